Source: an optimization exercise on an open RTL-to-GDS flow (aim: a short achievable clock period and few clock cycles per item). Production flows keep margins and buffers that such runs may drop. Where RTL was checked, it was by simulation tests only, not by an equivalence proof against the original. Order is by start time. A run may have started before the one above it ended, and the first run may already hold edits. Some runs may be left out. An edit can pass the tests and still lose a function that they never use. The RTL of runs 3, 6, 10 and 11 was laid out without a check of its function. Power is estimated from default activity; no workload was simulated.

==> flow/design.v <==
`default_nettype none
package sp_pkg;
	localparam int ELEM_W = 9;
	localparam int LEN    = 6;
	localparam logic [ELEM_W-1:0] MODULUS = 9'd509;
	typedef logic [ELEM_W-1:0] elem_t;
	typedef struct packed {
		logic sort_en;
		logic inv_en;
	} mode_t;
	function automatic logic [8:0] addmod(input logic [8:0] x, input logic [8:0] y);
		logic [9:0] t;
		t = 10'(x) + 10'(y);
		addmod = (t >= 10'd509) ? 9'(t - 10'd509) : t[8:0];
	endfunction
	function automatic logic [8:0] mod3(input logic [10:0] t);
		if (t >= 11'd1018) begin
			mod3 = 9'(t - 11'd1018);
		end else if (t >= 11'd509) begin
			mod3 = 9'(t - 11'd509);
		end else begin
			mod3 = t[8:0];
		end
	endfunction
	function automatic logic [8:0] mod4(input logic [10:0] t);
		if (t >= 11'd1527) begin
			mod4 = 9'(t - 11'd1527);
		end else if (t >= 11'd1018) begin
			mod4 = 9'(t - 11'd1018);
		end else if (t >= 11'd509) begin
			mod4 = 9'(t - 11'd509);
		end else begin
			mod4 = t[8:0];
		end
	endfunction
endpackage
`default_nettype wire
`default_nettype none
module mod_inverse (
	input  wire logic [8:0] value,
	output logic      [8:0] result
);
	always_comb begin
		result = 9'd0;
		case (value)
			9'd0: result = 9'd0;
			9'd1: result = 9'd1;
			9'd2: result = 9'd255;
			9'd3: result = 9'd170;
			9'd4: result = 9'd382;
			9'd5: result = 9'd102;
			9'd6: result = 9'd85;
			9'd7: result = 9'd291;
			9'd8: result = 9'd191;
			9'd9: result = 9'd396;
			9'd10: result = 9'd51;
			9'd11: result = 9'd324;
			9'd12: result = 9'd297;
			9'd13: result = 9'd235;
			9'd14: result = 9'd400;
			9'd15: result = 9'd34;
			9'd16: result = 9'd350;
			9'd17: result = 9'd30;
			9'd18: result = 9'd198;
			9'd19: result = 9'd134;
			9'd20: result = 9'd280;
			9'd21: result = 9'd97;
			9'd22: result = 9'd162;
			9'd23: result = 9'd332;
			9'd24: result = 9'd403;
			9'd25: result = 9'd224;
			9'd26: result = 9'd372;
			9'd27: result = 9'd132;
			9'd28: result = 9'd200;
			9'd29: result = 9'd158;
			9'd30: result = 9'd17;
			9'd31: result = 9'd312;
			9'd32: result = 9'd175;
			9'd33: result = 9'd108;
			9'd34: result = 9'd15;
			9'd35: result = 9'd160;
			9'd36: result = 9'd99;
			9'd37: result = 9'd454;
			9'd38: result = 9'd67;
			9'd39: result = 9'd248;
			9'd40: result = 9'd140;
			9'd41: result = 9'd149;
			9'd42: result = 9'd303;
			9'd43: result = 9'd438;
			9'd44: result = 9'd81;
			9'd45: result = 9'd181;
			9'd46: result = 9'd166;
			9'd47: result = 9'd65;
			9'd48: result = 9'd456;
			9'd49: result = 9'd187;
			9'd50: result = 9'd112;
			9'd51: result = 9'd10;
			9'd52: result = 9'd186;
			9'd53: result = 9'd461;
			9'd54: result = 9'd66;
			9'd55: result = 9'd472;
			9'd56: result = 9'd100;
			9'd57: result = 9'd384;
			9'd58: result = 9'd79;
			9'd59: result = 9'd440;
			9'd60: result = 9'd263;
			9'd61: result = 9'd242;
			9'd62: result = 9'd156;
			9'd63: result = 9'd202;
			9'd64: result = 9'd342;
			9'd65: result = 9'd47;
			9'd66: result = 9'd54;
			9'd67: result = 9'd38;
			9'd68: result = 9'd262;
			9'd69: result = 9'd450;
			9'd70: result = 9'd80;
			9'd71: result = 9'd466;
			9'd72: result = 9'd304;
			9'd73: result = 9'd258;
			9'd74: result = 9'd227;
			9'd75: result = 9'd414;
			9'd76: result = 9'd288;
			9'd77: result = 9'd119;
			9'd78: result = 9'd124;
			9'd79: result = 9'd58;
			9'd80: result = 9'd70;
			9'd81: result = 9'd44;
			9'd82: result = 9'd329;
			9'd83: result = 9'd92;
			9'd84: result = 9'd406;
			9'd85: result = 9'd6;
			9'd86: result = 9'd219;
			9'd87: result = 9'd392;
			9'd88: result = 9'd295;
			9'd89: result = 9'd326;
			9'd90: result = 9'd345;
			9'd91: result = 9'd179;
			9'd92: result = 9'd83;
			9'd93: result = 9'd104;
			9'd94: result = 9'd287;
			9'd95: result = 9'd434;
			9'd96: result = 9'd228;
			9'd97: result = 9'd21;
			9'd98: result = 9'd348;
			9'd99: result = 9'd36;
			9'd100: result = 9'd56;
			9'd101: result = 9'd126;
			9'd102: result = 9'd5;
			9'd103: result = 9'd425;
			9'd104: result = 9'd93;
			9'd105: result = 9'd223;
			9'd106: result = 9'd485;
			9'd107: result = 9'd333;
			9'd108: result = 9'd33;
			9'd109: result = 9'd495;
			9'd110: result = 9'd236;
			9'd111: result = 9'd321;
			9'd112: result = 9'd50;
			9'd113: result = 9'd500;
			9'd114: result = 9'd192;
			9'd115: result = 9'd270;
			9'd116: result = 9'd294;
			9'd117: result = 9'd422;
			9'd118: result = 9'd220;
			9'd119: result = 9'd77;
			9'd120: result = 9'd386;
			9'd121: result = 9'd122;
			9'd122: result = 9'd121;
			9'd123: result = 9'd389;
			9'd124: result = 9'd78;
			9'd125: result = 9'd452;
			9'd126: result = 9'd101;
			9'd127: result = 9'd505;
			9'd128: result = 9'd171;
			9'd129: result = 9'd146;
			9'd130: result = 9'd278;
			9'd131: result = 9'd136;
			9'd132: result = 9'd27;
			9'd133: result = 9'd310;
			9'd134: result = 9'd19;
			9'd135: result = 9'd230;
			9'd136: result = 9'd131;
			9'd137: result = 9'd483;
			9'd138: result = 9'd225;
			9'd139: result = 9'd260;
			9'd140: result = 9'd40;
			9'd141: result = 9'd361;
			9'd142: result = 9'd233;
			9'd143: result = 9'd299;
			9'd144: result = 9'd152;
			9'd145: result = 9'd337;
			9'd146: result = 9'd129;
			9'd147: result = 9'd232;
			9'd148: result = 9'd368;
			9'd149: result = 9'd41;
			9'd150: result = 9'd207;
			9'd151: result = 9'd209;
			9'd152: result = 9'd144;
			9'd153: result = 9'd173;
			9'd154: result = 9'd314;
			9'd155: result = 9'd266;
			9'd156: result = 9'd62;
			9'd157: result = 9'd308;
			9'd158: result = 9'd29;
			9'd159: result = 9'd493;
			9'd160: result = 9'd35;
			9'd161: result = 9'd411;
			9'd162: result = 9'd22;
			9'd163: result = 9'd178;
			9'd164: result = 9'd419;
			9'd165: result = 9'd327;
			9'd166: result = 9'd46;
			9'd167: result = 9'd445;
			9'd168: result = 9'd203;
			9'd169: result = 9'd253;
			9'd170: result = 9'd3;
			9'd171: result = 9'd128;
			9'd172: result = 9'd364;
			9'd173: result = 9'd153;
			9'd174: result = 9'd196;
			9'd175: result = 9'd32;
			9'd176: result = 9'd402;
			9'd177: result = 9'd486;
			9'd178: result = 9'd163;
			9'd179: result = 9'd91;
			9'd180: result = 9'd427;
			9'd181: result = 9'd45;
			9'd182: result = 9'd344;
			9'd183: result = 9'd420;
			9'd184: result = 9'd296;
			9'd185: result = 9'd498;
			9'd186: result = 9'd52;
			9'd187: result = 9'd49;
			9'd188: result = 9'd398;
			9'd189: result = 9'd237;
			9'd190: result = 9'd217;
			9'd191: result = 9'd8;
			9'd192: result = 9'd114;
			9'd193: result = 9'd240;
			9'd194: result = 9'd265;
			9'd195: result = 9'd355;
			9'd196: result = 9'd174;
			9'd197: result = 9'd478;
			9'd198: result = 9'd18;
			9'd199: result = 9'd376;
			9'd200: result = 9'd28;
			9'd201: result = 9'd352;
			9'd202: result = 9'd63;
			9'd203: result = 9'd168;
			9'd204: result = 9'd257;
			9'd205: result = 9'd437;
			9'd206: result = 9'd467;
			9'd207: result = 9'd150;
			9'd208: result = 9'd301;
			9'd209: result = 9'd151;
			9'd210: result = 9'd366;
			9'd211: result = 9'd234;
			9'd212: result = 9'd497;
			9'd213: result = 9'd325;
			9'd214: result = 9'd421;
			9'd215: result = 9'd393;
			9'd216: result = 9'd271;
			9'd217: result = 9'd190;
			9'd218: result = 9'd502;
			9'd219: result = 9'd86;
			9'd220: result = 9'd118;
			9'd221: result = 9'd433;
			9'd222: result = 9'd415;
			9'd223: result = 9'd105;
			9'd224: result = 9'd25;
			9'd225: result = 9'd138;
			9'd226: result = 9'd250;
			9'd227: result = 9'd74;
			9'd228: result = 9'd96;
			9'd229: result = 9'd489;
			9'd230: result = 9'd135;
			9'd231: result = 9'd379;
			9'd232: result = 9'd147;
			9'd233: result = 9'd142;
			9'd234: result = 9'd211;
			9'd235: result = 9'd13;
			9'd236: result = 9'd110;
			9'd237: result = 9'd189;
			9'd238: result = 9'd293;
			9'd239: result = 9'd394;
			9'd240: result = 9'd193;
			9'd241: result = 9'd245;
			9'd242: result = 9'd61;
			9'd243: result = 9'd354;
			9'd244: result = 9'd315;
			9'd245: result = 9'd241;
			9'd246: result = 9'd449;
			9'd247: result = 9'd441;
			9'd248: result = 9'd39;
			9'd249: result = 9'd370;
			9'd250: result = 9'd226;
			9'd251: result = 9'd436;
			9'd252: result = 9'd305;
			9'd253: result = 9'd169;
			9'd254: result = 9'd507;
			9'd255: result = 9'd2;
			9'd256: result = 9'd340;
			9'd257: result = 9'd204;
			9'd258: result = 9'd73;
			9'd259: result = 9'd283;
			9'd260: result = 9'd139;
			9'd261: result = 9'd470;
			9'd262: result = 9'd68;
			9'd263: result = 9'd60;
			9'd264: result = 9'd268;
			9'd265: result = 9'd194;
			9'd266: result = 9'd155;
			9'd267: result = 9'd448;
			9'd268: result = 9'd264;
			9'd269: result = 9'd316;
			9'd270: result = 9'd115;
			9'd271: result = 9'd216;
			9'd272: result = 9'd320;
			9'd273: result = 9'd399;
			9'd274: result = 9'd496;
			9'd275: result = 9'd298;
			9'd276: result = 9'd367;
			9'd277: result = 9'd362;
			9'd278: result = 9'd130;
			9'd279: result = 9'd374;
			9'd280: result = 9'd20;
			9'd281: result = 9'd413;
			9'd282: result = 9'd435;
			9'd283: result = 9'd259;
			9'd284: result = 9'd371;
			9'd285: result = 9'd484;
			9'd286: result = 9'd404;
			9'd287: result = 9'd94;
			9'd288: result = 9'd76;
			9'd289: result = 9'd391;
			9'd290: result = 9'd423;
			9'd291: result = 9'd7;
			9'd292: result = 9'd319;
			9'd293: result = 9'd238;
			9'd294: result = 9'd116;
			9'd295: result = 9'd88;
			9'd296: result = 9'd184;
			9'd297: result = 9'd12;
			9'd298: result = 9'd275;
			9'd299: result = 9'd143;
			9'd300: result = 9'd358;
			9'd301: result = 9'd208;
			9'd302: result = 9'd359;
			9'd303: result = 9'd42;
			9'd304: result = 9'd72;
			9'd305: result = 9'd252;
			9'd306: result = 9'd341;
			9'd307: result = 9'd446;
			9'd308: result = 9'd157;
			9'd309: result = 9'd481;
			9'd310: result = 9'd133;
			9'd311: result = 9'd491;
			9'd312: result = 9'd31;
			9'd313: result = 9'd335;
			9'd314: result = 9'd154;
			9'd315: result = 9'd244;
			9'd316: result = 9'd269;
			9'd317: result = 9'd395;
			9'd318: result = 9'd501;
			9'd319: result = 9'd292;
			9'd320: result = 9'd272;
			9'd321: result = 9'd111;
			9'd322: result = 9'd460;
			9'd323: result = 9'd457;
			9'd324: result = 9'd11;
			9'd325: result = 9'd213;
			9'd326: result = 9'd89;
			9'd327: result = 9'd165;
			9'd328: result = 9'd464;
			9'd329: result = 9'd82;
			9'd330: result = 9'd418;
			9'd331: result = 9'd346;
			9'd332: result = 9'd23;
			9'd333: result = 9'd107;
			9'd334: result = 9'd477;
			9'd335: result = 9'd313;
			9'd336: result = 9'd356;
			9'd337: result = 9'd145;
			9'd338: result = 9'd381;
			9'd339: result = 9'd506;
			9'd340: result = 9'd256;
			9'd341: result = 9'd306;
			9'd342: result = 9'd64;
			9'd343: result = 9'd463;
			9'd344: result = 9'd182;
			9'd345: result = 9'd90;
			9'd346: result = 9'd331;
			9'd347: result = 9'd487;
			9'd348: result = 9'd98;
			9'd349: result = 9'd474;
			9'd350: result = 9'd16;
			9'd351: result = 9'd480;
			9'd352: result = 9'd201;
			9'd353: result = 9'd447;
			9'd354: result = 9'd243;
			9'd355: result = 9'd195;
			9'd356: result = 9'd336;
			9'd357: result = 9'd365;
			9'd358: result = 9'd300;
			9'd359: result = 9'd302;
			9'd360: result = 9'd468;
			9'd361: result = 9'd141;
			9'd362: result = 9'd277;
			9'd363: result = 9'd380;
			9'd364: result = 9'd172;
			9'd365: result = 9'd357;
			9'd366: result = 9'd210;
			9'd367: result = 9'd276;
			9'd368: result = 9'd148;
			9'd369: result = 9'd469;
			9'd370: result = 9'd249;
			9'd371: result = 9'd284;
			9'd372: result = 9'd26;
			9'd373: result = 9'd378;
			9'd374: result = 9'd279;
			9'd375: result = 9'd490;
			9'd376: result = 9'd199;
			9'd377: result = 9'd482;
			9'd378: result = 9'd373;
			9'd379: result = 9'd231;
			9'd380: result = 9'd363;
			9'd381: result = 9'd338;
			9'd382: result = 9'd4;
			9'd383: result = 9'd408;
			9'd384: result = 9'd57;
			9'd385: result = 9'd431;
			9'd386: result = 9'd120;
			9'd387: result = 9'd388;
			9'd388: result = 9'd387;
			9'd389: result = 9'd123;
			9'd390: result = 9'd432;
			9'd391: result = 9'd289;
			9'd392: result = 9'd87;
			9'd393: result = 9'd215;
			9'd394: result = 9'd239;
			9'd395: result = 9'd317;
			9'd396: result = 9'd9;
			9'd397: result = 9'd459;
			9'd398: result = 9'd188;
			9'd399: result = 9'd273;
			9'd400: result = 9'd14;
			9'd401: result = 9'd476;
			9'd402: result = 9'd176;
			9'd403: result = 9'd24;
			9'd404: result = 9'd286;
			9'd405: result = 9'd416;
			9'd406: result = 9'd84;
			9'd407: result = 9'd504;
			9'd408: result = 9'd383;
			9'd409: result = 9'd453;
			9'd410: result = 9'd473;
			9'd411: result = 9'd161;
			9'd412: result = 9'd488;
			9'd413: result = 9'd281;
			9'd414: result = 9'd75;
			9'd415: result = 9'd222;
			9'd416: result = 9'd405;
			9'd417: result = 9'd426;
			9'd418: result = 9'd330;
			9'd419: result = 9'd164;
			9'd420: result = 9'd183;
			9'd421: result = 9'd214;
			9'd422: result = 9'd117;
			9'd423: result = 9'd290;
			9'd424: result = 9'd503;
			9'd425: result = 9'd103;
			9'd426: result = 9'd417;
			9'd427: result = 9'd180;
			9'd428: result = 9'd465;
			9'd429: result = 9'd439;
			9'd430: result = 9'd451;
			9'd431: result = 9'd385;
			9'd432: result = 9'd390;
			9'd433: result = 9'd221;
			9'd434: result = 9'd95;
			9'd435: result = 9'd282;
			9'd436: result = 9'd251;
			9'd437: result = 9'd205;
			9'd438: result = 9'd43;
			9'd439: result = 9'd429;
			9'd440: result = 9'd59;
			9'd441: result = 9'd247;
			9'd442: result = 9'd471;
			9'd443: result = 9'd455;
			9'd444: result = 9'd462;
			9'd445: result = 9'd167;
			9'd446: result = 9'd307;
			9'd447: result = 9'd353;
			9'd448: result = 9'd267;
			9'd449: result = 9'd246;
			9'd450: result = 9'd69;
			9'd451: result = 9'd430;
			9'd452: result = 9'd125;
			9'd453: result = 9'd409;
			9'd454: result = 9'd37;
			9'd455: result = 9'd443;
			9'd456: result = 9'd48;
			9'd457: result = 9'd323;
			9'd458: result = 9'd499;
			9'd459: result = 9'd397;
			9'd460: result = 9'd322;
			9'd461: result = 9'd53;
			9'd462: result = 9'd444;
			9'd463: result = 9'd343;
			9'd464: result = 9'd328;
			9'd465: result = 9'd428;
			9'd466: result = 9'd71;
			9'd467: result = 9'd206;
			9'd468: result = 9'd360;
			9'd469: result = 9'd369;
			9'd470: result = 9'd261;
			9'd471: result = 9'd442;
			9'd472: result = 9'd55;
			9'd473: result = 9'd410;
			9'd474: result = 9'd349;
			9'd475: result = 9'd494;
			9'd476: result = 9'd401;
			9'd477: result = 9'd334;
			9'd478: result = 9'd197;
			9'd479: result = 9'd492;
			9'd480: result = 9'd351;
			9'd481: result = 9'd309;
			9'd482: result = 9'd377;
			9'd483: result = 9'd137;
			9'd484: result = 9'd285;
			9'd485: result = 9'd106;
			9'd486: result = 9'd177;
			9'd487: result = 9'd347;
			9'd488: result = 9'd412;
			9'd489: result = 9'd229;
			9'd490: result = 9'd375;
			9'd491: result = 9'd311;
			9'd492: result = 9'd479;
			9'd493: result = 9'd159;
			9'd494: result = 9'd475;
			9'd495: result = 9'd109;
			9'd496: result = 9'd274;
			9'd497: result = 9'd212;
			9'd498: result = 9'd185;
			9'd499: result = 9'd458;
			9'd500: result = 9'd113;
			9'd501: result = 9'd318;
			9'd502: result = 9'd218;
			9'd503: result = 9'd424;
			9'd504: result = 9'd407;
			9'd505: result = 9'd127;
			9'd506: result = 9'd339;
			9'd507: result = 9'd254;
			9'd508: result = 9'd508;
			9'd509: result = 9'd0;
			9'd510: result = 9'd1;
			9'd511: result = 9'd255;
		endcase
	end
endmodule
`default_nettype wire
`default_nettype none
module sp_top (
	input  wire logic          clk,
	input  wire logic          rst_n,
	input  wire logic          in_valid,
	input  wire sp_pkg::elem_t in_data,
	input  wire sp_pkg::mode_t in_mode,
	output logic               out_valid,
	output sp_pkg::elem_t      out_data
);
	localparam logic [8:0] INF = 9'h1FF;
	logic       v1;
	logic [2:0] idx;
	logic [2:0] k1;
	logic [8:0] x;
	logic [1:0] mx;
	always_ff @(posedge clk or negedge rst_n) begin
		if (!rst_n) begin
			v1  <= 1'b0;
			idx <= '0;
		end else begin
			v1 <= in_valid;
			if (in_valid) begin
				idx <= (idx == 3'd5) ? 3'd0 : idx + 3'd1;
			end
		end
	end
	always_ff @(posedge clk) begin
		x  <= in_data;
		mx <= in_mode;
		k1 <= idx;
	end
	logic [1:0] mode;
	logic       inv_now;
	logic [8:0] rom;
	logic [8:0] bi;
	logic [5:0][8:0] a;
	logic [5:0][8:0] b;
	logic [5:0][8:0] s;
	logic [5:0][8:0] s_in;
	logic [5:0][8:0] s_ins;
	logic [5:0]      lt;
	logic [5:0][8:0] p;
	logic [5:0][8:0] q;
	mod_inverse u_inv (
		.value  (x),
		.result (rom)
	);
	assign inv_now = (k1 == 3'd0) ? mx[0] : mode[0];
	assign bi      = inv_now ? rom : x;
	always_comb begin
		for (int j = 0; j < 6; j++) begin
			s_in[j] = (k1 == 3'd0) ? INF : s[j];
		end
		for (int j = 0; j < 6; j++) begin
			lt[j] = bi < s_in[j];
		end
		for (int j = 0; j < 6; j++) begin
			if (!lt[j]) begin
				s_ins[j] = s_in[j];
			end else if (j == 0) begin
				s_ins[j] = bi;
			end else begin
				s_ins[j] = lt[j-1] ? s_in[j-1] : bi;
			end
		end
	end
	always_ff @(posedge clk) begin
		if (v1) begin
			a[k1] <= x;
			b[k1] <= bi;
			s     <= s_ins;
			if (k1 == 3'd0) begin
				mode <= mx;
			end
		end
	end
	logic       v2;
	logic [2:0] k2;
	logic [8:0] a2;
	logic [8:0] b2;
	always_ff @(posedge clk or negedge rst_n) begin
		if (!rst_n) begin
			v2 <= 1'b0;
		end else begin
			v2 <= v1;
		end
	end
	always_ff @(posedge clk) begin
		k2 <= k1;
		a2 <= x;
		b2 <= bi;
		if (v2) begin
			p[k2] <= sp_pkg::mod3(11'(a2) + (11'(b2) << 1));
			q[k2] <= sp_pkg::mod4(11'(a2) + (11'(b2) << 1) + 11'(b2));
		end
	end
	logic [8:0] e0;
	logic [8:0] e_sel;
	logic [2:0] oc;
	assign e0 = !mode[1] ? q[0] :
		(lt[0] ? sp_pkg::addmod(p[0], bi) : sp_pkg::addmod(p[0], s[0]));
	always_comb begin
		e_sel = '0;
		for (int j = 1; j < 6; j++) begin
			if (oc == 3'(j)) begin
				e_sel = mode[1] ? sp_pkg::addmod(p[j], s[j]) : q[j];
			end
		end
	end
	always_ff @(posedge clk or negedge rst_n) begin
		if (!rst_n) begin
			out_valid <= 1'b0;
			out_data  <= '0;
			oc        <= '0;
		end else begin
			if (v1 && k1 == 3'd5) begin
				out_valid <= 1'b1;
				out_data  <= e0;
				oc        <= 3'd1;
			end else if (out_valid && oc != 3'd6) begin
				out_data <= e_sel;
				oc       <= oc + 3'd1;
			end else begin
				out_valid <= 1'b0;
				out_data  <= '0;
				oc        <= '0;
			end
		end
	end
endmodule
`default_nettype wire
==> flow/run.sh <==
#!/bin/bash
# synth_recipe.tcl (not shown) runs the flow's synth.tcl, then flattens the netlist and writes it again
# the make line also repeats each setting of config.mk as NAME=value (left out here)
make -C /OpenROAD-flow-scripts/flow DESIGN_CONFIG=/design/flow/config.mk WORK_HOME=/design/flow/orfs CLKGATE_MAP_FILE= SYNTH_SCRIPT=/design/flow/synth_recipe.tcl finish
==> flow/config.mk <==
export PLATFORM = sky130hd
export DESIGN_NAME = sp_top
export DESIGN_NICKNAME = sp_top
export VERILOG_FILES = /design/flow/design.v
export SDC_FILE = /design/flow/constraint.sdc
export NUM_CORES = 4
export LEC_CHECK = 0
export CAP_MARGIN = 20
export CORE_MARGIN = 2
export CORE_UTILIZATION = 40
export SLEW_MARGIN = 20
==> flow/constraint.sdc <==
create_clock -name core_clock -period 10.0 [get_ports {clk}]
set_input_delay 2.0000 -clock core_clock [delete_from_list [all_inputs] [get_ports {clk}]]
set_output_delay 2.0000 -clock core_clock [all_outputs]
set_load 0.01 [all_outputs]
==> results.toml, run 1 <==
[status]
stop_error = "ERROR: TCL interpreter returned an error: Source files actually used in the design:"
status = "did not finish"
lastStage = "synthesis"

[yosys]
yosys_warnings = 2
Testbench counts, summed over its fixed seeds: cycles 2,312, jobs 192.
==> run 2, diff against run 1 <==
==> flow/design.v (replaced) <==
`default_nettype none
package sp_pkg;
	localparam int ELEM_W = 9;
	localparam int LEN    = 6;
	localparam logic [ELEM_W-1:0] MODULUS = 9'd509;
	typedef logic [ELEM_W-1:0] elem_t;
	typedef struct packed {
		logic sort_en;
		logic inv_en;
	} mode_t;
	function automatic logic [8:0] addmod(input logic [8:0] x, input logic [8:0] y);
		logic [9:0] t;
		t = 10'(x) + 10'(y);
		addmod = (t >= 10'd509) ? 9'(t - 10'd509) : t[8:0];
	endfunction
	function automatic logic [8:0] mod3(input logic [10:0] t);
		if (t >= 11'd1018) begin
			mod3 = 9'(t - 11'd1018);
		end else if (t >= 11'd509) begin
			mod3 = 9'(t - 11'd509);
		end else begin
			mod3 = t[8:0];
		end
	endfunction
	function automatic logic [8:0] mod4(input logic [10:0] t);
		if (t >= 11'd1527) begin
			mod4 = 9'(t - 11'd1527);
		end else if (t >= 11'd1018) begin
			mod4 = 9'(t - 11'd1018);
		end else if (t >= 11'd509) begin
			mod4 = 9'(t - 11'd509);
		end else begin
			mod4 = t[8:0];
		end
	endfunction
endpackage
`default_nettype wire
`default_nettype none
module mod_inverse (
	input  wire logic [8:0] value,
	output logic      [8:0] result
);
	localparam logic [511:0] BIT0 = 512'hc714fedf5564aef5eff6f7516f00bfb31d46262f0c86f0fa73f44c1e1e12441c71f76de1e1f3740c683c27b3c2e6e751cc80bfc25d4424021422b655412035c6;
	localparam logic [511:0] BIT1 = 512'h8f697ca12b8c968b7f5d63b6c11127323bf0408e3fa83e122788dc3e9cfa4638c71897ce5f0ec479121f057f1c4083f713392220db71aebfb45a4c75214fa5bc;
	localparam logic [511:0] BIT2 = 512'h9b22bf13ed4ee85e3ea72b7983534f0a4d4bbfe2098550a6db5e5a7fe39221e309067a405f67a53034a252e4f24008a478fa6f6f433b681f55206f272c8f0b74;
	localparam logic [511:0] BIT3 = 512'h9aecf1bdae9b48b911fe0006f59b7c2790bc1ae3268ce85e379b8bb1823ab59e6094baafc38d0db4f17833c2de69f01996c86bb464cec802ccbb0587b093331c;
	localparam logic [511:0] BIT4 = 512'h9f777dd717a0e5b2471e3971a5decb65a47fcd16632edb614d1e25d0d784e4a95ab625857e12e5e34e49228e7593007686430336dc58e9c568963a80e5134554;
	localparam logic [511:0] BIT5 = 512'h9ab48e6689b265dae3d02fda19a44ce71ea438e6992da482c8aad17434bc60807fbe70b4b65d2e9b2fb692d9b638f6a1c63374b9a902f50e29166c9b8660b5bc;
	localparam logic [511:0] BIT6 = 512'h9e5ad6a5ec3d96169e365364d7c227243fa6693dbecd6b6e4aa770e1b0b5ca67466b14bc9c3c42ab624a532080da6680f6c6ef25364d64e1a5e590f216a52874;
	localparam logic [511:0] BIT7 = 512'h99ce7348da8a4caa3eb3fd3b9ea6665a8b87530fa98a45ac6cfa292666468e326ce3a76666dae83272976b9a83cd478ba966668188d00ca0eab36ba93b4c630c;
	localparam logic [511:0] BIT8 = 512'h15a95d97bef3dea9dc89f58737b2a8dab6eaadf2acbdcd0df2ac54167ebf39295ad8c0a065f572ac13d310b2ac12aa24a93aac84c7941bb11aa10c2085915a90;
	assign result[0] = BIT0[value];
	assign result[1] = BIT1[value];
	assign result[2] = BIT2[value];
	assign result[3] = BIT3[value];
	assign result[4] = BIT4[value];
	assign result[5] = BIT5[value];
	assign result[6] = BIT6[value];
	assign result[7] = BIT7[value];
	assign result[8] = BIT8[value];
endmodule
`default_nettype wire
`default_nettype none
module sp_top (
	input  wire logic          clk,
	input  wire logic          rst_n,
	input  wire logic          in_valid,
	input  wire sp_pkg::elem_t in_data,
	input  wire sp_pkg::mode_t in_mode,
	output logic               out_valid,
	output sp_pkg::elem_t      out_data
);
	localparam logic [8:0] INF = 9'h1FF;
	logic       v1;
	logic [2:0] idx;
	logic [2:0] k1;
	logic [8:0] x;
	logic [1:0] mx;
	always_ff @(posedge clk or negedge rst_n) begin
		if (!rst_n) begin
			v1  <= 1'b0;
			idx <= '0;
		end else begin
			v1 <= in_valid;
			if (in_valid) begin
				idx <= (idx == 3'd5) ? 3'd0 : idx + 3'd1;
			end
		end
	end
	always_ff @(posedge clk) begin
		x  <= in_data;
		mx <= in_mode;
		k1 <= idx;
	end
	logic [1:0] mode;
	logic       inv_now;
	logic [8:0] rom;
	logic [8:0] bi;
	logic [5:0][8:0] a;
	logic [5:0][8:0] b;
	logic [5:0][8:0] s;
	logic [5:0][8:0] s_in;
	logic [5:0][8:0] s_ins;
	logic [5:0]      lt;
	logic [5:0][8:0] p;
	logic [5:0][8:0] q;
	mod_inverse u_inv (
		.value  (x),
		.result (rom)
	);
	assign inv_now = (k1 == 3'd0) ? mx[0] : mode[0];
	assign bi      = inv_now ? rom : x;
	always_comb begin
		for (int j = 0; j < 6; j++) begin
			s_in[j] = (k1 == 3'd0) ? INF : s[j];
		end
		for (int j = 0; j < 6; j++) begin
			lt[j] = bi < s_in[j];
		end
		for (int j = 0; j < 6; j++) begin
			if (!lt[j]) begin
				s_ins[j] = s_in[j];
			end else if (j == 0) begin
				s_ins[j] = bi;
			end else begin
				s_ins[j] = lt[j-1] ? s_in[j-1] : bi;
			end
		end
	end
	always_ff @(posedge clk) begin
		if (v1) begin
			a[k1] <= x;
			b[k1] <= bi;
			s     <= s_ins;
			if (k1 == 3'd0) begin
				mode <= mx;
			end
		end
	end
	logic       v2;
	logic [2:0] k2;
	logic [8:0] a2;
	logic [8:0] b2;
	always_ff @(posedge clk or negedge rst_n) begin
		if (!rst_n) begin
			v2 <= 1'b0;
		end else begin
			v2 <= v1;
		end
	end
	always_ff @(posedge clk) begin
		k2 <= k1;
		a2 <= x;
		b2 <= bi;
		if (v2) begin
			p[k2] <= sp_pkg::mod3(11'(a2) + (11'(b2) << 1));
			q[k2] <= sp_pkg::mod4(11'(a2) + (11'(b2) << 1) + 11'(b2));
		end
	end
	logic [8:0] e0;
	logic [8:0] e_sel;
	logic [2:0] oc;
	assign e0 = !mode[1] ? q[0] :
		(lt[0] ? sp_pkg::addmod(p[0], bi) : sp_pkg::addmod(p[0], s[0]));
	always_comb begin
		e_sel = '0;
		for (int j = 1; j < 6; j++) begin
			if (oc == 3'(j)) begin
				e_sel = mode[1] ? sp_pkg::addmod(p[j], s[j]) : q[j];
			end
		end
	end
	always_ff @(posedge clk or negedge rst_n) begin
		if (!rst_n) begin
			out_valid <= 1'b0;
			out_data  <= '0;
			oc        <= '0;
		end else begin
			if (v1 && k1 == 3'd5) begin
				out_valid <= 1'b1;
				out_data  <= e0;
				oc        <= 3'd1;
			end else if (out_valid && oc != 3'd6) begin
				out_data <= e_sel;
				oc       <= oc + 3'd1;
			end else begin
				out_valid <= 1'b0;
				out_data  <= '0;
				oc        <= '0;
			end
		end
	end
endmodule
`default_nettype wire
==> results.toml, run 2 <==
[status]
status = "complete, no violations"

[job]
drv_cap = 0

[critical_path]
worstSetupStartpointType = "flip-flop"
crit_type = "reg2reg"
r2r_end = "out_data[5]$_DFF_PN0_"
cp.arrival_ns = 9.02
regToRegSetupSlack_ns = 1.45
cp-end-kind = "flip-flop"
r2r-start = "x[0]$_DFF_P_"
required_ns = 10.46
r2r_cells = 25
crit_path_max_fanout = 31

[clock_tree]
post_cts_resized = 0
cts_hold_buf = 0
htreeDepth = 1
cts_tree = "done"
cts_buffer_depth = 3
ctsRootBufferMaster = "clkbuf_16"
clk_pin_slew_worst_paths_ns = 0.06
clock-sinks = 217
clock_latency_ns = 0.55
post_cts_buffers = 0
cts_buffers = 24

[die]
die_y_um = 247
io-pin-count = 24
die_w_um = 247
initial_core_util_pct = 40.7
rows = 88
dieArea_um2 = 60800
core-area_um2 = 57900

[sta]
rsz0062_at_grt = "no"
worst_slew_pin_slew_ns = 1.23
finalSetupViolCount = 0
final-max-slew-violation-count = 0
slew_headroom_pct = 17.3
fin_crit_sh_pct = 85.5
fmax_ghz = 0.117
tns_ns = 0
timing.final.crit_period_ns = 8.55
skew_ns = 0.0178
finalHoldViolations = 0

[grt]
grt_pass1_wl_mm = 159
grt_use_total_pct = 35.2
first_global_vias = 23578
antenna_found_initial = 9
grt_overflow = 0
grt_start_max_net_pins = 150

[placed_design]
portBuffers = 23
dp.cells = 3605
place_congestion = 1.05
placedInstanceArea_um2 = 24300
hpwlAfterDp_mm = 81.1

[min_path]
holdPathStages = 0
hold_start = "x[6]$_DFF_P_"
holdPathEnd = "a2[6]$_DFF_P_"
min_path_type = "reg2reg"

[yosys]
yosys-top-cells-count = "312 x nand2_1, 303 x o21ai_0, 256 x nor2_1"
syn_area_um2 = 23500
synth_area_leaders = "edfxtp_1 21%, ha_1 9.6%, o21ai_0 6.4%"
synth_compound_area_share_pct = 29.2
synth.avg_cell_area_um2 = 7.90
synth_largest_area_cell = "edfxtp_1"
yosysSeqAreaShare_pct = 25.8
postSynth.asyncResetShare_pct = 8.29
ys.flop_type = "edfxtp_1"
synth_edf_count = 164
synthMuxAreaShare_pct = 5.12
yosys_warnings = 1
synth_cell_types = 94
synth_most_common_cell = "nand2_1"
synthCells = 2982
synth_top_area_share_pct = 20.9
synthSimpleGateAreaFrac_pct = 19.9
synth-seq-cells = 217
synth_comb_area_leader = "compound AO/OA/AOI/OAI gates"
synth_adder_area_share_pct = 10.3
synthesis.nets = 3185
synth-xor-area-share_pct = 4.05

[layout]
reg_top3 = "p (54), q (54), s (54)"
drive_gt1_share_pct = 7.52
instances_no_fill = 3652
multiInputGateArea_um2 = 16200
final_cell_area_um2 = 25200
final_nets = 3069
fin_util_pct = 43.5
layout_commonest_cell = "nand2_1"
regArea_um2 = 6090
fillers = 5988
layout_common_cells = "312 x nand2_1, 303 x o21ai_0, 255 x nor2_1"
areaGrowthSynthToFinish_pct = 6.92

[route]
dr_total_vias = 25357
totalWireLength_mm = 110
postRouteAntennaNets = 0
routedWlPerCell_um = 30.1
first_iter_violations = 3727
drtPass1Iterations = 7
route.detailed.drc = 0
vias_per_cell = 6.94

[power_and_ir_drop]
switching_share_pct = 54.7
pwr-share-comb_pct = 72.9
peakVddDrop_v = 0.000421
powerDensity_nw_per_um2 = 417
seq_power_share_pct = 18.1
p_int_mw = 4.76
leakage_nw = 9.80
p_switching_mw = 5.75
clockPowerShare_pct = 9.0
-- run 2: cell type report --
class | count | area share (%)
Antenna cell | 3 | 0.0298
Sequential cell | 217 | 24.2
Clock buffer | 35 | 3.05
Timing Repair Buffer | 83 | 2.88
Clock inverter | 9 | 0.248
Tap cell | 765 | 3.80
Multi-Input combinational cell | 2444 | 64.4
Inverter | 96 | 1.43
-- run 2: worst max path at each step --
| stage | from | end |
|---|---|---|
| after global routing | x[0]$_DFF_P_ | out_data[5]$_DFF_PN0_ |
| after floorplan | x[1]$_DFF_P_ | out_data[5]$_DFF_PN0_ |
| final | x[0]$_DFF_P_ | out_data[5]$_DFF_PN0_ |
| after detailed placement | x[0]$_DFF_P_ | s[41]$_DFFE_PP_ |
| after CTS | x[0]$_DFF_P_ | s[42]$_DFFE_PP_ |
| after global placement | x[0]$_DFF_P_ | out_data[5]$_DFF_PN0_ |
-- run 2: critical path, stage by stage, from the launching register on --
cell	delay (ns)
dfxtp_1	0.30
buf_4	0.32
inv_1	0.19
ha_1	0.96
or2_1	0.72
nor2_1	0.12
a21oi_1	0.57
a311oi_1	0.35
a21oi_1	0.22
o21ai_0	0.10
a21oi_1	0.20
o21ai_0	0.10
o22ai_1	0.82
inv_1	0.62
ha_1	0.52
inv_1	0.09
nor3_1	0.18
a21o_1	0.10
a311oi_1	0.07
nor4_1	0.47
a41oi_1	0.40
nor3b_1	0.36
nand2_1	0.10
xnor2_1	0.13
a211o_1	0.32
o211ai_1	0.09
-- run 2: power by group through the flow --
stage	combinational (mW)	sequential, mW	clock, mW
after floorplan	5.26	1.75	0
after global placement	7.19	1.90	0
after detailed placement	7.37	1.91	0
after CTS	7.41	1.90	0.955
after global routing	8.29	1.94	0.988
final	7.66	1.91	0.946
-- run 2: cells by family after synthesis --
kind of cell | count (synthesis)
buffers and inverters | 321
flip-flops | 217
multiplexers | 89
adder cells (fa/ha/maj) | 189
XOR/XNOR | 108
AO/OA/AOI/OAI | 1059
AND/OR/NAND/NOR | 999
-- run 2: per-stage QoR --
step | setup WS (ns) | hold WS [ns] | power [mW]
2_1_floorplan | 3.68 | 0.326 | 7.00
3_3_place_gp | 2.10 | 0.340 | 9.10
3_5_place_dp | 1.92 | 0.346 | 9.28
4_1_cts | 1.80 | 0.357 | 10.3
5_1_grt | 0.978 | 0.359 | 11.2
6_report | 1.45 | 0.354 | 10.5
-- run 2: routing by layer --
metal  vias up  global-route usage [%]  wire length [um]
met1     12343                    50.3             46800
met2      1741                    48.2             43100
met3       285                    13.1             15700
li1      10984                       -                 -
met5         -                       0                29
met4         4                    11.5              4280
Testbench counts for the RTL of run 2, summed over its fixed seeds: cycles 2,312, jobs 192.
==> run 3, diff against run 2 <==
==> flow/design.v (replaced) <==
`default_nettype none
package sp_pkg;
	localparam int ELEM_W = 9;
	localparam int LEN    = 6;
	localparam logic [ELEM_W-1:0] MODULUS = 9'd509;
	typedef logic [ELEM_W-1:0] elem_t;
	typedef struct packed {
		logic sort_en;
		logic inv_en;
	} mode_t;
	function automatic logic lt9(input logic [8:0] x, input logic [8:0] y);
		logic [8:0] g;
		logic [8:0] e;
		logic [8:0] g1;
		logic [8:0] e1;
		logic [8:0] g2;
		logic [8:0] e2;
		logic [8:0] g3;
		logic [8:0] e3;
		for (int i = 0; i < 9; i++) begin
			g[i] = !x[i] && y[i];
			e[i] = !(x[i] ^ y[i]);
		end
		for (int i = 0; i < 9; i++) begin
			if (i >= 1) begin
				g1[i] = g[i] || (e[i] && g[i-1]);
				e1[i] = e[i] && e[i-1];
			end else begin
				g1[i] = g[i];
				e1[i] = e[i];
			end
		end
		for (int i = 0; i < 9; i++) begin
			if (i >= 2) begin
				g2[i] = g1[i] || (e1[i] && g1[i-2]);
				e2[i] = e1[i] && e1[i-2];
			end else begin
				g2[i] = g1[i];
				e2[i] = e1[i];
			end
		end
		for (int i = 0; i < 9; i++) begin
			if (i >= 4) begin
				g3[i] = g2[i] || (e2[i] && g2[i-4]);
				e3[i] = e2[i] && e2[i-4];
			end else begin
				g3[i] = g2[i];
				e3[i] = e2[i];
			end
		end
		lt9 = g3[8] || (e3[8] && g3[0]);
	endfunction
	function automatic logic [9:0] add9(input logic [8:0] x, input logic [8:0] y, input logic c);
		logic [8:0] p;
		logic [8:0] g;
		logic [8:0] gg;
		logic [8:0] pp;
		logic [8:0] gn;
		logic [8:0] pn;
		logic [9:0] cy;
		p = x ^ y;
		for (int i = 0; i < 9; i++) begin
			g[i] = x[i] & y[i];
		end
		g[0] = g[0] | (p[0] & c);
		gg = g;
		pp = p;
		for (int d = 1; d < 9; d = d * 2) begin
			for (int i = 0; i < 9; i++) begin
				if (i >= d) begin
					gn[i] = gg[i] | (pp[i] & gg[i-d]);
					pn[i] = pp[i] & pp[i-d];
				end else begin
					gn[i] = gg[i];
					pn[i] = pp[i];
				end
			end
			gg = gn;
			pp = pn;
		end
		cy[0] = c;
		for (int i = 1; i < 10; i++) begin
			cy[i] = gg[i-1];
		end
		add9 = {cy[9], p ^ cy[8:0]};
	endfunction
	function automatic logic [8:0] addmod3(input logic [8:0] x, input logic [8:0] xp3,
			input logic [8:0] y);
		logic [9:0] t;
		logic [9:0] u;
		t = add9(x, y, 1'b0);
		u = add9(xp3, y, 1'b0);
		addmod3 = u[9] ? u[8:0] : t[8:0];
	endfunction
	function automatic logic [8:0] addmod(input logic [8:0] x, input logic [8:0] y);
		logic [9:0] t;
		logic [9:0] u;
		t = add9(x, y, 1'b0);
		u = add9(t[8:0], 9'd3, 1'b0);
		addmod = (t[9] || u[9]) ? u[8:0] : t[8:0];
	endfunction
	function automatic logic [8:0] mod3(input logic [10:0] t);
		if (t >= 11'd1018) begin
			mod3 = 9'(t - 11'd1018);
		end else if (t >= 11'd509) begin
			mod3 = 9'(t - 11'd509);
		end else begin
			mod3 = t[8:0];
		end
	endfunction
	function automatic logic [8:0] mod4(input logic [10:0] t);
		if (t >= 11'd1527) begin
			mod4 = 9'(t - 11'd1527);
		end else if (t >= 11'd1018) begin
			mod4 = 9'(t - 11'd1018);
		end else if (t >= 11'd509) begin
			mod4 = 9'(t - 11'd509);
		end else begin
			mod4 = t[8:0];
		end
	endfunction
endpackage
`default_nettype wire
`default_nettype none
module mod_inverse (
	input  wire logic       clk,
	input  wire logic [4:0] value_lo,
	input  wire logic [3:0] value_hi_q,
	output logic      [8:0] result
);
	localparam logic [31:0] T0_0 = 32'h412035c6;
	localparam logic [31:0] T0_1 = 32'h1422b655;
	localparam logic [31:0] T0_2 = 32'h5d442402;
	localparam logic [31:0] T0_3 = 32'hcc80bfc2;
	localparam logic [31:0] T0_4 = 32'hc2e6e751;
	localparam logic [31:0] T0_5 = 32'h683c27b3;
	localparam logic [31:0] T0_6 = 32'he1f3740c;
	localparam logic [31:0] T0_7 = 32'h71f76de1;
	localparam logic [31:0] T0_8 = 32'h1e12441c;
	localparam logic [31:0] T0_9 = 32'h73f44c1e;
	localparam logic [31:0] T0_10 = 32'h0c86f0fa;
	localparam logic [31:0] T0_11 = 32'h1d46262f;
	localparam logic [31:0] T0_12 = 32'h6f00bfb3;
	localparam logic [31:0] T0_13 = 32'heff6f751;
	localparam logic [31:0] T0_14 = 32'h5564aef5;
	localparam logic [31:0] T0_15 = 32'hc714fedf;
	localparam logic [31:0] T1_0 = 32'h214fa5bc;
	localparam logic [31:0] T1_1 = 32'hb45a4c75;
	localparam logic [31:0] T1_2 = 32'hdb71aebf;
	localparam logic [31:0] T1_3 = 32'h13392220;
	localparam logic [31:0] T1_4 = 32'h1c4083f7;
	localparam logic [31:0] T1_5 = 32'h121f057f;
	localparam logic [31:0] T1_6 = 32'h5f0ec479;
	localparam logic [31:0] T1_7 = 32'hc71897ce;
	localparam logic [31:0] T1_8 = 32'h9cfa4638;
	localparam logic [31:0] T1_9 = 32'h2788dc3e;
	localparam logic [31:0] T1_10 = 32'h3fa83e12;
	localparam logic [31:0] T1_11 = 32'h3bf0408e;
	localparam logic [31:0] T1_12 = 32'hc1112732;
	localparam logic [31:0] T1_13 = 32'h7f5d63b6;
	localparam logic [31:0] T1_14 = 32'h2b8c968b;
	localparam logic [31:0] T1_15 = 32'h8f697ca1;
	localparam logic [31:0] T2_0 = 32'h2c8f0b74;
	localparam logic [31:0] T2_1 = 32'h55206f27;
	localparam logic [31:0] T2_2 = 32'h433b681f;
	localparam logic [31:0] T2_3 = 32'h78fa6f6f;
	localparam logic [31:0] T2_4 = 32'hf24008a4;
	localparam logic [31:0] T2_5 = 32'h34a252e4;
	localparam logic [31:0] T2_6 = 32'h5f67a530;
	localparam logic [31:0] T2_7 = 32'h09067a40;
	localparam logic [31:0] T2_8 = 32'he39221e3;
	localparam logic [31:0] T2_9 = 32'hdb5e5a7f;
	localparam logic [31:0] T2_10 = 32'h098550a6;
	localparam logic [31:0] T2_11 = 32'h4d4bbfe2;
	localparam logic [31:0] T2_12 = 32'h83534f0a;
	localparam logic [31:0] T2_13 = 32'h3ea72b79;
	localparam logic [31:0] T2_14 = 32'hed4ee85e;
	localparam logic [31:0] T2_15 = 32'h9b22bf13;
	localparam logic [31:0] T3_0 = 32'hb093331c;
	localparam logic [31:0] T3_1 = 32'hccbb0587;
	localparam logic [31:0] T3_2 = 32'h64cec802;
	localparam logic [31:0] T3_3 = 32'h96c86bb4;
	localparam logic [31:0] T3_4 = 32'hde69f019;
	localparam logic [31:0] T3_5 = 32'hf17833c2;
	localparam logic [31:0] T3_6 = 32'hc38d0db4;
	localparam logic [31:0] T3_7 = 32'h6094baaf;
	localparam logic [31:0] T3_8 = 32'h823ab59e;
	localparam logic [31:0] T3_9 = 32'h379b8bb1;
	localparam logic [31:0] T3_10 = 32'h268ce85e;
	localparam logic [31:0] T3_11 = 32'h90bc1ae3;
	localparam logic [31:0] T3_12 = 32'hf59b7c27;
	localparam logic [31:0] T3_13 = 32'h11fe0006;
	localparam logic [31:0] T3_14 = 32'hae9b48b9;
	localparam logic [31:0] T3_15 = 32'h9aecf1bd;
	localparam logic [31:0] T4_0 = 32'he5134554;
	localparam logic [31:0] T4_1 = 32'h68963a80;
	localparam logic [31:0] T4_2 = 32'hdc58e9c5;
	localparam logic [31:0] T4_3 = 32'h86430336;
	localparam logic [31:0] T4_4 = 32'h75930076;
	localparam logic [31:0] T4_5 = 32'h4e49228e;
	localparam logic [31:0] T4_6 = 32'h7e12e5e3;
	localparam logic [31:0] T4_7 = 32'h5ab62585;
	localparam logic [31:0] T4_8 = 32'hd784e4a9;
	localparam logic [31:0] T4_9 = 32'h4d1e25d0;
	localparam logic [31:0] T4_10 = 32'h632edb61;
	localparam logic [31:0] T4_11 = 32'ha47fcd16;
	localparam logic [31:0] T4_12 = 32'ha5decb65;
	localparam logic [31:0] T4_13 = 32'h471e3971;
	localparam logic [31:0] T4_14 = 32'h17a0e5b2;
	localparam logic [31:0] T4_15 = 32'h9f777dd7;
	localparam logic [31:0] T5_0 = 32'h8660b5bc;
	localparam logic [31:0] T5_1 = 32'h29166c9b;
	localparam logic [31:0] T5_2 = 32'ha902f50e;
	localparam logic [31:0] T5_3 = 32'hc63374b9;
	localparam logic [31:0] T5_4 = 32'hb638f6a1;
	localparam logic [31:0] T5_5 = 32'h2fb692d9;
	localparam logic [31:0] T5_6 = 32'hb65d2e9b;
	localparam logic [31:0] T5_7 = 32'h7fbe70b4;
	localparam logic [31:0] T5_8 = 32'h34bc6080;
	localparam logic [31:0] T5_9 = 32'hc8aad174;
	localparam logic [31:0] T5_10 = 32'h992da482;
	localparam logic [31:0] T5_11 = 32'h1ea438e6;
	localparam logic [31:0] T5_12 = 32'h19a44ce7;
	localparam logic [31:0] T5_13 = 32'he3d02fda;
	localparam logic [31:0] T5_14 = 32'h89b265da;
	localparam logic [31:0] T5_15 = 32'h9ab48e66;
	localparam logic [31:0] T6_0 = 32'h16a52874;
	localparam logic [31:0] T6_1 = 32'ha5e590f2;
	localparam logic [31:0] T6_2 = 32'h364d64e1;
	localparam logic [31:0] T6_3 = 32'hf6c6ef25;
	localparam logic [31:0] T6_4 = 32'h80da6680;
	localparam logic [31:0] T6_5 = 32'h624a5320;
	localparam logic [31:0] T6_6 = 32'h9c3c42ab;
	localparam logic [31:0] T6_7 = 32'h466b14bc;
	localparam logic [31:0] T6_8 = 32'hb0b5ca67;
	localparam logic [31:0] T6_9 = 32'h4aa770e1;
	localparam logic [31:0] T6_10 = 32'hbecd6b6e;
	localparam logic [31:0] T6_11 = 32'h3fa6693d;
	localparam logic [31:0] T6_12 = 32'hd7c22724;
	localparam logic [31:0] T6_13 = 32'h9e365364;
	localparam logic [31:0] T6_14 = 32'hec3d9616;
	localparam logic [31:0] T6_15 = 32'h9e5ad6a5;
	localparam logic [31:0] T7_0 = 32'h3b4c630c;
	localparam logic [31:0] T7_1 = 32'heab36ba9;
	localparam logic [31:0] T7_2 = 32'h88d00ca0;
	localparam logic [31:0] T7_3 = 32'ha9666681;
	localparam logic [31:0] T7_4 = 32'h83cd478b;
	localparam logic [31:0] T7_5 = 32'h72976b9a;
	localparam logic [31:0] T7_6 = 32'h66dae832;
	localparam logic [31:0] T7_7 = 32'h6ce3a766;
	localparam logic [31:0] T7_8 = 32'h66468e32;
	localparam logic [31:0] T7_9 = 32'h6cfa2926;
	localparam logic [31:0] T7_10 = 32'ha98a45ac;
	localparam logic [31:0] T7_11 = 32'h8b87530f;
	localparam logic [31:0] T7_12 = 32'h9ea6665a;
	localparam logic [31:0] T7_13 = 32'h3eb3fd3b;
	localparam logic [31:0] T7_14 = 32'hda8a4caa;
	localparam logic [31:0] T7_15 = 32'h99ce7348;
	localparam logic [31:0] T8_0 = 32'h85915a90;
	localparam logic [31:0] T8_1 = 32'h1aa10c20;
	localparam logic [31:0] T8_2 = 32'hc7941bb1;
	localparam logic [31:0] T8_3 = 32'ha93aac84;
	localparam logic [31:0] T8_4 = 32'hac12aa24;
	localparam logic [31:0] T8_5 = 32'h13d310b2;
	localparam logic [31:0] T8_6 = 32'h65f572ac;
	localparam logic [31:0] T8_7 = 32'h5ad8c0a0;
	localparam logic [31:0] T8_8 = 32'h7ebf3929;
	localparam logic [31:0] T8_9 = 32'hf2ac5416;
	localparam logic [31:0] T8_10 = 32'hacbdcd0d;
	localparam logic [31:0] T8_11 = 32'hb6eaadf2;
	localparam logic [31:0] T8_12 = 32'h37b2a8da;
	localparam logic [31:0] T8_13 = 32'hdc89f587;
	localparam logic [31:0] T8_14 = 32'hbef3dea9;
	localparam logic [31:0] T8_15 = 32'h15a95d97;
	logic [8:0][15:0] part;
	always_ff @(posedge clk) begin
		part[0][0] <= T0_0[value_lo];
		part[0][1] <= T0_1[value_lo];
		part[0][2] <= T0_2[value_lo];
		part[0][3] <= T0_3[value_lo];
		part[0][4] <= T0_4[value_lo];
		part[0][5] <= T0_5[value_lo];
		part[0][6] <= T0_6[value_lo];
		part[0][7] <= T0_7[value_lo];
		part[0][8] <= T0_8[value_lo];
		part[0][9] <= T0_9[value_lo];
		part[0][10] <= T0_10[value_lo];
		part[0][11] <= T0_11[value_lo];
		part[0][12] <= T0_12[value_lo];
		part[0][13] <= T0_13[value_lo];
		part[0][14] <= T0_14[value_lo];
		part[0][15] <= T0_15[value_lo];
		part[1][0] <= T1_0[value_lo];
		part[1][1] <= T1_1[value_lo];
		part[1][2] <= T1_2[value_lo];
		part[1][3] <= T1_3[value_lo];
		part[1][4] <= T1_4[value_lo];
		part[1][5] <= T1_5[value_lo];
		part[1][6] <= T1_6[value_lo];
		part[1][7] <= T1_7[value_lo];
		part[1][8] <= T1_8[value_lo];
		part[1][9] <= T1_9[value_lo];
		part[1][10] <= T1_10[value_lo];
		part[1][11] <= T1_11[value_lo];
		part[1][12] <= T1_12[value_lo];
		part[1][13] <= T1_13[value_lo];
		part[1][14] <= T1_14[value_lo];
		part[1][15] <= T1_15[value_lo];
		part[2][0] <= T2_0[value_lo];
		part[2][1] <= T2_1[value_lo];
		part[2][2] <= T2_2[value_lo];
		part[2][3] <= T2_3[value_lo];
		part[2][4] <= T2_4[value_lo];
		part[2][5] <= T2_5[value_lo];
		part[2][6] <= T2_6[value_lo];
		part[2][7] <= T2_7[value_lo];
		part[2][8] <= T2_8[value_lo];
		part[2][9] <= T2_9[value_lo];
		part[2][10] <= T2_10[value_lo];
		part[2][11] <= T2_11[value_lo];
		part[2][12] <= T2_12[value_lo];
		part[2][13] <= T2_13[value_lo];
		part[2][14] <= T2_14[value_lo];
		part[2][15] <= T2_15[value_lo];
		part[3][0] <= T3_0[value_lo];
		part[3][1] <= T3_1[value_lo];
		part[3][2] <= T3_2[value_lo];
		part[3][3] <= T3_3[value_lo];
		part[3][4] <= T3_4[value_lo];
		part[3][5] <= T3_5[value_lo];
		part[3][6] <= T3_6[value_lo];
		part[3][7] <= T3_7[value_lo];
		part[3][8] <= T3_8[value_lo];
		part[3][9] <= T3_9[value_lo];
		part[3][10] <= T3_10[value_lo];
		part[3][11] <= T3_11[value_lo];
		part[3][12] <= T3_12[value_lo];
		part[3][13] <= T3_13[value_lo];
		part[3][14] <= T3_14[value_lo];
		part[3][15] <= T3_15[value_lo];
		part[4][0] <= T4_0[value_lo];
		part[4][1] <= T4_1[value_lo];
		part[4][2] <= T4_2[value_lo];
		part[4][3] <= T4_3[value_lo];
		part[4][4] <= T4_4[value_lo];
		part[4][5] <= T4_5[value_lo];
		part[4][6] <= T4_6[value_lo];
		part[4][7] <= T4_7[value_lo];
		part[4][8] <= T4_8[value_lo];
		part[4][9] <= T4_9[value_lo];
		part[4][10] <= T4_10[value_lo];
		part[4][11] <= T4_11[value_lo];
		part[4][12] <= T4_12[value_lo];
		part[4][13] <= T4_13[value_lo];
		part[4][14] <= T4_14[value_lo];
		part[4][15] <= T4_15[value_lo];
		part[5][0] <= T5_0[value_lo];
		part[5][1] <= T5_1[value_lo];
		part[5][2] <= T5_2[value_lo];
		part[5][3] <= T5_3[value_lo];
		part[5][4] <= T5_4[value_lo];
		part[5][5] <= T5_5[value_lo];
		part[5][6] <= T5_6[value_lo];
		part[5][7] <= T5_7[value_lo];
		part[5][8] <= T5_8[value_lo];
		part[5][9] <= T5_9[value_lo];
		part[5][10] <= T5_10[value_lo];
		part[5][11] <= T5_11[value_lo];
		part[5][12] <= T5_12[value_lo];
		part[5][13] <= T5_13[value_lo];
		part[5][14] <= T5_14[value_lo];
		part[5][15] <= T5_15[value_lo];
		part[6][0] <= T6_0[value_lo];
		part[6][1] <= T6_1[value_lo];
		part[6][2] <= T6_2[value_lo];
		part[6][3] <= T6_3[value_lo];
		part[6][4] <= T6_4[value_lo];
		part[6][5] <= T6_5[value_lo];
		part[6][6] <= T6_6[value_lo];
		part[6][7] <= T6_7[value_lo];
		part[6][8] <= T6_8[value_lo];
		part[6][9] <= T6_9[value_lo];
		part[6][10] <= T6_10[value_lo];
		part[6][11] <= T6_11[value_lo];
		part[6][12] <= T6_12[value_lo];
		part[6][13] <= T6_13[value_lo];
		part[6][14] <= T6_14[value_lo];
		part[6][15] <= T6_15[value_lo];
		part[7][0] <= T7_0[value_lo];
		part[7][1] <= T7_1[value_lo];
		part[7][2] <= T7_2[value_lo];
		part[7][3] <= T7_3[value_lo];
		part[7][4] <= T7_4[value_lo];
		part[7][5] <= T7_5[value_lo];
		part[7][6] <= T7_6[value_lo];
		part[7][7] <= T7_7[value_lo];
		part[7][8] <= T7_8[value_lo];
		part[7][9] <= T7_9[value_lo];
		part[7][10] <= T7_10[value_lo];
		part[7][11] <= T7_11[value_lo];
		part[7][12] <= T7_12[value_lo];
		part[7][13] <= T7_13[value_lo];
		part[7][14] <= T7_14[value_lo];
		part[7][15] <= T7_15[value_lo];
		part[8][0] <= T8_0[value_lo];
		part[8][1] <= T8_1[value_lo];
		part[8][2] <= T8_2[value_lo];
		part[8][3] <= T8_3[value_lo];
		part[8][4] <= T8_4[value_lo];
		part[8][5] <= T8_5[value_lo];
		part[8][6] <= T8_6[value_lo];
		part[8][7] <= T8_7[value_lo];
		part[8][8] <= T8_8[value_lo];
		part[8][9] <= T8_9[value_lo];
		part[8][10] <= T8_10[value_lo];
		part[8][11] <= T8_11[value_lo];
		part[8][12] <= T8_12[value_lo];
		part[8][13] <= T8_13[value_lo];
		part[8][14] <= T8_14[value_lo];
		part[8][15] <= T8_15[value_lo];
	end
	always_comb begin
		for (int k = 0; k < 9; k++) begin
			result[k] = part[k][value_hi_q];
		end
	end
endmodule
`default_nettype wire
`default_nettype none
module sp_top (
	input  wire logic          clk,
	input  wire logic          rst_n,
	input  wire logic          in_valid,
	input  wire sp_pkg::elem_t in_data,
	input  wire sp_pkg::mode_t in_mode,
	output logic               out_valid,
	output sp_pkg::elem_t      out_data
);
	localparam logic [8:0] INF = 9'h1FF;
	logic       v1;
	logic [2:0] idx;
	logic [2:0] k1;
	logic [8:0] x;
	logic [1:0] mx;
	always_ff @(posedge clk or negedge rst_n) begin
		if (!rst_n) begin
			v1  <= 1'b0;
			idx <= '0;
		end else begin
			v1 <= in_valid;
			if (in_valid) begin
				idx <= (idx == 3'd5) ? 3'd0 : idx + 3'd1;
			end
		end
	end
	always_ff @(posedge clk) begin
		x  <= in_data;
		mx <= in_mode;
		k1 <= idx;
	end
	logic [1:0] mode;
	logic       inv_now;
	logic [8:0] rom;
	logic [8:0] bi;
	logic [5:0][8:0] b;
	logic [5:0][8:0] s;
	logic [5:0][8:0] s_in;
	logic [5:0][8:0] s_ins;
	logic [5:0]      lt;
	mod_inverse u_inv (
		.clk        (clk),
		.value_lo   (in_data[4:0]),
		.value_hi_q (x[8:5]),
		.result     (rom)
	);
	assign inv_now = (k1 == 3'd0) ? mx[0] : mode[0];
	assign bi      = inv_now ? rom : x;
	always_comb begin
		for (int j = 0; j < 6; j++) begin
			s_in[j] = (k1 == 3'd0) ? INF : s[j];
		end
		for (int j = 0; j < 6; j++) begin
			lt[j] = sp_pkg::lt9(bi, s_in[j]);
		end
		for (int j = 0; j < 6; j++) begin
			if (!lt[j]) begin
				s_ins[j] = s_in[j];
			end else if (j == 0) begin
				s_ins[j] = bi;
			end else begin
				s_ins[j] = lt[j-1] ? s_in[j-1] : bi;
			end
		end
	end
	always_ff @(posedge clk) begin
		if (v1) begin
			b[k1] <= bi;
			s     <= s_ins;
			if (k1 == 3'd0) begin
				mode <= mx;
			end
		end
	end
	logic        v2;
	logic        v3;
	logic        v4;
	logic [2:0]  k2;
	logic [2:0]  k3;
	logic [2:0]  k4;
	logic [8:0]  a2;
	logic [8:0]  b2;
	logic [8:0]  b3;
	logic [8:0]  b4;
	logic [10:0] tp3;
	logic [8:0]  p4;
	logic [9:0]  tp2;
	logic [5:0][8:0] p;
	logic [5:0][8:0] pp3;
	logic [5:0][8:0] q;
	always_ff @(posedge clk or negedge rst_n) begin
		if (!rst_n) begin
			v2 <= 1'b0;
			v3 <= 1'b0;
			v4 <= 1'b0;
		end else begin
			v2 <= v1;
			v3 <= v2;
			v4 <= v3;
		end
	end
	assign tp2 = sp_pkg::add9({1'b0, a2[8:1]}, b2, 1'b0);
	always_ff @(posedge clk) begin
		k2  <= k1;
		a2  <= x;
		b2  <= bi;
		k3  <= k2;
		b3  <= b2;
		tp3 <= {tp2, a2[0]};
		k4  <= k3;
		b4  <= b3;
		p4  <= sp_pkg::mod3(tp3);
		if (v3) begin
			p[k3] <= sp_pkg::mod3(tp3);
		end
		if (v4) begin
			pp3[k4] <= 9'(sp_pkg::add9(p4, 9'd3, 1'b0));
			q[k4]   <= sp_pkg::addmod(p4, b4);
		end
	end
	logic       fast;
	logic       fire_fast;
	logic       fire_slow;
	logic       last1;
	logic       ltx0;
	logic       ltx1;
	logic [8:0] s0c;
	logic       lt_in;
	logic [8:0] e0_in;
	logic [8:0] e0_x;
	logic [8:0] e0_s;
	logic [8:0] e0_b;
	logic [8:0] e0_fast;
	logic       lt_rom;
	logic [8:0] e0_rom;
	logic [8:0] e0_slow;
	logic [8:0] e1_s0;
	logic [8:0] e1_s1;
	logic [8:0] e1_x;
	logic [8:0] e1_fast;
	logic [5:0][8:0] e_gen;
	logic [8:0] e_sel;
	logic [2:0] oc;
	assign fast      = !(mode[0] && mode[1]);
	assign fire_fast = in_valid && idx == 3'd5 && fast;
	assign last1     = v1 && k1 == 3'd5;
	assign fire_slow = last1 && !fast;
	assign ltx0 = sp_pkg::lt9(x, s[0]);
	assign ltx1 = sp_pkg::lt9(x, s[1]);
	assign s0c     = (v1 && ltx0) ? x : s[0];
	assign lt_in   = sp_pkg::lt9(in_data, s0c);
	assign e0_in   = sp_pkg::addmod3(p[0], pp3[0], in_data);
	assign e0_x    = sp_pkg::addmod3(p[0], pp3[0], x);
	assign e0_s    = sp_pkg::addmod3(p[0], pp3[0], s[0]);
	assign e0_b    = !mode[1] ? q[0] : ((v1 && ltx0) ? e0_x : e0_s);
	assign e0_fast = (mode[1] && lt_in) ? e0_in : e0_b;
	assign lt_rom  = sp_pkg::lt9(rom, s[0]);
	assign e0_rom  = sp_pkg::addmod3(p[0], pp3[0], rom);
	assign e0_slow = lt_rom ? e0_rom : e0_s;
	assign e1_s0   = sp_pkg::addmod3(p[1], pp3[1], s[0]);
	assign e1_s1   = sp_pkg::addmod3(p[1], pp3[1], s[1]);
	assign e1_x    = sp_pkg::addmod3(p[1], pp3[1], x);
	assign e1_fast = !mode[1] ? q[1] : (ltx1 ? (ltx0 ? e1_s0 : e1_x) : e1_s1);
	always_comb begin
		e_sel = '0;
		for (int j = 1; j < 6; j++) begin
			e_gen[j] = mode[1] ? sp_pkg::addmod3(p[j], pp3[j], s[j]) : q[j];
		end
		e_gen[0] = '0;
		for (int j = 1; j < 6; j++) begin
			if (oc == 3'(j)) begin
				e_sel = e_gen[j];
			end
		end
	end
	always_ff @(posedge clk or negedge rst_n) begin
		if (!rst_n) begin
			out_valid <= 1'b0;
			out_data  <= '0;
			oc        <= '0;
		end else begin
			if (fire_fast) begin
				out_valid <= 1'b1;
				out_data  <= e0_fast;
				oc        <= 3'd1;
			end else if (fire_slow) begin
				out_valid <= 1'b1;
				out_data  <= e0_slow;
				oc        <= 3'd1;
			end else if (last1) begin
				out_data <= e1_fast;
				oc       <= 3'd2;
			end else if (out_valid && oc != 3'd6) begin
				out_data <= e_sel;
				oc       <= oc + 3'd1;
			end else begin
				out_valid <= 1'b0;
				out_data  <= '0;
				oc        <= '0;
			end
		end
	end
endmodule
`default_nettype wire
==> flow/flow/run.sh (new file) <==
#!/bin/bash
# Standard layout, with timing repair aimed well below the clock period
# and plain buffers on the ports
set -euo pipefail
bash standard.sh SETUP_SLACK_MARGIN=7.2 "BUFFER_PORTS_ARGS=-buffer_cell sky130_fd_sc_hd__buf_4" finish > standard.log 2>&1
==> flow/standard.sh (new file) <==
#!/bin/bash
# synth_recipe.tcl (not shown) runs the flow's synth.tcl, then flattens the netlist and writes it again
# the make line also repeats each setting of config.mk as NAME=value (left out here)
make -C /OpenROAD-flow-scripts/flow DESIGN_CONFIG=/design/flow/config.mk WORK_HOME=/design/flow/orfs CLKGATE_MAP_FILE= SYNTH_SCRIPT=/design/flow/synth_recipe.tcl "${@:-finish}"
--- a/flow/config.mk
+++ b/flow/config.mk
@@ -9,3 +9,3 @@
 export CORE_MARGIN = 2
-export CORE_UTILIZATION = 40
+export CORE_UTILIZATION = 30
 export SLEW_MARGIN = 20
removed: flow/run.sh
==> results.toml, run 3 <==
[yosys]
synthesis.nets = 4299
syn_area_um2 = 34100
synth_edf_count = 218
synthCells = 3944
yosysSeqAreaShare_pct = 33.8
synth_cell_types = 88
synth_top_area_share_pct = 19.2
synth.avg_cell_area_um2 = 8.64
postSynth.asyncResetShare_pct = 4.34
synth_largest_area_cell = "edfxtp_1"
yosys-top-cells-count = "455 x nand2_1, 431 x o21ai_0, 346 x a21oi_1"
synth_comb_area_leader = "compound AO/OA/AOI/OAI gates"
synth-seq-cells = 461
synth_area_leaders = "edfxtp_1 19%, dfxtp_1 13%, ha_1 12%"
synth-xor-area-share_pct = 4.34
synth_adder_area_share_pct = 13.1
yosys_warnings = 2
synthMuxAreaShare_pct = 5.95
ys.flop_type = "dfxtp_1"
synth_most_common_cell = "nand2_1"
synth_compound_area_share_pct = 23.2
synthSimpleGateAreaFrac_pct = 15.7

[clock_tree]
clock-sinks = 461
clk_pin_slew_worst_paths_ns = 0.07
cts_buffers = 48
cts_tree = "done"
htreeDepth = 2
cts_hold_buf = 0
clock_latency_ns = 0.66
cts_buffer_depth = 3
ctsRootBufferMaster = "clkbuf_16"

[critical_path]
path_cells = "buf_16 > buf_4 > buf_4 > mux4_2 > mux4_2 > buf_12 > ha_4 > o41a_1 > a31o_2 > a21oi_4 > buf_4 > o311ai_4 > o21ai_2 > o32ai_1 > or4b_1"
slowest_stage = "mux4_2"
r2r_cells = 15
worst_path_largest_cell_delay_ns = 0.54
critPathMostFrequentCell = "buf_4"
required_ns = 10.50
worstSetupStartpointType = "flip-flop"
regToRegSetupSlack_ns = 5.71
crit_type = "reg2reg"
cp.arrival_ns = 4.79
cp-end-kind = "flip-flop"
r2r-start = "x[5]$_DFF_P_"
crit_path_max_fanout = 4
r2r_end = "out_data[2]$_DFF_PN0_"

[layout]
regMostFlops = "u_inv.part"
fin_util_pct = 42.3
layout_common_cells = "379 x nand2_1, 285 x ha_1, 257 x o21ai_0"
largest_reg_flops = 144
layout_commonest_cell = "nand2_1"
drive_gt1_share_pct = 32.3
areaGrowthSynthToFinish_pct = 39.6
final_nets = 4637

[route]
dr_total_vias = 35941
vias_per_cell = 6.17
totalWireLength_mm = 164
postRouteAntennaNets = 0
first_iter_violations = 5361
routedWlPerCell_um = 28.1
drtPass1Iterations = 14
route.detailed.drc = 0

[status]
status = "complete, no violations"

[grt]
grt_use_total_pct = 26.0
grt_start_max_net_pins = 72
grt_overflow = 0
grt_pass1_wl_mm = 225
antenna_found_initial = 15
first_global_vias = 33066

[placed_design]
hpwlAfterDp_mm = 101
place_congestion = 1.02
portBuffers = 23

[die]
rows = 123
core-area_um2 = 112000
die_w_um = 341
die_y_um = 341
initial_core_util_pct = 30.3
dieArea_um2 = 116000
io-pin-count = 24

[min_path]
holdPathStages = 0
hold_start = "b3[6]$_DFF_P_"
holdPathEnd = "b4[6]$_DFF_P_"
min_path_type = "reg2reg"

[sta]
rsz0062_at_grt = "yes"
fin_crit_sh_pct = 42.9
fmax_ghz = 0.233
slew_headroom_pct = 32.2
finalHoldViolations = 0
final-max-slew-violation-count = 0
timing.final.crit_period_ns = 4.29
worst_slew_pin_slew_ns = 1.02
finalSetupViolCount = 0
skew_ns = 0.0495
tns_ns = 0

[power_and_ir_drop]
peakVddDrop_v = 0.000326
powerDensity_nw_per_um2 = 376
leakage_nw = 18.6

[job]
drv_cap = 0
run 3: what timing repair did:
item                                    4_1_cts  5_1_grt
hold endpoints to repair                      0        0
pin swaps                                   228      223
endpoints found under the setup margin      314      299
gates resized for setup                     816      429
setup buffers                               272      103
cloned                                       38        7
run 3: worst max-delay path: cells and delay by family (launching register included):
kind | cells | cell delay, ns
compound gates | 6 | 1.24
fa+ha+maj | 1 | 0.23
buf+inv | 5 | 0.74
flops | 1 | 0.38
mux | 2 | 1.08
simple gates | 1 | 0.50
run 3: cell type report:
class / count / area, um2
Fill cell: 10516 / 64900
Multi-Input combinational cell: 3159 / 26200
Sequential cell: 461 / 11600
Timing Repair Buffer: 477 / 5630
Tap cell: 1500 / 1880
Clock buffer: 67 / 1410
Inverter: 131 / 629
Clock inverter: 22 / 210
Timing Repair inverter: 4 / 50.0
Antenna cell: 8 / 20.0
run 3: routing by layer:
layer  wire (um)  track usage [%]
met1       60200             31.4
met4       15200             17.7
met3       18800             7.48
met5         341                0
met2       69400             40.0
run 3: how the worst max path moves through the flow:
stage | cells after the start | slack [ns] | startpoint | end
after floorplan | 13 | 5.61 | in_data[2] | out_data[2]$_DFF_PN0_
after global placement | 12 | 4.09 | in_data[3] | out_data[3]$_DFF_PN0_
after detailed placement | 17 | 4.08 | x[5]$_DFF_P_ | out_data[3]$_DFF_PN0_
after CTS | 14 | 5.85 | x[5]$_DFF_P_ | out_data[2]$_DFF_PN0_
after global routing | 19 | 5.64 | x[5]$_DFF_P_ | s[39]$_DFFE_PP_
final | 15 | 5.71 | x[5]$_DFF_P_ | out_data[2]$_DFF_PN0_
run 3: logic make-up after synthesis:
| logic type | count (synthesis) |
|---|---|
| AO/OA/AOI/OAI | 1296 |
| adder cells (fa/ha/maj) | 341 |
| multiplexers | 143 |
| XOR/XNOR | 169 |
| buffers and inverters | 340 |
| flip-flops | 461 |
| AND/OR/NAND/NOR | 1194 |
run 3: report_power, final:
part           leakage [nW]  internal [mW]  switching, mW
Sequential             4.26           2.87          0.729
Clock                 0.778           1.02          0.871
Combinational          13.6           5.10           7.31
Total                  18.6           8.99           8.91
run 3: through the flow:
step / power [mW] / hold WS [ns] / instance area [um2] / instances / worst slack [ns]
finish: 17.9 / 0.323 / 47600 / 5829 / 5.71
global route: 18.8 / 0.330 / 47500 / 5821 / 5.64
CTS: 16.8 / 0.325 / 44600 / 5711 / 5.85
detailed placement: 13.1 / 0.312 / 36500 / 5312 / 4.08
global placement: 13.0 / 0.313 / 36400 / 5311 / 4.09
floorplan: 10.0 / 0.310 / 35300 / 3944 / 5.61
==> run 4, diff against run 3 <==
==> flow/design.v (replaced) <==
`default_nettype none
package sp_pkg;
	localparam int ELEM_W = 9;
	localparam int LEN    = 6;
	localparam logic [ELEM_W-1:0] MODULUS = 9'd509;
	typedef logic [ELEM_W-1:0] elem_t;
	typedef struct packed {
		logic sort_en;
		logic inv_en;
	} mode_t;
	function automatic logic lt9(input logic [8:0] x, input logic [8:0] y);
		logic [8:0] g;
		logic [8:0] e;
		logic [8:0] g1;
		logic [8:0] e1;
		logic [8:0] g2;
		logic [8:0] e2;
		logic [8:0] g3;
		logic [8:0] e3;
		for (int i = 0; i < 9; i++) begin
			g[i] = !x[i] && y[i];
			e[i] = !(x[i] ^ y[i]);
		end
		for (int i = 0; i < 9; i++) begin
			if (i >= 1) begin
				g1[i] = g[i] || (e[i] && g[i-1]);
				e1[i] = e[i] && e[i-1];
			end else begin
				g1[i] = g[i];
				e1[i] = e[i];
			end
		end
		for (int i = 0; i < 9; i++) begin
			if (i >= 2) begin
				g2[i] = g1[i] || (e1[i] && g1[i-2]);
				e2[i] = e1[i] && e1[i-2];
			end else begin
				g2[i] = g1[i];
				e2[i] = e1[i];
			end
		end
		for (int i = 0; i < 9; i++) begin
			if (i >= 4) begin
				g3[i] = g2[i] || (e2[i] && g2[i-4]);
				e3[i] = e2[i] && e2[i-4];
			end else begin
				g3[i] = g2[i];
				e3[i] = e2[i];
			end
		end
		lt9 = g3[8] || (e3[8] && g3[0]);
	endfunction
	function automatic logic [9:0] add9(input logic [8:0] x, input logic [8:0] y, input logic c);
		logic [8:0] p;
		logic [8:0] g;
		logic [8:0] gg;
		logic [8:0] pp;
		logic [8:0] gn;
		logic [8:0] pn;
		logic [9:0] cy;
		p = x ^ y;
		for (int i = 0; i < 9; i++) begin
			g[i] = x[i] & y[i];
		end
		g[0] = g[0] | (p[0] & c);
		gg = g;
		pp = p;
		for (int d = 1; d < 9; d = d * 2) begin
			for (int i = 0; i < 9; i++) begin
				if (i >= d) begin
					gn[i] = gg[i] | (pp[i] & gg[i-d]);
					pn[i] = pp[i] & pp[i-d];
				end else begin
					gn[i] = gg[i];
					pn[i] = pp[i];
				end
			end
			gg = gn;
			pp = pn;
		end
		cy[0] = c;
		for (int i = 1; i < 10; i++) begin
			cy[i] = gg[i-1];
		end
		add9 = {cy[9], p ^ cy[8:0]};
	endfunction
	function automatic logic [8:0] addmod3(input logic [8:0] x, input logic [8:0] xp3,
			input logic [8:0] y);
		logic [9:0] t;
		logic [9:0] u;
		t = add9(x, y, 1'b0);
		u = add9(xp3, y, 1'b0);
		addmod3 = u[9] ? u[8:0] : t[8:0];
	endfunction
	function automatic logic [8:0] addmod(input logic [8:0] x, input logic [8:0] y);
		logic [9:0] t;
		logic [9:0] u;
		t = add9(x, y, 1'b0);
		u = add9(t[8:0], 9'd3, 1'b0);
		addmod = (t[9] || u[9]) ? u[8:0] : t[8:0];
	endfunction
	function automatic logic [8:0] mod3(input logic [10:0] t);
		if (t >= 11'd1018) begin
			mod3 = 9'(t - 11'd1018);
		end else if (t >= 11'd509) begin
			mod3 = 9'(t - 11'd509);
		end else begin
			mod3 = t[8:0];
		end
	endfunction
	function automatic logic [8:0] mod4(input logic [10:0] t);
		if (t >= 11'd1527) begin
			mod4 = 9'(t - 11'd1527);
		end else if (t >= 11'd1018) begin
			mod4 = 9'(t - 11'd1018);
		end else if (t >= 11'd509) begin
			mod4 = 9'(t - 11'd509);
		end else begin
			mod4 = t[8:0];
		end
	endfunction
endpackage
`default_nettype wire
`default_nettype none
module mod_inverse (
	input  wire logic       clk,
	input  wire logic [8:0] value,
	input  wire logic       inv,
	output logic      [8:0] result
);
	localparam logic [63:0] T0_0 = 64'h1422b655412035c6;
	localparam logic [63:0] T0_1 = 64'hcc80bfc25d442402;
	localparam logic [63:0] T0_2 = 64'h683c27b3c2e6e751;
	localparam logic [63:0] T0_3 = 64'h71f76de1e1f3740c;
	localparam logic [63:0] T0_4 = 64'h73f44c1e1e12441c;
	localparam logic [63:0] T0_5 = 64'h1d46262f0c86f0fa;
	localparam logic [63:0] T0_6 = 64'heff6f7516f00bfb3;
	localparam logic [63:0] T0_7 = 64'hc714fedf5564aef5;
	localparam logic [63:0] T1_0 = 64'hb45a4c75214fa5bc;
	localparam logic [63:0] T1_1 = 64'h13392220db71aebf;
	localparam logic [63:0] T1_2 = 64'h121f057f1c4083f7;
	localparam logic [63:0] T1_3 = 64'hc71897ce5f0ec479;
	localparam logic [63:0] T1_4 = 64'h2788dc3e9cfa4638;
	localparam logic [63:0] T1_5 = 64'h3bf0408e3fa83e12;
	localparam logic [63:0] T1_6 = 64'h7f5d63b6c1112732;
	localparam logic [63:0] T1_7 = 64'h8f697ca12b8c968b;
	localparam logic [63:0] T2_0 = 64'h55206f272c8f0b74;
	localparam logic [63:0] T2_1 = 64'h78fa6f6f433b681f;
	localparam logic [63:0] T2_2 = 64'h34a252e4f24008a4;
	localparam logic [63:0] T2_3 = 64'h09067a405f67a530;
	localparam logic [63:0] T2_4 = 64'hdb5e5a7fe39221e3;
	localparam logic [63:0] T2_5 = 64'h4d4bbfe2098550a6;
	localparam logic [63:0] T2_6 = 64'h3ea72b7983534f0a;
	localparam logic [63:0] T2_7 = 64'h9b22bf13ed4ee85e;
	localparam logic [63:0] T3_0 = 64'hccbb0587b093331c;
	localparam logic [63:0] T3_1 = 64'h96c86bb464cec802;
	localparam logic [63:0] T3_2 = 64'hf17833c2de69f019;
	localparam logic [63:0] T3_3 = 64'h6094baafc38d0db4;
	localparam logic [63:0] T3_4 = 64'h379b8bb1823ab59e;
	localparam logic [63:0] T3_5 = 64'h90bc1ae3268ce85e;
	localparam logic [63:0] T3_6 = 64'h11fe0006f59b7c27;
	localparam logic [63:0] T3_7 = 64'h9aecf1bdae9b48b9;
	localparam logic [63:0] T4_0 = 64'h68963a80e5134554;
	localparam logic [63:0] T4_1 = 64'h86430336dc58e9c5;
	localparam logic [63:0] T4_2 = 64'h4e49228e75930076;
	localparam logic [63:0] T4_3 = 64'h5ab625857e12e5e3;
	localparam logic [63:0] T4_4 = 64'h4d1e25d0d784e4a9;
	localparam logic [63:0] T4_5 = 64'ha47fcd16632edb61;
	localparam logic [63:0] T4_6 = 64'h471e3971a5decb65;
	localparam logic [63:0] T4_7 = 64'h9f777dd717a0e5b2;
	localparam logic [63:0] T5_0 = 64'h29166c9b8660b5bc;
	localparam logic [63:0] T5_1 = 64'hc63374b9a902f50e;
	localparam logic [63:0] T5_2 = 64'h2fb692d9b638f6a1;
	localparam logic [63:0] T5_3 = 64'h7fbe70b4b65d2e9b;
	localparam logic [63:0] T5_4 = 64'hc8aad17434bc6080;
	localparam logic [63:0] T5_5 = 64'h1ea438e6992da482;
	localparam logic [63:0] T5_6 = 64'he3d02fda19a44ce7;
	localparam logic [63:0] T5_7 = 64'h9ab48e6689b265da;
	localparam logic [63:0] T6_0 = 64'ha5e590f216a52874;
	localparam logic [63:0] T6_1 = 64'hf6c6ef25364d64e1;
	localparam logic [63:0] T6_2 = 64'h624a532080da6680;
	localparam logic [63:0] T6_3 = 64'h466b14bc9c3c42ab;
	localparam logic [63:0] T6_4 = 64'h4aa770e1b0b5ca67;
	localparam logic [63:0] T6_5 = 64'h3fa6693dbecd6b6e;
	localparam logic [63:0] T6_6 = 64'h9e365364d7c22724;
	localparam logic [63:0] T6_7 = 64'h9e5ad6a5ec3d9616;
	localparam logic [63:0] T7_0 = 64'heab36ba93b4c630c;
	localparam logic [63:0] T7_1 = 64'ha966668188d00ca0;
	localparam logic [63:0] T7_2 = 64'h72976b9a83cd478b;
	localparam logic [63:0] T7_3 = 64'h6ce3a76666dae832;
	localparam logic [63:0] T7_4 = 64'h6cfa292666468e32;
	localparam logic [63:0] T7_5 = 64'h8b87530fa98a45ac;
	localparam logic [63:0] T7_6 = 64'h3eb3fd3b9ea6665a;
	localparam logic [63:0] T7_7 = 64'h99ce7348da8a4caa;
	localparam logic [63:0] T8_0 = 64'h1aa10c2085915a90;
	localparam logic [63:0] T8_1 = 64'ha93aac84c7941bb1;
	localparam logic [63:0] T8_2 = 64'h13d310b2ac12aa24;
	localparam logic [63:0] T8_3 = 64'h5ad8c0a065f572ac;
	localparam logic [63:0] T8_4 = 64'hf2ac54167ebf3929;
	localparam logic [63:0] T8_5 = 64'hb6eaadf2acbdcd0d;
	localparam logic [63:0] T8_6 = 64'hdc89f58737b2a8da;
	localparam logic [63:0] T8_7 = 64'h15a95d97bef3dea9;
	logic [8:0][7:0] part;
	logic [7:0]      hot;
	always_ff @(posedge clk) begin
		for (int h = 0; h < 8; h++) begin
			hot[h] <= value[8:6] == 3'(h);
		end
		part[0][0] <= inv ? T0_0[value[5:0]] : value[0];
		part[0][1] <= inv ? T0_1[value[5:0]] : value[0];
		part[0][2] <= inv ? T0_2[value[5:0]] : value[0];
		part[0][3] <= inv ? T0_3[value[5:0]] : value[0];
		part[0][4] <= inv ? T0_4[value[5:0]] : value[0];
		part[0][5] <= inv ? T0_5[value[5:0]] : value[0];
		part[0][6] <= inv ? T0_6[value[5:0]] : value[0];
		part[0][7] <= inv ? T0_7[value[5:0]] : value[0];
		part[1][0] <= inv ? T1_0[value[5:0]] : value[1];
		part[1][1] <= inv ? T1_1[value[5:0]] : value[1];
		part[1][2] <= inv ? T1_2[value[5:0]] : value[1];
		part[1][3] <= inv ? T1_3[value[5:0]] : value[1];
		part[1][4] <= inv ? T1_4[value[5:0]] : value[1];
		part[1][5] <= inv ? T1_5[value[5:0]] : value[1];
		part[1][6] <= inv ? T1_6[value[5:0]] : value[1];
		part[1][7] <= inv ? T1_7[value[5:0]] : value[1];
		part[2][0] <= inv ? T2_0[value[5:0]] : value[2];
		part[2][1] <= inv ? T2_1[value[5:0]] : value[2];
		part[2][2] <= inv ? T2_2[value[5:0]] : value[2];
		part[2][3] <= inv ? T2_3[value[5:0]] : value[2];
		part[2][4] <= inv ? T2_4[value[5:0]] : value[2];
		part[2][5] <= inv ? T2_5[value[5:0]] : value[2];
		part[2][6] <= inv ? T2_6[value[5:0]] : value[2];
		part[2][7] <= inv ? T2_7[value[5:0]] : value[2];
		part[3][0] <= inv ? T3_0[value[5:0]] : value[3];
		part[3][1] <= inv ? T3_1[value[5:0]] : value[3];
		part[3][2] <= inv ? T3_2[value[5:0]] : value[3];
		part[3][3] <= inv ? T3_3[value[5:0]] : value[3];
		part[3][4] <= inv ? T3_4[value[5:0]] : value[3];
		part[3][5] <= inv ? T3_5[value[5:0]] : value[3];
		part[3][6] <= inv ? T3_6[value[5:0]] : value[3];
		part[3][7] <= inv ? T3_7[value[5:0]] : value[3];
		part[4][0] <= inv ? T4_0[value[5:0]] : value[4];
		part[4][1] <= inv ? T4_1[value[5:0]] : value[4];
		part[4][2] <= inv ? T4_2[value[5:0]] : value[4];
		part[4][3] <= inv ? T4_3[value[5:0]] : value[4];
		part[4][4] <= inv ? T4_4[value[5:0]] : value[4];
		part[4][5] <= inv ? T4_5[value[5:0]] : value[4];
		part[4][6] <= inv ? T4_6[value[5:0]] : value[4];
		part[4][7] <= inv ? T4_7[value[5:0]] : value[4];
		part[5][0] <= inv ? T5_0[value[5:0]] : value[5];
		part[5][1] <= inv ? T5_1[value[5:0]] : value[5];
		part[5][2] <= inv ? T5_2[value[5:0]] : value[5];
		part[5][3] <= inv ? T5_3[value[5:0]] : value[5];
		part[5][4] <= inv ? T5_4[value[5:0]] : value[5];
		part[5][5] <= inv ? T5_5[value[5:0]] : value[5];
		part[5][6] <= inv ? T5_6[value[5:0]] : value[5];
		part[5][7] <= inv ? T5_7[value[5:0]] : value[5];
		part[6][0] <= inv ? T6_0[value[5:0]] : 1'b0;
		part[6][1] <= inv ? T6_1[value[5:0]] : 1'b1;
		part[6][2] <= inv ? T6_2[value[5:0]] : 1'b0;
		part[6][3] <= inv ? T6_3[value[5:0]] : 1'b1;
		part[6][4] <= inv ? T6_4[value[5:0]] : 1'b0;
		part[6][5] <= inv ? T6_5[value[5:0]] : 1'b1;
		part[6][6] <= inv ? T6_6[value[5:0]] : 1'b0;
		part[6][7] <= inv ? T6_7[value[5:0]] : 1'b1;
		part[7][0] <= inv ? T7_0[value[5:0]] : 1'b0;
		part[7][1] <= inv ? T7_1[value[5:0]] : 1'b0;
		part[7][2] <= inv ? T7_2[value[5:0]] : 1'b1;
		part[7][3] <= inv ? T7_3[value[5:0]] : 1'b1;
		part[7][4] <= inv ? T7_4[value[5:0]] : 1'b0;
		part[7][5] <= inv ? T7_5[value[5:0]] : 1'b0;
		part[7][6] <= inv ? T7_6[value[5:0]] : 1'b1;
		part[7][7] <= inv ? T7_7[value[5:0]] : 1'b1;
		part[8][0] <= inv ? T8_0[value[5:0]] : 1'b0;
		part[8][1] <= inv ? T8_1[value[5:0]] : 1'b0;
		part[8][2] <= inv ? T8_2[value[5:0]] : 1'b0;
		part[8][3] <= inv ? T8_3[value[5:0]] : 1'b0;
		part[8][4] <= inv ? T8_4[value[5:0]] : 1'b1;
		part[8][5] <= inv ? T8_5[value[5:0]] : 1'b1;
		part[8][6] <= inv ? T8_6[value[5:0]] : 1'b1;
		part[8][7] <= inv ? T8_7[value[5:0]] : 1'b1;
	end
	always_comb begin
		for (int k = 0; k < 9; k++) begin
			result[k] = |(part[k] & hot);
		end
	end
endmodule
`default_nettype wire
`default_nettype none
module sp_top (
	input  wire logic          clk,
	input  wire logic          rst_n,
	input  wire logic          in_valid,
	input  wire sp_pkg::elem_t in_data,
	input  wire sp_pkg::mode_t in_mode,
	output logic               out_valid,
	output sp_pkg::elem_t      out_data
);
	localparam logic [8:0] INF = 9'h1FF;
	logic       v1;
	logic [2:0] idx;
	logic [2:0] k1;
	logic [8:0] x;
	logic [1:0] mode;
	always_ff @(posedge clk or negedge rst_n) begin
		if (!rst_n) begin
			v1  <= 1'b0;
			idx <= '0;
		end else begin
			v1 <= in_valid;
			if (in_valid) begin
				idx <= (idx == 3'd5) ? 3'd0 : idx + 3'd1;
			end
		end
	end
	always_ff @(posedge clk) begin
		x  <= in_data;
		k1 <= idx;
		if (in_valid && idx == 3'd0) begin
			mode <= in_mode;
		end
	end
	logic [8:0] bi;
	logic [5:0][8:0] b;
	logic [5:0][8:0] s;
	logic [5:0][8:0] s_in;
	logic [5:0][8:0] s_ins;
	logic [5:0]      lt;
	mod_inverse u_inv (
		.clk    (clk),
		.value  (in_data),
		.inv    ((idx == 3'd0) ? in_mode[0] : mode[0]),
		.result (bi)
	);
	always_comb begin
		for (int j = 0; j < 6; j++) begin
			s_in[j] = (k1 == 3'd0) ? INF : s[j];
		end
		for (int j = 0; j < 6; j++) begin
			lt[j] = sp_pkg::lt9(bi, s_in[j]);
		end
		for (int j = 0; j < 6; j++) begin
			if (!lt[j]) begin
				s_ins[j] = s_in[j];
			end else if (j == 0) begin
				s_ins[j] = bi;
			end else begin
				s_ins[j] = lt[j-1] ? s_in[j-1] : bi;
			end
		end
	end
	always_ff @(posedge clk) begin
		if (v1) begin
			b[k1] <= bi;
			s     <= s_ins;
		end
	end
	logic        v2;
	logic        v3;
	logic        v4;
	logic [2:0]  k2;
	logic [2:0]  k3;
	logic [2:0]  k4;
	logic [8:0]  a2;
	logic [8:0]  b2;
	logic [8:0]  b3;
	logic [8:0]  b4;
	logic [10:0] tp3;
	logic [8:0]  p4;
	logic [9:0]  tp2;
	logic [5:0][8:0] p;
	logic [5:0][8:0] pp3;
	logic [5:0][8:0] q;
	always_ff @(posedge clk or negedge rst_n) begin
		if (!rst_n) begin
			v2 <= 1'b0;
			v3 <= 1'b0;
			v4 <= 1'b0;
		end else begin
			v2 <= v1;
			v3 <= v2;
			v4 <= v3;
		end
	end
	assign tp2 = sp_pkg::add9({1'b0, a2[8:1]}, b2, 1'b0);
	always_ff @(posedge clk) begin
		k2  <= k1;
		a2  <= x;
		b2  <= bi;
		k3  <= k2;
		b3  <= b2;
		tp3 <= {tp2, a2[0]};
		k4  <= k3;
		b4  <= b3;
		p4  <= sp_pkg::mod3(tp3);
		if (v3) begin
			p[k3] <= sp_pkg::mod3(tp3);
		end
		if (v4) begin
			pp3[k4] <= 9'(sp_pkg::add9(p4, 9'd3, 1'b0));
			q[k4]   <= sp_pkg::addmod(p4, b4);
		end
	end
	logic       fast;
	logic       fire_fast;
	logic       fire_slow;
	logic       last1;
	logic       ltx0;
	logic       ltx1;
	logic [8:0] s0c;
	logic       lt_in;
	logic [8:0] e0_in;
	logic [8:0] e0_x;
	logic [8:0] e0_s;
	logic [8:0] e0_b;
	logic [8:0] e0_fast;
	logic       lt_rom;
	logic [8:0] e0_rom;
	logic [8:0] e0_slow;
	logic [8:0] e1_s0;
	logic [8:0] e1_s1;
	logic [8:0] e1_x;
	logic [8:0] e1_fast;
	logic [5:0][8:0] e_gen;
	logic [8:0] e_sel;
	logic [2:0] oc;
	assign fast      = !(mode[0] && mode[1]);
	assign fire_fast = in_valid && idx == 3'd5 && fast;
	assign last1     = v1 && k1 == 3'd5;
	assign fire_slow = last1 && !fast;
	assign ltx0 = sp_pkg::lt9(x, s[0]);
	assign ltx1 = sp_pkg::lt9(x, s[1]);
	assign s0c     = (v1 && ltx0) ? x : s[0];
	assign lt_in   = sp_pkg::lt9(in_data, s0c);
	assign e0_in   = sp_pkg::addmod3(p[0], pp3[0], in_data);
	assign e0_x    = sp_pkg::addmod3(p[0], pp3[0], x);
	assign e0_s    = sp_pkg::addmod3(p[0], pp3[0], s[0]);
	assign e0_b    = !mode[1] ? q[0] : ((v1 && ltx0) ? e0_x : e0_s);
	assign e0_fast = (mode[1] && lt_in) ? e0_in : e0_b;
	assign lt_rom  = sp_pkg::lt9(bi, s[0]);
	assign e0_rom  = sp_pkg::addmod3(p[0], pp3[0], bi);
	assign e0_slow = lt_rom ? e0_rom : e0_s;
	assign e1_s0   = sp_pkg::addmod3(p[1], pp3[1], s[0]);
	assign e1_s1   = sp_pkg::addmod3(p[1], pp3[1], s[1]);
	assign e1_x    = sp_pkg::addmod3(p[1], pp3[1], x);
	assign e1_fast = !mode[1] ? q[1] : (ltx1 ? (ltx0 ? e1_s0 : e1_x) : e1_s1);
	always_comb begin
		e_sel = '0;
		for (int j = 1; j < 6; j++) begin
			e_gen[j] = mode[1] ? sp_pkg::addmod3(p[j], pp3[j], s[j]) : q[j];
		end
		e_gen[0] = '0;
		for (int j = 1; j < 6; j++) begin
			if (oc == 3'(j)) begin
				e_sel = e_gen[j];
			end
		end
	end
	always_ff @(posedge clk or negedge rst_n) begin
		if (!rst_n) begin
			out_valid <= 1'b0;
			out_data  <= '0;
			oc        <= '0;
		end else begin
			if (fire_fast) begin
				out_valid <= 1'b1;
				out_data  <= e0_fast;
				oc        <= 3'd1;
			end else if (fire_slow) begin
				out_valid <= 1'b1;
				out_data  <= e0_slow;
				oc        <= 3'd1;
			end else if (last1) begin
				out_data <= e1_fast;
				oc       <= 3'd2;
			end else if (out_valid && oc != 3'd6) begin
				out_data <= e_sel;
				oc       <= oc + 3'd1;
			end else begin
				out_valid <= 1'b0;
				out_data  <= '0;
				oc        <= '0;
			end
		end
	end
endmodule
`default_nettype wire
==> results.toml, run 4 <==
[critical_path]
cp-end-kind = "flip-flop"
crit_family = "compound AO/OA/AOI/OAI gates"
required_ns = 10.49
cp.arrival_ns = 4.17
path_cells = "buf_16 > ha_4 > inv_1 > fa_2 > nor2b_4 > o21ai_2 > a21boi_2 > o21ai_1 > a21oi_1 > xnor2_1 > o21ai_1 > a32oi_1 > nand4_1"
cp_num_buf_inv = 2
crit_path_max_fanout = 5
worst_path_largest_cell_delay_ns = 0.42
critPathMostFrequentCell = "o21ai_1"
worstSetupStartpointType = "primary input"
slowest_stage = "fa_2"
crit_type = "in2reg"

[route]
routedWlPerCell_um = 28.8
first_iter_violations = 5613
postRouteAntennaNets = 0
vias_per_cell = 6.19
dr_total_vias = 36014
totalWireLength_mm = 167
route.detailed.drc = 0
drtPass1Iterations = 12

[placed_design]
place_ws_ns = 4.50
place_congestion = 1.05
portBuffers = 23
hpwlAfterDp_mm = 107

[sta]
slew_headroom_pct = 27.6
fmax_ghz = 0.272
fin_crit_sh_pct = 36.7
worst_slew_pin_slew_ns = 1.08
skew_ns = 0.0402
finalHoldViolations = 0
finalSetupViolCount = 0
setup_slack_ns = 6.33
timing.final.crit_period_ns = 3.67
rsz0062_at_grt = "yes"
tns_ns = 0
final-max-slew-violation-count = 0

[yosys]
syn_area_um2 = 33100
synth_edf_count = 218
postSynth.asyncResetShare_pct = 5.06
synth_cell_types = 97
yosysSeqAreaShare_pct = 30.8
synthesis.nets = 4313
yosys_warnings = 2
yosys-top-cells-count = "406 x a21oi_1, 394 x nand2_1, 392 x o21ai_0"
synthCells = 3957
ys.flop_type = "edfxtp_1"
synth.avg_cell_area_um2 = 8.36
synth-seq-cells = 395
synth_top_area_share_pct = 19.8
synth_largest_area_cell = "edfxtp_1"
synth_area_leaders = "edfxtp_1 20%, ha_1 12%, dfxtp_1 9.5%"
synth_most_common_cell = "a21oi_1"

[clock_tree]
cts_tree = "done"
clock_latency_ns = 0.65
clk_pin_slew_worst_paths_ns = 0.06
clock-sinks = 395
ctsRootBufferMaster = "clkbuf_16"
cts_buffers = 47
cts_buffer_depth = 3
htreeDepth = 2

[grt]
grt_overflow = 0
first_global_vias = 33349
grt_start_max_net_pins = 92
grt_use_total_pct = 28.3
grt_pass1_wl_mm = 235
antenna_found_initial = 11

[die]
dieArea_um2 = 113000
die_w_um = 336
initial_core_util_pct = 30.3
io-pin-count = 24
core-area_um2 = 109000
rows = 121
die_y_um = 336

[layout]
areaGrowthSynthToFinish_pct = 38.1
largest_reg_flops = 72
regMostFlops = "u_inv.part"
final_nets = 4658
layout_common_cells = "334 x nand2_1, 317 x a21oi_1, 295 x buf_4"
layout_commonest_cell = "nand2_1"
drive_gt1_share_pct = 30.2

[power_and_ir_drop]
p_switching_mw = 8.63
peakVddDrop_v = 0.000243
leakage_nw = 17.8
switching_share_pct = 49.4
powerDensity_nw_per_um2 = 382
clockPowerShare_pct = 10.4
seq_power_share_pct = 19.2
p_int_mw = 8.83
pwr-share-comb_pct = 70.4

[status]
status = "complete, no violations"

[job]
drv_cap = 0

[min_path]
min_path_type = "reg2reg"
-- run 4: cells by family (layout without fill, tap and decap cells) --
group | after synthesis | after routing | synth area share, %
adders and majority gates | 342 | 342 | 13.5
xor gates and xnor gates | 176 | 176 | 4.71
other | 0 | 2 | 0
buffers and inverters | 344 | 725 | 4.13
AOI/OAI and AO/OA | 1433 | 1435 | 27.3
and+or+nand+nor | 1148 | 1149 | 15.7
DFF | 395 | 395 | 30.8
muxes | 119 | 119 | 3.86
-- run 4: what timing repair did --
item / in CTS / in global routing
resized for setup: 740 / 404
hold buffers: 0 / 0
setup buffers: 291 / 109
pin swaps: 190 / 203
cloned: 30 / 3
endpoints found under the setup margin: 252 / 229
-- run 4: final timing paths --
| check | end | cells past startpoint | slack, ns | startpoint |
|---|---|---|---|---|
| max | out_data[8]$_DFF_PN0_ | 13 | 6.33 | in_data[0] |
| min | b4[2]$_DFF_P_ | 0 | 0.30 | b3[2]$_DFF_P_ |
| max reg2reg | out_data[8]$_DFF_PN0_ | 17 | 6.37 | x[1]$_DFF_P_ |
| min reg2reg | b4[2]$_DFF_P_ | 0 | 0.30 | b3[2]$_DFF_P_ |
| max in group asynchronous | v4$_DFF_PN0_ | 1 | 8.46 | rst_n |
| min in group asynchronous | out_data[7]$_DFF_PN0_ | 1 | 1.26 | rst_n |
-- run 4: per-stage QoR --
step	hold WS (ns)	cell area, um2	total power [mW]	utilization (%)	instances
2_1_floorplan	0.310	33800	9.44	-	3957
3_3_place_gp	0.314	35200	12.4	32.2	5296
3_5_place_dp	0.314	35200	12.5	32.2	5296
4_1_cts	0.304	43000	16.4	39.4	5705
5_1_grt	0.321	45700	18.4	41.9	5817
6_report	0.297	45700	17.5	41.9	5819
-- run 4: power by group through the flow --
stage                     clock, mW  combinational [mW]  sequential [mW]
final                          1.82                12.3             3.35
after global routing           1.89                13.1             3.38
after CTS                      1.83                11.2             3.30
after detailed placement          0                9.06             3.42
after global placement            0                8.95             3.42
after floorplan                   0                6.48             2.96
-- run 4: area by class of cell --
type / instances / area (um2)
diodes: 2 / 5.00
clock buffers: 61 / 1330
clock inverters: 27 / 255
fillers: 10432 / 63500
inverters: 121 / 601
multi-input cells: 3221 / 25500
flip-flops and latches: 395 / 10300
well taps: 1476 / 1850
repair buffers: 512 / 5860
repair inverters: 4 / 52.6
-- run 4: worst reg2reg max path, cell delays in order, from the launching register on --
cell,delay [ns]
dfxtp_4,0.40
clkinvlp_4,0.19
ha_4,0.31
nand4b_1,0.11
a211oi_2,0.32
o31ai_4,0.14
buf_6,0.15
buf_16,0.13
nand2_2,0.06
o21ai_2,0.05
ha_1,0.30
and3_4,0.18
nand3_2,0.07
o31a_4,0.42
buf_6,0.16
nor2b_1,0.13
a32oi_1,0.27
nand4_1,0.12
-- run 4: layer usage --
metal | part of all wire [%] | up-vias | GRT usage (%)
met5 | 0.12 | - | 0.383
met4 | 8.5 | 18 | 18.4
met3 | 12 | 848 | 9.30
met2 | 41 | 2522 | 41.6
met1 | 38 | 17117 | 35.4
li1 | - | 15509 | -
Testbench counts for the RTL of run 4, summed over its fixed seeds: cycles 2,165, jobs 192.
==> run 5, diff against run 4 <==
==> flow/design.v (replaced) <==
`default_nettype none
package sp_pkg;
	localparam int ELEM_W = 9;
	localparam int LEN    = 6;
	localparam logic [ELEM_W-1:0] MODULUS = 9'd509;
	typedef logic [ELEM_W-1:0] elem_t;
	typedef struct packed {
		logic sort_en;
		logic inv_en;
	} mode_t;
	function automatic logic lt9(input logic [8:0] x, input logic [8:0] y);
		logic [8:0] g;
		logic [8:0] e;
		logic [8:0] g1;
		logic [8:0] e1;
		logic [8:0] g2;
		logic [8:0] e2;
		logic [8:0] g3;
		logic [8:0] e3;
		for (int i = 0; i < 9; i++) begin
			g[i] = !x[i] && y[i];
			e[i] = !(x[i] ^ y[i]);
		end
		for (int i = 0; i < 9; i++) begin
			if (i >= 1) begin
				g1[i] = g[i] || (e[i] && g[i-1]);
				e1[i] = e[i] && e[i-1];
			end else begin
				g1[i] = g[i];
				e1[i] = e[i];
			end
		end
		for (int i = 0; i < 9; i++) begin
			if (i >= 2) begin
				g2[i] = g1[i] || (e1[i] && g1[i-2]);
				e2[i] = e1[i] && e1[i-2];
			end else begin
				g2[i] = g1[i];
				e2[i] = e1[i];
			end
		end
		for (int i = 0; i < 9; i++) begin
			if (i >= 4) begin
				g3[i] = g2[i] || (e2[i] && g2[i-4]);
				e3[i] = e2[i] && e2[i-4];
			end else begin
				g3[i] = g2[i];
				e3[i] = e2[i];
			end
		end
		lt9 = g3[8] || (e3[8] && g3[0]);
	endfunction
	function automatic logic [9:0] add9(input logic [8:0] x, input logic [8:0] y, input logic c);
		logic [8:0] p;
		logic [8:0] g;
		logic [8:0] gg;
		logic [8:0] pp;
		logic [8:0] gn;
		logic [8:0] pn;
		logic [9:0] cy;
		p = x ^ y;
		for (int i = 0; i < 9; i++) begin
			g[i] = x[i] & y[i];
		end
		g[0] = g[0] | (p[0] & c);
		gg = g;
		pp = p;
		for (int d = 1; d < 9; d = d * 2) begin
			for (int i = 0; i < 9; i++) begin
				if (i >= d) begin
					gn[i] = gg[i] | (pp[i] & gg[i-d]);
					pn[i] = pp[i] & pp[i-d];
				end else begin
					gn[i] = gg[i];
					pn[i] = pp[i];
				end
			end
			gg = gn;
			pp = pn;
		end
		cy[0] = c;
		for (int i = 1; i < 10; i++) begin
			cy[i] = gg[i-1];
		end
		add9 = {cy[9], p ^ cy[8:0]};
	endfunction
	function automatic logic [8:0] addmod3(input logic [8:0] x, input logic [8:0] xp3,
			input logic [8:0] y);
		logic [9:0] t;
		logic [9:0] u;
		t = add9(x, y, 1'b0);
		u = add9(xp3, y, 1'b0);
		addmod3 = u[9] ? u[8:0] : t[8:0];
	endfunction
	function automatic logic [8:0] addmod(input logic [8:0] x, input logic [8:0] y);
		logic [9:0] t;
		logic [9:0] u;
		t = add9(x, y, 1'b0);
		u = add9(t[8:0], 9'd3, 1'b0);
		addmod = (t[9] || u[9]) ? u[8:0] : t[8:0];
	endfunction
	function automatic logic [8:0] mod3(input logic [10:0] t);
		if (t >= 11'd1018) begin
			mod3 = 9'(t - 11'd1018);
		end else if (t >= 11'd509) begin
			mod3 = 9'(t - 11'd509);
		end else begin
			mod3 = t[8:0];
		end
	endfunction
	function automatic logic [8:0] mod4(input logic [10:0] t);
		if (t >= 11'd1527) begin
			mod4 = 9'(t - 11'd1527);
		end else if (t >= 11'd1018) begin
			mod4 = 9'(t - 11'd1018);
		end else if (t >= 11'd509) begin
			mod4 = 9'(t - 11'd509);
		end else begin
			mod4 = t[8:0];
		end
	endfunction
endpackage
`default_nettype wire
`default_nettype none
module mod_inverse (
	input  wire logic       clk,
	input  wire logic [8:0] value,
	input  wire logic       inv,
	input  wire logic [8:0] value_q,
	output logic      [8:0] result
);
	localparam logic [31:0] T0_0 = 32'h412035c6;
	localparam logic [31:0] T0_1 = 32'h1422b655;
	localparam logic [31:0] T0_2 = 32'h5d442402;
	localparam logic [31:0] T0_3 = 32'hcc80bfc2;
	localparam logic [31:0] T0_4 = 32'hc2e6e751;
	localparam logic [31:0] T0_5 = 32'h683c27b3;
	localparam logic [31:0] T0_6 = 32'he1f3740c;
	localparam logic [31:0] T0_7 = 32'h71f76de1;
	localparam logic [31:0] T0_8 = 32'h1e12441c;
	localparam logic [31:0] T0_9 = 32'h73f44c1e;
	localparam logic [31:0] T0_10 = 32'h0c86f0fa;
	localparam logic [31:0] T0_11 = 32'h1d46262f;
	localparam logic [31:0] T0_12 = 32'h6f00bfb3;
	localparam logic [31:0] T0_13 = 32'heff6f751;
	localparam logic [31:0] T0_14 = 32'h5564aef5;
	localparam logic [31:0] T0_15 = 32'hc714fedf;
	localparam logic [31:0] T1_0 = 32'h214fa5bc;
	localparam logic [31:0] T1_1 = 32'hb45a4c75;
	localparam logic [31:0] T1_2 = 32'hdb71aebf;
	localparam logic [31:0] T1_3 = 32'h13392220;
	localparam logic [31:0] T1_4 = 32'h1c4083f7;
	localparam logic [31:0] T1_5 = 32'h121f057f;
	localparam logic [31:0] T1_6 = 32'h5f0ec479;
	localparam logic [31:0] T1_7 = 32'hc71897ce;
	localparam logic [31:0] T1_8 = 32'h9cfa4638;
	localparam logic [31:0] T1_9 = 32'h2788dc3e;
	localparam logic [31:0] T1_10 = 32'h3fa83e12;
	localparam logic [31:0] T1_11 = 32'h3bf0408e;
	localparam logic [31:0] T1_12 = 32'hc1112732;
	localparam logic [31:0] T1_13 = 32'h7f5d63b6;
	localparam logic [31:0] T1_14 = 32'h2b8c968b;
	localparam logic [31:0] T1_15 = 32'h8f697ca1;
	localparam logic [31:0] T2_0 = 32'h2c8f0b74;
	localparam logic [31:0] T2_1 = 32'h55206f27;
	localparam logic [31:0] T2_2 = 32'h433b681f;
	localparam logic [31:0] T2_3 = 32'h78fa6f6f;
	localparam logic [31:0] T2_4 = 32'hf24008a4;
	localparam logic [31:0] T2_5 = 32'h34a252e4;
	localparam logic [31:0] T2_6 = 32'h5f67a530;
	localparam logic [31:0] T2_7 = 32'h09067a40;
	localparam logic [31:0] T2_8 = 32'he39221e3;
	localparam logic [31:0] T2_9 = 32'hdb5e5a7f;
	localparam logic [31:0] T2_10 = 32'h098550a6;
	localparam logic [31:0] T2_11 = 32'h4d4bbfe2;
	localparam logic [31:0] T2_12 = 32'h83534f0a;
	localparam logic [31:0] T2_13 = 32'h3ea72b79;
	localparam logic [31:0] T2_14 = 32'hed4ee85e;
	localparam logic [31:0] T2_15 = 32'h9b22bf13;
	localparam logic [31:0] T3_0 = 32'hb093331c;
	localparam logic [31:0] T3_1 = 32'hccbb0587;
	localparam logic [31:0] T3_2 = 32'h64cec802;
	localparam logic [31:0] T3_3 = 32'h96c86bb4;
	localparam logic [31:0] T3_4 = 32'hde69f019;
	localparam logic [31:0] T3_5 = 32'hf17833c2;
	localparam logic [31:0] T3_6 = 32'hc38d0db4;
	localparam logic [31:0] T3_7 = 32'h6094baaf;
	localparam logic [31:0] T3_8 = 32'h823ab59e;
	localparam logic [31:0] T3_9 = 32'h379b8bb1;
	localparam logic [31:0] T3_10 = 32'h268ce85e;
	localparam logic [31:0] T3_11 = 32'h90bc1ae3;
	localparam logic [31:0] T3_12 = 32'hf59b7c27;
	localparam logic [31:0] T3_13 = 32'h11fe0006;
	localparam logic [31:0] T3_14 = 32'hae9b48b9;
	localparam logic [31:0] T3_15 = 32'h9aecf1bd;
	localparam logic [31:0] T4_0 = 32'he5134554;
	localparam logic [31:0] T4_1 = 32'h68963a80;
	localparam logic [31:0] T4_2 = 32'hdc58e9c5;
	localparam logic [31:0] T4_3 = 32'h86430336;
	localparam logic [31:0] T4_4 = 32'h75930076;
	localparam logic [31:0] T4_5 = 32'h4e49228e;
	localparam logic [31:0] T4_6 = 32'h7e12e5e3;
	localparam logic [31:0] T4_7 = 32'h5ab62585;
	localparam logic [31:0] T4_8 = 32'hd784e4a9;
	localparam logic [31:0] T4_9 = 32'h4d1e25d0;
	localparam logic [31:0] T4_10 = 32'h632edb61;
	localparam logic [31:0] T4_11 = 32'ha47fcd16;
	localparam logic [31:0] T4_12 = 32'ha5decb65;
	localparam logic [31:0] T4_13 = 32'h471e3971;
	localparam logic [31:0] T4_14 = 32'h17a0e5b2;
	localparam logic [31:0] T4_15 = 32'h9f777dd7;
	localparam logic [31:0] T5_0 = 32'h8660b5bc;
	localparam logic [31:0] T5_1 = 32'h29166c9b;
	localparam logic [31:0] T5_2 = 32'ha902f50e;
	localparam logic [31:0] T5_3 = 32'hc63374b9;
	localparam logic [31:0] T5_4 = 32'hb638f6a1;
	localparam logic [31:0] T5_5 = 32'h2fb692d9;
	localparam logic [31:0] T5_6 = 32'hb65d2e9b;
	localparam logic [31:0] T5_7 = 32'h7fbe70b4;
	localparam logic [31:0] T5_8 = 32'h34bc6080;
	localparam logic [31:0] T5_9 = 32'hc8aad174;
	localparam logic [31:0] T5_10 = 32'h992da482;
	localparam logic [31:0] T5_11 = 32'h1ea438e6;
	localparam logic [31:0] T5_12 = 32'h19a44ce7;
	localparam logic [31:0] T5_13 = 32'he3d02fda;
	localparam logic [31:0] T5_14 = 32'h89b265da;
	localparam logic [31:0] T5_15 = 32'h9ab48e66;
	localparam logic [31:0] T6_0 = 32'h16a52874;
	localparam logic [31:0] T6_1 = 32'ha5e590f2;
	localparam logic [31:0] T6_2 = 32'h364d64e1;
	localparam logic [31:0] T6_3 = 32'hf6c6ef25;
	localparam logic [31:0] T6_4 = 32'h80da6680;
	localparam logic [31:0] T6_5 = 32'h624a5320;
	localparam logic [31:0] T6_6 = 32'h9c3c42ab;
	localparam logic [31:0] T6_7 = 32'h466b14bc;
	localparam logic [31:0] T6_8 = 32'hb0b5ca67;
	localparam logic [31:0] T6_9 = 32'h4aa770e1;
	localparam logic [31:0] T6_10 = 32'hbecd6b6e;
	localparam logic [31:0] T6_11 = 32'h3fa6693d;
	localparam logic [31:0] T6_12 = 32'hd7c22724;
	localparam logic [31:0] T6_13 = 32'h9e365364;
	localparam logic [31:0] T6_14 = 32'hec3d9616;
	localparam logic [31:0] T6_15 = 32'h9e5ad6a5;
	localparam logic [31:0] T7_0 = 32'h3b4c630c;
	localparam logic [31:0] T7_1 = 32'heab36ba9;
	localparam logic [31:0] T7_2 = 32'h88d00ca0;
	localparam logic [31:0] T7_3 = 32'ha9666681;
	localparam logic [31:0] T7_4 = 32'h83cd478b;
	localparam logic [31:0] T7_5 = 32'h72976b9a;
	localparam logic [31:0] T7_6 = 32'h66dae832;
	localparam logic [31:0] T7_7 = 32'h6ce3a766;
	localparam logic [31:0] T7_8 = 32'h66468e32;
	localparam logic [31:0] T7_9 = 32'h6cfa2926;
	localparam logic [31:0] T7_10 = 32'ha98a45ac;
	localparam logic [31:0] T7_11 = 32'h8b87530f;
	localparam logic [31:0] T7_12 = 32'h9ea6665a;
	localparam logic [31:0] T7_13 = 32'h3eb3fd3b;
	localparam logic [31:0] T7_14 = 32'hda8a4caa;
	localparam logic [31:0] T7_15 = 32'h99ce7348;
	localparam logic [31:0] T8_0 = 32'h85915a90;
	localparam logic [31:0] T8_1 = 32'h1aa10c20;
	localparam logic [31:0] T8_2 = 32'hc7941bb1;
	localparam logic [31:0] T8_3 = 32'ha93aac84;
	localparam logic [31:0] T8_4 = 32'hac12aa24;
	localparam logic [31:0] T8_5 = 32'h13d310b2;
	localparam logic [31:0] T8_6 = 32'h65f572ac;
	localparam logic [31:0] T8_7 = 32'h5ad8c0a0;
	localparam logic [31:0] T8_8 = 32'h7ebf3929;
	localparam logic [31:0] T8_9 = 32'hf2ac5416;
	localparam logic [31:0] T8_10 = 32'hacbdcd0d;
	localparam logic [31:0] T8_11 = 32'hb6eaadf2;
	localparam logic [31:0] T8_12 = 32'h37b2a8da;
	localparam logic [31:0] T8_13 = 32'hdc89f587;
	localparam logic [31:0] T8_14 = 32'hbef3dea9;
	localparam logic [31:0] T8_15 = 32'h15a95d97;
	logic [8:0][15:0] part;
	logic [15:0]      hot;
	logic             plain;
	always_ff @(posedge clk) begin
		for (int h = 0; h < 16; h++) begin
			hot[h] <= inv && value[8:5] == 4'(h);
		end
		plain <= !inv;
		part[0][0] <= T0_0[value[4:0]];
		part[0][1] <= T0_1[value[4:0]];
		part[0][2] <= T0_2[value[4:0]];
		part[0][3] <= T0_3[value[4:0]];
		part[0][4] <= T0_4[value[4:0]];
		part[0][5] <= T0_5[value[4:0]];
		part[0][6] <= T0_6[value[4:0]];
		part[0][7] <= T0_7[value[4:0]];
		part[0][8] <= T0_8[value[4:0]];
		part[0][9] <= T0_9[value[4:0]];
		part[0][10] <= T0_10[value[4:0]];
		part[0][11] <= T0_11[value[4:0]];
		part[0][12] <= T0_12[value[4:0]];
		part[0][13] <= T0_13[value[4:0]];
		part[0][14] <= T0_14[value[4:0]];
		part[0][15] <= T0_15[value[4:0]];
		part[1][0] <= T1_0[value[4:0]];
		part[1][1] <= T1_1[value[4:0]];
		part[1][2] <= T1_2[value[4:0]];
		part[1][3] <= T1_3[value[4:0]];
		part[1][4] <= T1_4[value[4:0]];
		part[1][5] <= T1_5[value[4:0]];
		part[1][6] <= T1_6[value[4:0]];
		part[1][7] <= T1_7[value[4:0]];
		part[1][8] <= T1_8[value[4:0]];
		part[1][9] <= T1_9[value[4:0]];
		part[1][10] <= T1_10[value[4:0]];
		part[1][11] <= T1_11[value[4:0]];
		part[1][12] <= T1_12[value[4:0]];
		part[1][13] <= T1_13[value[4:0]];
		part[1][14] <= T1_14[value[4:0]];
		part[1][15] <= T1_15[value[4:0]];
		part[2][0] <= T2_0[value[4:0]];
		part[2][1] <= T2_1[value[4:0]];
		part[2][2] <= T2_2[value[4:0]];
		part[2][3] <= T2_3[value[4:0]];
		part[2][4] <= T2_4[value[4:0]];
		part[2][5] <= T2_5[value[4:0]];
		part[2][6] <= T2_6[value[4:0]];
		part[2][7] <= T2_7[value[4:0]];
		part[2][8] <= T2_8[value[4:0]];
		part[2][9] <= T2_9[value[4:0]];
		part[2][10] <= T2_10[value[4:0]];
		part[2][11] <= T2_11[value[4:0]];
		part[2][12] <= T2_12[value[4:0]];
		part[2][13] <= T2_13[value[4:0]];
		part[2][14] <= T2_14[value[4:0]];
		part[2][15] <= T2_15[value[4:0]];
		part[3][0] <= T3_0[value[4:0]];
		part[3][1] <= T3_1[value[4:0]];
		part[3][2] <= T3_2[value[4:0]];
		part[3][3] <= T3_3[value[4:0]];
		part[3][4] <= T3_4[value[4:0]];
		part[3][5] <= T3_5[value[4:0]];
		part[3][6] <= T3_6[value[4:0]];
		part[3][7] <= T3_7[value[4:0]];
		part[3][8] <= T3_8[value[4:0]];
		part[3][9] <= T3_9[value[4:0]];
		part[3][10] <= T3_10[value[4:0]];
		part[3][11] <= T3_11[value[4:0]];
		part[3][12] <= T3_12[value[4:0]];
		part[3][13] <= T3_13[value[4:0]];
		part[3][14] <= T3_14[value[4:0]];
		part[3][15] <= T3_15[value[4:0]];
		part[4][0] <= T4_0[value[4:0]];
		part[4][1] <= T4_1[value[4:0]];
		part[4][2] <= T4_2[value[4:0]];
		part[4][3] <= T4_3[value[4:0]];
		part[4][4] <= T4_4[value[4:0]];
		part[4][5] <= T4_5[value[4:0]];
		part[4][6] <= T4_6[value[4:0]];
		part[4][7] <= T4_7[value[4:0]];
		part[4][8] <= T4_8[value[4:0]];
		part[4][9] <= T4_9[value[4:0]];
		part[4][10] <= T4_10[value[4:0]];
		part[4][11] <= T4_11[value[4:0]];
		part[4][12] <= T4_12[value[4:0]];
		part[4][13] <= T4_13[value[4:0]];
		part[4][14] <= T4_14[value[4:0]];
		part[4][15] <= T4_15[value[4:0]];
		part[5][0] <= T5_0[value[4:0]];
		part[5][1] <= T5_1[value[4:0]];
		part[5][2] <= T5_2[value[4:0]];
		part[5][3] <= T5_3[value[4:0]];
		part[5][4] <= T5_4[value[4:0]];
		part[5][5] <= T5_5[value[4:0]];
		part[5][6] <= T5_6[value[4:0]];
		part[5][7] <= T5_7[value[4:0]];
		part[5][8] <= T5_8[value[4:0]];
		part[5][9] <= T5_9[value[4:0]];
		part[5][10] <= T5_10[value[4:0]];
		part[5][11] <= T5_11[value[4:0]];
		part[5][12] <= T5_12[value[4:0]];
		part[5][13] <= T5_13[value[4:0]];
		part[5][14] <= T5_14[value[4:0]];
		part[5][15] <= T5_15[value[4:0]];
		part[6][0] <= T6_0[value[4:0]];
		part[6][1] <= T6_1[value[4:0]];
		part[6][2] <= T6_2[value[4:0]];
		part[6][3] <= T6_3[value[4:0]];
		part[6][4] <= T6_4[value[4:0]];
		part[6][5] <= T6_5[value[4:0]];
		part[6][6] <= T6_6[value[4:0]];
		part[6][7] <= T6_7[value[4:0]];
		part[6][8] <= T6_8[value[4:0]];
		part[6][9] <= T6_9[value[4:0]];
		part[6][10] <= T6_10[value[4:0]];
		part[6][11] <= T6_11[value[4:0]];
		part[6][12] <= T6_12[value[4:0]];
		part[6][13] <= T6_13[value[4:0]];
		part[6][14] <= T6_14[value[4:0]];
		part[6][15] <= T6_15[value[4:0]];
		part[7][0] <= T7_0[value[4:0]];
		part[7][1] <= T7_1[value[4:0]];
		part[7][2] <= T7_2[value[4:0]];
		part[7][3] <= T7_3[value[4:0]];
		part[7][4] <= T7_4[value[4:0]];
		part[7][5] <= T7_5[value[4:0]];
		part[7][6] <= T7_6[value[4:0]];
		part[7][7] <= T7_7[value[4:0]];
		part[7][8] <= T7_8[value[4:0]];
		part[7][9] <= T7_9[value[4:0]];
		part[7][10] <= T7_10[value[4:0]];
		part[7][11] <= T7_11[value[4:0]];
		part[7][12] <= T7_12[value[4:0]];
		part[7][13] <= T7_13[value[4:0]];
		part[7][14] <= T7_14[value[4:0]];
		part[7][15] <= T7_15[value[4:0]];
		part[8][0] <= T8_0[value[4:0]];
		part[8][1] <= T8_1[value[4:0]];
		part[8][2] <= T8_2[value[4:0]];
		part[8][3] <= T8_3[value[4:0]];
		part[8][4] <= T8_4[value[4:0]];
		part[8][5] <= T8_5[value[4:0]];
		part[8][6] <= T8_6[value[4:0]];
		part[8][7] <= T8_7[value[4:0]];
		part[8][8] <= T8_8[value[4:0]];
		part[8][9] <= T8_9[value[4:0]];
		part[8][10] <= T8_10[value[4:0]];
		part[8][11] <= T8_11[value[4:0]];
		part[8][12] <= T8_12[value[4:0]];
		part[8][13] <= T8_13[value[4:0]];
		part[8][14] <= T8_14[value[4:0]];
		part[8][15] <= T8_15[value[4:0]];
	end
	always_comb begin
		for (int k = 0; k < 9; k++) begin
			result[k] = (|(part[k] & hot)) || (plain && value_q[k]);
		end
	end
endmodule
`default_nettype wire
`default_nettype none
module sp_top (
	input  wire logic          clk,
	input  wire logic          rst_n,
	input  wire logic          in_valid,
	input  wire sp_pkg::elem_t in_data,
	input  wire sp_pkg::mode_t in_mode,
	output logic               out_valid,
	output sp_pkg::elem_t      out_data
);
	localparam logic [8:0] INF = 9'h1FF;
	logic       v1;
	logic [2:0] idx;
	logic [2:0] k1;
	logic [8:0] x;
	logic [1:0] mode;
	always_ff @(posedge clk or negedge rst_n) begin
		if (!rst_n) begin
			v1  <= 1'b0;
			idx <= '0;
		end else begin
			v1 <= in_valid;
			if (in_valid) begin
				idx <= (idx == 3'd5) ? 3'd0 : idx + 3'd1;
			end
		end
	end
	always_ff @(posedge clk) begin
		x  <= in_data;
		k1 <= idx;
		if (in_valid && idx == 3'd0) begin
			mode <= in_mode;
		end
	end
	logic [8:0] bi;
	mod_inverse u_inv (
		.clk     (clk),
		.value   (in_data),
		.inv     ((idx == 3'd0) ? in_mode[0] : mode[0]),
		.value_q (x),
		.result  (bi)
	);
	logic       v2;
	logic [2:0] k2;
	logic [8:0] x2;
	logic [8:0] br;
	logic [8:0] brn;
	logic [8:0] bc;
	always_ff @(posedge clk or negedge rst_n) begin
		if (!rst_n) begin
			v2 <= 1'b0;
		end else begin
			v2 <= v1;
		end
	end
	always_ff @(posedge clk) begin
		k2 <= k1;
		x2 <= x;
		if (v1) begin
			br  <= bi;
			brn <= ~bi;
		end
	end
	assign bc = ~brn;
	logic [5:0][8:0] s;
	logic [5:0][8:0] s_in;
	logic [5:0][8:0] s_ins;
	logic [5:0]      lt;
	logic [9:0]      tp2;
	always_comb begin
		for (int j = 0; j < 6; j++) begin
			s_in[j] = (k2 == 3'd0) ? INF : s[j];
		end
		for (int j = 0; j < 6; j++) begin
			lt[j] = sp_pkg::lt9(br, s_in[j]);
		end
		for (int j = 0; j < 6; j++) begin
			if (!lt[j]) begin
				s_ins[j] = s_in[j];
			end else if (j == 0) begin
				s_ins[j] = br;
			end else begin
				s_ins[j] = lt[j-1] ? s_in[j-1] : br;
			end
		end
	end
	always_ff @(posedge clk) begin
		if (v2) begin
			s <= s_ins;
		end
	end
	assign tp2 = sp_pkg::add9({1'b0, x2[8:1]}, bc, 1'b0);
	logic        v3;
	logic        v4;
	logic [2:0]  k3;
	logic [2:0]  k4;
	logic [8:0]  b3;
	logic [8:0]  b4;
	logic [10:0] tp3;
	logic [8:0]  p4;
	logic [5:0][8:0] r;
	logic [5:0][8:0] r3;
	always_ff @(posedge clk or negedge rst_n) begin
		if (!rst_n) begin
			v3 <= 1'b0;
			v4 <= 1'b0;
		end else begin
			v3 <= v2;
			v4 <= v3;
		end
	end
	always_ff @(posedge clk) begin
		k3  <= k2;
		b3  <= bc;
		tp3 <= {tp2, x2[0]};
		k4  <= k3;
		b4  <= b3;
		p4  <= sp_pkg::mod3(tp3);
		if (v4) begin
			r[k4]  <= mode[1] ? p4 : sp_pkg::addmod(p4, b4);
			r3[k4] <= 9'(sp_pkg::add9(p4, 9'd3, 1'b0));
		end
	end
	logic       fire_slow;
	logic       busy;
	logic [5:0] oc;
	logic       lt_b0;
	logic       lt_bb;
	logic       lt_r0;
	logic       lt_r1;
	logic [8:0] e0_b;
	logic [8:0] e0_r;
	logic [8:0] e0_s;
	logic [8:0] e0_sort;
	logic [8:0] e1_s0;
	logic [8:0] e1_s1;
	logic [8:0] e1_r;
	logic [8:0] e1_sort;
	logic [5:0][8:0] e_gen;
	logic [8:0] e_next;
	assign fire_slow = v1 && k1 == 3'd5 && mode[1];
	assign lt_b0   = sp_pkg::lt9(bi, s[0]);
	assign lt_bb   = sp_pkg::lt9(bi, bc);
	assign lt_r0   = sp_pkg::lt9(bc, s[0]);
	assign e0_b    = sp_pkg::addmod3(r[0], r3[0], bi);
	assign e0_r    = sp_pkg::addmod3(r[0], r3[0], bc);
	assign e0_s    = sp_pkg::addmod3(r[0], r3[0], s[0]);
	assign e0_sort = (lt_b0 && lt_bb) ? e0_b : (lt_r0 ? e0_r : e0_s);
	assign lt_r1   = sp_pkg::lt9(bc, s[1]);
	assign e1_s0   = sp_pkg::addmod3(r[1], r3[1], s[0]);
	assign e1_s1   = sp_pkg::addmod3(r[1], r3[1], s[1]);
	assign e1_r    = sp_pkg::addmod3(r[1], r3[1], bc);
	assign e1_sort = lt_r1 ? (lt_r0 ? e1_s0 : e1_r) : e1_s1;
	always_comb begin
		e_gen[0] = '0;
		e_gen[1] = mode[1] ? e1_sort : r[1];
		for (int j = 2; j < 6; j++) begin
			e_gen[j] = mode[1] ? sp_pkg::addmod3(r[j], r3[j], s[j]) : r[j];
		end
		e_next = '0;
		for (int j = 1; j < 6; j++) begin
			e_next = e_next | (e_gen[j] & {9{oc[j]}});
		end
	end
	logic       armed;
	logic [8:0] d_idle;
	logic [8:0] d_arm;
	assign d_idle = fire_slow ? e0_sort : (busy ? e_next : '0);
	assign d_arm  = armed ? r[0] : '0;
	always_ff @(posedge clk or negedge rst_n) begin
		if (!rst_n) begin
			out_valid <= 1'b0;
			out_data  <= '0;
			busy      <= 1'b0;
			oc        <= '0;
			armed     <= 1'b0;
		end else begin
			armed     <= (in_valid ? idx == 3'd4 : idx == 3'd5) && !mode[1];
			out_valid <= in_valid ? armed : (fire_slow || busy);
			out_data  <= in_valid ? d_arm : d_idle;
			if (in_valid) begin
				busy <= armed;
				oc   <= armed ? 6'b000010 : '0;
			end else if (fire_slow) begin
				busy <= 1'b1;
				oc   <= 6'b000010;
			end else if (busy) begin
				oc   <= {oc[4:0], 1'b0};
				busy <= !oc[5];
			end else begin
				oc   <= '0;
			end
		end
	end
endmodule
`default_nettype wire
--- a/flow/config.mk
+++ b/flow/config.mk
@@ -10,2 +10,3 @@
 export CORE_UTILIZATION = 30
+export PLACE_DENSITY = 0.45
 export SLEW_MARGIN = 20
==> results.toml, run 5 <==
[grt]
antenna_found_initial = 13
grt_use_total_pct = 28.9
first_global_vias = 30043
grt_overflow = 0
grt_start_max_net_pins = 68
grt_pass1_wl_mm = 223

[clock_tree]
clk_pin_slew_worst_paths_ns = 0.07
clock_latency_ns = 0.67
cts_hold_buf = 0
clock-sinks = 435
cts_tree = "done"
cts_buffer_depth = 3
ctsRootBufferMaster = "clkbuf_16"
cts_buffers = 53
htreeDepth = 2

[die]
io-pin-count = 24
dieArea_um2 = 106000
die_y_um = 325
die_w_um = 325
initial_core_util_pct = 30.3
core-area_um2 = 102000
rows = 117

[job]
drv_cap = 1

[sta]
rsz0062_at_grt = "yes"
worst_slew_pin_slew_ns = 1.56
finalSetupViolCount = 0
tns_ns = 0
timing.final.crit_period_ns = 3.52
slew_headroom_pct = -4.70
final-max-slew-violation-count = 7
skew_ns = 0.0305
fin_crit_sh_pct = 35.2
finalHoldViolations = 0
fmax_ghz = 0.284
setup_slack_ns = 6.48

[yosys]
yosys_warnings = 2
synth_most_common_cell = "nand2_1"
synth_largest_area_cell = "edfxtp_1"
postSynth.asyncResetShare_pct = 5.52
yosys-top-cells-count = "398 x nand2_1, 323 x o21ai_0, 300 x ha_1"
synth_cell_types = 85
ys.flop_type = "dfxtp_1"
synth-seq-cells = 435
synth_top_area_share_pct = 17.7
synthesis.nets = 3948
synth_edf_count = 182
syn_area_um2 = 31000
synthCells = 3612
synth.avg_cell_area_um2 = 8.57
yosysSeqAreaShare_pct = 34.4
synth_area_leaders = "edfxtp_1 18%, dfxtp_1 15%, ha_1 12%"

[route]
dr_total_vias = 32130
totalWireLength_mm = 159
routedWlPerCell_um = 30.1
first_iter_violations = 4042
postRouteAntennaNets = 0
drtPass1Iterations = 7
route.detailed.drc = 0
vias_per_cell = 6.07

[power_and_ir_drop]
p_int_mw = 8.67
switching_share_pct = 47.3
powerDensity_nw_per_um2 = 384
peakVddDrop_v = 0.000210
leakage_nw = 16.8
p_switching_mw = 7.79
seq_power_share_pct = 20.2
pwr-share-comb_pct = 67.2
clockPowerShare_pct = 12.7

[critical_path]
cp.arrival_ns = 4.03
crit_type = "reg2reg"
critPathMostFrequentCell = "buf_6"
slowest_stage = "a221o_1"
cp-end-kind = "flip-flop"
required_ns = 10.50
crit_path_max_fanout = 6
path_cells = "buf_6 > buf_6 > a22oi_2 > nand4_1 > nor2_1 > nand2_2 > inv_4 > ha_4 > a211oi_2 > o21ai_1 > a221o_1 > o22ai_2 > buf_4 > a21o_1 > buf_6 > o21ai_2 > o211ai_1 > nand3_1"
worst_path_largest_cell_delay_ns = 0.36
worstSetupStartpointType = "flip-flop"

[layout]
areaGrowthSynthToFinish_pct = 38.5
final_nets = 4217
drive_gt1_share_pct = 31.0
fin_util_pct = 42.0
regMostFlops = "u_inv.part"
layout_commonest_cell = "nand2_1"
largest_reg_flops = 144
layout_common_cells = "338 x nand2_1, 256 x ha_1, 229 x buf_4"

[status]
status = "finished with violations"
check.faults = "capacitance limit, slew limit"

[placed_design]
place_congestion = 1.01
hpwlAfterDp_mm = 106
portBuffers = 23
place_ws_ns = 4.98

[min_path]
min_path_type = "reg2reg"
==> run 5: cell types whose count changed in the layout (fill, tap and decap cells not counted), moves of 36 or more <==
cell and delta:
a21oi_1 -126, buf_4 -66, dfxtp_1 +63, edfxtp_1 -36
nor2_1 -37, o21ai_0 -59
==> run 5: final timing paths <==
kind / start / endpoint / slack [ns] / depth (start not counted)
min reg2reg: b3[6]$_DFF_P_ / b4[6]$_DFF_P_ / 0.31 / 0
max: u_inv.hot[1]$_DFF_P_ / out_data[4]$_DFF_PN0_ / 6.48 / 18
min in group asynchronous: rst_n / v4$_DFF_PN0_ / 1.24 / 1
max reg2reg: u_inv.hot[1]$_DFF_P_ / out_data[4]$_DFF_PN0_ / 6.48 / 18
max in group asynchronous: rst_n / v2$_DFF_PN0_ / 8.46 / 1
min: b3[6]$_DFF_P_ / b4[6]$_DFF_P_ / 0.31 / 0
==> run 5: cell families after synthesis <==
logic type,Yosys count,share of synthesized area (%)
flops,435,34.4
buf+inv,305,3.72
compound gates,1176,24.2
simple gates,1135,17.0
fa+ha+maj,322,13.5
mux,86,2.83
xor+xnor,153,4.33
==> run 5: final cells by class <==
class | instances | area, um2
Multi-Input combinational cell | 2877 | 23200
Antenna cell | 4 | 10.0
Timing Repair inverter | 2 | 22.5
Tap cell | 1368 | 1710
Sequential cell | 435 | 10700
Clock inverter | 25 | 287
Inverter | 104 | 518
Fill cell | 10012 | 59200
Timing Repair Buffer | 408 | 4860
Clock buffer | 74 | 1530
==> run 5: layer usage <==
layer  track usage [%]  share of wire (%)
met1              40.1                 42
met3              7.30                 11
met4              14.9                6.4
met2              41.0                 40
met5                 0              0.017
==> run 5: worst max-delay path, delay by kind of cell, from the launching register on <==
| kind | cells | cell delay (ns) |
|---|---|---|
| AOI/OAI and AO/OA | 8 | 1.47 |
| adders and majority gates | 1 | 0.21 |
| buffers and inverters | 5 | 0.67 |
| DFF | 1 | 0.32 |
| and+or+nand+nor | 4 | 0.70 |
==> run 5: what timing repair did <==
item | in CTS | in global routing
setup buffers | 242 | 63
endpoints found under the setup margin | 275 | 245
pin swaps | 120 | 153
hold endpoints to repair | 0 | 0
gates cloned | 34 | 6
gates resized for setup | 682 | 295
==> run 5: power by group through the flow <==
stage	Clock [mW]	Sequential (mW)	Combinational (mW)
global route	2.16	3.34	11.9
finish	2.08	3.32	11.1
global placement	0	3.38	7.92
floorplan	0	2.91	5.85
detailed placement	0	3.37	7.89
CTS	2.10	3.28	10.2
==> run 5: stage by stage <==
stage / total power, mW / cell area [um2] / instances / hold slack, ns
6_report: 16.5 / 42900 / 5297 / 0.307
3_5_place_dp: 11.3 / 33300 / 4849 / 0.312
4_1_cts: 15.6 / 40800 / 5224 / 0.314
5_1_grt: 17.4 / 42900 / 5293 / 0.322
2_1_floorplan: 8.76 / 32400 / 3612 / 0.310
3_3_place_gp: 11.3 / 33300 / 4848 / 0.311
Testbench counts for the RTL of run 5, summed over its fixed seeds: cycles 2,214, jobs 192.
==> run 6, diff against run 5 <==
--- a/flow/design.v
+++ b/flow/design.v
@@ -86,2 +86,26 @@
 	endfunction
+	function automatic logic [10:0] add11(input logic [10:0] x, input logic [10:0] y);
+		logic [10:0] p;
+		logic [10:0] gg;
+		logic [10:0] pp;
+		logic [10:0] gn;
+		logic [10:0] pn;
+		p  = x ^ y;
+		gg = x & y;
+		pp = p;
+		for (int d = 1; d < 11; d = d * 2) begin
+			for (int i = 0; i < 11; i++) begin
+				if (i >= d) begin
+					gn[i] = gg[i] | (pp[i] & gg[i-d]);
+					pn[i] = pp[i] & pp[i-d];
+				end else begin
+					gn[i] = gg[i];
+					pn[i] = pp[i];
+				end
+			end
+			gg = gn;
+			pp = pn;
+		end
+		add11 = p ^ {gg[9:0], 1'b0};
+	endfunction
 	function automatic logic [8:0] addmod3(input logic [8:0] x, input logic [8:0] xp3,
@@ -129,3 +153,6 @@
 	input  wire logic [8:0] value_q,
-	output logic      [8:0] result
+	output logic      [8:0] result,
+	output logic [3:0][8:0] cand,
+	output logic [3:0]      hot_a,
+	output logic            plain
 );
@@ -276,7 +303,7 @@
 	logic [8:0][15:0] part;
-	logic [15:0]      hot;
-	logic             plain;
+	logic [3:0]       hot_b;
 	always_ff @(posedge clk) begin
-		for (int h = 0; h < 16; h++) begin
-			hot[h] <= inv && value[8:5] == 4'(h);
+		for (int h = 0; h < 4; h++) begin
+			hot_a[h] <= inv && value[8:7] == 2'(h);
+			hot_b[h] <= value[6:5] == 2'(h);
 		end
@@ -429,4 +456,10 @@
 	always_comb begin
+		for (int a = 0; a < 4; a++) begin
+			for (int k = 0; k < 9; k++) begin
+				cand[a][k] = |(part[k][4*a +: 4] & hot_b);
+			end
+		end
 		for (int k = 0; k < 9; k++) begin
-			result[k] = (|(part[k] & hot)) || (plain && value_q[k]);
+			result[k] = (cand[0][k] && hot_a[0]) || (cand[1][k] && hot_a[1])
+				|| (cand[2][k] && hot_a[2]) || (cand[3][k] && hot_a[3]) || (plain && value_q[k]);
 		end
@@ -469,3 +502,6 @@
 	end
-	logic [8:0] bi;
+	logic [8:0]      bi;
+	logic [3:0][8:0] cand;
+	logic [3:0]      hot_a;
+	logic            plain;
 	mod_inverse u_inv (
@@ -475,3 +511,6 @@
 		.value_q (x),
-		.result  (bi)
+		.result  (bi),
+		.cand    (cand),
+		.hot_a   (hot_a),
+		.plain   (plain)
 	);
@@ -503,3 +542,2 @@
 	logic [5:0]      lt;
-	logic [9:0]      tp2;
 	always_comb begin
@@ -526,3 +564,11 @@
 	end
-	assign tp2 = sp_pkg::add9({1'b0, x2[8:1]}, bc, 1'b0);
+	logic [10:0] tp2;
+	logic [10:0] tq2;
+	logic [10:0] cs_s;
+	logic [10:0] cs_c;
+	assign tp2 = {sp_pkg::add9({1'b0, x2[8:1]}, bc, 1'b0), x2[0]};
+	assign cs_s = 11'(x2) ^ 11'({bc, 1'b0}) ^ 11'(bc);
+	assign cs_c = 11'({(11'(x2) & 11'({bc, 1'b0})) | (11'(x2) & 11'(bc))
+		| (11'({bc, 1'b0}) & 11'(bc)), 1'b0});
+	assign tq2 = sp_pkg::add11(cs_s, cs_c);
 	logic        v3;
@@ -531,5 +577,4 @@
 	logic [2:0]  k4;
-	logic [8:0]  b3;
-	logic [8:0]  b4;
 	logic [10:0] tp3;
+	logic [10:0] tq3;
 	logic [8:0]  p4;
@@ -548,9 +593,10 @@
 		k3  <= k2;
-		b3  <= bc;
-		tp3 <= {tp2, x2[0]};
+		tp3 <= tp2;
+		tq3 <= tq2;
 		k4  <= k3;
-		b4  <= b3;
 		p4  <= sp_pkg::mod3(tp3);
+		if (v3) begin
+			r[k3] <= mode[1] ? sp_pkg::mod3(tp3) : sp_pkg::mod4(tq3);
+		end
 		if (v4) begin
-			r[k4]  <= mode[1] ? p4 : sp_pkg::addmod(p4, b4);
 			r3[k4] <= 9'(sp_pkg::add9(p4, 9'd3, 1'b0));
@@ -561,7 +607,4 @@
 	logic [5:0] oc;
-	logic       lt_b0;
-	logic       lt_bb;
 	logic       lt_r0;
 	logic       lt_r1;
-	logic [8:0] e0_b;
 	logic [8:0] e0_r;
@@ -576,9 +619,19 @@
 	assign fire_slow = v1 && k1 == 3'd5 && mode[1];
-	assign lt_b0   = sp_pkg::lt9(bi, s[0]);
-	assign lt_bb   = sp_pkg::lt9(bi, bc);
+	logic [3:0][8:0] e0_c;
+	logic [8:0]      e0_rest;
+	logic [8:0]      e0_x;
 	assign lt_r0   = sp_pkg::lt9(bc, s[0]);
-	assign e0_b    = sp_pkg::addmod3(r[0], r3[0], bi);
 	assign e0_r    = sp_pkg::addmod3(r[0], r3[0], bc);
 	assign e0_s    = sp_pkg::addmod3(r[0], r3[0], s[0]);
-	assign e0_sort = (lt_b0 && lt_bb) ? e0_b : (lt_r0 ? e0_r : e0_s);
+	assign e0_rest = lt_r0 ? e0_r : e0_s;
+	always_comb begin
+		for (int a = 0; a < 4; a++) begin
+			e0_c[a] = (sp_pkg::lt9(cand[a], s[0]) && sp_pkg::lt9(cand[a], bc)) ?
+				sp_pkg::addmod3(r[0], r3[0], cand[a]) : e0_rest;
+		end
+		e0_x = (sp_pkg::lt9(x, s[0]) && sp_pkg::lt9(x, bc)) ?
+			sp_pkg::addmod3(r[0], r3[0], x) : e0_rest;
+		e0_sort = (e0_c[0] & {9{hot_a[0]}}) | (e0_c[1] & {9{hot_a[1]}})
+			| (e0_c[2] & {9{hot_a[2]}}) | (e0_c[3] & {9{hot_a[3]}}) | (e0_x & {9{plain}});
+	end
 	assign lt_r1   = sp_pkg::lt9(bc, s[1]);
--- a/flow/config.mk
+++ b/flow/config.mk
@@ -7,3 +7,3 @@
 export LEC_CHECK = 0
-export CAP_MARGIN = 20
+export CAP_MARGIN = 30
 export CORE_MARGIN = 2
@@ -11,2 +11,2 @@
 export PLACE_DENSITY = 0.45
-export SLEW_MARGIN = 20
+export SLEW_MARGIN = 30
==> results.toml, run 6 <==
[status]
status = "complete, no violations"

[clock_tree]
ctsRootBufferMaster = "clkbuf_16"
cts_tree = "done"
clock-sinks = 420
htreeDepth = 2
cts_hold_buf = 0
clk_pin_slew_worst_paths_ns = 0.06
cts_buffers = 55
clock_latency_ns = 0.69
cts_buffer_depth = 3

[yosys]
yosys-top-cells-count = "439 x ha_1, 439 x nand2_1, 404 x a21oi_1"
synth-seq-cells = 420
synthesis.nets = 4803
synth.avg_cell_area_um2 = 8.39
synth_cell_types = 95
ys.flop_type = "dfxtp_1"
synth_largest_area_cell = "ha_1"
yosysSeqAreaShare_pct = 28.6
synthCells = 4312
postSynth.asyncResetShare_pct = 5.71
synth_area_leaders = "ha_1 15%, edfxtp_1 15%, dfxtp_1 12%"
synth_edf_count = 182
syn_area_um2 = 36200
synth_top_area_share_pct = 15.2
yosys_warnings = 2

[layout]
largest_reg_flops = 144
regMostFlops = "u_inv.part"
areaGrowthSynthToFinish_pct = 36.0
final_cell_area_um2 = 49200
final_nets = 5137
layout_common_cells = "387 x ha_1, 343 x nand2_1, 293 x a21oi_1"
drive_gt1_share_pct = 28.5
fillers = 11901
layout_commonest_cell = "ha_1"

[grt]
first_global_vias = 34295
grt_overflow = 0
grt_start_max_net_pins = 95
grt_pass1_wl_mm = 245
antenna_found_initial = 6
grt_use_total_pct = 27.2

[die]
die_w_um = 351
dieArea_um2 = 123000
initial_core_util_pct = 30.2
io-pin-count = 24
rows = 127
core-area_um2 = 120000
die_y_um = 351

[sta]
tns_ns = 0
skew_ns = 0.0464
fin_crit_sh_pct = 41.2
timing.final.crit_period_ns = 4.12
finalHoldViolations = 0
worst_slew_pin_slew_ns = 1.03
final-max-slew-violation-count = 0
fmax_ghz = 0.243
rsz0062_at_grt = "yes"
whs_ns = 0.336
finalSetupViolCount = 0
slew_headroom_pct = 31.6

[route]
drtPass1Iterations = 10
routedWlPerCell_um = 28.1
dr_total_vias = 37332
route.detailed.drc = 0
first_iter_violations = 4247
postRouteAntennaNets = 0
vias_per_cell = 5.92
totalWireLength_mm = 177

[power_and_ir_drop]
seq_power_share_pct = 19.3
p_switching_mw = 8.12
peakVddDrop_v = 0.000170
pwr-share-comb_pct = 68.6
p_int_mw = 8.64
powerDensity_nw_per_um2 = 340
clockPowerShare_pct = 12.1
leakage_nw = 19.8
switching_share_pct = 48.5

[job]
drv_cap = 0

[critical_path]
worstSetupStartpointType = "flip-flop"
required_ns = 10.52
crit_path_max_fanout = 5
cp-end-kind = "flip-flop"
cp.arrival_ns = 4.63
regToRegSetupSlack_ns = 5.88
crit_type = "reg2reg"

[placed_design]
hpwlAfterDp_mm = 118
placedInstanceArea_um2 = 39300
portBuffers = 23
place_congestion = 1.00

[min_path]
min_path_type = "reg2reg"
-- run 6: changes by cell type after synthesis, sizes merged, moves of 16 or more --
cell / previous run / this run
a21oi: 260 / 404
ha: 300 / 439
inv: 103 / 187
nor2: 277 / 338
xnor2: 96 / 142
mux2i: 75 / 120
nand2: 398 / 439
xor2: 57 / 81
o21a: 31 / 53
a22oi: 84 / 101
fa: 22 / 38
nand3: 111 / 95
-- run 6: layout make-up --
type	instances	area (um2)	area share (%)
clock inverters	24	236	0.480
well taps	1612	2020	4.10
repair inverters	2	17.5	0.0356
flip-flops and latches	420	10400	21.1
inverters	188	861	1.75
clock buffers	77	1530	3.11
repair buffers	470	5290	10.7
diodes	1	2.50	0.00508
multi-input cells	3509	28900	58.7
-- run 6: repair_timing --
item,4_1_cts,5_1_grt
pin swaps,160,198
gates resized for setup,527,432
setup endpoints to repair,285,241
setup buffers,244,119
cloned,22,12
-- run 6: per-layer routing --
| layer | up-vias | track usage [%] | routed length, um |
|---|---|---|---|
| met5 | - | 0 | 67 |
| li1 | 16712 | - | - |
| met3 | 604 | 5.41 | 15300 |
| met2 | 1985 | 42.6 | 77200 |
| met1 | 18027 | 35.8 | 73800 |
| met4 | 4 | 12.8 | 10600 |
-- run 6: logic make-up after synthesis --
logic type | Yosys count | synth area share, %
AO/OA/AOI/OAI | 1429 | 25.1
XOR/XNOR | 223 | 5.40
adder cells (fa/ha/maj) | 477 | 17.3
buffers and inverters | 385 | 4.05
flip-flops | 420 | 28.6
multiplexers | 141 | 4.00
AND/OR/NAND/NOR | 1237 | 15.5
-- run 6: critical path, stage by stage (launching register included) --
cell and delay (ns):
dfxtp_4 0.39, buf_12 0.14, buf_16 0.14, buf_12 0.13, buf_12 0.12, a22oi_2 0.41
nand2_4 0.19, ha_4 0.24, nor4_2 0.13, o21a_1 0.21, nor3_2 0.07, a211oi_2 0.21
buf_6 0.15, mux2i_2 0.20, mux2i_1 0.14, a221oi_2 0.46, a21oi_4 0.16, or4_1 0.43
-- run 6: through the flow --
step                utilization, %  power, mW  setup WS (ns)  instances
finish                        41.1       16.8           5.88       6303
global placement              32.7       12.5           5.26       5804
floorplan                        -       9.67           6.64       4312
CTS                           38.3       15.8           6.13       6171
detailed placement            32.8       12.5           5.25       5804
global route                  41.1       17.8           5.88       6302
-- run 6: final timing paths --
path / from / endpoint / cells after the start
max: u_inv.hot_b[1]$_DFF_P_ / out_data[0]$_DFF_PN0_ / 17
min: k1[2]$_DFF_P_ / k2[2]$_DFF_P_ / 0
max reg2reg: u_inv.hot_b[1]$_DFF_P_ / out_data[0]$_DFF_PN0_ / 17
min reg2reg: k1[2]$_DFF_P_ / k2[2]$_DFF_P_ / 0
max in group asynchronous: rst_n / out_data[7]$_DFF_PN0_ / 1
min in group asynchronous: rst_n / v4$_DFF_PN0_ / 1
-- run 6: power by group through the flow --
stage,clock (mW),sequential [mW],combinational [mW]
floorplan,0,2.90,6.78
global placement,0,3.29,9.22
detailed placement,0,3.29,9.23
CTS,2.04,3.22,10.5
global route,2.12,3.28,12.4
finish,2.02,3.24,11.5
==> run 7, diff against run 6 <==
==> flow/design.v: back to that of run 5 <==
==> results.toml, run 7 <==
[route]
vias_per_cell = 6.02
routedWlPerCell_um = 29.8
dr_total_vias = 32083
totalWireLength_mm = 159
first_iter_violations = 4413
postRouteAntennaNets = 0
drtPass1Iterations = 8
route.detailed.drc = 0

[die]
initial_core_util_pct = 30.3
io-pin-count = 24
die_w_um = 325
core-area_um2 = 102000
rows = 117
dieArea_um2 = 106000
die_y_um = 325

[yosys]
postSynth.asyncResetShare_pct = 5.52
synth_edf_count = 182
synth.avg_cell_area_um2 = 8.57
yosysSeqAreaShare_pct = 34.4
synth_top_area_share_pct = 17.7
synthesis.nets = 3948
synth_area_leaders = "edfxtp_1 18%, dfxtp_1 15%, ha_1 12%"
ys.flop_type = "dfxtp_1"
synth_largest_area_cell = "edfxtp_1"
synth_most_common_cell = "nand2_1"
yosys-top-cells-count = "398 x nand2_1, 323 x o21ai_0, 300 x ha_1"
yosys_warnings = 2
syn_area_um2 = 31000
synthCells = 3612
synth-seq-cells = 435
synth_cell_types = 85

[critical_path]
crit_type = "in2reg"
cp_num_buf_inv = 1
slowest_stage = "or4_1"
worst_path_largest_cell_delay_ns = 0.55
crit_path_max_fanout = 13
critPathMostFrequentCell = "or4_1"
required_ns = 10.61
crit_family = "simple AND/OR/NAND/NOR gates"
cp.arrival_ns = 4.06
cp-end-kind = "flip-flop"
worstSetupStartpointType = "primary input"
path_cells = "buf_4 > nand2b_4 > nor2b_4 > nand2_1 > or4_1 > o211ai_1 > or4_1 > a211o_1"

[sta]
rsz0062_at_grt = "yes"
finalSetupViolCount = 0
fin_crit_sh_pct = 34.5
fmax_ghz = 0.290
finalHoldViolations = 0
worst_slew_pin_slew_ns = 1.20
slew_headroom_pct = 19.8
final-max-slew-violation-count = 0
setup_slack_ns = 6.55
timing.final.crit_period_ns = 3.45
skew_ns = 0.0210
tns_ns = 0

[grt]
grt_start_max_net_pins = 70
grt_overflow = 0
grt_pass1_wl_mm = 221
antenna_found_initial = 10
grt_use_total_pct = 28.6
first_global_vias = 29900

[clock_tree]
cts_buffers = 53
clock-sinks = 435
clk_pin_slew_worst_paths_ns = 0.07
cts_buffer_depth = 3
clock_latency_ns = 0.66
ctsRootBufferMaster = "clkbuf_16"
cts_tree = "done"
htreeDepth = 2

[placed_design]
place_congestion = 1.01
hpwlAfterDp_mm = 106
place_ws_ns = 5.01
portBuffers = 23

[power_and_ir_drop]
peakVddDrop_v = 0.000185
powerDensity_nw_per_um2 = 385
leakage_nw = 17.0

[layout]
layout_commonest_cell = "nand2_1"
final_nets = 4246
areaGrowthSynthToFinish_pct = 39.3
drive_gt1_share_pct = 31.2
regArea_um2 = 10700
fillers = 9913
multiInputGateArea_um2 = 23200
regMostFlops = "u_inv.part"
layout_common_cells = "346 x nand2_1, 258 x buf_4, 249 x ha_1"
largest_reg_flops = 144

[min_path]
min_path_type = "reg2reg"

[job]
drv_cap = 0

[status]
status = "complete, no violations"
run 7: cell count changes after synthesis, moves of 16 or more:
cell     change
mux2i_1     -45
nand3_1     +16
a21oi_1    -144
o21a_1      -22
a22oi_1     -17
inv_1       -84
ha_1       -139
nor2_1      -61
xnor2_1     -46
fa_1        -16
nand2_1     -41
xor2_1      -24
run 7: kinds of logic after synthesis:
family / count (synthesis) / synth area share (%)
compound gates: 1176 / 24.2
simple gates: 1135 / 17.0
flops: 435 / 34.4
fa+ha+maj: 322 / 13.5
buf+inv: 305 / 3.72
xor+xnor: 153 / 4.33
mux: 86 / 2.83
run 7: final cells by class:
class	count	area share (%)
Antenna cell	3	0.0174
Clock buffer	71	3.55
Clock inverter	29	0.760
Inverter	104	1.22
Multi-Input combinational cell	2877	53.8
Sequential cell	435	24.8
Tap cell	1368	3.97
Timing Repair Buffer	437	11.7
Timing Repair inverter	2	0.0522
run 7: through the flow:
stage / instances / hold WS [ns] / utilization (%) / power [mW] / instance area [um2]
CTS: 5236 / 0.326 / 40.1 / 15.6 / 40900
floorplan: 3612 / 0.310 / - / 8.76 / 32400
global placement: 4848 / 0.311 / 32.6 / 11.3 / 33300
detailed placement: 4848 / 0.312 / 32.7 / 11.3 / 33300
global route: 5323 / 0.329 / 42.2 / 17.5 / 43100
finish: 5326 / 0.323 / 42.3 / 16.6 / 43100
run 7: report_power, final:
part           internal (mW)  switching (mW)
Combinational           4.99            6.20
Sequential              2.56           0.734
Clock                   1.21           0.908
run 7: repair_timing:
action / 4_1_cts / 5_1_grt
pin swaps: 133 / 148
setup endpoints to repair: 274 / 221
resized for setup: 646 / 307
cloned: 31 / 2
hold buffers: 0 / 0
setup buffers: 257 / 85
run 7: layer usage:
metal / global-route usage [%] / routed length [um]
met5: 0 / 86
met4: 14.7 / 10200
met1: 40.1 / 67800
met2: 40.9 / 64300
met3: 6.49 / 16500
run 7: final timing paths:
| path | start | endpoint | slack [ns] | depth (start not counted) |
|---|---|---|---|---|
| max reg2reg | s[18]$_DFFE_PP_ | out_data[8]$_DFF_PN0_ | 6.55 | 13 |
| min reg2reg | b3[6]$_DFF_P_ | b4[6]$_DFF_P_ | 0.32 | 0 |
| min | b3[6]$_DFF_P_ | b4[6]$_DFF_P_ | 0.32 | 0 |
| min in group asynchronous | rst_n | v4$_DFF_PN0_ | 1.26 | 1 |
| max in group asynchronous | rst_n | v2$_DFF_PN0_ | 8.43 | 1 |
| max | in_valid | out_data[8]$_DFF_PN0_ | 6.55 | 8 |
run 7: worst register-to-register path, delay by kind of cell (launching register included):
kind / cells / cell delay [ns]
compound gates: 5 / 0.95
simple gates: 2 / 0.69
fa+ha+maj: 2 / 0.59
flops: 1 / 0.47
buf+inv: 2 / 0.24
xor+xnor: 1 / 0.20
mux: 1 / 0.20
Testbench counts for the RTL of run 7, summed over its fixed seeds: cycles 2,214, jobs 192.
==> run 8, diff against run 7 <==
--- a/flow/design.v
+++ b/flow/design.v
@@ -86,2 +86,26 @@
 	endfunction
+	function automatic logic [10:0] add11(input logic [10:0] x, input logic [10:0] y);
+		logic [10:0] p;
+		logic [10:0] gg;
+		logic [10:0] pp;
+		logic [10:0] gn;
+		logic [10:0] pn;
+		p  = x ^ y;
+		gg = x & y;
+		pp = p;
+		for (int d = 1; d < 11; d = d * 2) begin
+			for (int i = 0; i < 11; i++) begin
+				if (i >= d) begin
+					gn[i] = gg[i] | (pp[i] & gg[i-d]);
+					pn[i] = pp[i] & pp[i-d];
+				end else begin
+					gn[i] = gg[i];
+					pn[i] = pp[i];
+				end
+			end
+			gg = gn;
+			pp = pn;
+		end
+		add11 = p ^ {gg[9:0], 1'b0};
+	endfunction
 	function automatic logic [8:0] addmod3(input logic [8:0] x, input logic [8:0] xp3,
@@ -503,3 +527,2 @@
 	logic [5:0]      lt;
-	logic [9:0]      tp2;
 	always_comb begin
@@ -526,3 +549,11 @@
 	end
-	assign tp2 = sp_pkg::add9({1'b0, x2[8:1]}, bc, 1'b0);
+	logic [10:0] tp2;
+	logic [10:0] tq2;
+	logic [10:0] cs_s;
+	logic [10:0] cs_c;
+	assign tp2 = {sp_pkg::add9({1'b0, x2[8:1]}, bc, 1'b0), x2[0]};
+	assign cs_s = 11'(x2) ^ 11'({bc, 1'b0}) ^ 11'(bc);
+	assign cs_c = 11'({(11'(x2) & 11'({bc, 1'b0})) | (11'(x2) & 11'(bc))
+		| (11'({bc, 1'b0}) & 11'(bc)), 1'b0});
+	assign tq2 = sp_pkg::add11(cs_s, cs_c);
 	logic        v3;
@@ -531,5 +562,4 @@
 	logic [2:0]  k4;
-	logic [8:0]  b3;
-	logic [8:0]  b4;
 	logic [10:0] tp3;
+	logic [10:0] tq3;
 	logic [8:0]  p4;
@@ -548,9 +578,10 @@
 		k3  <= k2;
-		b3  <= bc;
-		tp3 <= {tp2, x2[0]};
+		tp3 <= tp2;
+		tq3 <= tq2;
 		k4  <= k3;
-		b4  <= b3;
 		p4  <= sp_pkg::mod3(tp3);
+		if (v3) begin
+			r[k3] <= mode[1] ? sp_pkg::mod3(tp3) : sp_pkg::mod4(tq3);
+		end
 		if (v4) begin
-			r[k4]  <= mode[1] ? p4 : sp_pkg::addmod(p4, b4);
 			r3[k4] <= 9'(sp_pkg::add9(p4, 9'd3, 1'b0));
@@ -558,35 +589,41 @@
 	end
-	logic       fire_slow;
+	logic       armed;
+	logic       f2;
+	logic       f3a;
+	logic       f3;
 	logic       busy;
 	logic [5:0] oc;
-	logic       lt_b0;
-	logic       lt_bb;
-	logic       lt_r0;
-	logic       lt_r1;
+	logic       lt_xs;
+	logic       lt_xb;
+	logic       lt_bs;
+	logic       lt_b1;
+	logic [8:0] e0_x;
 	logic [8:0] e0_b;
-	logic [8:0] e0_r;
 	logic [8:0] e0_s;
-	logic [8:0] e0_sort;
+	logic [8:0] e0_rest;
+	logic [8:0] e0_m2;
 	logic [8:0] e1_s0;
 	logic [8:0] e1_s1;
-	logic [8:0] e1_r;
-	logic [8:0] e1_sort;
+	logic [8:0] e1_b;
+	logic [8:0] e1_m2;
 	logic [5:0][8:0] e_gen;
 	logic [8:0] e_next;
-	assign fire_slow = v1 && k1 == 3'd5 && mode[1];
-	assign lt_b0   = sp_pkg::lt9(bi, s[0]);
-	assign lt_bb   = sp_pkg::lt9(bi, bc);
-	assign lt_r0   = sp_pkg::lt9(bc, s[0]);
-	assign e0_b    = sp_pkg::addmod3(r[0], r3[0], bi);
-	assign e0_r    = sp_pkg::addmod3(r[0], r3[0], bc);
+	logic [8:0] d_idle;
+	logic [8:0] d_arm;
+	assign lt_xs   = sp_pkg::lt9(x, s[0]);
+	assign lt_xb   = sp_pkg::lt9(x, bc);
+	assign lt_bs   = sp_pkg::lt9(bc, s[0]);
+	assign e0_x    = sp_pkg::addmod3(r[0], r3[0], x);
+	assign e0_b    = sp_pkg::addmod3(r[0], r3[0], bc);
 	assign e0_s    = sp_pkg::addmod3(r[0], r3[0], s[0]);
-	assign e0_sort = (lt_b0 && lt_bb) ? e0_b : (lt_r0 ? e0_r : e0_s);
-	assign lt_r1   = sp_pkg::lt9(bc, s[1]);
+	assign e0_rest = lt_bs ? e0_b : e0_s;
+	assign e0_m2   = (lt_xs && lt_xb) ? e0_x : e0_rest;
+	assign lt_b1   = sp_pkg::lt9(bc, s[1]);
 	assign e1_s0   = sp_pkg::addmod3(r[1], r3[1], s[0]);
 	assign e1_s1   = sp_pkg::addmod3(r[1], r3[1], s[1]);
-	assign e1_r    = sp_pkg::addmod3(r[1], r3[1], bc);
-	assign e1_sort = lt_r1 ? (lt_r0 ? e1_s0 : e1_r) : e1_s1;
+	assign e1_b    = sp_pkg::addmod3(r[1], r3[1], bc);
+	assign e1_m2   = lt_b1 ? (lt_bs ? e1_s0 : e1_b) : e1_s1;
 	always_comb begin
 		e_gen[0] = '0;
-		e_gen[1] = mode[1] ? e1_sort : r[1];
+		e_gen[1] = !mode[1] ? r[1] : (mode[0] ? sp_pkg::addmod3(r[1], r3[1], s[1]) : e1_m2);
 		for (int j = 2; j < 6; j++) begin
@@ -599,6 +636,3 @@
 	end
-	logic       armed;
-	logic [8:0] d_idle;
-	logic [8:0] d_arm;
-	assign d_idle = fire_slow ? e0_sort : (busy ? e_next : '0);
+	assign d_idle = f2 ? e0_m2 : (f3 ? e0_rest : (busy ? e_next : '0));
 	assign d_arm  = armed ? r[0] : '0;
@@ -611,5 +645,11 @@
 			armed     <= 1'b0;
+			f2        <= 1'b0;
+			f3a       <= 1'b0;
+			f3        <= 1'b0;
 		end else begin
 			armed     <= (in_valid ? idx == 3'd4 : idx == 3'd5) && !mode[1];
-			out_valid <= in_valid ? armed : (fire_slow || busy);
+			f2        <= in_valid && idx == 3'd5 && mode == 2'b10;
+			f3a       <= in_valid && idx == 3'd5 && mode == 2'b11;
+			f3        <= f3a;
+			out_valid <= in_valid ? armed : (f2 || f3 || busy);
 			out_data  <= in_valid ? d_arm : d_idle;
@@ -618,3 +658,3 @@
 				oc   <= armed ? 6'b000010 : '0;
-			end else if (fire_slow) begin
+			end else if (f2 || f3) begin
 				busy <= 1'b1;
==> results.toml, run 8 <==
[critical_path]
cp_num_buf_inv = 2
r2r-start = "brn[0]$_DFFE_PP_"
r2r_end = "out_data[8]$_DFF_PN0_"
path_cells = "clkinvlp_4 > buf_6 > ha_4 > fa_2 > a21oi_2 > o211ai_1 > nor4_1 > nor3_1 > xnor2_1 > o2111ai_1 > o31a_1 > o2111ai_2 > o21a_1"
cp.arrival_ns = 3.87
cp-end-kind = "flip-flop"
crit_family = "compound AO/OA/AOI/OAI gates"
slowest_stage = "edfxtp_1"
worstSetupStartpointType = "flip-flop"
regToRegSetupSlack_ns = 6.68
crit_type = "reg2reg"
required_ns = 10.54
r2r_cells = 13
worst_path_largest_cell_delay_ns = 0.48
crit_path_max_fanout = 4

[yosys]
synth-seq-cells = 431
yosys-top-cells-count = "400 x nand2_1, 323 x a21oi_1, 320 x o21ai_0"
synthCells = 3678
syn_area_um2 = 31600
yosys_warnings = 2
synthesis.nets = 4034
synth_area_leaders = "edfxtp_1 17%, dfxtp_1 14%, ha_1 12%"
synth.avg_cell_area_um2 = 8.59
synth_edf_count = 182
synth_top_area_share_pct = 17.3
yosysSeqAreaShare_pct = 33.5
synth_largest_area_cell = "edfxtp_1"
synth_most_common_cell = "nand2_1"
synth_cell_types = 100
ys.flop_type = "dfxtp_1"
postSynth.asyncResetShare_pct = 6.26

[die]
io-pin-count = 24
core-area_um2 = 105000
die_w_um = 329
rows = 119
initial_core_util_pct = 30.1
dieArea_um2 = 108000
die_y_um = 329

[power_and_ir_drop]
switching_share_pct = 46.3
pwr-share-comb_pct = 67.2
p_int_mw = 9.01
leakage_nw = 18.0
peakVddDrop_v = 0.000174
clockPowerShare_pct = 13.2
seq_power_share_pct = 19.6
finalPower_mw = 16.8
p_switching_mw = 7.78
powerDensity_nw_per_um2 = 370

[layout]
layout_common_cells = "322 x nand2_1, 307 x buf_4, 245 x ha_1"
regMostFlops = "u_inv.part"
drive_gt1_share_pct = 33.9
final_nets = 4432
layout_commonest_cell = "nand2_1"
areaGrowthSynthToFinish_pct = 43.4
final_cell_area_um2 = 45300
largest_reg_flops = 144

[placed_design]
placedInstanceArea_um2 = 34300
hpwlAfterDp_mm = 104
place_congestion = 0.990
portBuffers = 23

[min_path]
holdPathStages = 0
min_path_type = "reg2reg"
holdPathEnd = "k2[1]$_DFF_P_"
hold_start = "k1[1]$_DFF_P_"

[route]
routedWlPerCell_um = 29.1
drtPass1Iterations = 6
first_iter_violations = 3977
dr_total_vias = 32927
totalWireLength_mm = 161
vias_per_cell = 5.97
route.detailed.drc = 0
postRouteAntennaNets = 0

[clock_tree]
htreeDepth = 2
clock_latency_ns = 0.69
cts_buffers = 55
cts_tree = "done"
clk_pin_slew_worst_paths_ns = 0.06
cts_hold_buf = 0
clock-sinks = 431
cts_buffer_depth = 3
ctsRootBufferMaster = "clkbuf_16"

[sta]
final-max-slew-violation-count = 0
slew_headroom_pct = 28.3
skew_ns = 0.0507
finalSetupViolCount = 0
tns_ns = 0
fin_crit_sh_pct = 33.2
rsz0062_at_grt = "yes"
finalHoldViolations = 0
worst_slew_pin_slew_ns = 1.07
timing.final.crit_period_ns = 3.32
fmax_ghz = 0.301

[grt]
grt_start_max_net_pins = 75
grt_use_total_pct = 28.3
antenna_found_initial = 15
grt_pass1_wl_mm = 223
first_global_vias = 31074
grt_overflow = 0

[status]
status = "complete, no violations"

[job]
drv_cap = 0
run 8: cell types whose count changed after synthesis, moves of 21 or more:
| cell | before | now |
|---|---|---|
| nand3_1 | 111 | 73 |
| o211ai_1 | 53 | 28 |
| nor2_1 | 277 | 298 |
| o31ai_1 | 30 | 7 |
| inv_1 | 101 | 128 |
| a21oi_1 | 260 | 323 |
| clkbuf_1 | 164 | 142 |
run 8: metal layers:
layer  wire length [um]  GRT usage (%)  vias to the layer above
li1                   -              -                    14471
met3              15200           5.67                      617
met5                162              0                        -
met1              67300           38.2                    15962
met4              10800           15.3                       16
met2              67300           42.5                     1861
run 8: how the worst max path moves through the flow:
stage               slack [ns]              from                 endpoint  depth (start not counted)
floorplan                 6.50        in_data[1]  u_inv.part[118]$_DFF_P_                         10
global placement          4.88        in_data[2]  u_inv.part[112]$_DFF_P_                          9
detailed placement        4.81        in_data[2]  u_inv.part[112]$_DFF_P_                          9
CTS                       6.66  brn[0]$_DFFE_PP_    out_data[8]$_DFF_PN0_                         12
global route              6.59    r[1]$_DFFE_PP_    out_data[6]$_DFF_PN0_                         11
finish                    6.68  brn[0]$_DFFE_PP_    out_data[8]$_DFF_PN0_                         13
run 8: what timing repair did:
item,4_1_cts,5_1_grt
pin swaps,194,174
setup buffers,330,91
setup endpoints to repair,272,233
gates cloned,33,7
gates resized for setup,678,354
run 8: cell families (layout without fill, tap and decap cells):
logic type	after synthesis	in the layout	synth area share [%]
AOI/OAI and AO/OA	1228	1231	24.8
xor gates and xnor gates	161	161	4.46
adders and majority gates	342	342	14.2
buffers and inverters	321	761	3.89
DFF	431	431	33.5
muxes	108	108	3.52
other	0	2	0
and+or+nand+nor	1087	1088	15.6
run 8: power by group through the flow:
| stage | clock (mW) | combinational (mW) | sequential (mW) |
|---|---|---|---|
| global placement | 0 | 7.71 | 3.37 |
| CTS | 2.24 | 10.4 | 3.27 |
| detailed placement | 0 | 7.73 | 3.37 |
| global route | 2.30 | 12.1 | 3.33 |
| floorplan | 0 | 5.67 | 2.93 |
| finish | 2.22 | 11.3 | 3.29 |
run 8: worst register-to-register path, delay by kind of cell (launching register included):
family | cells | cell delay [ns]
and+or+nand+nor | 2 | 0.31
adders and majority gates | 2 | 0.51
xor gates and xnor gates | 1 | 0.14
DFF | 1 | 0.48
AOI/OAI and AO/OA | 6 | 1.29
buffers and inverters | 2 | 0.47
run 8: stage by stage:
| stage | setup WS (ns) | cells | hold slack, ns | util (%) |
|---|---|---|---|---|
| floorplan | 6.50 | 3678 | 0.310 | - |
| global placement | 4.88 | 4948 | 0.313 | 32.6 |
| detailed placement | 4.81 | 4949 | 0.312 | 32.6 |
| CTS | 6.66 | 5415 | 0.326 | 40.8 |
| global route | 6.59 | 5513 | 0.333 | 43.2 |
| finish | 6.68 | 5515 | 0.326 | 43.2 |
run 8: area by class of cell:
cell class / count / area (um2)
inverters: 130 / 633
well taps: 1391 / 1740
repair buffers: 525 / 6010
flip-flops and latches: 431 / 10600
multi-input cells: 2930 / 24300
fillers: 10185 / 59700
clock buffers: 70 / 1610
diodes: 2 / 5.00
clock inverters: 33 / 354
repair inverters: 3 / 28.8
Testbench counts for the RTL of run 8, summed over its fixed seeds: cycles 2,259, jobs 192.
==> run 9, diff against run 8 <==
--- a/flow/design.v
+++ b/flow/design.v
@@ -515,8 +515,6 @@
 	always_ff @(posedge clk) begin
-		k2 <= k1;
-		x2 <= x;
-		if (v1) begin
-			br  <= bi;
-			brn <= ~bi;
-		end
+		k2  <= k1;
+		x2  <= x;
+		br  <= bi;
+		brn <= ~bi;
 	end
@@ -591,2 +589,3 @@
 	logic       f2;
+	logic       f2d;
 	logic       f3a;
@@ -595,2 +594,3 @@
 	logic [5:0] oc;
+	logic [8:0] nx;
 	logic       lt_xs;
@@ -599,2 +599,3 @@
 	logic       lt_b1;
+	logic       lt_b2;
 	logic [8:0] e0_x;
@@ -607,10 +608,15 @@
 	logic [8:0] e1_b;
-	logic [8:0] e1_m2;
+	logic [8:0] e1_ins;
+	logic [8:0] e2_s1;
+	logic [8:0] e2_s2;
+	logic [8:0] e2_b;
+	logic [8:0] e2_ins;
 	logic [5:0][8:0] e_gen;
-	logic [8:0] e_next;
+	logic [8:0] e_ahead;
 	logic [8:0] d_idle;
 	logic [8:0] d_arm;
+	logic [8:0] n_idle;
 	assign lt_xs   = sp_pkg::lt9(x, s[0]);
-	assign lt_xb   = sp_pkg::lt9(x, bc);
-	assign lt_bs   = sp_pkg::lt9(bc, s[0]);
+	assign lt_xb   = !v2 || sp_pkg::lt9(x, bc);
+	assign lt_bs   = v2 && sp_pkg::lt9(bc, s[0]);
 	assign e0_x    = sp_pkg::addmod3(r[0], r3[0], x);
@@ -618,4 +624,4 @@
 	assign e0_s    = sp_pkg::addmod3(r[0], r3[0], s[0]);
-	assign e0_rest = lt_bs ? e0_b : e0_s;
 	assign e0_m2   = (lt_xs && lt_xb) ? e0_x : e0_rest;
+	assign e0_rest = lt_bs ? e0_b : e0_s;
 	assign lt_b1   = sp_pkg::lt9(bc, s[1]);
@@ -624,6 +630,11 @@
 	assign e1_b    = sp_pkg::addmod3(r[1], r3[1], bc);
-	assign e1_m2   = lt_b1 ? (lt_bs ? e1_s0 : e1_b) : e1_s1;
+	assign e1_ins  = lt_b1 ? (lt_bs ? e1_s0 : e1_b) : e1_s1;
+	assign lt_b2   = sp_pkg::lt9(bc, s[2]);
+	assign e2_s1   = sp_pkg::addmod3(r[2], r3[2], s[1]);
+	assign e2_s2   = sp_pkg::addmod3(r[2], r3[2], s[2]);
+	assign e2_b    = sp_pkg::addmod3(r[2], r3[2], bc);
+	assign e2_ins  = lt_b2 ? (lt_b1 ? e2_s1 : e2_b) : e2_s2;
 	always_comb begin
 		e_gen[0] = '0;
-		e_gen[1] = !mode[1] ? r[1] : (mode[0] ? sp_pkg::addmod3(r[1], r3[1], s[1]) : e1_m2);
+		e_gen[1] = '0;
 		for (int j = 2; j < 6; j++) begin
@@ -631,9 +642,10 @@
 		end
-		e_next = '0;
-		for (int j = 1; j < 6; j++) begin
-			e_next = e_next | (e_gen[j] & {9{oc[j]}});
+		e_ahead = '0;
+		for (int j = 1; j < 5; j++) begin
+			e_ahead = e_ahead | (e_gen[j+1] & {9{oc[j]}});
 		end
 	end
-	assign d_idle = f2 ? e0_m2 : (f3 ? e0_rest : (busy ? e_next : '0));
 	assign d_arm  = armed ? r[0] : '0;
+	assign d_idle = f2 ? e0_m2 : (f3 ? e0_rest : (f2d ? e1_ins : (busy ? nx : '0)));
+	assign n_idle = f3 ? e1_ins : (f2d ? e2_ins : e_ahead);
 	always_ff @(posedge clk or negedge rst_n) begin
@@ -646,2 +658,3 @@
 			f2        <= 1'b0;
+			f2d       <= 1'b0;
 			f3a       <= 1'b0;
@@ -651,2 +664,3 @@
 			f2        <= in_valid && idx == 3'd5 && mode == 2'b10;
+			f2d       <= f2;
 			f3a       <= in_valid && idx == 3'd5 && mode == 2'b11;
@@ -669,2 +683,5 @@
 	end
+	always_ff @(posedge clk) begin
+		nx <= in_valid ? r[1] : n_idle;
+	end
 endmodule
==> results.toml, run 9 <==
[yosys]
synth_cell_types = 92
synth_top_area_share_pct = 14.9
yosys-top-cells-count = "412 x nand2_1, 362 x o21ai_0, 353 x ha_1"
postSynth.asyncResetShare_pct = 6.35
synth_largest_area_cell = "dfxtp_1"
synth_most_common_cell = "nand2_1"
synth.avg_cell_area_um2 = 8.52
synthCells = 3922
synth_edf_count = 164
yosysSeqAreaShare_pct = 31.8
synth-seq-cells = 441
synthesis.nets = 4323
syn_area_um2 = 33400
yosys_warnings = 2
synth_area_leaders = "dfxtp_1 15%, edfxtp_1 15%, ha_1 13%"
ys.flop_type = "dfxtp_1"

[power_and_ir_drop]
leakage_nw = 18.6
powerDensity_nw_per_um2 = 439
peakVddDrop_v = 0.000206

[sta]
whs_ns = 0.333
worst_slew_pin_slew_ns = 1.04
final-max-slew-violation-count = 0
slew_headroom_pct = 30.6
finalHoldViolations = 0
skew_ns = 0.111
tns_ns = 0
fin_crit_sh_pct = 32.0
rsz0062_at_grt = "yes"
finalSetupViolCount = 0
fmax_ghz = 0.312
timing.final.crit_period_ns = 3.20

[die]
dieArea_um2 = 114000
die_w_um = 338
initial_core_util_pct = 30.2
rows = 122
core-area_um2 = 111000
die_y_um = 338
io-pin-count = 24

[clock_tree]
htreeDepth = 2
clock-sinks = 441
cts_hold_buf = 0
cts_buffers = 55
ctsRootBufferMaster = "clkbuf_16"
cts_buffer_depth = 3
clock_latency_ns = 0.72
clk_pin_slew_worst_paths_ns = 0.06
cts_tree = "done"

[route]
postRouteAntennaNets = 0
vias_per_cell = 5.86
routedWlPerCell_um = 28.2
dr_total_vias = 34323
first_iter_violations = 3900
drtPass1Iterations = 9
route.detailed.drc = 0
totalWireLength_mm = 165

[critical_path]
cp-end-kind = "output pin"
required_ns = 8.00
worstSetupStartpointType = "flip-flop"
cp.arrival_ns = 1.20
crit_family = "flip-flops"
path_cells = "buf_6"
cp_num_buf_inv = 1
crit_path_max_fanout = 1
crit_type = "reg2out"
worst_path_largest_cell_delay_ns = 0.40
slowest_stage = "dfrtp_1"

[layout]
fin_util_pct = 42.2
multiInputGateArea_um2 = 25800
largest_reg_flops = 144
areaGrowthSynthToFinish_pct = 39.7
final_cell_area_um2 = 46700
drive_gt1_share_pct = 31.2
final_nets = 4721
fillers = 10872
layout_common_cells = "368 x nand2_1, 340 x buf_4, 268 x ha_1"
regMostFlops = "u_inv.part"
regArea_um2 = 10700
instances_no_fill = 5860
layout_commonest_cell = "nand2_1"

[job]
drv_cap = 0

[placed_design]
portBuffers = 23
place_congestion = 1.05
placedInstanceArea_um2 = 35600
hpwlAfterDp_mm = 107
dp.cells = 5284

[grt]
antenna_found_initial = 8
first_global_vias = 32353
grt_start_max_net_pins = 89
grt_pass1_wl_mm = 228
grt_overflow = 0
grt_use_total_pct = 27.4

[status]
status = "complete, no violations"

[min_path]
min_path_type = "reg2reg"
run 9: kinds of logic after synthesis:
group,Yosys count,share of synthesized area (%)
AOI/OAI and AO/OA,1267,24.2
and+or+nand+nor,1172,16.0
DFF,441,31.8
adders and majority gates,387,15.3
buffers and inverters,346,4.06
xor gates and xnor gates,205,5.38
muxes,104,3.39
run 9: where the power goes:
group	internal (mW)	total, mW	switching (mW)
logic	6.97	14.9	7.97
clock network	1.23	2.14	0.909
registers	2.64	3.42	0.786
run 9: per-stage QoR:
stage          total power, mW  setup slack (ns)
2_1_floorplan             9.99              6.65
3_3_place_gp              12.9              5.18
3_5_place_dp              13.0              5.09
4_1_cts                   18.4              6.76
5_1_grt                   21.7              6.76
6_report                  20.5              6.80
run 9: final cells by class:
type,count,share of cell area [%]
inverters,145,1.39
clock buffers,77,3.37
diodes,6,0.0322
multi-input cells,3139,55.2
well taps,1488,3.99
flip-flops and latches,441,22.9
repair inverters,2,0.0590
clock inverters,26,0.652
repair buffers,536,12.4
run 9: final timing paths:
path / endpoint / slack (ns) / start / cells after the start
min reg2reg: k2[1]$_DFF_P_ / 0.33 / k1[1]$_DFF_P_ / 0
max reg2reg: nx[8]$_DFF_P_ / 6.88 / r3[18]$_DFFE_PP_ / 13
min in group asynchronous: out_data[1]$_DFF_PN0_ / 1.24 / rst_n / 1
max: out_data[0] / 6.80 / out_data[0]$_DFF_PN0_ / 1
min: k2[1]$_DFF_P_ / 0.33 / k1[1]$_DFF_P_ / 0
max in group asynchronous: v4$_DFF_PN0_ / 8.44 / rst_n / 1
run 9: routing by layer:
layer	track usage, %	vias up	routed length [um]
met5	0	-	51
met4	14.7	4	11300
met3	5.94	585	15600
met2	42.8	1864	71600
met1	35.2	16545	66500
li1	-	15325	-
run 9: what timing repair did:
action | in CTS | in global routing
setup buffers | 292 | 135
setup endpoints to repair | 277 | 230
gates resized for setup | 654 | 397
pin swaps | 163 | 198
cloned | 25 | 15
Testbench counts for the RTL of run 9, summed over its fixed seeds: cycles 2,259, jobs 192.
==> run 10, diff against run 9 <==
--- a/flow/design.v
+++ b/flow/design.v
@@ -551,6 +551,6 @@
 	logic [10:0] cs_c;
-	assign tp2 = {sp_pkg::add9({1'b0, x2[8:1]}, bc, 1'b0), x2[0]};
-	assign cs_s = 11'(x2) ^ 11'({bc, 1'b0}) ^ 11'(bc);
-	assign cs_c = 11'({(11'(x2) & 11'({bc, 1'b0})) | (11'(x2) & 11'(bc))
-		| (11'({bc, 1'b0}) & 11'(bc)), 1'b0});
+	assign tp2 = {sp_pkg::add9({1'b0, x2[8:1]}, br, 1'b0), x2[0]};
+	assign cs_s = 11'(x2) ^ 11'({br, 1'b0}) ^ 11'(br);
+	assign cs_c = 11'({(11'(x2) & 11'({br, 1'b0})) | (11'(x2) & 11'(br))
+		| (11'({br, 1'b0}) & 11'(br)), 1'b0});
 	assign tq2 = sp_pkg::add11(cs_s, cs_c);
@@ -588,6 +588,4 @@
 	logic       armed;
-	logic       f2;
-	logic       f2d;
-	logic       f3a;
-	logic       f3;
+	logic       fs;
+	logic       fsd;
 	logic       busy;
@@ -595,4 +593,4 @@
 	logic [8:0] nx;
-	logic       lt_xs;
-	logic       lt_xb;
+	logic       lt_is;
+	logic       lt_ib;
 	logic       lt_bs;
@@ -600,3 +598,3 @@
 	logic       lt_b2;
-	logic [8:0] e0_x;
+	logic [8:0] e0_i;
 	logic [8:0] e0_b;
@@ -604,3 +602,3 @@
 	logic [8:0] e0_rest;
-	logic [8:0] e0_m2;
+	logic [8:0] e0_sort;
 	logic [8:0] e1_s0;
@@ -618,10 +616,10 @@
 	logic [8:0] n_idle;
-	assign lt_xs   = sp_pkg::lt9(x, s[0]);
-	assign lt_xb   = !v2 || sp_pkg::lt9(x, bc);
+	assign lt_is   = sp_pkg::lt9(bi, s[0]);
+	assign lt_ib   = !v2 || sp_pkg::lt9(bi, bc);
 	assign lt_bs   = v2 && sp_pkg::lt9(bc, s[0]);
-	assign e0_x    = sp_pkg::addmod3(r[0], r3[0], x);
+	assign e0_i    = sp_pkg::addmod3(r[0], r3[0], bi);
 	assign e0_b    = sp_pkg::addmod3(r[0], r3[0], bc);
 	assign e0_s    = sp_pkg::addmod3(r[0], r3[0], s[0]);
-	assign e0_m2   = (lt_xs && lt_xb) ? e0_x : e0_rest;
 	assign e0_rest = lt_bs ? e0_b : e0_s;
+	assign e0_sort = (lt_is && lt_ib) ? e0_i : e0_rest;
 	assign lt_b1   = sp_pkg::lt9(bc, s[1]);
@@ -648,4 +646,4 @@
 	assign d_arm  = armed ? r[0] : '0;
-	assign d_idle = f2 ? e0_m2 : (f3 ? e0_rest : (f2d ? e1_ins : (busy ? nx : '0)));
-	assign n_idle = f3 ? e1_ins : (f2d ? e2_ins : e_ahead);
+	assign d_idle = fs ? e0_sort : (fsd ? e1_ins : (busy ? nx : '0));
+	assign n_idle = fsd ? e2_ins : e_ahead;
 	always_ff @(posedge clk or negedge rst_n) begin
@@ -657,13 +655,9 @@
 			armed     <= 1'b0;
-			f2        <= 1'b0;
-			f2d       <= 1'b0;
-			f3a       <= 1'b0;
-			f3        <= 1'b0;
+			fs        <= 1'b0;
+			fsd       <= 1'b0;
 		end else begin
 			armed     <= (in_valid ? idx == 3'd4 : idx == 3'd5) && !mode[1];
-			f2        <= in_valid && idx == 3'd5 && mode == 2'b10;
-			f2d       <= f2;
-			f3a       <= in_valid && idx == 3'd5 && mode == 2'b11;
-			f3        <= f3a;
-			out_valid <= in_valid ? armed : (f2 || f3 || busy);
+			fs        <= in_valid && idx == 3'd5 && mode[1];
+			fsd       <= fs;
+			out_valid <= in_valid ? armed : (fs || busy);
 			out_data  <= in_valid ? d_arm : d_idle;
@@ -672,3 +666,3 @@
 				oc   <= armed ? 6'b000010 : '0;
-			end else if (f2 || f3) begin
+			end else if (fs) begin
 				busy <= 1'b1;
==> results.toml, run 10 <==
[layout]
regArea_um2 = 10600
regMostFlops = "u_inv.part"
layout_common_cells = "332 x nand2_1, 297 x ha_1, 281 x buf_4"
layout_commonest_cell = "nand2_1"
multiInputGateArea_um2 = 25900
final_nets = 4643
fillers = 11065
fin_util_pct = 40.9
areaGrowthSynthToFinish_pct = 35.8
largest_reg_flops = 144
drive_gt1_share_pct = 28.6

[grt]
grt_use_total_pct = 27.6
antenna_found_initial = 11
grt_pass1_wl_mm = 234
grt_start_max_net_pins = 93
first_global_vias = 32412
grt_overflow = 0

[yosys]
synthesis.nets = 4336
synthCells = 3943
yosys-top-cells-count = "392 x nand2_1, 345 x ha_1, 313 x a21oi_1"
synth_top_area_share_pct = 14.7
syn_area_um2 = 33800
synth_most_common_cell = "nand2_1"
synth_cell_types = 101
yosysSeqAreaShare_pct = 31.2
synth_edf_count = 164
ys.flop_type = "dfxtp_1"
synth.avg_cell_area_um2 = 8.57
synth_largest_area_cell = "dfxtp_1"
postSynth.asyncResetShare_pct = 5.92
yosys_warnings = 2
synth-seq-cells = 439
synth_area_leaders = "dfxtp_1 15%, edfxtp_1 15%, ha_1 13%"

[sta]
timing.final.crit_period_ns = 3.82
slew_headroom_pct = 28.3
fin_crit_sh_pct = 38.2
finalSetupViolCount = 0
setup_slack_ns = 6.18
finalHoldViolations = 0
rsz0062_at_grt = "yes"
worst_slew_pin_slew_ns = 1.07
final-max-slew-violation-count = 0
tns_ns = 0
fmax_ghz = 0.262
skew_ns = 0.0635

[clock_tree]
cts_buffer_depth = 3
htreeDepth = 2
clock_latency_ns = 0.72
ctsRootBufferMaster = "clkbuf_16"
clock-sinks = 439
cts_buffers = 56
cts_tree = "done"
clk_pin_slew_worst_paths_ns = 0.06

[route]
routedWlPerCell_um = 29.0
highest_layer = "met5"
postRouteAntennaNets = 0
totalWireLength_mm = 168
dr_total_vias = 34499
dr_wl_met3_mm = 13.5
drtPass1Iterations = 7
drt-met1-wl_mm = 70.0
route.detailed.drc = 0
vias_per_cell = 5.94
met2WireLength_mm = 74.0
first_iter_violations = 3889

[critical_path]
worstSetupStartpointType = "flip-flop"
slowest_stage = "fa_2"
crit_type = "reg2reg"
worst_path_largest_cell_delay_ns = 0.36
cp.arrival_ns = 4.33
path_cells = "buf_12 > a22o_4 > a221oi_4 > nand3_4 > or2_4 > ha_4 > fa_2 > a21oi_2 > nor2b_1 > o311a_1 > o41ai_2 > xor2_1 > mux2_4 > o31ai_2 > a211o_1"
crit_path_max_fanout = 4
required_ns = 10.52
cp-end-kind = "flip-flop"

[die]
die_w_um = 340
die_y_um = 340
io-pin-count = 24
initial_core_util_pct = 30.1
rows = 123
core-area_um2 = 112000
dieArea_um2 = 115000

[power_and_ir_drop]
leakage_nw = 18.3
peakVddDrop_v = 0.000198
finalPower_mw = 18.5
powerDensity_nw_per_um2 = 404

[status]
status = "complete, no violations"

[placed_design]
place_congestion = 1.01
hpwlAfterDp_mm = 113
portBuffers = 23
place_ws_ns = 5.10

[min_path]
min_path_type = "reg2reg"

[job]
drv_cap = 0
## run 10: cell count changes in the layout (fill, tap and decap cells not counted), moves of 29 or more
cell and delta:
buf_4 -59, o21ai_0 -53, o21ai_1 +37, nand2_1 -36, ha_4 -34, or2_2 -31
ha_1 +29
## run 10: per-layer routing
layer,up-vias,GRT usage [%]
li1,15370,-
met1,16735,36.1
met2,1808,43.2
met3,570,5.33
met4,16,13.9
met5,-,0
## run 10: final timing paths
path / slack [ns] / end / from / depth (start not counted)
hold reg to reg: 0.33 / k2[0]$_DFF_P_ / k1[0]$_DFF_P_ / 0
min in group asynchronous: 1.29 / out_valid$_DFF_PN0_ / rst_n / 1
setup reg to reg: 6.18 / out_data[8]$_DFF_PN0_ / u_inv.hot[2]$_DFF_P_ / 15
setup / recovery: 6.18 / out_data[8]$_DFF_PN0_ / u_inv.hot[2]$_DFF_P_ / 15
hold / removal: 0.33 / k2[0]$_DFF_P_ / k1[0]$_DFF_P_ / 0
max in group asynchronous: 8.30 / v4$_DFF_PN0_ / rst_n / 1
## run 10: timing repair
action / CTS / global route
gates cloned: 21 / 13
pin swaps: 125 / 141
setup endpoints to repair: 282 / 242
hold buffers: 0 / 0
resized for setup: 521 / 373
setup buffers: 238 / 105
## run 10: report_power, final
part | switching [mW] | internal, mW | total [mW]
Combinational | 7.12 | 5.68 | 12.8
Clock | 0.942 | 1.26 | 2.20
Sequential | 0.917 | 2.63 | 3.55
Total | 8.98 | 9.56 | 18.5
## run 10: stage by stage
stage          hold slack [ns]  cells  area, um2
2_1_floorplan            0.310   3943      35300
3_3_place_gp             0.311   5314      36300
3_5_place_dp             0.312   5315      36300
4_1_cts                  0.320   5680      43100
5_1_grt                  0.334   5799      45900
6_report                 0.326   5807      45900
## run 10: logic make-up (layout without fill, tap and decap cells)
group                      count (synthesis)  after routing  share of synthesized area [%]
AOI/OAI and AO/OA                       1296           1299                           24.9
and+or+nand+nor                         1162           1167                           15.8
DFF                                      439            439                           31.2
adders and majority gates                379            379                           14.8
buffers and inverters                    335            682                           3.88
xor gates and xnor gates                 193            193                           5.04
muxes                                    139            139                           4.32
other                                      0              9                              0
## run 10: cell type report
class                           count  share of cell area [%]
Sequential cell                   439                    23.2
Timing Repair inverter              2                  0.0382
Inverter                          133                    1.34
Clock buffer                       73                    3.35
Timing Repair Buffer              441                    10.7
Multi-Input combinational cell   3177                    56.3
Tap cell                         1500                    4.09
Clock inverter                     33                   0.891
Antenna cell                        9                  0.0491
## run 10: worst max-delay path, delay by kind of cell (launching register included)
family                     cells  cell delay (ns)
AOI/OAI and AO/OA              7             1.64
buffers and inverters          1             0.13
xor gates and xnor gates       1             0.26
and+or+nand+nor                3             0.54
DFF                            1             0.33
adders and majority gates      2             0.54
muxes                          1             0.21
==> run 11, diff against run 10 <==
--- a/flow/design.v
+++ b/flow/design.v
@@ -588,4 +588,6 @@
 	logic       armed;
-	logic       fs;
-	logic       fsd;
+	logic       f2;
+	logic       f2d;
+	logic       f3a;
+	logic       f3;
 	logic       busy;
@@ -593,4 +595,4 @@
 	logic [8:0] nx;
-	logic       lt_is;
-	logic       lt_ib;
+	logic       lt_xs;
+	logic       lt_xb;
 	logic       lt_bs;
@@ -598,3 +600,3 @@
 	logic       lt_b2;
-	logic [8:0] e0_i;
+	logic [8:0] e0_x;
 	logic [8:0] e0_b;
@@ -602,3 +604,3 @@
 	logic [8:0] e0_rest;
-	logic [8:0] e0_sort;
+	logic [8:0] e0_m2;
 	logic [8:0] e1_s0;
@@ -616,10 +618,10 @@
 	logic [8:0] n_idle;
-	assign lt_is   = sp_pkg::lt9(bi, s[0]);
-	assign lt_ib   = !v2 || sp_pkg::lt9(bi, bc);
+	assign lt_xs   = sp_pkg::lt9(x, s[0]);
+	assign lt_xb   = !v2 || sp_pkg::lt9(x, bc);
 	assign lt_bs   = v2 && sp_pkg::lt9(bc, s[0]);
-	assign e0_i    = sp_pkg::addmod3(r[0], r3[0], bi);
+	assign e0_x    = sp_pkg::addmod3(r[0], r3[0], x);
 	assign e0_b    = sp_pkg::addmod3(r[0], r3[0], bc);
 	assign e0_s    = sp_pkg::addmod3(r[0], r3[0], s[0]);
+	assign e0_m2   = (lt_xs && lt_xb) ? e0_x : e0_rest;
 	assign e0_rest = lt_bs ? e0_b : e0_s;
-	assign e0_sort = (lt_is && lt_ib) ? e0_i : e0_rest;
 	assign lt_b1   = sp_pkg::lt9(bc, s[1]);
@@ -646,4 +648,4 @@
 	assign d_arm  = armed ? r[0] : '0;
-	assign d_idle = fs ? e0_sort : (fsd ? e1_ins : (busy ? nx : '0));
-	assign n_idle = fsd ? e2_ins : e_ahead;
+	assign d_idle = f2 ? e0_m2 : (f3 ? e0_rest : (f2d ? e1_ins : (busy ? nx : '0)));
+	assign n_idle = f3 ? e1_ins : (f2d ? e2_ins : e_ahead);
 	always_ff @(posedge clk or negedge rst_n) begin
@@ -655,9 +657,13 @@
 			armed     <= 1'b0;
-			fs        <= 1'b0;
-			fsd       <= 1'b0;
+			f2        <= 1'b0;
+			f2d       <= 1'b0;
+			f3a       <= 1'b0;
+			f3        <= 1'b0;
 		end else begin
 			armed     <= (in_valid ? idx == 3'd4 : idx == 3'd5) && !mode[1];
-			fs        <= in_valid && idx == 3'd5 && mode[1];
-			fsd       <= fs;
-			out_valid <= in_valid ? armed : (fs || busy);
+			f2        <= in_valid && idx == 3'd5 && mode == 2'b10;
+			f2d       <= f2;
+			f3a       <= in_valid && idx == 3'd5 && mode == 2'b11;
+			f3        <= f3a;
+			out_valid <= in_valid ? armed : (f2 || f3 || busy);
 			out_data  <= in_valid ? d_arm : d_idle;
@@ -666,3 +672,3 @@
 				oc   <= armed ? 6'b000010 : '0;
-			end else if (fs) begin
+			end else if (f2 || f3) begin
 				busy <= 1'b1;
==> results.toml, run 11 <==
[clock_tree]
cts_tree = "done"
cts_hold_buf = 0
cts_buffers = 58
ctsRootBufferMaster = "clkbuf_16"
clk_pin_slew_worst_paths_ns = 0.07
htreeDepth = 2
clock_latency_ns = 0.71
clock-sinks = 441
cts_buffer_depth = 3

[critical_path]
crit_type = "reg2out"
worst_path_largest_cell_delay_ns = 0.38
cp_num_buf_inv = 1
worstSetupStartpointType = "flip-flop"
cp.arrival_ns = 1.18
r2r-start = "r3[21]$_DFFE_PP_"
crit_path_max_fanout = 1
slowest_stage = "dfrtp_1"
cp-startpoint = "out_data[4]$_DFF_PN0_"
cp-end-kind = "output pin"
path_cells = "buf_6"
crit_family = "flip-flops"
required_ns = 8.00

[die]
die_y_um = 340
die_w_um = 340
io-pin-count = 24
core-area_um2 = 112000
dieArea_um2 = 116000
initial_core_util_pct = 30.2
rows = 123

[grt]
first_global_vias = 33041
grt_pass1_wl_mm = 241
grt_overflow = 0
grt_start_max_net_pins = 92
antenna_found_initial = 12
grt_use_total_pct = 28.5

[route]
dr_total_vias = 35741
drtPass1Iterations = 10
routedWlPerCell_um = 29.2
route.detailed.drc = 0
postRouteAntennaNets = 0
vias_per_cell = 6.00
first_iter_violations = 4216
totalWireLength_mm = 174

[layout]
layout_common_cells = "383 x buf_4, 326 x nand2_1, 254 x ha_1"
fin_util_pct = 42.9
regMostFlops = "u_inv.part"
areaGrowthSynthToFinish_pct = 42.2
final_nets = 4795
drive_gt1_share_pct = 33.5
fillers = 10858
layout_commonest_cell = "buf_4"
largest_reg_flops = 144

[sta]
tns_ns = 0
worst_slew_pin_slew_ns = 1.10
fin_crit_sh_pct = 31.8
rsz0062_at_grt = "yes"
slew_headroom_pct = 26.6
skew_ns = 0.0549
finalSetupViolCount = 0
finalHoldViolations = 0
timing.final.crit_period_ns = 3.18
final-max-slew-violation-count = 0
fmax_ghz = 0.314

[yosys]
syn_area_um2 = 33900
synth_largest_area_cell = "dfxtp_1"
ys.flop_type = "dfxtp_1"
synthesis.nets = 4357
yosysSeqAreaShare_pct = 31.3
synthCells = 3956
synth_most_common_cell = "nand2_1"
synth-seq-cells = 441
synth_area_leaders = "dfxtp_1 15%, edfxtp_1 15%, ha_1 13%"
postSynth.asyncResetShare_pct = 6.35
yosys-top-cells-count = "380 x nand2_1, 356 x o21ai_0, 353 x ha_1"
synth.avg_cell_area_um2 = 8.56
yosys_warnings = 2
synth_cell_types = 93
synth_top_area_share_pct = 14.7
synth_edf_count = 164

[power_and_ir_drop]
p_int_mw = 10.6
p_switching_mw = 9.72
switching_share_pct = 47.8
powerDensity_nw_per_um2 = 423
leakage_nw = 19.1
seq_power_share_pct = 16.8
clockPowerShare_pct = 11.7
peakVddDrop_v = 0.000210
pwr-share-comb_pct = 71.5

[min_path]
min_path_type = "reg2reg"
hold_start = "k1[0]$_DFF_P_"

[placed_design]
hpwlAfterDp_mm = 114
place_congestion = 1.00
portBuffers = 23

[job]
drv_cap = 0

[status]
status = "complete, no violations"
==> run 11: changes by cell type in the layout (fill, tap and decap cells not counted), moves of 21 or more <==
cell      delta
mux2i_1     -21
or2_2       +31
ha_1        -43
nand2b_1    -21
a21oi_1     -34
a21o_1      +24
buf_4      +102
ha_4        +37
buf_6       +30
==> run 11: per-layer routing <==
metal	GRT usage, %	routed length [um]	vias to the layer above
li1	-	-	15767
met1	36.7	69900	17234
met2	44.1	75500	2092
met3	5.91	16000	646
met4	16.5	12500	2
met5	0	13	-
==> run 11: cell type report <==
type                       instances  area, um2  area share [%]
timing repair inverter             3       36.3          0.0753
sequential                       441      10700            22.2
timing repair buffer             574       5910            12.3
multi-input combinational       3165      26800            55.6
inverter                         151        702            1.46
clock inverter                    30        402           0.834
tap                             1500       1880            3.90
clock buffer                      78       1730            3.60
antenna                           10       25.0          0.0520
==> run 11: timing repair <==
item	4_1_cts	5_1_grt
gates cloned	29	7
setup endpoints to repair	278	233
gates resized for setup	680	469
pin swaps	201	244
setup buffers	320	154
==> run 11: worst paths after layout <==
kind / to / slack [ns] / depth (start not counted)
min: k2[0]$_DFF_P_ / 0.33 / 0
max reg2reg: nx[8]$_DFF_P_ / 6.84 / 11
min reg2reg: k2[0]$_DFF_P_ / 0.33 / 0
max: out_data[4] / 6.82 / 1
max in group asynchronous: idx[2]$_DFFE_PN0P_ / 8.27 / 1
min in group asynchronous: v4$_DFF_PN0_ / 1.27 / 1
==> run 11: kinds of logic after synthesis <==
group | count (synthesis) | synth area share (%)
buffers and inverters | 360 | 4.06
xor gates and xnor gates | 186 | 4.81
and+or+nand+nor | 1164 | 15.9
muxes | 105 | 3.42
adders and majority gates | 387 | 15.1
AOI/OAI and AO/OA | 1313 | 25.4
DFF | 441 | 31.3
==> run 11: stage by stage <==
step / power [mW] / hold slack (ns) / std cells / setup WS, ns / instance area, um2
after floorplan: 10.0 / 0.310 / 3956 / 6.52 / 35100
after global placement: 13.1 / 0.318 / 5323 / 4.73 / 36200
after detailed placement: 13.1 / 0.314 / 5324 / 4.76 / 36300
after CTS: 18.3 / 0.326 / 5781 / 6.79 / 44700
after global routing: 21.5 / 0.327 / 5942 / 6.79 / 48100
final: 20.4 / 0.326 / 5952 / 6.82 / 48200
==> run 11: power groups by stage <==
stage	combinational (mW)	sequential, mW	clock [mW]
global route	15.6	3.45	2.46
detailed placement	9.58	3.56	0
floorplan	6.97	3.06	0
global placement	9.55	3.56	0
CTS	12.5	3.40	2.39
finish	14.6	3.41	2.38
==> run 12, diff against run 11 <==
--- a/flow/design.v
+++ b/flow/design.v
@@ -551,6 +551,6 @@
 	logic [10:0] cs_c;
-	assign tp2 = {sp_pkg::add9({1'b0, x2[8:1]}, br, 1'b0), x2[0]};
-	assign cs_s = 11'(x2) ^ 11'({br, 1'b0}) ^ 11'(br);
-	assign cs_c = 11'({(11'(x2) & 11'({br, 1'b0})) | (11'(x2) & 11'(br))
-		| (11'({br, 1'b0}) & 11'(br)), 1'b0});
+	assign tp2 = {sp_pkg::add9({1'b0, x2[8:1]}, bc, 1'b0), x2[0]};
+	assign cs_s = 11'(x2) ^ 11'({bc, 1'b0}) ^ 11'(bc);
+	assign cs_c = 11'({(11'(x2) & 11'({bc, 1'b0})) | (11'(x2) & 11'(bc))
+		| (11'({bc, 1'b0}) & 11'(bc)), 1'b0});
 	assign tq2 = sp_pkg::add11(cs_s, cs_c);
--- a/flow/config.mk
+++ b/flow/config.mk
@@ -9,4 +9,4 @@
 export CORE_MARGIN = 2
-export CORE_UTILIZATION = 30
-export PLACE_DENSITY = 0.45
+export CORE_UTILIZATION = 40
+export PLACE_DENSITY = 0.5
 export SLEW_MARGIN = 30
==> results.toml, run 12 <==
[status]
status = "complete, no violations"

[critical_path]
crit_path_end = "nx[8]$_DFF_P_"
cp-startpoint = "s[18]$_DFFE_PP_"
r2r-start = "s[18]$_DFFE_PP_"
required_ns = 10.46
r2r_end = "nx[8]$_DFF_P_"
regToRegSetupSlack_ns = 6.85
worstSetupStartpointType = "flip-flop"
r2r_cells = 12
cp-end-kind = "flip-flop"
crit_path_max_fanout = 3
cp.arrival_ns = 3.62
crit_type = "reg2reg"

[layout]
drive_gt1_share_pct = 34.1
instances_no_fill = 5481
layout_common_cells = "351 x nand2_1, 338 x buf_4, 263 x ha_1"
regMostFlops = "u_inv.part"
multiInputGateArea_um2 = 26400
largest_reg_flops = 144
fillers = 7137
layout_commonest_cell = "nand2_1"
regArea_um2 = 10700
final_nets = 4765
areaGrowthSynthToFinish_pct = 42.2

[power_and_ir_drop]
peakVddDrop_v = 0.000229
finalPower_mw = 20.3
powerDensity_nw_per_um2 = 427
leakage_nw = 19.1

[yosys]
synth_largest_area_cell = "dfxtp_1"
synth_cell_types = 92
synth_most_common_cell = "nand2_1"
yosys_warnings = 2
synth_edf_count = 164
synth_top_area_share_pct = 14.9
syn_area_um2 = 33400
synthCells = 3922
postSynth.asyncResetShare_pct = 6.35
synth.avg_cell_area_um2 = 8.52
ys.flop_type = "dfxtp_1"
synthesis.nets = 4323
synth-seq-cells = 441
yosys-top-cells-count = "412 x nand2_1, 362 x o21ai_0, 353 x ha_1"
yosysSeqAreaShare_pct = 31.8
synth_area_leaders = "dfxtp_1 15%, edfxtp_1 15%, ha_1 13%"

[die]
die_y_um = 293
rows = 105
initial_core_util_pct = 40.6
core-area_um2 = 82400
die_w_um = 293
io-pin-count = 24
dieArea_um2 = 85800

[clock_tree]
htreeDepth = 2
clock_latency_ns = 0.64
ctsRootBufferMaster = "clkbuf_16"
cts_buffers = 52
cts_buffer_depth = 3
clk_pin_slew_worst_paths_ns = 0.06
cts_hold_buf = 0
cts_tree = "done"
clock-sinks = 441

[route]
totalWireLength_mm = 165
routedWlPerCell_um = 30.1
dr_total_vias = 35000
first_iter_violations = 5219
postRouteAntennaNets = 0
drtPass1Iterations = 13
route.detailed.drc = 0
vias_per_cell = 6.39

[sta]
timing.final.crit_period_ns = 3.15
fmax_ghz = 0.317
rsz0062_at_grt = "yes"
finalHoldViolations = 0
finalSetupViolCount = 0
fin_crit_sh_pct = 31.5
slew_headroom_pct = 27.5
skew_ns = 0.0360
tns_ns = 0
final-max-slew-violation-count = 0
worst_slew_pin_slew_ns = 1.09

[min_path]
hold_start = "k1[2]$_DFF_P_"
holdPathStages = 0
min_path_type = "reg2reg"

[grt]
grt_overflow = 0
grt_start_max_net_pins = 90
grt_pass1_wl_mm = 227
grt_use_total_pct = 36.1
first_global_vias = 32414
antenna_found_initial = 6

[job]
drv_cap = 0

[placed_design]
portBuffers = 23
place_congestion = 1.04
hpwlAfterDp_mm = 106
dp.cells = 4859
==> run 12: cell count changes after synthesis, moves of 11 or more <==
| cell | change |
|---|---|
| a211oi_1 | -15 |
| o211ai_1 | +11 |
| a21o_1 | -23 |
| nor3_1 | -17 |
| or3_1 | -18 |
| o21bai_1 | +11 |
| a311oi_1 | -11 |
| nor2_1 | +25 |
| a2111oi_0 | -15 |
| a21oi_1 | +26 |
| xnor2_1 | +15 |
| nand2_1 | +32 |
==> run 12: worst min path at each step <==
| stage | endpoint |
|---|---|
| 2_1_floorplan | k2[0]$_DFF_P_ |
| 3_3_place_gp | k2[0]$_DFF_P_ |
| 6_report | k2[2]$_DFF_P_ |
| 4_1_cts | k2[1]$_DFF_P_ |
| 3_5_place_dp | k2[1]$_DFF_P_ |
| 5_1_grt | k2[2]$_DFF_P_ |
==> run 12: per-stage QoR <==
step	setup slack [ns]	utilization (%)	instance area [um2]	hold WS (ns)
floorplan	6.65	-	34300	0.310
global placement	5.12	42.5	35000	0.311
detailed placement	5.19	42.5	35000	0.319
CTS	6.83	53.1	43700	0.326
global route	6.77	57.7	47500	0.337
finish	6.85	57.7	47500	0.325
==> run 12: report_power, final <==
part,switching [mW],internal (mW)
logic,7.96,6.93
registers,0.786,2.64
clock network,0.855,1.14
total,9.60,10.7
==> run 12: area by class of cell <==
class                      instances  area share [%]
antenna                            3          0.0158
inverter                         145            1.36
tap                             1070            2.82
timing repair buffer             580            14.0
clock inverter                    30           0.614
timing repair inverter             1          0.0342
clock buffer                      68            3.09
multi-input combinational       3143            55.6
sequential                       441            22.5
==> run 12: worst max-delay path, cell delays in order (launching register included) <==
cell      delay [ns]
edfxtp_1        0.51
buf_4           0.19
ha_2            0.21
fa_2            0.38
a211oi_2        0.28
o21ai_2         0.09
a31oi_1         0.21
xor2_1          0.27
mux2i_4         0.16
nand3_2         0.13
o21ai_2         0.09
o31ai_4         0.28
o211ai_1        0.18
==> run 12: cell families (layout without fill, tap and decap cells) <==
group	after synthesis	in the layout	synth area share [%]
AOI/OAI and AO/OA	1267	1273	24.2
other	0	3	0
DFF	441	441	31.8
xor gates and xnor gates	205	205	5.38
adders and majority gates	387	387	15.3
buffers and inverters	346	824	4.06
and+or+nand+nor	1172	1174	16.0
muxes	104	104	3.39
==> run 12: metal layers <==
layer | routed length (um) | track usage (%) | up-vias
met5 | 137 | 0 | -
met3 | 19000 | 10.2 | 642
met2 | 67000 | 52.3 | 2152
li1 | - | - | 15429
met4 | 10600 | 17.9 | 10
met1 | 67900 | 49.0 | 16767
==> run 12: repair_timing <==
action	in CTS	in global routing
cloned	31	11
endpoints found under the setup margin	296	262
setup buffers	328	151
gates resized for setup	756	509
pin swaps	206	268
Testbench counts for the RTL of run 12, summed over its fixed seeds: cycles 2,259, jobs 192.

==> separate check: timing with driven ports <==
The flow's constraints put no driver on any port. The routed layouts listed below were extracted and timed again, unchanged, in two steps.
Step 1 assumes that a clkbuf_16 drives the clock port and a buf_2 every other input.
Step 2 times the ports against the registers' clock, not the clock port: input delays grow and output delays shrink by t, the midpoint of the rising clock arrivals with the driver on.
Three values: ideal, step 1, step 2; two values: the first two.
run	shift t [ns]	slack for setup (ns)	worst setup path after step 2
run 2	0.601	1.445 / 1.445 / 1.445	register to register
run 3	0.716	5.711 / 5.711 / 5.080	input to register
run 4	0.696	6.328 / 6.212 / 5.516	input to register
run 5	0.734	6.475 / 6.475 / 5.839	input to register
run 6	0.740	5.881 / 5.881 / 5.881	register to register
run 7	0.722	6.550 / 6.551 / 5.875	input to register
run 8	0.739	6.677 / 6.677 / 6.175	input to register
run 9	0.724	6.795 / 6.731 / 6.233	input to register
run 10	0.761	6.184 / 6.184 / 5.917	input to register
run 11	0.756	6.816 / 6.740 / 6.165	input to register
run 12	0.694	6.846 / 6.786 / 6.209	input to register
The setup slack of run 4, which loses most, moves by -0.116 ns with the drivers and by -0.812 ns with both steps.
